From an optimization exercise on the open Yosys and OpenROAD flow, aimed at a short achievable clock period and few clock cycles per item; shortcuts taken in it are not production practice.
Only simulation tests tie the RTL to the original design; equivalence was not proved.
Order is by start time. A run may have started before the one above it ended, and the first run may already hold edits.
Some runs may be left out. An edit can pass the tests and still lose a function that they never use.

**design/flow/run.sh**
```bash
#!/bin/bash
# synth_recipe.tcl (not shown) runs the flow's synth.tcl, then flattens the netlist and writes it again
# the make line also repeats each setting of config.mk as NAME=value (left out here)
make -C /OpenROAD-flow-scripts/flow DESIGN_CONFIG=/design/flow/config.mk WORK_HOME=/design/flow/orfs CLKGATE_MAP_FILE= SYNTH_SCRIPT=/design/flow/synth_recipe.tcl finish
```
**design/flow/config.mk**
```make
export PLATFORM = sky130hd
export DESIGN_NAME = accumulating_pid_controller
export DESIGN_NICKNAME = accumulating_pid_controller
export VERILOG_FILES = /design/flow/design.v
export SDC_FILE = /design/flow/constraint.sdc
export NUM_CORES = 4
export LEC_CHECK = 0
export CAP_MARGIN = 20
export CORE_MARGIN = 2
export CORE_UTILIZATION = 40
export SLEW_MARGIN = 20
```
**design/flow/constraint.sdc**
```tcl
create_clock -name core_clock -period 13.0 [get_ports {clk}]
set_input_delay 2.6000 -clock core_clock [delete_from_list [all_inputs] [get_ports {clk}]]
set_output_delay 2.6000 -clock core_clock [all_outputs]
set_load 0.01 [all_outputs]
```
**design/flow/design.v**
```verilog
package apid_pkg;
  localparam int DATA_W    = 32;
  localparam int TIME_W    = 24;
  localparam int CFG_IDX_W = 3;
endpackage
module apid_mul_pi (
  input  logic clk,
  input  logic [31:0] a,
  input  logic [31:0] b,
  output logic [47:0] y
);
  wire [63:0] r0_0 = ({64{b[0]}} & (64'(a) << 0));
  wire [63:0] r0_1 = ({64{b[1]}} & (64'(a) << 1));
  wire [63:0] r0_2 = ({64{b[2]}} & (64'(a) << 2));
  wire [63:0] r0_3 = ({64{b[3]}} & (64'(a) << 3));
  wire [63:0] r0_4 = ({64{b[4]}} & (64'(a) << 4));
  wire [63:0] r0_5 = ({64{b[5]}} & (64'(a) << 5));
  wire [63:0] r0_6 = ({64{b[6]}} & (64'(a) << 6));
  wire [63:0] r0_7 = ({64{b[7]}} & (64'(a) << 7));
  wire [63:0] r0_8 = ({64{b[8]}} & (64'(a) << 8));
  wire [63:0] r0_9 = ({64{b[9]}} & (64'(a) << 9));
  wire [63:0] r0_10 = ({64{b[10]}} & (64'(a) << 10));
  wire [63:0] r0_11 = ({64{b[11]}} & (64'(a) << 11));
  wire [63:0] r0_12 = ({64{b[12]}} & (64'(a) << 12));
  wire [63:0] r0_13 = ({64{b[13]}} & (64'(a) << 13));
  wire [63:0] r0_14 = ({64{b[14]}} & (64'(a) << 14));
  wire [63:0] r0_15 = ({64{b[15]}} & (64'(a) << 15));
  wire [63:0] r0_16 = ({64{b[16]}} & (64'(a) << 16));
  wire [63:0] r0_17 = ({64{b[17]}} & (64'(a) << 17));
  wire [63:0] r0_18 = ({64{b[18]}} & (64'(a) << 18));
  wire [63:0] r0_19 = ({64{b[19]}} & (64'(a) << 19));
  wire [63:0] r0_20 = ({64{b[20]}} & (64'(a) << 20));
  wire [63:0] r0_21 = ({64{b[21]}} & (64'(a) << 21));
  wire [63:0] r0_22 = ({64{b[22]}} & (64'(a) << 22));
  wire [63:0] r0_23 = ({64{b[23]}} & (64'(a) << 23));
  wire [63:0] r0_24 = ({64{b[24]}} & (64'(a) << 24));
  wire [63:0] r0_25 = ({64{b[25]}} & (64'(a) << 25));
  wire [63:0] r0_26 = ({64{b[26]}} & (64'(a) << 26));
  wire [63:0] r0_27 = ({64{b[27]}} & (64'(a) << 27));
  wire [63:0] r0_28 = ({64{b[28]}} & (64'(a) << 28));
  wire [63:0] r0_29 = ({64{b[29]}} & (64'(a) << 29));
  wire [63:0] r0_30 = ({64{b[30]}} & (64'(a) << 30));
  wire [63:0] r0_31 = ({64{b[31]}} & (64'(a) << 31));
  wire [63:0] r0_32 = 64'd32768;
  wire [63:0] l1_s0 = r0_0 ^ r0_1 ^ r0_2;
  wire [63:0] l1_c0 = ((r0_0 & r0_1) | (r0_0 & r0_2) | (r0_1 & r0_2)) << 1;
  wire [63:0] l1_s1 = r0_3 ^ r0_4 ^ r0_5;
  wire [63:0] l1_c1 = ((r0_3 & r0_4) | (r0_3 & r0_5) | (r0_4 & r0_5)) << 1;
  wire [63:0] l1_s2 = r0_6 ^ r0_7 ^ r0_8;
  wire [63:0] l1_c2 = ((r0_6 & r0_7) | (r0_6 & r0_8) | (r0_7 & r0_8)) << 1;
  wire [63:0] l1_s3 = r0_9 ^ r0_10 ^ r0_11;
  wire [63:0] l1_c3 = ((r0_9 & r0_10) | (r0_9 & r0_11) | (r0_10 & r0_11)) << 1;
  wire [63:0] l1_s4 = r0_12 ^ r0_13 ^ r0_14;
  wire [63:0] l1_c4 = ((r0_12 & r0_13) | (r0_12 & r0_14) | (r0_13 & r0_14)) << 1;
  wire [63:0] l1_s5 = r0_15 ^ r0_16 ^ r0_17;
  wire [63:0] l1_c5 = ((r0_15 & r0_16) | (r0_15 & r0_17) | (r0_16 & r0_17)) << 1;
  wire [63:0] l1_s6 = r0_18 ^ r0_19 ^ r0_20;
  wire [63:0] l1_c6 = ((r0_18 & r0_19) | (r0_18 & r0_20) | (r0_19 & r0_20)) << 1;
  wire [63:0] l1_s7 = r0_21 ^ r0_22 ^ r0_23;
  wire [63:0] l1_c7 = ((r0_21 & r0_22) | (r0_21 & r0_23) | (r0_22 & r0_23)) << 1;
  wire [63:0] l1_s8 = r0_24 ^ r0_25 ^ r0_26;
  wire [63:0] l1_c8 = ((r0_24 & r0_25) | (r0_24 & r0_26) | (r0_25 & r0_26)) << 1;
  wire [63:0] l1_s9 = r0_27 ^ r0_28 ^ r0_29;
  wire [63:0] l1_c9 = ((r0_27 & r0_28) | (r0_27 & r0_29) | (r0_28 & r0_29)) << 1;
  wire [63:0] l1_s10 = r0_30 ^ r0_31 ^ r0_32;
  wire [63:0] l1_c10 = ((r0_30 & r0_31) | (r0_30 & r0_32) | (r0_31 & r0_32)) << 1;
  wire [63:0] l2_s0 = l1_s0 ^ l1_c0 ^ l1_s1;
  wire [63:0] l2_c0 = ((l1_s0 & l1_c0) | (l1_s0 & l1_s1) | (l1_c0 & l1_s1)) << 1;
  wire [63:0] l2_s1 = l1_c1 ^ l1_s2 ^ l1_c2;
  wire [63:0] l2_c1 = ((l1_c1 & l1_s2) | (l1_c1 & l1_c2) | (l1_s2 & l1_c2)) << 1;
  wire [63:0] l2_s2 = l1_s3 ^ l1_c3 ^ l1_s4;
  wire [63:0] l2_c2 = ((l1_s3 & l1_c3) | (l1_s3 & l1_s4) | (l1_c3 & l1_s4)) << 1;
  wire [63:0] l2_s3 = l1_c4 ^ l1_s5 ^ l1_c5;
  wire [63:0] l2_c3 = ((l1_c4 & l1_s5) | (l1_c4 & l1_c5) | (l1_s5 & l1_c5)) << 1;
  wire [63:0] l2_s4 = l1_s6 ^ l1_c6 ^ l1_s7;
  wire [63:0] l2_c4 = ((l1_s6 & l1_c6) | (l1_s6 & l1_s7) | (l1_c6 & l1_s7)) << 1;
  wire [63:0] l2_s5 = l1_c7 ^ l1_s8 ^ l1_c8;
  wire [63:0] l2_c5 = ((l1_c7 & l1_s8) | (l1_c7 & l1_c8) | (l1_s8 & l1_c8)) << 1;
  wire [63:0] l2_s6 = l1_s9 ^ l1_c9 ^ l1_s10;
  wire [63:0] l2_c6 = ((l1_s9 & l1_c9) | (l1_s9 & l1_s10) | (l1_c9 & l1_s10)) << 1;
  wire [63:0] l3_s0 = l2_s0 ^ l2_c0 ^ l2_s1;
  wire [63:0] l3_c0 = ((l2_s0 & l2_c0) | (l2_s0 & l2_s1) | (l2_c0 & l2_s1)) << 1;
  wire [63:0] l3_s1 = l2_c1 ^ l2_s2 ^ l2_c2;
  wire [63:0] l3_c1 = ((l2_c1 & l2_s2) | (l2_c1 & l2_c2) | (l2_s2 & l2_c2)) << 1;
  wire [63:0] l3_s2 = l2_s3 ^ l2_c3 ^ l2_s4;
  wire [63:0] l3_c2 = ((l2_s3 & l2_c3) | (l2_s3 & l2_s4) | (l2_c3 & l2_s4)) << 1;
  wire [63:0] l3_s3 = l2_c4 ^ l2_s5 ^ l2_c5;
  wire [63:0] l3_c3 = ((l2_c4 & l2_s5) | (l2_c4 & l2_c5) | (l2_s5 & l2_c5)) << 1;
  wire [63:0] l3_s4 = l2_s6 ^ l2_c6 ^ l1_c10;
  wire [63:0] l3_c4 = ((l2_s6 & l2_c6) | (l2_s6 & l1_c10) | (l2_c6 & l1_c10)) << 1;
  wire [63:0] l4_s0 = l3_s0 ^ l3_c0 ^ l3_s1;
  wire [63:0] l4_c0 = ((l3_s0 & l3_c0) | (l3_s0 & l3_s1) | (l3_c0 & l3_s1)) << 1;
  wire [63:0] l4_s1 = l3_c1 ^ l3_s2 ^ l3_c2;
  wire [63:0] l4_c1 = ((l3_c1 & l3_s2) | (l3_c1 & l3_c2) | (l3_s2 & l3_c2)) << 1;
  wire [63:0] l4_s2 = l3_s3 ^ l3_c3 ^ l3_s4;
  wire [63:0] l4_c2 = ((l3_s3 & l3_c3) | (l3_s3 & l3_s4) | (l3_c3 & l3_s4)) << 1;
  logic [63:0] p0_0;
  always_ff @(posedge clk) p0_0 <= l4_s0;
  logic [63:0] p0_1;
  always_ff @(posedge clk) p0_1 <= l4_c0;
  logic [63:0] p0_2;
  always_ff @(posedge clk) p0_2 <= l4_s1;
  logic [63:0] p0_3;
  always_ff @(posedge clk) p0_3 <= l4_c1;
  logic [63:0] p0_4;
  always_ff @(posedge clk) p0_4 <= l4_s2;
  logic [63:0] p0_5;
  always_ff @(posedge clk) p0_5 <= l4_c2;
  logic [63:0] p0_6;
  always_ff @(posedge clk) p0_6 <= l3_c4;
  wire [63:0] l5_s0 = p0_0 ^ p0_1 ^ p0_2;
  wire [63:0] l5_c0 = ((p0_0 & p0_1) | (p0_0 & p0_2) | (p0_1 & p0_2)) << 1;
  wire [63:0] l5_s1 = p0_3 ^ p0_4 ^ p0_5;
  wire [63:0] l5_c1 = ((p0_3 & p0_4) | (p0_3 & p0_5) | (p0_4 & p0_5)) << 1;
  wire [63:0] l6_s0 = l5_s0 ^ l5_c0 ^ l5_s1;
  wire [63:0] l6_c0 = ((l5_s0 & l5_c0) | (l5_s0 & l5_s1) | (l5_c0 & l5_s1)) << 1;
  wire [63:0] l7_s0 = l6_s0 ^ l6_c0 ^ l5_c1;
  wire [63:0] l7_c0 = ((l6_s0 & l6_c0) | (l6_s0 & l5_c1) | (l6_c0 & l5_c1)) << 1;
  wire [63:0] l8_s0 = l7_s0 ^ l7_c0 ^ p0_6;
  wire [63:0] l8_c0 = ((l7_s0 & l7_c0) | (l7_s0 & p0_6) | (l7_c0 & p0_6)) << 1;
  logic [63:0] p1_0;
  always_ff @(posedge clk) p1_0 <= l8_s0;
  logic [63:0] p1_1;
  always_ff @(posedge clk) p1_1 <= l8_c0;
  wire [63:0] sum = p1_0 + p1_1;
  always_ff @(posedge clk) y <= sum[63:16];
endmodule
module apid_mul_x (
  input  logic clk,
  input  logic [31:0] a,
  input  logic [23:0] b,
  output logic [55:0] y
);
  wire [55:0] r0_0 = ({56{b[0]}} & (56'(a) << 0));
  wire [55:0] r0_1 = ({56{b[1]}} & (56'(a) << 1));
  wire [55:0] r0_2 = ({56{b[2]}} & (56'(a) << 2));
  wire [55:0] r0_3 = ({56{b[3]}} & (56'(a) << 3));
  wire [55:0] r0_4 = ({56{b[4]}} & (56'(a) << 4));
  wire [55:0] r0_5 = ({56{b[5]}} & (56'(a) << 5));
  wire [55:0] r0_6 = ({56{b[6]}} & (56'(a) << 6));
  wire [55:0] r0_7 = ({56{b[7]}} & (56'(a) << 7));
  wire [55:0] r0_8 = ({56{b[8]}} & (56'(a) << 8));
  wire [55:0] r0_9 = ({56{b[9]}} & (56'(a) << 9));
  wire [55:0] r0_10 = ({56{b[10]}} & (56'(a) << 10));
  wire [55:0] r0_11 = ({56{b[11]}} & (56'(a) << 11));
  wire [55:0] r0_12 = ({56{b[12]}} & (56'(a) << 12));
  wire [55:0] r0_13 = ({56{b[13]}} & (56'(a) << 13));
  wire [55:0] r0_14 = ({56{b[14]}} & (56'(a) << 14));
  wire [55:0] r0_15 = ({56{b[15]}} & (56'(a) << 15));
  wire [55:0] r0_16 = ({56{b[16]}} & (56'(a) << 16));
  wire [55:0] r0_17 = ({56{b[17]}} & (56'(a) << 17));
  wire [55:0] r0_18 = ({56{b[18]}} & (56'(a) << 18));
  wire [55:0] r0_19 = ({56{b[19]}} & (56'(a) << 19));
  wire [55:0] r0_20 = ({56{b[20]}} & (56'(a) << 20));
  wire [55:0] r0_21 = ({56{b[21]}} & (56'(a) << 21));
  wire [55:0] r0_22 = ({56{b[22]}} & (56'(a) << 22));
  wire [55:0] r0_23 = ({56{b[23]}} & (56'(a) << 23));
  wire [55:0] r0_24 = 56'd500000;
  wire [55:0] l1_s0 = r0_0 ^ r0_1 ^ r0_2;
  wire [55:0] l1_c0 = ((r0_0 & r0_1) | (r0_0 & r0_2) | (r0_1 & r0_2)) << 1;
  wire [55:0] l1_s1 = r0_3 ^ r0_4 ^ r0_5;
  wire [55:0] l1_c1 = ((r0_3 & r0_4) | (r0_3 & r0_5) | (r0_4 & r0_5)) << 1;
  wire [55:0] l1_s2 = r0_6 ^ r0_7 ^ r0_8;
  wire [55:0] l1_c2 = ((r0_6 & r0_7) | (r0_6 & r0_8) | (r0_7 & r0_8)) << 1;
  wire [55:0] l1_s3 = r0_9 ^ r0_10 ^ r0_11;
  wire [55:0] l1_c3 = ((r0_9 & r0_10) | (r0_9 & r0_11) | (r0_10 & r0_11)) << 1;
  wire [55:0] l1_s4 = r0_12 ^ r0_13 ^ r0_14;
  wire [55:0] l1_c4 = ((r0_12 & r0_13) | (r0_12 & r0_14) | (r0_13 & r0_14)) << 1;
  wire [55:0] l1_s5 = r0_15 ^ r0_16 ^ r0_17;
  wire [55:0] l1_c5 = ((r0_15 & r0_16) | (r0_15 & r0_17) | (r0_16 & r0_17)) << 1;
  wire [55:0] l1_s6 = r0_18 ^ r0_19 ^ r0_20;
  wire [55:0] l1_c6 = ((r0_18 & r0_19) | (r0_18 & r0_20) | (r0_19 & r0_20)) << 1;
  wire [55:0] l1_s7 = r0_21 ^ r0_22 ^ r0_23;
  wire [55:0] l1_c7 = ((r0_21 & r0_22) | (r0_21 & r0_23) | (r0_22 & r0_23)) << 1;
  wire [55:0] l2_s0 = l1_s0 ^ l1_c0 ^ l1_s1;
  wire [55:0] l2_c0 = ((l1_s0 & l1_c0) | (l1_s0 & l1_s1) | (l1_c0 & l1_s1)) << 1;
  wire [55:0] l2_s1 = l1_c1 ^ l1_s2 ^ l1_c2;
  wire [55:0] l2_c1 = ((l1_c1 & l1_s2) | (l1_c1 & l1_c2) | (l1_s2 & l1_c2)) << 1;
  wire [55:0] l2_s2 = l1_s3 ^ l1_c3 ^ l1_s4;
  wire [55:0] l2_c2 = ((l1_s3 & l1_c3) | (l1_s3 & l1_s4) | (l1_c3 & l1_s4)) << 1;
  wire [55:0] l2_s3 = l1_c4 ^ l1_s5 ^ l1_c5;
  wire [55:0] l2_c3 = ((l1_c4 & l1_s5) | (l1_c4 & l1_c5) | (l1_s5 & l1_c5)) << 1;
  wire [55:0] l2_s4 = l1_s6 ^ l1_c6 ^ l1_s7;
  wire [55:0] l2_c4 = ((l1_s6 & l1_c6) | (l1_s6 & l1_s7) | (l1_c6 & l1_s7)) << 1;
  wire [55:0] l3_s0 = l2_s0 ^ l2_c0 ^ l2_s1;
  wire [55:0] l3_c0 = ((l2_s0 & l2_c0) | (l2_s0 & l2_s1) | (l2_c0 & l2_s1)) << 1;
  wire [55:0] l3_s1 = l2_c1 ^ l2_s2 ^ l2_c2;
  wire [55:0] l3_c1 = ((l2_c1 & l2_s2) | (l2_c1 & l2_c2) | (l2_s2 & l2_c2)) << 1;
  wire [55:0] l3_s2 = l2_s3 ^ l2_c3 ^ l2_s4;
  wire [55:0] l3_c2 = ((l2_s3 & l2_c3) | (l2_s3 & l2_s4) | (l2_c3 & l2_s4)) << 1;
  wire [55:0] l3_s3 = l2_c4 ^ l1_c7 ^ r0_24;
  wire [55:0] l3_c3 = ((l2_c4 & l1_c7) | (l2_c4 & r0_24) | (l1_c7 & r0_24)) << 1;
  wire [55:0] l4_s0 = l3_s0 ^ l3_c0 ^ l3_s1;
  wire [55:0] l4_c0 = ((l3_s0 & l3_c0) | (l3_s0 & l3_s1) | (l3_c0 & l3_s1)) << 1;
  wire [55:0] l4_s1 = l3_c1 ^ l3_s2 ^ l3_c2;
  wire [55:0] l4_c1 = ((l3_c1 & l3_s2) | (l3_c1 & l3_c2) | (l3_s2 & l3_c2)) << 1;
  logic [55:0] p0_0;
  always_ff @(posedge clk) p0_0 <= l4_s0;
  logic [55:0] p0_1;
  always_ff @(posedge clk) p0_1 <= l4_c0;
  logic [55:0] p0_2;
  always_ff @(posedge clk) p0_2 <= l4_s1;
  logic [55:0] p0_3;
  always_ff @(posedge clk) p0_3 <= l4_c1;
  logic [55:0] p0_4;
  always_ff @(posedge clk) p0_4 <= l3_s3;
  logic [55:0] p0_5;
  always_ff @(posedge clk) p0_5 <= l3_c3;
  wire [55:0] l5_s0 = p0_0 ^ p0_1 ^ p0_2;
  wire [55:0] l5_c0 = ((p0_0 & p0_1) | (p0_0 & p0_2) | (p0_1 & p0_2)) << 1;
  wire [55:0] l5_s1 = p0_3 ^ p0_4 ^ p0_5;
  wire [55:0] l5_c1 = ((p0_3 & p0_4) | (p0_3 & p0_5) | (p0_4 & p0_5)) << 1;
  wire [55:0] l6_s0 = l5_s0 ^ l5_c0 ^ l5_s1;
  wire [55:0] l6_c0 = ((l5_s0 & l5_c0) | (l5_s0 & l5_s1) | (l5_c0 & l5_s1)) << 1;
  wire [55:0] l7_s0 = l6_s0 ^ l6_c0 ^ l5_c1;
  wire [55:0] l7_c0 = ((l6_s0 & l6_c0) | (l6_s0 & l5_c1) | (l6_c0 & l5_c1)) << 1;
  logic [55:0] p1_0;
  always_ff @(posedge clk) p1_0 <= l7_s0;
  logic [55:0] p1_1;
  always_ff @(posedge clk) p1_1 <= l7_c0;
  wire [55:0] sum = p1_0 + p1_1;
  always_ff @(posedge clk) y <= sum[55:0];
endmodule
module apid_mul_q (
  input  logic clk,
  input  logic [55:0] a,
  output logic [36:0] y
);
  wire [109:0] r0_0 = (~(110'(a) << 0));
  wire [109:0] r0_1 = (~(110'(a) << 2));
  wire [109:0] r0_2 = (110'(a) << 5);
  wire [109:0] r0_3 = (~(110'(a) << 8));
  wire [109:0] r0_4 = (~(110'(a) << 10));
  wire [109:0] r0_5 = (~(110'(a) << 13));
  wire [109:0] r0_6 = (~(110'(a) << 18));
  wire [109:0] r0_7 = (~(110'(a) << 20));
  wire [109:0] r0_8 = (~(110'(a) << 23));
  wire [109:0] r0_9 = (110'(a) << 25);
  wire [109:0] r0_10 = (110'(a) << 30);
  wire [109:0] r0_11 = (~(110'(a) << 32));
  wire [109:0] r0_12 = (~(110'(a) << 36));
  wire [109:0] r0_13 = (~(110'(a) << 41));
  wire [109:0] r0_14 = (110'(a) << 44);
  wire [109:0] r0_15 = (~(110'(a) << 47));
  wire [109:0] r0_16 = (110'(a) << 49);
  wire [109:0] r0_17 = (110'(a) << 53);
  wire [109:0] r0_18 = 110'd12;
  wire [109:0] l1_s0 = r0_0 ^ r0_1 ^ r0_2;
  wire [109:0] l1_c0 = ((r0_0 & r0_1) | (r0_0 & r0_2) | (r0_1 & r0_2)) << 1;
  wire [109:0] l1_s1 = r0_3 ^ r0_4 ^ r0_5;
  wire [109:0] l1_c1 = ((r0_3 & r0_4) | (r0_3 & r0_5) | (r0_4 & r0_5)) << 1;
  wire [109:0] l1_s2 = r0_6 ^ r0_7 ^ r0_8;
  wire [109:0] l1_c2 = ((r0_6 & r0_7) | (r0_6 & r0_8) | (r0_7 & r0_8)) << 1;
  wire [109:0] l1_s3 = r0_9 ^ r0_10 ^ r0_11;
  wire [109:0] l1_c3 = ((r0_9 & r0_10) | (r0_9 & r0_11) | (r0_10 & r0_11)) << 1;
  wire [109:0] l1_s4 = r0_12 ^ r0_13 ^ r0_14;
  wire [109:0] l1_c4 = ((r0_12 & r0_13) | (r0_12 & r0_14) | (r0_13 & r0_14)) << 1;
  wire [109:0] l1_s5 = r0_15 ^ r0_16 ^ r0_17;
  wire [109:0] l1_c5 = ((r0_15 & r0_16) | (r0_15 & r0_17) | (r0_16 & r0_17)) << 1;
  wire [109:0] l2_s0 = l1_s0 ^ l1_c0 ^ l1_s1;
  wire [109:0] l2_c0 = ((l1_s0 & l1_c0) | (l1_s0 & l1_s1) | (l1_c0 & l1_s1)) << 1;
  wire [109:0] l2_s1 = l1_c1 ^ l1_s2 ^ l1_c2;
  wire [109:0] l2_c1 = ((l1_c1 & l1_s2) | (l1_c1 & l1_c2) | (l1_s2 & l1_c2)) << 1;
  wire [109:0] l2_s2 = l1_s3 ^ l1_c3 ^ l1_s4;
  wire [109:0] l2_c2 = ((l1_s3 & l1_c3) | (l1_s3 & l1_s4) | (l1_c3 & l1_s4)) << 1;
  wire [109:0] l2_s3 = l1_c4 ^ l1_s5 ^ l1_c5;
  wire [109:0] l2_c3 = ((l1_c4 & l1_s5) | (l1_c4 & l1_c5) | (l1_s5 & l1_c5)) << 1;
  wire [109:0] l3_s0 = l2_s0 ^ l2_c0 ^ l2_s1;
  wire [109:0] l3_c0 = ((l2_s0 & l2_c0) | (l2_s0 & l2_s1) | (l2_c0 & l2_s1)) << 1;
  wire [109:0] l3_s1 = l2_c1 ^ l2_s2 ^ l2_c2;
  wire [109:0] l3_c1 = ((l2_c1 & l2_s2) | (l2_c1 & l2_c2) | (l2_s2 & l2_c2)) << 1;
  wire [109:0] l3_s2 = l2_s3 ^ l2_c3 ^ r0_18;
  wire [109:0] l3_c2 = ((l2_s3 & l2_c3) | (l2_s3 & r0_18) | (l2_c3 & r0_18)) << 1;
  logic [109:0] p0_0;
  always_ff @(posedge clk) p0_0 <= l3_s0;
  logic [109:0] p0_1;
  always_ff @(posedge clk) p0_1 <= l3_c0;
  logic [109:0] p0_2;
  always_ff @(posedge clk) p0_2 <= l3_s1;
  logic [109:0] p0_3;
  always_ff @(posedge clk) p0_3 <= l3_c1;
  logic [109:0] p0_4;
  always_ff @(posedge clk) p0_4 <= l3_s2;
  logic [109:0] p0_5;
  always_ff @(posedge clk) p0_5 <= l3_c2;
  wire [109:0] l4_s0 = p0_0 ^ p0_1 ^ p0_2;
  wire [109:0] l4_c0 = ((p0_0 & p0_1) | (p0_0 & p0_2) | (p0_1 & p0_2)) << 1;
  wire [109:0] l4_s1 = p0_3 ^ p0_4 ^ p0_5;
  wire [109:0] l4_c1 = ((p0_3 & p0_4) | (p0_3 & p0_5) | (p0_4 & p0_5)) << 1;
  wire [109:0] l5_s0 = l4_s0 ^ l4_c0 ^ l4_s1;
  wire [109:0] l5_c0 = ((l4_s0 & l4_c0) | (l4_s0 & l4_s1) | (l4_c0 & l4_s1)) << 1;
  wire [109:0] l6_s0 = l5_s0 ^ l5_c0 ^ l4_c1;
  wire [109:0] l6_c0 = ((l5_s0 & l5_c0) | (l5_s0 & l4_c1) | (l5_c0 & l4_c1)) << 1;
  logic [109:0] p1_0;
  always_ff @(posedge clk) p1_0 <= l6_s0;
  logic [109:0] p1_1;
  always_ff @(posedge clk) p1_1 <= l6_c0;
  wire [109:0] sum = p1_0 + p1_1;
  always_ff @(posedge clk) y <= sum[109:73];
endmodule
module apid_mul_d (
  input  logic clk,
  input  logic [32:0] a,
  input  logic [50:0] b,
  input  logic [23:0] x,
  output logic [67:0] y
);
  wire [83:0] r0_0 = ({84{b[0]}} & (84'(a) << 0));
  wire [83:0] r0_1 = ({84{b[1]}} & (84'(a) << 1));
  wire [83:0] r0_2 = ({84{b[2]}} & (84'(a) << 2));
  wire [83:0] r0_3 = ({84{b[3]}} & (84'(a) << 3));
  wire [83:0] r0_4 = ({84{b[4]}} & (84'(a) << 4));
  wire [83:0] r0_5 = ({84{b[5]}} & (84'(a) << 5));
  wire [83:0] r0_6 = ({84{b[6]}} & (84'(a) << 6));
  wire [83:0] r0_7 = ({84{b[7]}} & (84'(a) << 7));
  wire [83:0] r0_8 = ({84{b[8]}} & (84'(a) << 8));
  wire [83:0] r0_9 = ({84{b[9]}} & (84'(a) << 9));
  wire [83:0] r0_10 = ({84{b[10]}} & (84'(a) << 10));
  wire [83:0] r0_11 = ({84{b[11]}} & (84'(a) << 11));
  wire [83:0] r0_12 = ({84{b[12]}} & (84'(a) << 12));
  wire [83:0] r0_13 = ({84{b[13]}} & (84'(a) << 13));
  wire [83:0] r0_14 = ({84{b[14]}} & (84'(a) << 14));
  wire [83:0] r0_15 = ({84{b[15]}} & (84'(a) << 15));
  wire [83:0] r0_16 = ({84{b[16]}} & (84'(a) << 16));
  wire [83:0] r0_17 = ({84{b[17]}} & (84'(a) << 17));
  wire [83:0] r0_18 = ({84{b[18]}} & (84'(a) << 18));
  wire [83:0] r0_19 = ({84{b[19]}} & (84'(a) << 19));
  wire [83:0] r0_20 = ({84{b[20]}} & (84'(a) << 20));
  wire [83:0] r0_21 = ({84{b[21]}} & (84'(a) << 21));
  wire [83:0] r0_22 = ({84{b[22]}} & (84'(a) << 22));
  wire [83:0] r0_23 = ({84{b[23]}} & (84'(a) << 23));
  wire [83:0] r0_24 = ({84{b[24]}} & (84'(a) << 24));
  wire [83:0] r0_25 = ({84{b[25]}} & (84'(a) << 25));
  wire [83:0] r0_26 = ({84{b[26]}} & (84'(a) << 26));
  wire [83:0] r0_27 = ({84{b[27]}} & (84'(a) << 27));
  wire [83:0] r0_28 = ({84{b[28]}} & (84'(a) << 28));
  wire [83:0] r0_29 = ({84{b[29]}} & (84'(a) << 29));
  wire [83:0] r0_30 = ({84{b[30]}} & (84'(a) << 30));
  wire [83:0] r0_31 = ({84{b[31]}} & (84'(a) << 31));
  wire [83:0] r0_32 = ({84{b[32]}} & (84'(a) << 32));
  wire [83:0] r0_33 = ({84{b[33]}} & (84'(a) << 33));
  wire [83:0] r0_34 = ({84{b[34]}} & (84'(a) << 34));
  wire [83:0] r0_35 = ({84{b[35]}} & (84'(a) << 35));
  wire [83:0] r0_36 = ({84{b[36]}} & (84'(a) << 36));
  wire [83:0] r0_37 = ({84{b[37]}} & (84'(a) << 37));
  wire [83:0] r0_38 = ({84{b[38]}} & (84'(a) << 38));
  wire [83:0] r0_39 = ({84{b[39]}} & (84'(a) << 39));
  wire [83:0] r0_40 = ({84{b[40]}} & (84'(a) << 40));
  wire [83:0] r0_41 = ({84{b[41]}} & (84'(a) << 41));
  wire [83:0] r0_42 = ({84{b[42]}} & (84'(a) << 42));
  wire [83:0] r0_43 = ({84{b[43]}} & (84'(a) << 43));
  wire [83:0] r0_44 = ({84{b[44]}} & (84'(a) << 44));
  wire [83:0] r0_45 = ({84{b[45]}} & (84'(a) << 45));
  wire [83:0] r0_46 = ({84{b[46]}} & (84'(a) << 46));
  wire [83:0] r0_47 = ({84{b[47]}} & (84'(a) << 47));
  wire [83:0] r0_48 = ({84{b[48]}} & (84'(a) << 48));
  wire [83:0] r0_49 = ({84{b[49]}} & (84'(a) << 49));
  wire [83:0] r0_50 = ({84{b[50]}} & (84'(a) << 50));
  wire [83:0] r0_51 = (84'(x) << 15);
  wire [83:0] l1_s0 = r0_0 ^ r0_1 ^ r0_2;
  wire [83:0] l1_c0 = ((r0_0 & r0_1) | (r0_0 & r0_2) | (r0_1 & r0_2)) << 1;
  wire [83:0] l1_s1 = r0_3 ^ r0_4 ^ r0_5;
  wire [83:0] l1_c1 = ((r0_3 & r0_4) | (r0_3 & r0_5) | (r0_4 & r0_5)) << 1;
  wire [83:0] l1_s2 = r0_6 ^ r0_7 ^ r0_8;
  wire [83:0] l1_c2 = ((r0_6 & r0_7) | (r0_6 & r0_8) | (r0_7 & r0_8)) << 1;
  wire [83:0] l1_s3 = r0_9 ^ r0_10 ^ r0_11;
  wire [83:0] l1_c3 = ((r0_9 & r0_10) | (r0_9 & r0_11) | (r0_10 & r0_11)) << 1;
  wire [83:0] l1_s4 = r0_12 ^ r0_13 ^ r0_14;
  wire [83:0] l1_c4 = ((r0_12 & r0_13) | (r0_12 & r0_14) | (r0_13 & r0_14)) << 1;
  wire [83:0] l1_s5 = r0_15 ^ r0_16 ^ r0_17;
  wire [83:0] l1_c5 = ((r0_15 & r0_16) | (r0_15 & r0_17) | (r0_16 & r0_17)) << 1;
  wire [83:0] l1_s6 = r0_18 ^ r0_19 ^ r0_20;
  wire [83:0] l1_c6 = ((r0_18 & r0_19) | (r0_18 & r0_20) | (r0_19 & r0_20)) << 1;
  wire [83:0] l1_s7 = r0_21 ^ r0_22 ^ r0_23;
  wire [83:0] l1_c7 = ((r0_21 & r0_22) | (r0_21 & r0_23) | (r0_22 & r0_23)) << 1;
  wire [83:0] l1_s8 = r0_24 ^ r0_25 ^ r0_26;
  wire [83:0] l1_c8 = ((r0_24 & r0_25) | (r0_24 & r0_26) | (r0_25 & r0_26)) << 1;
  wire [83:0] l1_s9 = r0_27 ^ r0_28 ^ r0_29;
  wire [83:0] l1_c9 = ((r0_27 & r0_28) | (r0_27 & r0_29) | (r0_28 & r0_29)) << 1;
  wire [83:0] l1_s10 = r0_30 ^ r0_31 ^ r0_32;
  wire [83:0] l1_c10 = ((r0_30 & r0_31) | (r0_30 & r0_32) | (r0_31 & r0_32)) << 1;
  wire [83:0] l1_s11 = r0_33 ^ r0_34 ^ r0_35;
  wire [83:0] l1_c11 = ((r0_33 & r0_34) | (r0_33 & r0_35) | (r0_34 & r0_35)) << 1;
  wire [83:0] l1_s12 = r0_36 ^ r0_37 ^ r0_38;
  wire [83:0] l1_c12 = ((r0_36 & r0_37) | (r0_36 & r0_38) | (r0_37 & r0_38)) << 1;
  wire [83:0] l1_s13 = r0_39 ^ r0_40 ^ r0_41;
  wire [83:0] l1_c13 = ((r0_39 & r0_40) | (r0_39 & r0_41) | (r0_40 & r0_41)) << 1;
  wire [83:0] l1_s14 = r0_42 ^ r0_43 ^ r0_44;
  wire [83:0] l1_c14 = ((r0_42 & r0_43) | (r0_42 & r0_44) | (r0_43 & r0_44)) << 1;
  wire [83:0] l1_s15 = r0_45 ^ r0_46 ^ r0_47;
  wire [83:0] l1_c15 = ((r0_45 & r0_46) | (r0_45 & r0_47) | (r0_46 & r0_47)) << 1;
  wire [83:0] l1_s16 = r0_48 ^ r0_49 ^ r0_50;
  wire [83:0] l1_c16 = ((r0_48 & r0_49) | (r0_48 & r0_50) | (r0_49 & r0_50)) << 1;
  wire [83:0] l2_s0 = l1_s0 ^ l1_c0 ^ l1_s1;
  wire [83:0] l2_c0 = ((l1_s0 & l1_c0) | (l1_s0 & l1_s1) | (l1_c0 & l1_s1)) << 1;
  wire [83:0] l2_s1 = l1_c1 ^ l1_s2 ^ l1_c2;
  wire [83:0] l2_c1 = ((l1_c1 & l1_s2) | (l1_c1 & l1_c2) | (l1_s2 & l1_c2)) << 1;
  wire [83:0] l2_s2 = l1_s3 ^ l1_c3 ^ l1_s4;
  wire [83:0] l2_c2 = ((l1_s3 & l1_c3) | (l1_s3 & l1_s4) | (l1_c3 & l1_s4)) << 1;
  wire [83:0] l2_s3 = l1_c4 ^ l1_s5 ^ l1_c5;
  wire [83:0] l2_c3 = ((l1_c4 & l1_s5) | (l1_c4 & l1_c5) | (l1_s5 & l1_c5)) << 1;
  wire [83:0] l2_s4 = l1_s6 ^ l1_c6 ^ l1_s7;
  wire [83:0] l2_c4 = ((l1_s6 & l1_c6) | (l1_s6 & l1_s7) | (l1_c6 & l1_s7)) << 1;
  wire [83:0] l2_s5 = l1_c7 ^ l1_s8 ^ l1_c8;
  wire [83:0] l2_c5 = ((l1_c7 & l1_s8) | (l1_c7 & l1_c8) | (l1_s8 & l1_c8)) << 1;
  wire [83:0] l2_s6 = l1_s9 ^ l1_c9 ^ l1_s10;
  wire [83:0] l2_c6 = ((l1_s9 & l1_c9) | (l1_s9 & l1_s10) | (l1_c9 & l1_s10)) << 1;
  wire [83:0] l2_s7 = l1_c10 ^ l1_s11 ^ l1_c11;
  wire [83:0] l2_c7 = ((l1_c10 & l1_s11) | (l1_c10 & l1_c11) | (l1_s11 & l1_c11)) << 1;
  wire [83:0] l2_s8 = l1_s12 ^ l1_c12 ^ l1_s13;
  wire [83:0] l2_c8 = ((l1_s12 & l1_c12) | (l1_s12 & l1_s13) | (l1_c12 & l1_s13)) << 1;
  wire [83:0] l2_s9 = l1_c13 ^ l1_s14 ^ l1_c14;
  wire [83:0] l2_c9 = ((l1_c13 & l1_s14) | (l1_c13 & l1_c14) | (l1_s14 & l1_c14)) << 1;
  wire [83:0] l2_s10 = l1_s15 ^ l1_c15 ^ l1_s16;
  wire [83:0] l2_c10 = ((l1_s15 & l1_c15) | (l1_s15 & l1_s16) | (l1_c15 & l1_s16)) << 1;
  wire [83:0] l3_s0 = l2_s0 ^ l2_c0 ^ l2_s1;
  wire [83:0] l3_c0 = ((l2_s0 & l2_c0) | (l2_s0 & l2_s1) | (l2_c0 & l2_s1)) << 1;
  wire [83:0] l3_s1 = l2_c1 ^ l2_s2 ^ l2_c2;
  wire [83:0] l3_c1 = ((l2_c1 & l2_s2) | (l2_c1 & l2_c2) | (l2_s2 & l2_c2)) << 1;
  wire [83:0] l3_s2 = l2_s3 ^ l2_c3 ^ l2_s4;
  wire [83:0] l3_c2 = ((l2_s3 & l2_c3) | (l2_s3 & l2_s4) | (l2_c3 & l2_s4)) << 1;
  wire [83:0] l3_s3 = l2_c4 ^ l2_s5 ^ l2_c5;
  wire [83:0] l3_c3 = ((l2_c4 & l2_s5) | (l2_c4 & l2_c5) | (l2_s5 & l2_c5)) << 1;
  wire [83:0] l3_s4 = l2_s6 ^ l2_c6 ^ l2_s7;
  wire [83:0] l3_c4 = ((l2_s6 & l2_c6) | (l2_s6 & l2_s7) | (l2_c6 & l2_s7)) << 1;
  wire [83:0] l3_s5 = l2_c7 ^ l2_s8 ^ l2_c8;
  wire [83:0] l3_c5 = ((l2_c7 & l2_s8) | (l2_c7 & l2_c8) | (l2_s8 & l2_c8)) << 1;
  wire [83:0] l3_s6 = l2_s9 ^ l2_c9 ^ l2_s10;
  wire [83:0] l3_c6 = ((l2_s9 & l2_c9) | (l2_s9 & l2_s10) | (l2_c9 & l2_s10)) << 1;
  wire [83:0] l3_s7 = l2_c10 ^ l1_c16 ^ r0_51;
  wire [83:0] l3_c7 = ((l2_c10 & l1_c16) | (l2_c10 & r0_51) | (l1_c16 & r0_51)) << 1;
  wire [83:0] l4_s0 = l3_s0 ^ l3_c0 ^ l3_s1;
  wire [83:0] l4_c0 = ((l3_s0 & l3_c0) | (l3_s0 & l3_s1) | (l3_c0 & l3_s1)) << 1;
  wire [83:0] l4_s1 = l3_c1 ^ l3_s2 ^ l3_c2;
  wire [83:0] l4_c1 = ((l3_c1 & l3_s2) | (l3_c1 & l3_c2) | (l3_s2 & l3_c2)) << 1;
  wire [83:0] l4_s2 = l3_s3 ^ l3_c3 ^ l3_s4;
  wire [83:0] l4_c2 = ((l3_s3 & l3_c3) | (l3_s3 & l3_s4) | (l3_c3 & l3_s4)) << 1;
  wire [83:0] l4_s3 = l3_c4 ^ l3_s5 ^ l3_c5;
  wire [83:0] l4_c3 = ((l3_c4 & l3_s5) | (l3_c4 & l3_c5) | (l3_s5 & l3_c5)) << 1;
  wire [83:0] l4_s4 = l3_s6 ^ l3_c6 ^ l3_s7;
  wire [83:0] l4_c4 = ((l3_s6 & l3_c6) | (l3_s6 & l3_s7) | (l3_c6 & l3_s7)) << 1;
  logic [83:0] p0_0;
  always_ff @(posedge clk) p0_0 <= l4_s0;
  logic [83:0] p0_1;
  always_ff @(posedge clk) p0_1 <= l4_c0;
  logic [83:0] p0_2;
  always_ff @(posedge clk) p0_2 <= l4_s1;
  logic [83:0] p0_3;
  always_ff @(posedge clk) p0_3 <= l4_c1;
  logic [83:0] p0_4;
  always_ff @(posedge clk) p0_4 <= l4_s2;
  logic [83:0] p0_5;
  always_ff @(posedge clk) p0_5 <= l4_c2;
  logic [83:0] p0_6;
  always_ff @(posedge clk) p0_6 <= l4_s3;
  logic [83:0] p0_7;
  always_ff @(posedge clk) p0_7 <= l4_c3;
  logic [83:0] p0_8;
  always_ff @(posedge clk) p0_8 <= l4_s4;
  logic [83:0] p0_9;
  always_ff @(posedge clk) p0_9 <= l4_c4;
  logic [83:0] p0_10;
  always_ff @(posedge clk) p0_10 <= l3_c7;
  wire [83:0] l5_s0 = p0_0 ^ p0_1 ^ p0_2;
  wire [83:0] l5_c0 = ((p0_0 & p0_1) | (p0_0 & p0_2) | (p0_1 & p0_2)) << 1;
  wire [83:0] l5_s1 = p0_3 ^ p0_4 ^ p0_5;
  wire [83:0] l5_c1 = ((p0_3 & p0_4) | (p0_3 & p0_5) | (p0_4 & p0_5)) << 1;
  wire [83:0] l5_s2 = p0_6 ^ p0_7 ^ p0_8;
  wire [83:0] l5_c2 = ((p0_6 & p0_7) | (p0_6 & p0_8) | (p0_7 & p0_8)) << 1;
  wire [83:0] l6_s0 = l5_s0 ^ l5_c0 ^ l5_s1;
  wire [83:0] l6_c0 = ((l5_s0 & l5_c0) | (l5_s0 & l5_s1) | (l5_c0 & l5_s1)) << 1;
  wire [83:0] l6_s1 = l5_c1 ^ l5_s2 ^ l5_c2;
  wire [83:0] l6_c1 = ((l5_c1 & l5_s2) | (l5_c1 & l5_c2) | (l5_s2 & l5_c2)) << 1;
  wire [83:0] l7_s0 = l6_s0 ^ l6_c0 ^ l6_s1;
  wire [83:0] l7_c0 = ((l6_s0 & l6_c0) | (l6_s0 & l6_s1) | (l6_c0 & l6_s1)) << 1;
  wire [83:0] l7_s1 = l6_c1 ^ p0_9 ^ p0_10;
  wire [83:0] l7_c1 = ((l6_c1 & p0_9) | (l6_c1 & p0_10) | (p0_9 & p0_10)) << 1;
  wire [83:0] l8_s0 = l7_s0 ^ l7_c0 ^ l7_s1;
  wire [83:0] l8_c0 = ((l7_s0 & l7_c0) | (l7_s0 & l7_s1) | (l7_c0 & l7_s1)) << 1;
  wire [83:0] l9_s0 = l8_s0 ^ l8_c0 ^ l7_c1;
  wire [83:0] l9_c0 = ((l8_s0 & l8_c0) | (l8_s0 & l7_c1) | (l8_c0 & l7_c1)) << 1;
  logic [83:0] p1_0;
  always_ff @(posedge clk) p1_0 <= l9_s0;
  logic [83:0] p1_1;
  always_ff @(posedge clk) p1_1 <= l9_c0;
  wire [83:0] sum = p1_0 + p1_1;
  always_ff @(posedge clk) y <= sum[83:16];
endmodule
module apid_mul_kd (
  input  logic clk,
  input  logic [31:0] a,
  output logic [51:0] y
);
  wire [51:0] r0_0 = (52'(a) << 6);
  wire [51:0] r0_1 = (52'(a) << 9);
  wire [51:0] r0_2 = (52'(a) << 14);
  wire [51:0] r0_3 = (~(52'(a) << 16));
  wire [51:0] r0_4 = (52'(a) << 20);
  wire [51:0] r0_5 = 52'd1;
  wire [51:0] l1_s0 = r0_0 ^ r0_1 ^ r0_2;
  wire [51:0] l1_c0 = ((r0_0 & r0_1) | (r0_0 & r0_2) | (r0_1 & r0_2)) << 1;
  wire [51:0] l1_s1 = r0_3 ^ r0_4 ^ r0_5;
  wire [51:0] l1_c1 = ((r0_3 & r0_4) | (r0_3 & r0_5) | (r0_4 & r0_5)) << 1;
  wire [51:0] l2_s0 = l1_s0 ^ l1_c0 ^ l1_s1;
  wire [51:0] l2_c0 = ((l1_s0 & l1_c0) | (l1_s0 & l1_s1) | (l1_c0 & l1_s1)) << 1;
  wire [51:0] l3_s0 = l2_s0 ^ l2_c0 ^ l1_c1;
  wire [51:0] l3_c0 = ((l2_s0 & l2_c0) | (l2_s0 & l1_c1) | (l2_c0 & l1_c1)) << 1;
  logic [51:0] p0_0;
  always_ff @(posedge clk) p0_0 <= l3_s0;
  logic [51:0] p0_1;
  always_ff @(posedge clk) p0_1 <= l3_c0;
  wire [51:0] sum = p0_0 + p0_1;
  always_ff @(posedge clk) y <= sum[51:0];
endmodule
import apid_pkg::*;
module accumulating_pid_controller (
  input  logic                 clk,
  input  logic                 rst_n,
  input  logic                 in_valid,
  output logic                 in_ready,
  input  logic [89:0]          in_data,
  output logic                 out_valid,
  input  logic                 out_ready,
  output logic [64:0]          out_data,
  input  logic                 cfg_valid,
  output logic                 cfg_ready,
  input  logic [CFG_IDX_W-1:0] cfg_index,
  input  logic [DATA_W-1:0]    cfg_data
);
  localparam int NS    = 20;    
  localparam int DEPTH = 32;    
  localparam int PW    = 5;
  assign cfg_ready = 1'b1;
  logic        rst_q;
  logic        cfg_we_q;
  logic [2:0]  cfg_idx_q;
  logic [31:0] cfg_dat_q;
  always_ff @(posedge clk) begin
    rst_q     <= ~rst_n;
    cfg_we_q  <= cfg_valid & rst_n;
    cfg_idx_q <= cfg_index;
    cfg_dat_q <= cfg_data;
  end
  logic        kp_neg, ki_neg, kd_neg;
  logic [31:0] kp_mag, ki_mag, kd_mag;
  logic [30:0] lim;
  logic [31:0] limn;
  logic signed [31:0] floor_r, ceil_r;
  logic        ceil_max, floor_min;
  logic [31:0] cfg_mag;
  logic [51:0] kd1e6;
  assign cfg_mag = cfg_dat_q[31] ? (32'd0 - cfg_dat_q) : cfg_dat_q;
  always_ff @(posedge clk) begin
    if (rst_q) begin
      kp_neg <= 1'b0; kp_mag <= '0;
      ki_neg <= 1'b0; ki_mag <= '0;
      kd_neg <= 1'b0; kd_mag <= '0;
      lim <= '0; limn <= '0;
      floor_r <= '0; ceil_r <= '0;
      ceil_max <= 1'b0; floor_min <= 1'b0;
    end else if (cfg_we_q) begin
      case (cfg_idx_q)
        3'd0: begin kp_neg <= cfg_dat_q[31]; kp_mag <= cfg_mag; end
        3'd1: begin ki_neg <= cfg_dat_q[31]; ki_mag <= cfg_mag; end
        3'd2: begin kd_neg <= cfg_dat_q[31]; kd_mag <= cfg_mag; end
        3'd3: begin
          lim  <= cfg_dat_q[30:0];
          limn <= 32'd0 - {1'b0, cfg_dat_q[30:0]};
        end
        3'd4: begin
          floor_r   <= cfg_dat_q;
          floor_min <= (cfg_dat_q == 32'h8000_0000);
        end
        3'd5: begin
          ceil_r   <= cfg_dat_q;
          ceil_max <= (cfg_dat_q == 32'h7FFF_FFFF);
        end
        default: ;
      endcase
    end
  end
  apid_mul_kd u_mkd (.clk(clk), .a(kd_mag), .y(kd1e6));
  logic [NS:0]         v;           
  logic [NS:1]         upd, rop, skp;
  logic [89:0]         in0;
  logic [19:1][31:0]   rc;
  logic [16:1][23:0]   dts;
  logic [15:1][25:0]   dt3s;
  logic [15:1][26:0]   dt5s, dt7s;
  logic signed [31:0] target_r, meas_r, err_r, errp_r, acc_r, ctrl_r, chg_r;
  always_ff @(posedge clk) in0 <= in_data;
  logic [1:0]         op0;
  logic signed [31:0] val0;
  logic [23:0]        dt0;
  logic               dtnz0;
  logic signed [32:0] diff0;
  logic signed [31:0] sd0;
  assign op0   = in0[89:88];
  assign val0  = in0[87:56];
  assign dt0   = in0[23:0];
  assign dtnz0 = |dt0;
  always_comb begin
    if (op0 == 2'd0) diff0 = {val0[31], val0} - {meas_r[31], meas_r};
    else             diff0 = {target_r[31], target_r} - {val0[31], val0};
    if (diff0[32] != diff0[31]) sd0 = diff0[32] ? 32'sh8000_0000 : 32'sh7FFF_FFFF;
    else                        sd0 = diff0[31:0];
  end
  logic signed [31:0] e1, ep1;
  always_ff @(posedge clk) begin
    if (rst_q) begin
      target_r <= '0; meas_r <= '0; err_r <= '0; errp_r <= '0;
    end else if (v[0]) begin
      case (op0)
        2'd0: begin target_r <= val0; err_r <= sd0; errp_r <= sd0; end
        2'd1: begin meas_r <= val0; err_r <= sd0; end
        2'd2: if (dtnz0) errp_r <= err_r;
        2'd3: begin
          target_r <= val0; meas_r <= val0; err_r <= '0; errp_r <= '0;
        end
      endcase
    end
  end
  always_ff @(posedge clk) begin
    v[0]   <= in_valid & in_ready & rst_n;
    v[1]   <= rst_q ? 1'b0 : v[0];
    upd[1] <= (op0 == 2'd2) & dtnz0;
    skp[1] <= (op0 == 2'd2) & ~dtnz0;
    rop[1] <= (op0 == 2'd3);
    rc[1]  <= in0[55:24];
    dts[1] <= dt0;
    dt3s[1] <= 26'(dt0) + 26'({dt0, 1'b0});
    dt5s[1] <= 27'(dt0) + 27'({dt0, 2'b0});
    dt7s[1] <= 27'({dt0, 3'b0}) - 27'(dt0);
    e1  <= err_r;
    ep1 <= errp_r;
    for (int k = 2; k <= NS; k++) v[k] <= rst_q ? 1'b0 : v[k-1];
    for (int k = 2; k <= NS; k++) begin
      upd[k] <= upd[k-1]; rop[k] <= rop[k-1]; skp[k] <= skp[k-1];
    end
    for (int k = 2; k <= 19; k++) rc[k]  <= rc[k-1];
    for (int k = 2; k <= 16; k++) dts[k] <= dts[k-1];
    for (int k = 2; k <= 15; k++) begin
      dt3s[k] <= dt3s[k-1]; dt5s[k] <= dt5s[k-1]; dt7s[k] <= dt7s[k-1];
    end
  end
  logic [31:0]        emag2;
  logic [32:0]        demag2;
  logic [9:2]         eneg;
  logic [16:2]        deneg;
  logic signed [32:0] de1, nde1;
  assign de1  = {e1[31], e1} - {ep1[31], ep1};
  assign nde1 = {ep1[31], ep1} - {e1[31], e1};
  always_ff @(posedge clk) begin
    emag2   <= e1[31] ? (32'd0 - e1) : e1;
    eneg[2] <= e1[31];
    demag2  <= de1[32] ? nde1 : de1;
    deneg[2] <= de1[32];
    for (int k = 3; k <= 9; k++)  eneg[k]  <= eneg[k-1];
    for (int k = 3; k <= 16; k++) deneg[k] <= deneg[k-1];
  end
  logic [47:0] mp5;
  logic [55:0] x5;
  logic [67:0] m5;
  apid_mul_pi u_mp (.clk(clk), .a(emag2), .b(kp_mag), .y(mp5));
  apid_mul_x  u_mx (.clk(clk), .a(emag2), .b(dts[2]), .y(x5));
  apid_mul_d  u_md (.clk(clk), .a(demag2), .b(kd1e6), .x(dts[2]), .y(m5));
  function automatic logic [31:0] clampmag(input logic neg, input logic big,
                                           input logic [31:0] lo);
    if (neg) clampmag = (big || (lo[31] && |lo[30:0])) ? 32'h8000_0000 : lo;
    else     clampmag = (big || lo[31]) ? 32'h7FFF_FFFF : lo;
  endfunction
  logic [18:6][31:0] pmag;
  logic [18:6]       pneg;
  always_ff @(posedge clk) begin
    pneg[6] <= eneg[5] ^ kp_neg;
    pmag[6] <= clampmag(eneg[5] ^ kp_neg, |mp5[47:32], mp5[31:0]);
    for (int k = 7; k <= 18; k++) begin pmag[k] <= pmag[k-1]; pneg[k] <= pneg[k-1]; end
  end
  logic [36:0]        q8;
  logic signed [31:0] istep9;
  logic [31:0]        imag8;
  apid_mul_q u_mq (.clk(clk), .a(x5), .y(q8));
  assign imag8 = clampmag(eneg[8], |q8[36:32], q8[31:0]);
  always_ff @(posedge clk) istep9 <= eneg[8] ? (32'd0 - imag8) : imag8;
  logic signed [33:0] asum9, agt9, alt9;
  logic signed [31:0] lim_s;
  assign lim_s = {1'b0, lim};
  assign asum9 = 34'(acc_r) + 34'(istep9);
  assign agt9  = 34'(lim_s) - 34'(acc_r) - 34'(istep9);
  assign alt9  = 34'(acc_r) + 34'(istep9) + 34'(lim_s);
  always_ff @(posedge clk) begin
    if (rst_q) acc_r <= '0;
    else if (v[9] && rop[9]) acc_r <= '0;
    else if (v[9] && upd[9]) begin
      if (agt9[33])      acc_r <= {1'b0, lim};
      else if (alt9[33]) acc_r <= limn;
      else               acc_r <= asum9[31:0];
    end
  end
  logic [31:0]       amag11;
  logic [14:11]      aneg;
  logic [47:0]       mi14;
  logic [18:15][31:0] imag;
  logic [18:15]      ineg;
  always_ff @(posedge clk) begin
    amag11   <= acc_r[31] ? (32'd0 - acc_r) : acc_r;
    aneg[11] <= acc_r[31];
    for (int k = 12; k <= 14; k++) aneg[k] <= aneg[k-1];
  end
  apid_mul_pi u_mi (.clk(clk), .a(amag11), .b(ki_mag), .y(mi14));
  always_ff @(posedge clk) begin
    ineg[15] <= aneg[14] ^ ki_neg;
    imag[15] <= clampmag(aneg[14] ^ ki_neg, |mi14[47:32], mi14[31:0]);
    for (int k = 16; k <= 18; k++) begin imag[k] <= imag[k-1]; ineg[k] <= ineg[k-1]; end
  end
  logic [16:6][23:0] dr;
  logic [16:6][32:0] db;      
  logic [16:6][32:0] dq;
  logic [16:6]       dovf;
  function automatic logic [26:0] divstep(input logic [23:0] r, input logic [2:0] bits,
                                          input logic [23:0] dt, input logic [25:0] dt3,
                                          input logic [26:0] dt5, input logic [26:0] dt7);
    logic [26:0] t;
    logic [27:0] df1, df2, df3, df4, df5, df6, df7;
    t   = {r, bits};
    df1 = {1'b0, t} - 28'(dt);
    df2 = {1'b0, t} - 28'({dt, 1'b0});
    df3 = {1'b0, t} - 28'(dt3);
    df4 = {1'b0, t} - 28'({dt, 2'b0});
    df5 = {1'b0, t} - 28'(dt5);
    df6 = {1'b0, t} - 28'({dt3, 1'b0});
    df7 = {1'b0, t} - 28'(dt7);
    if (!df7[27])      divstep = {3'd7, df7[23:0]};
    else if (!df6[27]) divstep = {3'd6, df6[23:0]};
    else if (!df5[27]) divstep = {3'd5, df5[23:0]};
    else if (!df4[27]) divstep = {3'd4, df4[23:0]};
    else if (!df3[27]) divstep = {3'd3, df3[23:0]};
    else if (!df2[27]) divstep = {3'd2, df2[23:0]};
    else if (!df1[27]) divstep = {3'd1, df1[23:0]};
    else               divstep = {3'd0, t[23:0]};
  endfunction
  logic [26:0] ds6;
  logic [16:7][26:0] dsk;
  assign ds6 = divstep({1'b0, m5[55:33]}, m5[32:30], dts[5], dt3s[5], dt5s[5], dt7s[5]);
  always_comb
    for (int k = 7; k <= 16; k++)
      dsk[k] = divstep(dr[k-1], db[k-1][32:30], dts[k-1], dt3s[k-1], dt5s[k-1], dt7s[k-1]);
  always_ff @(posedge clk) begin
    dr[6]   <= ds6[23:0];
    db[6]   <= {m5[29:0], 3'b000};
    dq[6]   <= {30'd0, ds6[26:24]};
    dovf[6] <= (|m5[67:56]) || (m5[55:32] >= dts[5]);
    for (int k = 7; k <= 16; k++) begin
      dr[k]   <= dsk[k][23:0];
      db[k]   <= {db[k-1][29:0], 3'b000};
      dq[k]   <= {dq[k-1][29:0], dsk[k][26:24]};
      dovf[k] <= dovf[k-1];
    end
  end
  logic [31:0] dmag17;
  logic        dneg17;
  always_ff @(posedge clk) begin
    dneg17 <= deneg[16] ^ kd_neg;
    dmag17 <= clampmag(deneg[16] ^ kd_neg, dovf[16] | dq[16][32], dq[16][31:0]);
  end
  logic [33:0]        csum17;
  logic signed [31:0] chg18;
  assign csum17 = ({2'b00, pmag[17]} ^ {34{pneg[17]}})
                + ({2'b00, imag[17]} ^ {34{ineg[17]}})
                + ({2'b00, dmag17}   ^ {34{dneg17}})
                + 34'(pneg[17]) + 34'(ineg[17]) + 34'(dneg17);
  always_ff @(posedge clk) begin
    if (csum17[33] && !(&csum17[32:31]))     chg18 <= 32'sh8000_0000;
    else if (!csum17[33] && |csum17[32:31])  chg18 <= 32'sh7FFF_FFFF;
    else                                     chg18 <= csum17[31:0];
  end
  logic signed [33:0] cs18, cgt18, clt18;
  logic signed [31:0] csat18;
  assign cs18  = 34'(ctrl_r) + 34'(chg18);
  assign cgt18 = 34'(ceil_r) - 34'(ctrl_r) - 34'(chg18);
  assign clt18 = 34'(ctrl_r) + 34'(chg18) - 34'(floor_r);
  assign csat18 = (cs18[32] != cs18[31]) ? (cs18[32] ? 32'sh8000_0000 : 32'sh7FFF_FFFF)
                                         : cs18[31:0];
  always_ff @(posedge clk) begin
    if (rst_q) begin
      ctrl_r <= '0; chg_r <= '0;
    end else if (v[18] && rop[18]) begin
      ctrl_r <= rc[18]; chg_r <= '0;
    end else if (v[18] && upd[18]) begin
      chg_r <= chg18;
      if (cgt18[33] && !ceil_max)       ctrl_r <= ceil_r;
      else if (clt18[33] && !floor_min) ctrl_r <= floor_r;
      else                              ctrl_r <= csat18;
    end
  end
  logic [DEPTH-1:0][64:0] mem;
  logic [PW-1:0]          wptr, rptr;
  logic                   out_v;
  logic [64:0]            out_d;
  logic                   out_fire_q;
  logic [PW:0]            cnt, cnt_nxt;
  logic                   in_rdy;
  always_ff @(posedge clk) begin
    if (v[19]) mem[wptr] <= {skp[19] ? 32'd0 : ctrl_r, chg_r, skp[19]};
    if (rst_q) wptr <= '0;
    else if (v[19]) wptr <= wptr + 1'b1;
  end
  logic load, avail;
  assign load  = ~out_v | out_ready;
  assign avail = (rptr != wptr);
  always_ff @(posedge clk) begin
    if (!rst_n || rst_q) out_v <= 1'b0;
    else if (load) out_v <= avail;
    if (load) out_d <= mem[rptr];
    if (rst_q) rptr <= '0;
    else if (load && avail) rptr <= rptr + 1'b1;
    out_fire_q <= out_v & out_ready & rst_n;
  end
  assign cnt_nxt = cnt + (PW+1)'(v[0]) - (PW+1)'(out_fire_q);
  always_ff @(posedge clk) begin
    if (rst_q) begin
      cnt    <= '0;
      in_rdy <= 1'b1;
    end else begin
      cnt    <= cnt_nxt;
      in_rdy <= (cnt_nxt <= (PW+1)'(DEPTH - 2));
    end
  end
  assign in_ready  = in_rdy;
  assign out_valid = out_v;
  assign out_data  = out_d;
endmodule
```
==> flow_summary.yaml, run 1 <==
placed_design:
  placedCellCount: 68700
  dp_hpwl_um: 1210000
  io_buffers: 196
  routabilityCongestion: 0.920
worst_setup_path:
  rr_endpoint: "acc_r[22]"
  reg2reg_depth: 22
  r2r_slack_ns: 6.57
  cp.arrival_ns: 7.50
  critPathMaxFanout: 28
  critPathCaptureType: "flip-flop"
  rr_startpoint: "acc_r[0]"
  critPathKind: "reg2reg"
  start_kind: "flip-flop"
  cp.required_ns: 14.07
sta:
  relSlewSlack_pct: 15.8
  worst_pin_slew_ns: 1.26
  rsz0062_at_grt: "no"
  slew_viol_final: 0
  setup_violations: 0
  clock.fmax_mhz: 156
  min_period_ns: 6.43
  whs_ns: 0.210
  hold_viol: 0
  finalCritPeriodShare_pct: 49.4
  fin_worst_skew_ns: 0.150
floorplan:
  core_area_sq_um: 1360000
  fp.dieW_um: 1170
  fp.dieArea_sq_um: 1370000
  ioPinCount: 198
  initial_utilization_pct: 40.1
  row_count: 428
  floorplan.die.height_um: 1170
hold_path:
  hp-class: "reg2reg"
  min_to: "pmag[41]"
  hold_depth: 0
  worstHoldStart: "pmag[9]"
logic_synthesis:
  synthXorXnorAreaFrac_pct: 3.16
  synth_warnings: 7
  synth_compound_area_share_pct: 10.4
  synth-adder-area-share_pct: 27.3
  synth_cells: 52000
  synthMuxAreaShare_pct: 4.24
  yosys.area_share.simple_pct: 11.2
  synthesis.area_sq_um: 543000
  synthDistinctLibCells: 101
  synth.avg_cell_area_sq_um: 10.4
  synth_comb_area_leader: "adder cells"
  synth_async_sr_flop_share_pct: 0
  ys.flop_type: "dfxtp_1"
  synth_edf_count: 2145
  synth_seq_cells: 8999
  synth_fp_nets: 61100
  ys_seq_area_share_pct: 37.1
final_layout:
  fin_cells: 70600
  layout_common_cells: "inv_1 (7333), dfxtp_1 (6687), fa_1 (4914)"
  nets: 60800
  layout_commonest_cell: "inv_1"
  drive_gt1_share_pct: 7.69
  area_delta_synth_final_pct: 10.6
  fin_util_pct: 44.3
global_route:
  grt_pass1_wl_um: 2480000
  grt_use_total_pct: 23.9
  grt_overflow_total: 0
  grt_pass1_vias: 381000
  grt_max_degree: 187
  antenna_found_initial: 174
drt:
  drc: 0
  drt_pre_antenna_iters: 6
  ant_nets: 0
  num_vias: 374000
  wl_um: 1670000
  viasPerCell: 5.30
  wl_per_cell_um: 23.6
  drt_iter0_drc: 30600
clock_tree:
  post_cts_resized: 0
  hold_buffers: 0
  cts_buffers: 1106
  cts_buffer_depth: 6
  clk_pin_slew_ns: 0.06
  cts.sinks: 8999
  insertion_delay_ns: 1.33
  cts_tree: "done"
  cts_root_buffer: "clkbuf_16"
  post-cts-setup-buffer-count: 0
  cts.htree.levels: 7
flow_run:
  maxCapViolations: 0
outcome:
  status: "no timing/DRC/antenna violations"
## layout make-up
type                        count  area [sq um]
antenna                        60           150
multi-input combinational   33500        307000
timing repair buffer          755          6300
clock buffer                 1433         30900
inverter                     7337         27500
clock inverter                431          4770
fill                       128000        755000
tap                         18100         22600
sequential                   8999        202000
## state kept, by name, indices dropped and copies added (netlist names), 165 cells and up
| signal | cells |
|---|---|
| mem | 2080 |
| rc | 576 |
| dt7s | 405 |
| dt5s | 390 |
| pmag | 384 |
| dt3s | 360 |
| dts | 330 |
| dr | 240 |
| dq | 198 |
| db | 165 |
## critical path, cell delays in order (launching register included)
cell and delay [ns]:
dfxtp_1 0.36, ha_1 0.26, fa_1 0.41, a21oi_1 0.18, nor2b_1 0.10, a311oi_1 0.59
o31ai_1 0.26, a41oi_1 0.45, o21ai_0 0.33, a21oi_1 0.30, nand2_1 0.15, a31o_2 0.22
a21oi_1 0.17, xnor2_1 0.12, ha_1 0.32, o211ai_1 0.09, nor2_1 0.10, a221o_1 0.16
o21ai_0 0.14, a32oi_4 0.33, buf_4 0.57, mux2i_1 0.15, a2111oi_0 0.40
## routing by layer
metal | up-vias | part of all wire [%] | global-route usage [%]
met4 | 26 | 4.3 | 9.00
li1 | 171000 | - | -
met1 | 187000 | 43 | 32.3
met3 | 3179 | 7.1 | 3.56
met2 | 12700 | 46 | 39.1
met5 | - | 0.011 | 0
## cells by family after synthesis
family / count (synthesis)
XOR/XNOR: 1956
flip-flops: 8999
other: 1
AND/OR/NAND/NOR: 12100
buffers and inverters: 9512
multiplexers: 1412
adder cells (fa/ha/maj): 8898
AO/OA/AOI/OAI: 9169
## Yosys cell counts, types with 234 or more instances
cell type / n / area (sq um)
mux4_2: 650 / 14600
a211oi_1: 412 / 3090
nor2_1: 1729 / 6490
a21oi_1: 2281 / 11400
clkbuf_1: 1977 / 7420
inv_1: 7334 / 27500
nor3_1: 486 / 2430
o21ai_0: 3001 / 15000
and2_1: 3837 / 24000
a21o_1: 920 / 6910
fa_1: 4914 / 98400
xnor2_1: 1308 / 11500
nand2b_1: 454 / 2840
xor2_1: 646 / 5660
nor2b_1: 402 / 2510
nand3_1: 370 / 1850
a31oi_1: 234 / 1460
mux2_2: 608 / 6850
ha_1: 3975 / 49700
o21a_1: 460 / 3450
edfxtp_1: 2145 / 64400
dfxtp_1: 6854 / 137000
nand2_1: 3872 / 14500
## worst max-delay path by stage
stage	depth (start not counted)	to	start	slack, ns
global route	22	acc_r[23]	acc_r[0]	6.08
global placement	23	ctrl_r[13]	ctrl_r[0]	6.68
detailed placement	23	ctrl_r[13]	ctrl_r[0]	6.73
finish	22	acc_r[22]	acc_r[0]	6.57
CTS	21	ctrl_r[13]	ctrl_r[2]	6.66
floorplan	3	wptr[4]	v[19]	-2.72
## through the flow
| stage | setup TNS [ns] | worst slack, ns | cell area, sq um |
|---|---|---|---|
| 3_5_place_dp | 0 | 6.73 | 565000 |
| 5_1_grt | 0 | 6.08 | 601000 |
| 4_1_cts | 0 | 6.66 | 601000 |
| 6_report | 0 | 6.57 | 601000 |
| 3_3_place_gp | 0 | 6.68 | 565000 |
| 2_1_floorplan | -4294.34 | -2.72 | 543000 |
Testbench counts, summed over its fixed seeds: cycles 2,584, items 2,400.
Power of run 1 is not shown: the default activity estimate is doubtful for this run.
==> inputs of run 2 (changes only) <==
==> design/flow/flow/run.sh (new file) <==
#!/bin/bash
set -euo pipefail
bash standard.sh SETUP_SLACK_MARGIN=8.5 finish > standard_make.log 2>&1
==> design/flow/standard.sh (new file) <==
#!/bin/bash
# synth_recipe.tcl (not shown) runs the flow's synth.tcl, then flattens the netlist and writes it again
# the make line also repeats each setting of config.mk as NAME=value (left out here)
make -C /OpenROAD-flow-scripts/flow DESIGN_CONFIG=/design/flow/config.mk WORK_HOME=/design/flow/orfs CLKGATE_MAP_FILE= SYNTH_SCRIPT=/design/flow/synth_recipe.tcl "${@:-finish}"
removed: design/flow/run.sh
==> run 2 against run 1 <==
Effect of this change: still clean on timing, DRC and antenna; cell area rose by 1.1%; synthesized cell count did not move; wire length rose by 0.79%; worst setup slack improved by 1.4 ns; global-route usage rose by 0.12 points; first-iteration DRC count rose by 0.90%; clock-buffer cell count did not move; critical path type unchanged.
==> flow_summary.yaml, run 2 <==
worst_setup_path:
  cpMaxStageDelayCell: "a2111oi_0"
  crit_cells: 19
  critPathKind: "reg2reg"
  critPathMaxFanout: 7
  crit_buf_inv: 3
  reg2reg_depth: 19
  cp_cell_sequence: "ha_4 -> fa_2 -> ha_1 -> a31o_2 -> a21o_1 -> a21o_1 -> a21o_1 -> a2111oi_0 -> o211ai_1 -> a21oi_2 -> o211ai_1 -> a221o_1 -> nand2_2 -> a32oi_4 -> buf_12 -> buf_6 -> buf_12 -> mux2i_2 -> a2111oi_2"
  cp.arrival_ns: 6.16
  start_kind: "flip-flop"
  cpMostUsedCell: "a21o_1"
  r2r_slack_ns: 7.94
  cp.required_ns: 14.09
  critPathCaptureType: "flip-flop"
  path_delay_family: "compound AO/OA/AOI/OAI gates"
  cp_slowest_stage_delay_ns: 0.59
sta:
  relSlewSlack_pct: 13.7
  min_period_ns: 5.06
  clock.fmax_mhz: 197
  finalCritPeriodShare_pct: 39.0
  hold_viol: 0
  worst_pin_slew_ns: 1.29
  fin_worst_skew_ns: 0.151
  rsz0062_at_grt: "yes"
  slew_viol_final: 0
  setup_violations: 0
logic_synthesis:
  synth_seq_cells: 8999
  synth_async_sr_flop_share_pct: 0
  ys.flop_type: "dfxtp_1"
  synth.avg_cell_area_sq_um: 10.4
  synth_common_cells: "inv_1 (7334), dfxtp_1 (6854), fa_1 (4914)"
  synth_warnings: 7
  synth.most_common_cell: "inv_1"
  synth_cells: 52000
  ys_seq_area_share_pct: 37.1
  synth_area_leaders: "dfxtp_1 (25%), fa_1 (18%), edfxtp_1 (12%)"
  synth_fp_nets: 61100
  synth_edf_count: 2145
  yosysTopAreaCell: "dfxtp_1"
  yosysTopAreaCellShare_pct: 25.2
  synthesis.area_sq_um: 543000
  synthDistinctLibCells: 101
final_layout:
  layout_common_cells: "inv_1 (7317), dfxtp_1 (6607), fa_1 (4908)"
  drive_gt1_share_pct: 9.47
  multi_input_area_sq_um: 311000
  fin_cells: 70900
  seqCellArea_sq_um: 202000
  reg_top3: "mem x2080, rc x576, dt7s x405"
  regMostFlops: "mem"
  layout_commonest_cell: "inv_1"
  fillers: 128000
  largest_reg_flops: 2080
  nets: 61000
  area_delta_synth_final_pct: 11.8
drt:
  drt_iter0_drc: 30900
  drc: 0
  num_vias: 376000
  wl_per_cell_um: 23.7
  wl_um: 1680000
  drt_pre_antenna_iters: 6
  ant_nets: 0
  viasPerCell: 5.31
floorplan:
  fp.dieArea_sq_um: 1370000
  initial_utilization_pct: 40.1
  floorplan.die.height_um: 1170
  fp.dieW_um: 1170
  ioPinCount: 198
  core_area_sq_um: 1360000
  row_count: 428
flow_run:
  maxCapViolations: 0
hold_path:
  hp-class: "reg2reg"
  hold_depth: 0
global_route:
  grt_pass1_wl_um: 2490000
  grt_overflow_total: 0
  grt_pass1_vias: 383000
  grt_use_total_pct: 24.0
  antenna_found_initial: 180
  grt_max_degree: 187
clock_tree:
  insertion_delay_ns: 1.33
  cts_tree: "done"
  cts_root_buffer: "clkbuf_16"
  cts.htree.levels: 7
  clk_pin_slew_ns: 0.06
  cts.sinks: 8999
  cts_buffer_depth: 6
  hold_buffers: 0
  cts_buffers: 1106
placed_design:
  dp_hpwl_um: 1210000
  io_buffers: 196
  routabilityCongestion: 0.920
  placedCellCount: 68700
outcome:
  status: "no timing/DRC/antenna violations"
==> run 2: cell types whose count changed in the layout (fill, tap and decap cells not counted), sizes merged, moves of 2 or more <==
| cell | before | now |
|---|---|---|
| buf | 559 | 860 |
| clkdlybuf4s50 | 195 | 128 |
| diode | 60 | 69 |
| bufbuf | 0 | 4 |
| clkbuf | 1434 | 1438 |
| a311o | 16 | 19 |
| clkinvlp | 59 | 62 |
| inv | 7389 | 7387 |
| or2 | 140 | 142 |
==> run 2: metrics by stage <==
stage	area (sq um)	hold slack [ns]	worst slack, ns	utilization [%]	setup TNS (ns)
final	608000	0.217	7.94	44.8	0
after global routing	608000	0.217	7.75	44.8	0
after CTS	605000	0.224	7.99	44.6	0
after detailed placement	565000	0.312	6.73	41.7	0
after global placement	565000	0.310	6.68	41.7	0
after floorplan	543000	0.310	-2.72	-	-4294.34
==> run 2: kinds of logic after synthesis <==
group / count (synthesis) / synth area share (%)
AND/OR/NAND/NOR: 12100 / 11.2
flip-flops: 8999 / 37.1
XOR/XNOR: 1956 / 3.16
AO/OA/AOI/OAI: 9169 / 10.4
buffers and inverters: 9512 / 6.58
adder cells (fa/ha/maj): 8898 / 27.3
multiplexers: 1412 / 4.24
other: 1 / 0.000690
==> run 2: final timing paths <==
kind               end     start
min           pmag[41]   pmag[9]
min reg2reg   pmag[41]   pmag[9]
max          acc_r[22]  acc_r[0]
max reg2reg  acc_r[22]  acc_r[0]
==> run 2: final cells by class <==
class | count | area share (%)
Tap cell | 18100 | 3.72
Clock inverter | 431 | 0.786
Antenna cell | 69 | 0.0284
Inverter | 7337 | 4.53
Multi-Input combinational cell | 33500 | 51.1
Timing Repair Buffer | 997 | 1.47
Sequential cell | 8999 | 33.2
Clock buffer | 1433 | 5.09
==> run 2: metal layers <==
| metal | track usage (%) | vias up | part of all wire (%) |
|---|---|---|---|
| li1 | - | 171000 | - |
| met1 | 32.3 | 189000 | 42 |
| met2 | 39.4 | 12900 | 46 |
| met3 | 3.60 | 3231 | 7.0 |
| met4 | 8.98 | 32 | 4.3 |
| met5 | 0 | - | 0.013 |
==> run 2: timing repair <==
action                                  in CTS  in global routing
endpoints found under the setup margin     716                584
cloned                                      15                  8
pin swaps                                  241                186
gates resized for setup                    996                468
setup buffers                              132                 97
Power of run 2 is not shown: the default activity estimate is doubtful for this run.
==> inputs of run 3 (changes only) <==
--- a/design/flow/design.v
+++ b/design/flow/design.v
@@ -94,36 +94,32 @@
   wire [63:0] l4_c1 = ((l3_c1 & l3_s2) | (l3_c1 & l3_c2) | (l3_s2 & l3_c2)) << 1;
   wire [63:0] l4_s2 = l3_s3 ^ l3_c3 ^ l3_s4;
   wire [63:0] l4_c2 = ((l3_s3 & l3_c3) | (l3_s3 & l3_s4) | (l3_c3 & l3_s4)) << 1;
+  wire [63:0] l5_s0 = l4_s0 ^ l4_c0 ^ l4_s1;
+  wire [63:0] l5_c0 = ((l4_s0 & l4_c0) | (l4_s0 & l4_s1) | (l4_c0 & l4_s1)) << 1;
+  wire [63:0] l5_s1 = l4_c1 ^ l4_s2 ^ l4_c2;
+  wire [63:0] l5_c1 = ((l4_c1 & l4_s2) | (l4_c1 & l4_c2) | (l4_s2 & l4_c2)) << 1;
+  wire [63:0] l6_s0 = l5_s0 ^ l5_c0 ^ l5_s1;
+  wire [63:0] l6_c0 = ((l5_s0 & l5_c0) | (l5_s0 & l5_s1) | (l5_c0 & l5_s1)) << 1;
   logic [63:0] p0_0;
-  always_ff @(posedge clk) p0_0 <= l4_s0;
+  always_ff @(posedge clk) p0_0 <= l6_s0;
   logic [63:0] p0_1;
-  always_ff @(posedge clk) p0_1 <= l4_c0;
+  always_ff @(posedge clk) p0_1 <= l6_c0;
   logic [63:0] p0_2;
-  always_ff @(posedge clk) p0_2 <= l4_s1;
+  always_ff @(posedge clk) p0_2 <= l5_c1;
   logic [63:0] p0_3;
-  always_ff @(posedge clk) p0_3 <= l4_c1;
-  logic [63:0] p0_4;
-  always_ff @(posedge clk) p0_4 <= l4_s2;
-  logic [63:0] p0_5;
-  always_ff @(posedge clk) p0_5 <= l4_c2;
-  logic [63:0] p0_6;
-  always_ff @(posedge clk) p0_6 <= l3_c4;
-  wire [63:0] l5_s0 = p0_0 ^ p0_1 ^ p0_2;
-  wire [63:0] l5_c0 = ((p0_0 & p0_1) | (p0_0 & p0_2) | (p0_1 & p0_2)) << 1;
-  wire [63:0] l5_s1 = p0_3 ^ p0_4 ^ p0_5;
-  wire [63:0] l5_c1 = ((p0_3 & p0_4) | (p0_3 & p0_5) | (p0_4 & p0_5)) << 1;
-  wire [63:0] l6_s0 = l5_s0 ^ l5_c0 ^ l5_s1;
-  wire [63:0] l6_c0 = ((l5_s0 & l5_c0) | (l5_s0 & l5_s1) | (l5_c0 & l5_s1)) << 1;
-  wire [63:0] l7_s0 = l6_s0 ^ l6_c0 ^ l5_c1;
-  wire [63:0] l7_c0 = ((l6_s0 & l6_c0) | (l6_s0 & l5_c1) | (l6_c0 & l5_c1)) << 1;
-  wire [63:0] l8_s0 = l7_s0 ^ l7_c0 ^ p0_6;
-  wire [63:0] l8_c0 = ((l7_s0 & l7_c0) | (l7_s0 & p0_6) | (l7_c0 & p0_6)) << 1;
-  logic [63:0] p1_0;
-  always_ff @(posedge clk) p1_0 <= l8_s0;
-  logic [63:0] p1_1;
-  always_ff @(posedge clk) p1_1 <= l8_c0;
-  wire [63:0] sum = p1_0 + p1_1;
-  always_ff @(posedge clk) y <= sum[63:16];
+  always_ff @(posedge clk) p0_3 <= l3_c4;
+  wire [63:0] l7_s0 = p0_0 ^ p0_1 ^ p0_2;
+  wire [63:0] l7_c0 = ((p0_0 & p0_1) | (p0_0 & p0_2) | (p0_1 & p0_2)) << 1;
+  wire [63:0] l8_s0 = l7_s0 ^ l7_c0 ^ p0_3;
+  wire [63:0] l8_c0 = ((l7_s0 & l7_c0) | (l7_s0 & p0_3) | (l7_c0 & p0_3)) << 1;
+  wire [32:0] sl = {1'b0, l8_s0[31:0]} + {1'b0, l8_c0[31:0]};
+  logic [31:0] ha, hb;
+  logic hc;
+  logic [15:0] ylo;
+  always_ff @(posedge clk) ylo <= sl[31:16];
+  always_ff @(posedge clk) begin ha <= l8_s0[63:32]; hb <= l8_c0[63:32]; hc <= sl[32]; end
+  wire [31:0] sh = ha + hb + {31'd0, hc};
+  always_ff @(posedge clk) y <= {sh[31:0], ylo};
 endmodule
 module apid_mul_x (
   input  logic clk,
@@ -194,32 +190,28 @@
   wire [55:0] l4_c0 = ((l3_s0 & l3_c0) | (l3_s0 & l3_s1) | (l3_c0 & l3_s1)) << 1;
   wire [55:0] l4_s1 = l3_c1 ^ l3_s2 ^ l3_c2;
   wire [55:0] l4_c1 = ((l3_c1 & l3_s2) | (l3_c1 & l3_c2) | (l3_s2 & l3_c2)) << 1;
+  wire [55:0] l5_s0 = l4_s0 ^ l4_c0 ^ l4_s1;
+  wire [55:0] l5_c0 = ((l4_s0 & l4_c0) | (l4_s0 & l4_s1) | (l4_c0 & l4_s1)) << 1;
+  wire [55:0] l5_s1 = l4_c1 ^ l3_s3 ^ l3_c3;
+  wire [55:0] l5_c1 = ((l4_c1 & l3_s3) | (l4_c1 & l3_c3) | (l3_s3 & l3_c3)) << 1;
+  wire [55:0] l6_s0 = l5_s0 ^ l5_c0 ^ l5_s1;
+  wire [55:0] l6_c0 = ((l5_s0 & l5_c0) | (l5_s0 & l5_s1) | (l5_c0 & l5_s1)) << 1;
   logic [55:0] p0_0;
-  always_ff @(posedge clk) p0_0 <= l4_s0;
+  always_ff @(posedge clk) p0_0 <= l6_s0;
   logic [55:0] p0_1;
-  always_ff @(posedge clk) p0_1 <= l4_c0;
+  always_ff @(posedge clk) p0_1 <= l6_c0;
   logic [55:0] p0_2;
-  always_ff @(posedge clk) p0_2 <= l4_s1;
-  logic [55:0] p0_3;
-  always_ff @(posedge clk) p0_3 <= l4_c1;
-  logic [55:0] p0_4;
-  always_ff @(posedge clk) p0_4 <= l3_s3;
-  logic [55:0] p0_5;
-  always_ff @(posedge clk) p0_5 <= l3_c3;
-  wire [55:0] l5_s0 = p0_0 ^ p0_1 ^ p0_2;
-  wire [55:0] l5_c0 = ((p0_0 & p0_1) | (p0_0 & p0_2) | (p0_1 & p0_2)) << 1;
-  wire [55:0] l5_s1 = p0_3 ^ p0_4 ^ p0_5;
-  wire [55:0] l5_c1 = ((p0_3 & p0_4) | (p0_3 & p0_5) | (p0_4 & p0_5)) << 1;
-  wire [55:0] l6_s0 = l5_s0 ^ l5_c0 ^ l5_s1;
-  wire [55:0] l6_c0 = ((l5_s0 & l5_c0) | (l5_s0 & l5_s1) | (l5_c0 & l5_s1)) << 1;
-  wire [55:0] l7_s0 = l6_s0 ^ l6_c0 ^ l5_c1;
-  wire [55:0] l7_c0 = ((l6_s0 & l6_c0) | (l6_s0 & l5_c1) | (l6_c0 & l5_c1)) << 1;
-  logic [55:0] p1_0;
-  always_ff @(posedge clk) p1_0 <= l7_s0;
-  logic [55:0] p1_1;
-  always_ff @(posedge clk) p1_1 <= l7_c0;
-  wire [55:0] sum = p1_0 + p1_1;
-  always_ff @(posedge clk) y <= sum[55:0];
+  always_ff @(posedge clk) p0_2 <= l5_c1;
+  wire [55:0] l7_s0 = p0_0 ^ p0_1 ^ p0_2;
+  wire [55:0] l7_c0 = ((p0_0 & p0_1) | (p0_0 & p0_2) | (p0_1 & p0_2)) << 1;
+  wire [28:0] sl = {1'b0, l7_s0[27:0]} + {1'b0, l7_c0[27:0]};
+  logic [27:0] ha, hb;
+  logic hc;
+  logic [27:0] ylo;
+  always_ff @(posedge clk) ylo <= sl[27:0];
+  always_ff @(posedge clk) begin ha <= l7_s0[55:28]; hb <= l7_c0[55:28]; hc <= sl[28]; end
+  wire [27:0] sh = ha + hb + {27'd0, hc};
+  always_ff @(posedge clk) y <= {sh[27:0], ylo};
 endmodule
 module apid_mul_q (
   input  logic clk,
@@ -271,37 +263,29 @@
   wire [109:0] l3_c1 = ((l2_c1 & l2_s2) | (l2_c1 & l2_c2) | (l2_s2 & l2_c2)) << 1;
   wire [109:0] l3_s2 = l2_s3 ^ l2_c3 ^ r0_18;
   wire [109:0] l3_c2 = ((l2_s3 & l2_c3) | (l2_s3 & r0_18) | (l2_c3 & r0_18)) << 1;
-  logic [109:0] p0_0;
-  always_ff @(posedge clk) p0_0 <= l3_s0;
-  logic [109:0] p0_1;
-  always_ff @(posedge clk) p0_1 <= l3_c0;
-  logic [109:0] p0_2;
-  always_ff @(posedge clk) p0_2 <= l3_s1;
-  logic [109:0] p0_3;
-  always_ff @(posedge clk) p0_3 <= l3_c1;
-  logic [109:0] p0_4;
-  always_ff @(posedge clk) p0_4 <= l3_s2;
-  logic [109:0] p0_5;
-  always_ff @(posedge clk) p0_5 <= l3_c2;
-  wire [109:0] l4_s0 = p0_0 ^ p0_1 ^ p0_2;
-  wire [109:0] l4_c0 = ((p0_0 & p0_1) | (p0_0 & p0_2) | (p0_1 & p0_2)) << 1;
-  wire [109:0] l4_s1 = p0_3 ^ p0_4 ^ p0_5;
-  wire [109:0] l4_c1 = ((p0_3 & p0_4) | (p0_3 & p0_5) | (p0_4 & p0_5)) << 1;
+  wire [109:0] l4_s0 = l3_s0 ^ l3_c0 ^ l3_s1;
+  wire [109:0] l4_c0 = ((l3_s0 & l3_c0) | (l3_s0 & l3_s1) | (l3_c0 & l3_s1)) << 1;
+  wire [109:0] l4_s1 = l3_c1 ^ l3_s2 ^ l3_c2;
+  wire [109:0] l4_c1 = ((l3_c1 & l3_s2) | (l3_c1 & l3_c2) | (l3_s2 & l3_c2)) << 1;
   wire [109:0] l5_s0 = l4_s0 ^ l4_c0 ^ l4_s1;
   wire [109:0] l5_c0 = ((l4_s0 & l4_c0) | (l4_s0 & l4_s1) | (l4_c0 & l4_s1)) << 1;
   wire [109:0] l6_s0 = l5_s0 ^ l5_c0 ^ l4_c1;
   wire [109:0] l6_c0 = ((l5_s0 & l5_c0) | (l5_s0 & l4_c1) | (l5_c0 & l4_c1)) << 1;
-  logic [109:0] p1_0;
-  always_ff @(posedge clk) p1_0 <= l6_s0;
-  logic [109:0] p1_1;
-  always_ff @(posedge clk) p1_1 <= l6_c0;
-  wire [109:0] sum = p1_0 + p1_1;
-  always_ff @(posedge clk) y <= sum[109:73];
+  logic [109:0] p0_0;
+  always_ff @(posedge clk) p0_0 <= l6_s0;
+  logic [109:0] p0_1;
+  always_ff @(posedge clk) p0_1 <= l6_c0;
+  wire [73:0] sl = {1'b0, p0_0[72:0]} + {1'b0, p0_1[72:0]};
+  logic [36:0] ha, hb;
+  logic hc;
+  always_ff @(posedge clk) begin ha <= p0_0[109:73]; hb <= p0_1[109:73]; hc <= sl[73]; end
+  wire [36:0] sh = ha + hb + {36'd0, hc};
+  always_ff @(posedge clk) y <= sh[36:0];
 endmodule
 module apid_mul_d (
   input  logic clk,
-  input  logic [32:0] a,
-  input  logic [50:0] b,
+  input  logic [50:0] a,
+  input  logic [32:0] b,
   input  logic [23:0] x,
   output logic [67:0] y
 );
@@ -338,25 +322,7 @@
   wire [83:0] r0_30 = ({84{b[30]}} & (84'(a) << 30));
   wire [83:0] r0_31 = ({84{b[31]}} & (84'(a) << 31));
   wire [83:0] r0_32 = ({84{b[32]}} & (84'(a) << 32));
-  wire [83:0] r0_33 = ({84{b[33]}} & (84'(a) << 33));
-  wire [83:0] r0_34 = ({84{b[34]}} & (84'(a) << 34));
-  wire [83:0] r0_35 = ({84{b[35]}} & (84'(a) << 35));
-  wire [83:0] r0_36 = ({84{b[36]}} & (84'(a) << 36));
-  wire [83:0] r0_37 = ({84{b[37]}} & (84'(a) << 37));
-  wire [83:0] r0_38 = ({84{b[38]}} & (84'(a) << 38));
-  wire [83:0] r0_39 = ({84{b[39]}} & (84'(a) << 39));
-  wire [83:0] r0_40 = ({84{b[40]}} & (84'(a) << 40));
-  wire [83:0] r0_41 = ({84{b[41]}} & (84'(a) << 41));
-  wire [83:0] r0_42 = ({84{b[42]}} & (84'(a) << 42));
-  wire [83:0] r0_43 = ({84{b[43]}} & (84'(a) << 43));
-  wire [83:0] r0_44 = ({84{b[44]}} & (84'(a) << 44));
-  wire [83:0] r0_45 = ({84{b[45]}} & (84'(a) << 45));
-  wire [83:0] r0_46 = ({84{b[46]}} & (84'(a) << 46));
-  wire [83:0] r0_47 = ({84{b[47]}} & (84'(a) << 47));
-  wire [83:0] r0_48 = ({84{b[48]}} & (84'(a) << 48));
-  wire [83:0] r0_49 = ({84{b[49]}} & (84'(a) << 49));
-  wire [83:0] r0_50 = ({84{b[50]}} & (84'(a) << 50));
-  wire [83:0] r0_51 = (84'(x) << 15);
+  wire [83:0] r0_33 = (84'(x) << 15);
   wire [83:0] l1_s0 = r0_0 ^ r0_1 ^ r0_2;
   wire [83:0] l1_c0 = ((r0_0 & r0_1) | (r0_0 & r0_2) | (r0_1 & r0_2)) << 1;
   wire [83:0] l1_s1 = r0_3 ^ r0_4 ^ r0_5;
@@ -379,18 +345,6 @@
   wire [83:0] l1_c9 = ((r0_27 & r0_28) | (r0_27 & r0_29) | (r0_28 & r0_29)) << 1;
   wire [83:0] l1_s10 = r0_30 ^ r0_31 ^ r0_32;
   wire [83:0] l1_c10 = ((r0_30 & r0_31) | (r0_30 & r0_32) | (r0_31 & r0_32)) << 1;
-  wire [83:0] l1_s11 = r0_33 ^ r0_34 ^ r0_35;
-  wire [83:0] l1_c11 = ((r0_33 & r0_34) | (r0_33 & r0_35) | (r0_34 & r0_35)) << 1;
-  wire [83:0] l1_s12 = r0_36 ^ r0_37 ^ r0_38;
-  wire [83:0] l1_c12 = ((r0_36 & r0_37) | (r0_36 & r0_38) | (r0_37 & r0_38)) << 1;
-  wire [83:0] l1_s13 = r0_39 ^ r0_40 ^ r0_41;
-  wire [83:0] l1_c13 = ((r0_39 & r0_40) | (r0_39 & r0_41) | (r0_40 & r0_41)) << 1;
-  wire [83:0] l1_s14 = r0_42 ^ r0_43 ^ r0_44;
-  wire [83:0] l1_c14 = ((r0_42 & r0_43) | (r0_42 & r0_44) | (r0_43 & r0_44)) << 1;
-  wire [83:0] l1_s15 = r0_45 ^ r0_46 ^ r0_47;
-  wire [83:0] l1_c15 = ((r0_45 & r0_46) | (r0_45 & r0_47) | (r0_46 & r0_47)) << 1;
-  wire [83:0] l1_s16 = r0_48 ^ r0_49 ^ r0_50;
-  wire [83:0] l1_c16 = ((r0_48 & r0_49) | (r0_48 & r0_50) | (r0_49 & r0_50)) << 1;
   wire [83:0] l2_s0 = l1_s0 ^ l1_c0 ^ l1_s1;
   wire [83:0] l2_c0 = ((l1_s0 & l1_c0) | (l1_s0 & l1_s1) | (l1_c0 & l1_s1)) << 1;
   wire [83:0] l2_s1 = l1_c1 ^ l1_s2 ^ l1_c2;
@@ -405,14 +359,6 @@
   wire [83:0] l2_c5 = ((l1_c7 & l1_s8) | (l1_c7 & l1_c8) | (l1_s8 & l1_c8)) << 1;
   wire [83:0] l2_s6 = l1_s9 ^ l1_c9 ^ l1_s10;
   wire [83:0] l2_c6 = ((l1_s9 & l1_c9) | (l1_s9 & l1_s10) | (l1_c9 & l1_s10)) << 1;
-  wire [83:0] l2_s7 = l1_c10 ^ l1_s11 ^ l1_c11;
-  wire [83:0] l2_c7 = ((l1_c10 & l1_s11) | (l1_c10 & l1_c11) | (l1_s11 & l1_c11)) << 1;
-  wire [83:0] l2_s8 = l1_s12 ^ l1_c12 ^ l1_s13;
-  wire [83:0] l2_c8 = ((l1_s12 & l1_c12) | (l1_s12 & l1_s13) | (l1_c12 & l1_s13)) << 1;
-  wire [83:0] l2_s9 = l1_c13 ^ l1_s14 ^ l1_c14;
-  wire [83:0] l2_c9 = ((l1_c13 & l1_s14) | (l1_c13 & l1_c14) | (l1_s14 & l1_c14)) << 1;
-  wire [83:0] l2_s10 = l1_s15 ^ l1_c15 ^ l1_s16;
-  wire [83:0] l2_c10 = ((l1_s15 & l1_c15) | (l1_s15 & l1_s16) | (l1_c15 & l1_s16)) << 1;
   wire [83:0] l3_s0 = l2_s0 ^ l2_c0 ^ l2_s1;
   wire [83:0] l3_c0 = ((l2_s0 & l2_c0) | (l2_s0 & l2_s1) | (l2_c0 & l2_s1)) << 1;
   wire [83:0] l3_s1 = l2_c1 ^ l2_s2 ^ l2_c2;
@@ -421,70 +367,42 @@
   wire [83:0] l3_c2 = ((l2_s3 & l2_c3) | (l2_s3 & l2_s4) | (l2_c3 & l2_s4)) << 1;
   wire [83:0] l3_s3 = l2_c4 ^ l2_s5 ^ l2_c5;
   wire [83:0] l3_c3 = ((l2_c4 & l2_s5) | (l2_c4 & l2_c5) | (l2_s5 & l2_c5)) << 1;
-  wire [83:0] l3_s4 = l2_s6 ^ l2_c6 ^ l2_s7;
-  wire [83:0] l3_c4 = ((l2_s6 & l2_c6) | (l2_s6 & l2_s7) | (l2_c6 & l2_s7)) << 1;
-  wire [83:0] l3_s5 = l2_c7 ^ l2_s8 ^ l2_c8;
-  wire [83:0] l3_c5 = ((l2_c7 & l2_s8) | (l2_c7 & l2_c8) | (l2_s8 & l2_c8)) << 1;
-  wire [83:0] l3_s6 = l2_s9 ^ l2_c9 ^ l2_s10;
-  wire [83:0] l3_c6 = ((l2_s9 & l2_c9) | (l2_s9 & l2_s10) | (l2_c9 & l2_s10)) << 1;
-  wire [83:0] l3_s7 = l2_c10 ^ l1_c16 ^ r0_51;
-  wire [83:0] l3_c7 = ((l2_c10 & l1_c16) | (l2_c10 & r0_51) | (l1_c16 & r0_51)) << 1;
+  wire [83:0] l3_s4 = l2_s6 ^ l2_c6 ^ l1_c10;
+  wire [83:0] l3_c4 = ((l2_s6 & l2_c6) | (l2_s6 & l1_c10) | (l2_c6 & l1_c10)) << 1;
   wire [83:0] l4_s0 = l3_s0 ^ l3_c0 ^ l3_s1;
   wire [83:0] l4_c0 = ((l3_s0 & l3_c0) | (l3_s0 & l3_s1) | (l3_c0 & l3_s1)) << 1;
   wire [83:0] l4_s1 = l3_c1 ^ l3_s2 ^ l3_c2;
   wire [83:0] l4_c1 = ((l3_c1 & l3_s2) | (l3_c1 & l3_c2) | (l3_s2 & l3_c2)) << 1;
   wire [83:0] l4_s2 = l3_s3 ^ l3_c3 ^ l3_s4;
   wire [83:0] l4_c2 = ((l3_s3 & l3_c3) | (l3_s3 & l3_s4) | (l3_c3 & l3_s4)) << 1;
-  wire [83:0] l4_s3 = l3_c4 ^ l3_s5 ^ l3_c5;
-  wire [83:0] l4_c3 = ((l3_c4 & l3_s5) | (l3_c4 & l3_c5) | (l3_s5 & l3_c5)) << 1;
-  wire [83:0] l4_s4 = l3_s6 ^ l3_c6 ^ l3_s7;
-  wire [83:0] l4_c4 = ((l3_s6 & l3_c6) | (l3_s6 & l3_s7) | (l3_c6 & l3_s7)) << 1;
+  wire [83:0] l5_s0 = l4_s0 ^ l4_c0 ^ l4_s1;
+  wire [83:0] l5_c0 = ((l4_s0 & l4_c0) | (l4_s0 & l4_s1) | (l4_c0 & l4_s1)) << 1;
+  wire [83:0] l5_s1 = l4_c1 ^ l4_s2 ^ l4_c2;
+  wire [83:0] l5_c1 = ((l4_c1 & l4_s2) | (l4_c1 & l4_c2) | (l4_s2 & l4_c2)) << 1;
+  wire [83:0] l6_s0 = l5_s0 ^ l5_c0 ^ l5_s1;
+  wire [83:0] l6_c0 = ((l5_s0 & l5_c0) | (l5_s0 & l5_s1) | (l5_c0 & l5_s1)) << 1;
+  wire [83:0] l6_s1 = l5_c1 ^ l3_c4 ^ r0_33;
+  wire [83:0] l6_c1 = ((l5_c1 & l3_c4) | (l5_c1 & r0_33) | (l3_c4 & r0_33)) << 1;
   logic [83:0] p0_0;
-  always_ff @(posedge clk) p0_0 <= l4_s0;
+  always_ff @(posedge clk) p0_0 <= l6_s0;
   logic [83:0] p0_1;
-  always_ff @(posedge clk) p0_1 <= l4_c0;
+  always_ff @(posedge clk) p0_1 <= l6_c0;
   logic [83:0] p0_2;
-  always_ff @(posedge clk) p0_2 <= l4_s1;
+  always_ff @(posedge clk) p0_2 <= l6_s1;
   logic [83:0] p0_3;
-  always_ff @(posedge clk) p0_3 <= l4_c1;
-  logic [83:0] p0_4;
-  always_ff @(posedge clk) p0_4 <= l4_s2;
-  logic [83:0] p0_5;
-  always_ff @(posedge clk) p0_5 <= l4_c2;
-  logic [83:0] p0_6;
-  always_ff @(posedge clk) p0_6 <= l4_s3;
-  logic [83:0] p0_7;
-  always_ff @(posedge clk) p0_7 <= l4_c3;
-  logic [83:0] p0_8;
-  always_ff @(posedge clk) p0_8 <= l4_s4;
-  logic [83:0] p0_9;
-  always_ff @(posedge clk) p0_9 <= l4_c4;
-  logic [83:0] p0_10;
-  always_ff @(posedge clk) p0_10 <= l3_c7;
-  wire [83:0] l5_s0 = p0_0 ^ p0_1 ^ p0_2;
-  wire [83:0] l5_c0 = ((p0_0 & p0_1) | (p0_0 & p0_2) | (p0_1 & p0_2)) << 1;
-  wire [83:0] l5_s1 = p0_3 ^ p0_4 ^ p0_5;
-  wire [83:0] l5_c1 = ((p0_3 & p0_4) | (p0_3 & p0_5) | (p0_4 & p0_5)) << 1;
-  wire [83:0] l5_s2 = p0_6 ^ p0_7 ^ p0_8;
-  wire [83:0] l5_c2 = ((p0_6 & p0_7) | (p0_6 & p0_8) | (p0_7 & p0_8)) << 1;
-  wire [83:0] l6_s0 = l5_s0 ^ l5_c0 ^ l5_s1;
-  wire [83:0] l6_c0 = ((l5_s0 & l5_c0) | (l5_s0 & l5_s1) | (l5_c0 & l5_s1)) << 1;
-  wire [83:0] l6_s1 = l5_c1 ^ l5_s2 ^ l5_c2;
-  wire [83:0] l6_c1 = ((l5_c1 & l5_s2) | (l5_c1 & l5_c2) | (l5_s2 & l5_c2)) << 1;
-  wire [83:0] l7_s0 = l6_s0 ^ l6_c0 ^ l6_s1;
-  wire [83:0] l7_c0 = ((l6_s0 & l6_c0) | (l6_s0 & l6_s1) | (l6_c0 & l6_s1)) << 1;
-  wire [83:0] l7_s1 = l6_c1 ^ p0_9 ^ p0_10;
-  wire [83:0] l7_c1 = ((l6_c1 & p0_9) | (l6_c1 & p0_10) | (p0_9 & p0_10)) << 1;
-  wire [83:0] l8_s0 = l7_s0 ^ l7_c0 ^ l7_s1;
-  wire [83:0] l8_c0 = ((l7_s0 & l7_c0) | (l7_s0 & l7_s1) | (l7_c0 & l7_s1)) << 1;
-  wire [83:0] l9_s0 = l8_s0 ^ l8_c0 ^ l7_c1;
-  wire [83:0] l9_c0 = ((l8_s0 & l8_c0) | (l8_s0 & l7_c1) | (l8_c0 & l7_c1)) << 1;
-  logic [83:0] p1_0;
-  always_ff @(posedge clk) p1_0 <= l9_s0;
-  logic [83:0] p1_1;
-  always_ff @(posedge clk) p1_1 <= l9_c0;
-  wire [83:0] sum = p1_0 + p1_1;
-  always_ff @(posedge clk) y <= sum[83:16];
+  always_ff @(posedge clk) p0_3 <= l6_c1;
+  wire [83:0] l7_s0 = p0_0 ^ p0_1 ^ p0_2;
+  wire [83:0] l7_c0 = ((p0_0 & p0_1) | (p0_0 & p0_2) | (p0_1 & p0_2)) << 1;
+  wire [83:0] l8_s0 = l7_s0 ^ l7_c0 ^ p0_3;
+  wire [83:0] l8_c0 = ((l7_s0 & l7_c0) | (l7_s0 & p0_3) | (l7_c0 & p0_3)) << 1;
+  wire [44:0] sl = {1'b0, l8_s0[43:0]} + {1'b0, l8_c0[43:0]};
+  logic [39:0] ha, hb;
+  logic hc;
+  logic [27:0] ylo;
+  always_ff @(posedge clk) ylo <= sl[43:16];
+  always_ff @(posedge clk) begin ha <= l8_s0[83:44]; hb <= l8_c0[83:44]; hc <= sl[44]; end
+  wire [39:0] sh = ha + hb + {39'd0, hc};
+  always_ff @(posedge clk) y <= {sh[39:0], ylo};
 endmodule
 module apid_mul_kd (
   input  logic clk,
@@ -505,12 +423,14 @@
   wire [51:0] l2_c0 = ((l1_s0 & l1_c0) | (l1_s0 & l1_s1) | (l1_c0 & l1_s1)) << 1;
   wire [51:0] l3_s0 = l2_s0 ^ l2_c0 ^ l1_c1;
   wire [51:0] l3_c0 = ((l2_s0 & l2_c0) | (l2_s0 & l1_c1) | (l2_c0 & l1_c1)) << 1;
-  logic [51:0] p0_0;
-  always_ff @(posedge clk) p0_0 <= l3_s0;
-  logic [51:0] p0_1;
-  always_ff @(posedge clk) p0_1 <= l3_c0;
-  wire [51:0] sum = p0_0 + p0_1;
-  always_ff @(posedge clk) y <= sum[51:0];
+  wire [26:0] sl = {1'b0, l3_s0[25:0]} + {1'b0, l3_c0[25:0]};
+  logic [25:0] ha, hb;
+  logic hc;
+  logic [25:0] ylo;
+  always_ff @(posedge clk) ylo <= sl[25:0];
+  always_ff @(posedge clk) begin ha <= l3_s0[51:26]; hb <= l3_c0[51:26]; hc <= sl[26]; end
+  wire [25:0] sh = ha + hb + {25'd0, hc};
+  always_ff @(posedge clk) y <= {sh[25:0], ylo};
 endmodule
 import apid_pkg::*;
 module accumulating_pid_controller (
@@ -527,7 +447,7 @@
   input  logic [CFG_IDX_W-1:0] cfg_index,
   input  logic [DATA_W-1:0]    cfg_data
 );
-  localparam int NS    = 20;    
+  localparam int NS    = 21;    
   localparam int DEPTH = 32;    
   localparam int PW    = 5;
   assign cfg_ready = 1'b1;
@@ -545,7 +465,9 @@
   logic [31:0] kp_mag, ki_mag, kd_mag;
   logic [30:0] lim;
   logic [31:0] limn;
+  logic [34:0] limc;               
   logic signed [31:0] floor_r, ceil_r;
+  logic [34:0] nceil, nfloor;      
   logic        ceil_max, floor_min;
   logic [31:0] cfg_mag;
   logic [51:0] kd1e6;
@@ -555,8 +477,8 @@
       kp_neg <= 1'b0; kp_mag <= '0;
       ki_neg <= 1'b0; ki_mag <= '0;
       kd_neg <= 1'b0; kd_mag <= '0;
-      lim <= '0; limn <= '0;
-      floor_r <= '0; ceil_r <= '0;
+      lim <= '0; limn <= '0; limc <= '1;
+      floor_r <= '0; ceil_r <= '0; nceil <= '1; nfloor <= '0;
       ceil_max <= 1'b0; floor_min <= 1'b0;
     end else if (cfg_we_q) begin
       case (cfg_idx_q)
@@ -566,13 +488,16 @@
         3'd3: begin
           lim  <= cfg_dat_q[30:0];
           limn <= 32'd0 - {1'b0, cfg_dat_q[30:0]};
+          limc <= ~{4'd0, cfg_dat_q[30:0]};
         end
         3'd4: begin
           floor_r   <= cfg_dat_q;
+          nfloor    <= 35'd0 - {{3{cfg_dat_q[31]}}, cfg_dat_q};
           floor_min <= (cfg_dat_q == 32'h8000_0000);
         end
         3'd5: begin
           ceil_r   <= cfg_dat_q;
+          nceil    <= ~{{3{cfg_dat_q[31]}}, cfg_dat_q};
           ceil_max <= (cfg_dat_q == 32'h7FFF_FFFF);
         end
         default: ;
@@ -585,40 +510,63 @@
   logic [89:0]         in0;
   logic [19:1][31:0]   rc;
   logic [16:1][23:0]   dts;
-  logic [15:1][25:0]   dt3s;
-  logic [15:1][26:0]   dt5s, dt7s;
+  logic [16:1][25:0]   dt3s;
+  logic [16:1][26:0]   dt5s, dt7s;
   logic signed [31:0] target_r, meas_r, err_r, errp_r, acc_r, ctrl_r, chg_r;
+  function automatic logic sign3(input logic [34:0] a, input logic [34:0] b,
+                                 input logic [34:0] c);
+    logic [34:0] s, cy, t;
+    s  = a ^ b ^ c;
+    cy = ((a & b) | (a & c) | (b & c)) << 1;
+    t  = s + cy;
+    sign3 = t[34];
+  endfunction
+  function automatic logic [34:0] sx35(input logic [31:0] x);
+    sx35 = {{3{x[31]}}, x};
+  endfunction
   always_ff @(posedge clk) in0 <= in_data;
   logic [1:0]         op0;
   logic signed [31:0] val0;
   logic [23:0]        dt0;
   logic               dtnz0;
-  logic signed [32:0] diff0;
-  logic signed [31:0] sd0;
+  logic signed [32:0] da1, db1;    
+  logic [1:0]         op1;
   assign op0   = in0[89:88];
   assign val0  = in0[87:56];
   assign dt0   = in0[23:0];
   assign dtnz0 = |dt0;
-  always_comb begin
-    if (op0 == 2'd0) diff0 = {val0[31], val0} - {meas_r[31], meas_r};
-    else             diff0 = {target_r[31], target_r} - {val0[31], val0};
-    if (diff0[32] != diff0[31]) sd0 = diff0[32] ? 32'sh8000_0000 : 32'sh7FFF_FFFF;
-    else                        sd0 = diff0[31:0];
-  end
-  logic signed [31:0] e1, ep1;
   always_ff @(posedge clk) begin
     if (rst_q) begin
-      target_r <= '0; meas_r <= '0; err_r <= '0; errp_r <= '0;
+      target_r <= '0; meas_r <= '0;
     end else if (v[0]) begin
-      case (op0)
-        2'd0: begin target_r <= val0; err_r <= sd0; errp_r <= sd0; end
-        2'd1: begin meas_r <= val0; err_r <= sd0; end
-        2'd2: if (dtnz0) errp_r <= err_r;
-        2'd3: begin
-          target_r <= val0; meas_r <= val0; err_r <= '0; errp_r <= '0;
-        end
+      if (op0 == 2'd0 || op0 == 2'd3) target_r <= val0;
+      if (op0 == 2'd1 || op0 == 2'd3) meas_r   <= val0;
+    end
+    da1 <= {val0[31], val0} - {meas_r[31], meas_r};
+    db1 <= {target_r[31], target_r} - {val0[31], val0};
+    op1 <= op0;
+  end
+  function automatic logic signed [31:0] sat33(input logic signed [32:0] x);
+    if (x[32] != x[31]) sat33 = x[32] ? 32'sh8000_0000 : 32'sh7FFF_FFFF;
+    else                sat33 = x[31:0];
+  endfunction
+  logic signed [31:0] sa1, sb1;
+  logic signed [31:0] e2, ep2;
+  assign sa1 = sat33(da1);
+  assign sb1 = sat33(db1);
+  always_ff @(posedge clk) begin
+    if (rst_q) begin
+      err_r <= '0; errp_r <= '0;
+    end else if (v[1]) begin
+      case (op1)
+        2'd0: begin err_r <= sa1; errp_r <= sa1; end
+        2'd1: err_r <= sb1;
+        2'd2: if (upd[1]) errp_r <= err_r;
+        2'd3: begin err_r <= '0; errp_r <= '0; end
       endcase
     end
+    e2  <= err_r;
+    ep2 <= errp_r;
   end
   always_ff @(posedge clk) begin
     v[0]   <= in_valid & in_ready & rst_n;
@@ -631,92 +579,91 @@
     dt3s[1] <= 26'(dt0) + 26'({dt0, 1'b0});
     dt5s[1] <= 27'(dt0) + 27'({dt0, 2'b0});
     dt7s[1] <= 27'({dt0, 3'b0}) - 27'(dt0);
-    e1  <= err_r;
-    ep1 <= errp_r;
     for (int k = 2; k <= NS; k++) v[k] <= rst_q ? 1'b0 : v[k-1];
     for (int k = 2; k <= NS; k++) begin
       upd[k] <= upd[k-1]; rop[k] <= rop[k-1]; skp[k] <= skp[k-1];
     end
     for (int k = 2; k <= 19; k++) rc[k]  <= rc[k-1];
     for (int k = 2; k <= 16; k++) dts[k] <= dts[k-1];
-    for (int k = 2; k <= 15; k++) begin
+    for (int k = 2; k <= 16; k++) begin
       dt3s[k] <= dt3s[k-1]; dt5s[k] <= dt5s[k-1]; dt7s[k] <= dt7s[k-1];
     end
   end
-  logic [31:0]        emag2;
-  logic [32:0]        demag2;
-  logic [9:2]         eneg;
-  logic [16:2]        deneg;
-  logic signed [32:0] de1, nde1;
-  assign de1  = {e1[31], e1} - {ep1[31], ep1};
-  assign nde1 = {ep1[31], ep1} - {e1[31], e1};
-  always_ff @(posedge clk) begin
-    emag2   <= e1[31] ? (32'd0 - e1) : e1;
-    eneg[2] <= e1[31];
-    demag2  <= de1[32] ? nde1 : de1;
-    deneg[2] <= de1[32];
-    for (int k = 3; k <= 9; k++)  eneg[k]  <= eneg[k-1];
-    for (int k = 3; k <= 16; k++) deneg[k] <= deneg[k-1];
-  end
-  logic [47:0] mp5;
-  logic [55:0] x5;
-  logic [67:0] m5;
-  apid_mul_pi u_mp (.clk(clk), .a(emag2), .b(kp_mag), .y(mp5));
-  apid_mul_x  u_mx (.clk(clk), .a(emag2), .b(dts[2]), .y(x5));
-  apid_mul_d  u_md (.clk(clk), .a(demag2), .b(kd1e6), .x(dts[2]), .y(m5));
+  logic [31:0]        emag3;
+  logic [32:0]        demag3;
+  logic [9:3]         eneg;
+  logic [17:3]        deneg;
+  logic signed [32:0] de2, nde2;
+  assign de2  = {e2[31], e2} - {ep2[31], ep2};
+  assign nde2 = {ep2[31], ep2} - {e2[31], e2};
+  always_ff @(posedge clk) begin
+    emag3    <= e2[31] ? (32'd0 - e2) : e2;
+    eneg[3]  <= e2[31];
+    demag3   <= de2[32] ? nde2 : de2;
+    deneg[3] <= de2[32];
+    for (int k = 4; k <= 9; k++)  eneg[k]  <= eneg[k-1];
+    for (int k = 4; k <= 17; k++) deneg[k] <= deneg[k-1];
+  end
+  logic [47:0] mp6;
+  logic [55:0] x6;
+  logic [67:0] m6;
+  apid_mul_pi u_mp (.clk(clk), .a(emag3), .b(kp_mag), .y(mp6));
+  apid_mul_x  u_mx (.clk(clk), .a(emag3), .b(dts[3]), .y(x6));
+  apid_mul_d  u_md (.clk(clk), .a(kd1e6[50:0]), .b(demag3), .x(dts[3]), .y(m6));
   function automatic logic [31:0] clampmag(input logic neg, input logic big,
                                            input logic [31:0] lo);
     if (neg) clampmag = (big || (lo[31] && |lo[30:0])) ? 32'h8000_0000 : lo;
     else     clampmag = (big || lo[31]) ? 32'h7FFF_FFFF : lo;
   endfunction
-  logic [18:6][31:0] pmag;
-  logic [18:6]       pneg;
-  always_ff @(posedge clk) begin
-    pneg[6] <= eneg[5] ^ kp_neg;
-    pmag[6] <= clampmag(eneg[5] ^ kp_neg, |mp5[47:32], mp5[31:0]);
-    for (int k = 7; k <= 18; k++) begin pmag[k] <= pmag[k-1]; pneg[k] <= pneg[k-1]; end
-  end
-  logic [36:0]        q8;
-  logic signed [31:0] istep9;
-  logic [31:0]        imag8;
-  apid_mul_q u_mq (.clk(clk), .a(x5), .y(q8));
-  assign imag8 = clampmag(eneg[8], |q8[36:32], q8[31:0]);
-  always_ff @(posedge clk) istep9 <= eneg[8] ? (32'd0 - imag8) : imag8;
-  logic signed [33:0] asum9, agt9, alt9;
-  logic signed [31:0] lim_s;
-  assign lim_s = {1'b0, lim};
-  assign asum9 = 34'(acc_r) + 34'(istep9);
-  assign agt9  = 34'(lim_s) - 34'(acc_r) - 34'(istep9);
-  assign alt9  = 34'(acc_r) + 34'(istep9) + 34'(lim_s);
+  logic [31:0]        pmag7;
+  logic               pneg7;
+  logic [18:8][31:0]  pv;
+  always_ff @(posedge clk) begin
+    pneg7 <= eneg[6] ^ kp_neg;
+    pmag7 <= clampmag(eneg[6] ^ kp_neg, |mp6[47:32], mp6[31:0]);
+    pv[8] <= pneg7 ? (32'd0 - pmag7) : pmag7;
+    for (int k = 9; k <= 18; k++) pv[k] <= pv[k-1];
+  end
+  logic [36:0]        q9;
+  logic signed [31:0] istep10;
+  logic [31:0]        imag9;
+  apid_mul_q u_mq (.clk(clk), .a(x6), .y(q9));
+  assign imag9 = clampmag(eneg[9], |q9[36:32], q9[31:0]);
+  always_ff @(posedge clk) istep10 <= eneg[9] ? (32'd0 - imag9) : imag9;
+  logic [32:0] asum10;
+  logic        agt10, alt10;
+  assign asum10 = 33'(acc_r) + 33'(istep10);
+  assign agt10  = ~sign3(sx35(acc_r), sx35(istep10), limc);         
+  assign alt10  = sign3(sx35(acc_r), sx35(istep10), {4'd0, lim});   
   always_ff @(posedge clk) begin
     if (rst_q) acc_r <= '0;
-    else if (v[9] && rop[9]) acc_r <= '0;
-    else if (v[9] && upd[9]) begin
-      if (agt9[33])      acc_r <= {1'b0, lim};
-      else if (alt9[33]) acc_r <= limn;
-      else               acc_r <= asum9[31:0];
+    else if (v[10] && rop[10]) acc_r <= '0;
+    else if (v[10] && upd[10]) begin
+      if (agt10)      acc_r <= {1'b0, lim};
+      else if (alt10) acc_r <= limn;
+      else            acc_r <= asum10[31:0];
     end
   end
-  logic [31:0]       amag11;
-  logic [14:11]      aneg;
-  logic [47:0]       mi14;
-  logic [18:15][31:0] imag;
-  logic [18:15]      ineg;
-  always_ff @(posedge clk) begin
-    amag11   <= acc_r[31] ? (32'd0 - acc_r) : acc_r;
-    aneg[11] <= acc_r[31];
-    for (int k = 12; k <= 14; k++) aneg[k] <= aneg[k-1];
-  end
-  apid_mul_pi u_mi (.clk(clk), .a(amag11), .b(ki_mag), .y(mi14));
-  always_ff @(posedge clk) begin
-    ineg[15] <= aneg[14] ^ ki_neg;
-    imag[15] <= clampmag(aneg[14] ^ ki_neg, |mi14[47:32], mi14[31:0]);
-    for (int k = 16; k <= 18; k++) begin imag[k] <= imag[k-1]; ineg[k] <= ineg[k-1]; end
-  end
-  logic [16:6][23:0] dr;
-  logic [16:6][32:0] db;      
-  logic [16:6][32:0] dq;
-  logic [16:6]       dovf;
+  logic [31:0]        amag12;
+  logic [15:12]       aneg;
+  logic [47:0]        mi15;
+  logic [18:16][31:0] iv;
+  always_ff @(posedge clk) begin
+    amag12   <= acc_r[31] ? (32'd0 - acc_r) : acc_r;
+    aneg[12] <= acc_r[31];
+    for (int k = 13; k <= 15; k++) aneg[k] <= aneg[k-1];
+  end
+  apid_mul_pi u_mi (.clk(clk), .a(amag12), .b(ki_mag), .y(mi15));
+  logic [31:0] imag15;
+  assign imag15 = clampmag(aneg[15] ^ ki_neg, |mi15[47:32], mi15[31:0]);
+  always_ff @(posedge clk) begin
+    iv[16] <= (aneg[15] ^ ki_neg) ? (32'd0 - imag15) : imag15;
+    for (int k = 17; k <= 18; k++) iv[k] <= iv[k-1];
+  end
+  logic [17:7][23:0] dr;
+  logic [17:7][32:0] db;      
+  logic [17:7][32:0] dq;
+  logic [17:7]       dovf;
   function automatic logic [26:0] divstep(input logic [23:0] r, input logic [2:0] bits,
                                           input logic [23:0] dt, input logic [25:0] dt3,
                                           input logic [26:0] dt5, input logic [26:0] dt7);
@@ -739,18 +686,18 @@
     else if (!df1[27]) divstep = {3'd1, df1[23:0]};
     else               divstep = {3'd0, t[23:0]};
   endfunction
-  logic [26:0] ds6;
-  logic [16:7][26:0] dsk;
-  assign ds6 = divstep({1'b0, m5[55:33]}, m5[32:30], dts[5], dt3s[5], dt5s[5], dt7s[5]);
+  logic [26:0]       ds7;
+  logic [17:8][26:0] dsk;
+  assign ds7 = divstep({1'b0, m6[55:33]}, m6[32:30], dts[6], dt3s[6], dt5s[6], dt7s[6]);
   always_comb
-    for (int k = 7; k <= 16; k++)
+    for (int k = 8; k <= 17; k++)
       dsk[k] = divstep(dr[k-1], db[k-1][32:30], dts[k-1], dt3s[k-1], dt5s[k-1], dt7s[k-1]);
   always_ff @(posedge clk) begin
-    dr[6]   <= ds6[23:0];
-    db[6]   <= {m5[29:0], 3'b000};
-    dq[6]   <= {30'd0, ds6[26:24]};
-    dovf[6] <= (|m5[67:56]) || (m5[55:32] >= dts[5]);
-    for (int k = 7; k <= 16; k++) begin
+    dr[7]   <= ds7[23:0];
+    db[7]   <= {m6[29:0], 3'b000};
+    dq[7]   <= {30'd0, ds7[26:24]};
+    dovf[7] <= (|m6[67:56]) || (m6[55:32] >= dts[6]);
+    for (int k = 8; k <= 17; k++) begin
       dr[k]   <= dsk[k][23:0];
       db[k]   <= {db[k-1][29:0], 3'b000};
       dq[k]   <= {dq[k-1][29:0], dsk[k][26:24]};
@@ -759,74 +706,90 @@
   end
   logic [31:0] dmag17;
   logic        dneg17;
-  always_ff @(posedge clk) begin
-    dneg17 <= deneg[16] ^ kd_neg;
-    dmag17 <= clampmag(deneg[16] ^ kd_neg, dovf[16] | dq[16][32], dq[16][31:0]);
-  end
-  logic [33:0]        csum17;
-  logic signed [31:0] chg18;
-  assign csum17 = ({2'b00, pmag[17]} ^ {34{pneg[17]}})
-                + ({2'b00, imag[17]} ^ {34{ineg[17]}})
-                + ({2'b00, dmag17}   ^ {34{dneg17}})
-                + 34'(pneg[17]) + 34'(ineg[17]) + 34'(dneg17);
-  always_ff @(posedge clk) begin
-    if (csum17[33] && !(&csum17[32:31]))     chg18 <= 32'sh8000_0000;
-    else if (!csum17[33] && |csum17[32:31])  chg18 <= 32'sh7FFF_FFFF;
-    else                                     chg18 <= csum17[31:0];
-  end
-  logic signed [33:0] cs18, cgt18, clt18;
-  logic signed [31:0] csat18;
-  assign cs18  = 34'(ctrl_r) + 34'(chg18);
-  assign cgt18 = 34'(ceil_r) - 34'(ctrl_r) - 34'(chg18);
-  assign clt18 = 34'(ctrl_r) + 34'(chg18) - 34'(floor_r);
-  assign csat18 = (cs18[32] != cs18[31]) ? (cs18[32] ? 32'sh8000_0000 : 32'sh7FFF_FFFF)
-                                         : cs18[31:0];
+  logic [31:0] dv18;
+  assign dneg17 = deneg[17] ^ kd_neg;
+  assign dmag17 = clampmag(dneg17, dovf[17] | dq[17][32], dq[17][31:0]);
+  always_ff @(posedge clk) dv18 <= dneg17 ? (32'd0 - dmag17) : dmag17;
+  logic [34:0]        cs18, cc18, csum18;
+  logic signed [31:0] chg19;
+  always_comb begin
+    cs18   = sx35(pv[18]) ^ sx35(iv[18]) ^ sx35(dv18);
+    cc18   = ((sx35(pv[18]) & sx35(iv[18])) | (sx35(pv[18]) & sx35(dv18))
+             | (sx35(iv[18]) & sx35(dv18))) << 1;
+    csum18 = cs18 + cc18;
+  end
+  always_ff @(posedge clk) begin
+    if (csum18[34] && !(&csum18[33:31]))     chg19 <= 32'sh8000_0000;
+    else if (!csum18[34] && |csum18[33:31])  chg19 <= 32'sh7FFF_FFFF;
+    else                                     chg19 <= csum18[31:0];
+  end
+  logic [32:0]        cs19;
+  logic signed [31:0] csat19;
+  logic               cgt19, clt19;
+  assign cs19   = 33'(ctrl_r) + 33'(chg19);
+  assign csat19 = (cs19[32] != cs19[31]) ? (cs19[32] ? 32'sh8000_0000 : 32'sh7FFF_FFFF)
+                                         : cs19[31:0];
+  assign cgt19  = ~sign3(sx35(ctrl_r), sx35(chg19), nceil) & ~ceil_max;    
+  assign clt19  = sign3(sx35(ctrl_r), sx35(chg19), nfloor) & ~floor_min;   
   always_ff @(posedge clk) begin
     if (rst_q) begin
       ctrl_r <= '0; chg_r <= '0;
-    end else if (v[18] && rop[18]) begin
-      ctrl_r <= rc[18]; chg_r <= '0;
-    end else if (v[18] && upd[18]) begin
-      chg_r <= chg18;
-      if (cgt18[33] && !ceil_max)       ctrl_r <= ceil_r;
-      else if (clt18[33] && !floor_min) ctrl_r <= floor_r;
-      else                              ctrl_r <= csat18;
+    end else if (v[19] && rop[19]) begin
+      ctrl_r <= rc[19]; chg_r <= '0;
+    end else if (v[19] && upd[19]) begin
+      chg_r <= chg19;
+      if (cgt19)      ctrl_r <= ceil_r;
+      else if (clt19) ctrl_r <= floor_r;
+      else            ctrl_r <= csat19;
     end
   end
   logic [DEPTH-1:0][64:0] mem;
   logic [PW-1:0]          wptr, rptr;
-  logic                   out_v;
+  logic                   out_v, out_vo;
   logic [64:0]            out_d;
   logic                   out_fire_q;
   logic [PW:0]            cnt, cnt_nxt;
-  logic                   in_rdy;
+  logic                   in_rdy, in_rdyo;
   always_ff @(posedge clk) begin
-    if (v[19]) mem[wptr] <= {skp[19] ? 32'd0 : ctrl_r, chg_r, skp[19]};
+    if (v[20]) mem[wptr] <= {skp[20] ? 32'd0 : ctrl_r, chg_r, skp[20]};
     if (rst_q) wptr <= '0;
-    else if (v[19]) wptr <= wptr + 1'b1;
+    else if (v[20]) wptr <= wptr + 1'b1;
   end
-  logic load, avail;
-  assign load  = ~out_v | out_ready;
-  assign avail = (rptr != wptr);
+  logic          load, avail, load_o;
+  logic [PW-1:0] rptr_m1;            
+  logic [64:0]   head, shown;
+  assign load   = ~out_v | out_ready;
+  assign load_o = ~out_vo | out_ready;
+  assign avail  = (rptr != wptr);
+  assign head   = mem[rptr];
+  assign shown  = mem[rptr_m1];
   always_ff @(posedge clk) begin
     if (!rst_n || rst_q) out_v <= 1'b0;
     else if (load) out_v <= avail;
-    if (load) out_d <= mem[rptr];
-    if (rst_q) rptr <= '0;
-    else if (load && avail) rptr <= rptr + 1'b1;
+    out_vo <= rst_n & ~rst_q & ((load_o & avail) | (~load_o & out_vo));
+    out_d  <= ({65{load_o}} & head) | ({65{~load_o}} & shown);
+    if (rst_q) begin
+      rptr    <= '0;
+      rptr_m1 <= '1;
+    end else if (load && avail) begin
+      rptr    <= rptr + 1'b1;
+      rptr_m1 <= rptr;
+    end
     out_fire_q <= out_v & out_ready & rst_n;
   end
   assign cnt_nxt = cnt + (PW+1)'(v[0]) - (PW+1)'(out_fire_q);
   always_ff @(posedge clk) begin
     if (rst_q) begin
-      cnt    <= '0;
-      in_rdy <= 1'b1;
+      cnt     <= '0;
+      in_rdy  <= 1'b1;
+      in_rdyo <= 1'b1;
     end else begin
-      cnt    <= cnt_nxt;
-      in_rdy <= (cnt_nxt <= (PW+1)'(DEPTH - 2));
+      cnt     <= cnt_nxt;
+      in_rdy  <= (cnt_nxt <= (PW+1)'(DEPTH - 2));
+      in_rdyo <= ((cnt + (PW+1)'(v[0])) <= (PW+1)'(DEPTH - 2) + (PW+1)'(out_fire_q));
     end
   end
-  assign in_ready  = in_rdy;
-  assign out_valid = out_v;
+  assign in_ready  = in_rdyo;
+  assign out_valid = out_vo;
   assign out_data  = out_d;
 endmodule
==> design/flow/flow/run.sh (replaced) <==
#!/bin/bash
set -euo pipefail
bash standard.sh SETUP_SLACK_MARGIN=9 finish > standard_make.log 2>&1
==> run 3 against run 2 <==
Effect of this change: still clean; wire length grew 12%; first-iteration DRC count grew 26%; sequential share of layout area decreased by 3.6 points; critical path type unchanged.
==> flow_summary.yaml, run 3 <==
logic_synthesis:
  synth.avg_cell_area_sq_um: 10.4
  synth_common_cells: "inv_1 (6778), dfxtp_1 (6238), fa_1 (4988)"
  yosysTopAreaCellShare_pct: 23.1
  synth_area_leaders: "dfxtp_1 (23%), fa_1 (18%), edfxtp_1 (12%)"
  synthDistinctLibCells: 112
  synth_warnings: 6
  yosysTopAreaCell: "dfxtp_1"
  synth_edf_count: 2080
  synth.most_common_cell: "inv_1"
  synth_fp_nets: 61000
  ys_seq_area_share_pct: 34.6
  synthesis.area_sq_um: 542000
  ys.flop_type: "dfxtp_1"
  synth_seq_cells: 8318
  synth_cells: 52200
  synth_async_sr_flop_share_pct: 0
sta:
  setup_tns_ns: 0
  finalCritPeriodShare_pct: 34.7
  slew_viol_final: 0
  fin_worst_skew_ns: 0.195
  clock.fmax_mhz: 222
  hold_viol: 0
  worst_pin_slew_ns: 1.26
  relSlewSlack_pct: 15.6
  min_period_ns: 4.51
  rsz0062_at_grt: "yes"
  setup_violations: 0
global_route:
  grt_overflow_total: 0
  gr-usage-met3_pct: 5.56
  met2_usage_pct: 42.1
  grt.busiest_layer: "met2"
  grt_pass1_vias: 400000
  use_met1_pct: 34.1
  grt_max_degree: 177
  grt_use_total_pct: 26.5
  antenna_found_initial: 221
  grt_pass1_wl_um: 2700000
placed_design:
  io_buffers: 196
  dp_hpwl_um: 1200000
  routabilityCongestion: 0.939
  dpl-instance-area_sq_um: 563000
  placedCellCount: 68600
clock_tree:
  insertion_delay_ns: 1.34
  clk_pin_slew_ns: 0.06
  cts_buffer_depth: 5
  cts.htree.levels: 6
  cts.sinks: 8318
  cts_buffers: 892
  cts_tree: "done"
  cts_root_buffer: "clkbuf_16"
  hold_buffers: 0
final_layout:
  area_delta_synth_final_pct: 17.5
  multi_input_area_sq_um: 332000
  nets: 62200
  reg_top3: "mem x2080, rc x608"
  drive_gt1_share_pct: 18.1
  layout_common_cells: "inv_1 (6098), dfxtp_1 (5706), nand2_1 (4754)"
  finalInstanceArea_sq_um: 637000
  seqCellArea_sq_um: 189000
  fillers: 123000
  largest_reg_flops: 2080
  regMostFlops: "mem"
  fin_cells: 72300
  layout_commonest_cell: "inv_1"
  fin_util_pct: 47.1
floorplan:
  core_area_sq_um: 1350000
  fp.dieW_um: 1170
  fp.dieArea_sq_um: 1360000
  row_count: 427
  initial_utilization_pct: 40.1
  ioPinCount: 198
  floorplan.die.height_um: 1170
drt:
  wl_per_cell_um: 26.1
  drt_iter0_drc: 38800
  viasPerCell: 5.57
  drt_pre_antenna_iters: 8
  ant_nets: 0
  num_vias: 403000
  drc: 0
  wl_um: 1880000
worst_setup_path:
  start_kind: "flip-flop"
  r2r_slack_ns: 8.49
  critPathCaptureType: "flip-flop"
  critPathKind: "reg2reg"
  cp.arrival_ns: 5.61
  cp.required_ns: 14.09
  critPathMaxFanout: 4
flow_run:
  maxCapViolations: 0
outcome:
  status: "no timing/DRC/antenna violations"
hold_path:
  hp-class: "reg2reg"
==> run 3: cell count changes in the layout (fill, tap and decap cells not counted), moves of 456 or more <==
cell | previous run | this run
inv_2 | 12 | 625
mux4_2 | 650 | 1300
dfxtp_1 | 6607 | 5706
and2_4 | 8 | 493
fa_1 | 4908 | 4218
and2_1 | 3823 | 2380
fa_2 | 6 | 770
nand2_1 | 3782 | 4754
buf_12 | 47 | 503
inv_1 | 7317 | 6098
==> run 3: path summary, 6_finish.rpt <==
kind / start / to / depth (start not counted)
setup / recovery: emag3[12] / u_mp.p0_0[30] / 12
hold / removal: rc[350] / rc[382] / 0
setup reg to reg: emag3[12] / u_mp.p0_0[30] / 12
hold reg to reg: rc[350] / rc[382] / 0
==> run 3: critical path: stages (launching register included) <==
cell and delay (ns):
dfxtp_4 0.49, buf_6 0.15, buf_16 0.14, nand2_4 0.07, fa_1 0.52, fa_1 0.55, fa_1 0.60, inv_1 0.08
fa_1 0.52, inv_2 0.04, fa_1 0.59, inv_1 0.07, fa_2 0.52
==> run 3: what timing repair did <==
action	4_1_cts	5_1_grt
endpoints found under the setup margin	2810	1797
pin swaps	1523	1406
cloned	264	57
setup buffers	1034	469
gates resized for setup	4022	2136
==> run 3: stage by stage <==
stage | hold slack [ns] | worst slack, ns
after detailed placement | 0.312 | 7.51
after global placement | 0.310 | 7.60
final | 0.195 | 8.49
after CTS | 0.212 | 8.44
after global routing | 0.221 | 8.40
after floorplan | 0.310 | -2.59
==> run 3: routing by layer <==
layer	up-vias	wire (um)
met4	56	125000
li1	177000	-
met5	-	346
met1	201000	732000
met3	4877	179000
met2	19300	849000
==> run 3: kinds of logic after synthesis <==
kind of cell / after synthesis / synth area share (%)
muxes: 2033 / 6.88
adders and majority gates: 8711 / 27.0
other: 1 / 0.000692
DFF: 8318 / 34.6
AOI/OAI and AO/OA: 9607 / 10.9
xor gates and xnor gates: 1935 / 3.13
buffers and inverters: 9187 / 6.38
and+or+nand+nor: 12400 / 11.1
==> run 3: final cells by class <==
cell class	instances	area share (%)
tap	18000	3.54
timing repair buffer	2638	5.72
clock buffer	1161	3.91
sequential	8318	29.6
clock inverter	511	1.03
multi-input combinational	34700	52.1
antenna	134	0.0527
inverter	6780	4.03
Testbench counts for the RTL of run 3, summed over its fixed seeds: cycles 2,592, items 2,400.
Power of run 3 is left out: the tool's default activity adds up to more than one toggle a clock period on the data nets, which glitch-free logic cannot reach.
==> inputs of run 4 (changes only) <==
--- a/design/flow/design.v
+++ b/design/flow/design.v
@@ -98,20 +98,22 @@
   wire [63:0] l5_c0 = ((l4_s0 & l4_c0) | (l4_s0 & l4_s1) | (l4_c0 & l4_s1)) << 1;
   wire [63:0] l5_s1 = l4_c1 ^ l4_s2 ^ l4_c2;
   wire [63:0] l5_c1 = ((l4_c1 & l4_s2) | (l4_c1 & l4_c2) | (l4_s2 & l4_c2)) << 1;
-  wire [63:0] l6_s0 = l5_s0 ^ l5_c0 ^ l5_s1;
-  wire [63:0] l6_c0 = ((l5_s0 & l5_c0) | (l5_s0 & l5_s1) | (l5_c0 & l5_s1)) << 1;
   logic [63:0] p0_0;
-  always_ff @(posedge clk) p0_0 <= l6_s0;
+  always_ff @(posedge clk) p0_0 <= l5_s0;
   logic [63:0] p0_1;
-  always_ff @(posedge clk) p0_1 <= l6_c0;
+  always_ff @(posedge clk) p0_1 <= l5_c0;
   logic [63:0] p0_2;
-  always_ff @(posedge clk) p0_2 <= l5_c1;
+  always_ff @(posedge clk) p0_2 <= l5_s1;
   logic [63:0] p0_3;
-  always_ff @(posedge clk) p0_3 <= l3_c4;
-  wire [63:0] l7_s0 = p0_0 ^ p0_1 ^ p0_2;
-  wire [63:0] l7_c0 = ((p0_0 & p0_1) | (p0_0 & p0_2) | (p0_1 & p0_2)) << 1;
-  wire [63:0] l8_s0 = l7_s0 ^ l7_c0 ^ p0_3;
-  wire [63:0] l8_c0 = ((l7_s0 & l7_c0) | (l7_s0 & p0_3) | (l7_c0 & p0_3)) << 1;
+  always_ff @(posedge clk) p0_3 <= l5_c1;
+  logic [63:0] p0_4;
+  always_ff @(posedge clk) p0_4 <= l3_c4;
+  wire [63:0] l6_s0 = p0_0 ^ p0_1 ^ p0_2;
+  wire [63:0] l6_c0 = ((p0_0 & p0_1) | (p0_0 & p0_2) | (p0_1 & p0_2)) << 1;
+  wire [63:0] l7_s0 = l6_s0 ^ l6_c0 ^ p0_3;
+  wire [63:0] l7_c0 = ((l6_s0 & l6_c0) | (l6_s0 & p0_3) | (l6_c0 & p0_3)) << 1;
+  wire [63:0] l8_s0 = l7_s0 ^ l7_c0 ^ p0_4;
+  wire [63:0] l8_c0 = ((l7_s0 & l7_c0) | (l7_s0 & p0_4) | (l7_c0 & p0_4)) << 1;
   wire [32:0] sl = {1'b0, l8_s0[31:0]} + {1'b0, l8_c0[31:0]};
   logic [31:0] ha, hb;
   logic hc;
@@ -194,16 +196,18 @@
   wire [55:0] l5_c0 = ((l4_s0 & l4_c0) | (l4_s0 & l4_s1) | (l4_c0 & l4_s1)) << 1;
   wire [55:0] l5_s1 = l4_c1 ^ l3_s3 ^ l3_c3;
   wire [55:0] l5_c1 = ((l4_c1 & l3_s3) | (l4_c1 & l3_c3) | (l3_s3 & l3_c3)) << 1;
-  wire [55:0] l6_s0 = l5_s0 ^ l5_c0 ^ l5_s1;
-  wire [55:0] l6_c0 = ((l5_s0 & l5_c0) | (l5_s0 & l5_s1) | (l5_c0 & l5_s1)) << 1;
   logic [55:0] p0_0;
-  always_ff @(posedge clk) p0_0 <= l6_s0;
+  always_ff @(posedge clk) p0_0 <= l5_s0;
   logic [55:0] p0_1;
-  always_ff @(posedge clk) p0_1 <= l6_c0;
+  always_ff @(posedge clk) p0_1 <= l5_c0;
   logic [55:0] p0_2;
-  always_ff @(posedge clk) p0_2 <= l5_c1;
-  wire [55:0] l7_s0 = p0_0 ^ p0_1 ^ p0_2;
-  wire [55:0] l7_c0 = ((p0_0 & p0_1) | (p0_0 & p0_2) | (p0_1 & p0_2)) << 1;
+  always_ff @(posedge clk) p0_2 <= l5_s1;
+  logic [55:0] p0_3;
+  always_ff @(posedge clk) p0_3 <= l5_c1;
+  wire [55:0] l6_s0 = p0_0 ^ p0_1 ^ p0_2;
+  wire [55:0] l6_c0 = ((p0_0 & p0_1) | (p0_0 & p0_2) | (p0_1 & p0_2)) << 1;
+  wire [55:0] l7_s0 = l6_s0 ^ l6_c0 ^ p0_3;
+  wire [55:0] l7_c0 = ((l6_s0 & l6_c0) | (l6_s0 & p0_3) | (l6_c0 & p0_3)) << 1;
   wire [28:0] sl = {1'b0, l7_s0[27:0]} + {1'b0, l7_c0[27:0]};
   logic [27:0] ha, hb;
   logic hc;
@@ -269,16 +273,18 @@
   wire [109:0] l4_c1 = ((l3_c1 & l3_s2) | (l3_c1 & l3_c2) | (l3_s2 & l3_c2)) << 1;
   wire [109:0] l5_s0 = l4_s0 ^ l4_c0 ^ l4_s1;
   wire [109:0] l5_c0 = ((l4_s0 & l4_c0) | (l4_s0 & l4_s1) | (l4_c0 & l4_s1)) << 1;
-  wire [109:0] l6_s0 = l5_s0 ^ l5_c0 ^ l4_c1;
-  wire [109:0] l6_c0 = ((l5_s0 & l5_c0) | (l5_s0 & l4_c1) | (l5_c0 & l4_c1)) << 1;
   logic [109:0] p0_0;
-  always_ff @(posedge clk) p0_0 <= l6_s0;
+  always_ff @(posedge clk) p0_0 <= l5_s0;
   logic [109:0] p0_1;
-  always_ff @(posedge clk) p0_1 <= l6_c0;
-  wire [73:0] sl = {1'b0, p0_0[72:0]} + {1'b0, p0_1[72:0]};
+  always_ff @(posedge clk) p0_1 <= l5_c0;
+  logic [109:0] p0_2;
+  always_ff @(posedge clk) p0_2 <= l4_c1;
+  wire [109:0] l6_s0 = p0_0 ^ p0_1 ^ p0_2;
+  wire [109:0] l6_c0 = ((p0_0 & p0_1) | (p0_0 & p0_2) | (p0_1 & p0_2)) << 1;
+  wire [73:0] sl = {1'b0, l6_s0[72:0]} + {1'b0, l6_c0[72:0]};
   logic [36:0] ha, hb;
   logic hc;
-  always_ff @(posedge clk) begin ha <= p0_0[109:73]; hb <= p0_1[109:73]; hc <= sl[73]; end
+  always_ff @(posedge clk) begin ha <= l6_s0[109:73]; hb <= l6_c0[109:73]; hc <= sl[73]; end
   wire [36:0] sh = ha + hb + {36'd0, hc};
   always_ff @(posedge clk) y <= sh[36:0];
 endmodule
@@ -379,22 +385,26 @@
   wire [83:0] l5_c0 = ((l4_s0 & l4_c0) | (l4_s0 & l4_s1) | (l4_c0 & l4_s1)) << 1;
   wire [83:0] l5_s1 = l4_c1 ^ l4_s2 ^ l4_c2;
   wire [83:0] l5_c1 = ((l4_c1 & l4_s2) | (l4_c1 & l4_c2) | (l4_s2 & l4_c2)) << 1;
-  wire [83:0] l6_s0 = l5_s0 ^ l5_c0 ^ l5_s1;
-  wire [83:0] l6_c0 = ((l5_s0 & l5_c0) | (l5_s0 & l5_s1) | (l5_c0 & l5_s1)) << 1;
-  wire [83:0] l6_s1 = l5_c1 ^ l3_c4 ^ r0_33;
-  wire [83:0] l6_c1 = ((l5_c1 & l3_c4) | (l5_c1 & r0_33) | (l3_c4 & r0_33)) << 1;
   logic [83:0] p0_0;
-  always_ff @(posedge clk) p0_0 <= l6_s0;
+  always_ff @(posedge clk) p0_0 <= l5_s0;
   logic [83:0] p0_1;
-  always_ff @(posedge clk) p0_1 <= l6_c0;
+  always_ff @(posedge clk) p0_1 <= l5_c0;
   logic [83:0] p0_2;
-  always_ff @(posedge clk) p0_2 <= l6_s1;
+  always_ff @(posedge clk) p0_2 <= l5_s1;
   logic [83:0] p0_3;
-  always_ff @(posedge clk) p0_3 <= l6_c1;
-  wire [83:0] l7_s0 = p0_0 ^ p0_1 ^ p0_2;
-  wire [83:0] l7_c0 = ((p0_0 & p0_1) | (p0_0 & p0_2) | (p0_1 & p0_2)) << 1;
-  wire [83:0] l8_s0 = l7_s0 ^ l7_c0 ^ p0_3;
-  wire [83:0] l8_c0 = ((l7_s0 & l7_c0) | (l7_s0 & p0_3) | (l7_c0 & p0_3)) << 1;
+  always_ff @(posedge clk) p0_3 <= l5_c1;
+  logic [83:0] p0_4;
+  always_ff @(posedge clk) p0_4 <= l3_c4;
+  logic [83:0] p0_5;
+  always_ff @(posedge clk) p0_5 <= r0_33;
+  wire [83:0] l6_s0 = p0_0 ^ p0_1 ^ p0_2;
+  wire [83:0] l6_c0 = ((p0_0 & p0_1) | (p0_0 & p0_2) | (p0_1 & p0_2)) << 1;
+  wire [83:0] l6_s1 = p0_3 ^ p0_4 ^ p0_5;
+  wire [83:0] l6_c1 = ((p0_3 & p0_4) | (p0_3 & p0_5) | (p0_4 & p0_5)) << 1;
+  wire [83:0] l7_s0 = l6_s0 ^ l6_c0 ^ l6_s1;
+  wire [83:0] l7_c0 = ((l6_s0 & l6_c0) | (l6_s0 & l6_s1) | (l6_c0 & l6_s1)) << 1;
+  wire [83:0] l8_s0 = l7_s0 ^ l7_c0 ^ l6_c1;
+  wire [83:0] l8_c0 = ((l7_s0 & l7_c0) | (l7_s0 & l6_c1) | (l7_c0 & l6_c1)) << 1;
   wire [44:0] sl = {1'b0, l8_s0[43:0]} + {1'b0, l8_c0[43:0]};
   logic [39:0] ha, hb;
   logic hc;
@@ -447,7 +457,7 @@
   input  logic [CFG_IDX_W-1:0] cfg_index,
   input  logic [DATA_W-1:0]    cfg_data
 );
-  localparam int NS    = 21;    
+  localparam int NS    = 20;    
   localparam int DEPTH = 32;    
   localparam int PW    = 5;
   assign cfg_ready = 1'b1;
@@ -508,10 +518,10 @@
   logic [NS:0]         v;           
   logic [NS:1]         upd, rop, skp;
   logic [89:0]         in0;
-  logic [19:1][31:0]   rc;
-  logic [16:1][23:0]   dts;
-  logic [16:1][25:0]   dt3s;
-  logic [16:1][26:0]   dt5s, dt7s;
+  logic [18:1][31:0]   rc;
+  logic [15:1][23:0]   dts;
+  logic [15:5][25:0]   dt3s;
+  logic [15:5][26:0]   dt5s, dt7s;
   logic signed [31:0] target_r, meas_r, err_r, errp_r, acc_r, ctrl_r, chg_r;
   function automatic logic sign3(input logic [34:0] a, input logic [34:0] b,
                                  input logic [34:0] c);
@@ -551,9 +561,15 @@
     else                sat33 = x[31:0];
   endfunction
   logic signed [31:0] sa1, sb1;
-  logic signed [31:0] e2, ep2;
-  assign sa1 = sat33(da1);
-  assign sb1 = sat33(db1);
+  logic [31:0]        emag2;
+  logic [32:0]        demag2;
+  logic [8:2]         eneg;
+  logic [16:2]        deneg;
+  logic signed [32:0] de1, nde1;
+  assign sa1  = sat33(da1);
+  assign sb1  = sat33(db1);
+  assign de1  = {err_r[31], err_r} - {errp_r[31], errp_r};
+  assign nde1 = {errp_r[31], errp_r} - {err_r[31], err_r};
   always_ff @(posedge clk) begin
     if (rst_q) begin
       err_r <= '0; errp_r <= '0;
@@ -565,8 +581,12 @@
         2'd3: begin err_r <= '0; errp_r <= '0; end
       endcase
     end
-    e2  <= err_r;
-    ep2 <= errp_r;
+    emag2    <= err_r[31] ? (32'd0 - err_r) : err_r;
+    eneg[2]  <= err_r[31];
+    demag2   <= de1[32] ? nde1 : de1;
+    deneg[2] <= de1[32];
+    for (int k = 3; k <= 8; k++)  eneg[k]  <= eneg[k-1];
+    for (int k = 3; k <= 16; k++) deneg[k] <= deneg[k-1];
   end
   always_ff @(posedge clk) begin
     v[0]   <= in_valid & in_ready & rst_n;
@@ -576,94 +596,79 @@
     rop[1] <= (op0 == 2'd3);
     rc[1]  <= in0[55:24];
     dts[1] <= dt0;
-    dt3s[1] <= 26'(dt0) + 26'({dt0, 1'b0});
-    dt5s[1] <= 27'(dt0) + 27'({dt0, 2'b0});
-    dt7s[1] <= 27'({dt0, 3'b0}) - 27'(dt0);
+    dt3s[5] <= 26'(dts[4]) + 26'({dts[4], 1'b0});
+    dt5s[5] <= 27'(dts[4]) + 27'({dts[4], 2'b0});
+    dt7s[5] <= 27'({dts[4], 3'b0}) - 27'(dts[4]);
     for (int k = 2; k <= NS; k++) v[k] <= rst_q ? 1'b0 : v[k-1];
     for (int k = 2; k <= NS; k++) begin
       upd[k] <= upd[k-1]; rop[k] <= rop[k-1]; skp[k] <= skp[k-1];
     end
-    for (int k = 2; k <= 19; k++) rc[k]  <= rc[k-1];
-    for (int k = 2; k <= 16; k++) dts[k] <= dts[k-1];
-    for (int k = 2; k <= 16; k++) begin
+    for (int k = 2; k <= 18; k++) rc[k]  <= rc[k-1];
+    for (int k = 2; k <= 15; k++) dts[k] <= dts[k-1];
+    for (int k = 6; k <= 15; k++) begin
       dt3s[k] <= dt3s[k-1]; dt5s[k] <= dt5s[k-1]; dt7s[k] <= dt7s[k-1];
     end
   end
-  logic [31:0]        emag3;
-  logic [32:0]        demag3;
-  logic [9:3]         eneg;
-  logic [17:3]        deneg;
-  logic signed [32:0] de2, nde2;
-  assign de2  = {e2[31], e2} - {ep2[31], ep2};
-  assign nde2 = {ep2[31], ep2} - {e2[31], e2};
-  always_ff @(posedge clk) begin
-    emag3    <= e2[31] ? (32'd0 - e2) : e2;
-    eneg[3]  <= e2[31];
-    demag3   <= de2[32] ? nde2 : de2;
-    deneg[3] <= de2[32];
-    for (int k = 4; k <= 9; k++)  eneg[k]  <= eneg[k-1];
-    for (int k = 4; k <= 17; k++) deneg[k] <= deneg[k-1];
-  end
-  logic [47:0] mp6;
-  logic [55:0] x6;
-  logic [67:0] m6;
-  apid_mul_pi u_mp (.clk(clk), .a(emag3), .b(kp_mag), .y(mp6));
-  apid_mul_x  u_mx (.clk(clk), .a(emag3), .b(dts[3]), .y(x6));
-  apid_mul_d  u_md (.clk(clk), .a(kd1e6[50:0]), .b(demag3), .x(dts[3]), .y(m6));
+  logic [47:0] mp5;
+  logic [55:0] x5;
+  logic [67:0] m5;
+  apid_mul_pi u_mp (.clk(clk), .a(emag2), .b(kp_mag), .y(mp5));
+  apid_mul_x  u_mx (.clk(clk), .a(emag2), .b(dts[2]), .y(x5));
+  apid_mul_d  u_md (.clk(clk), .a(kd1e6[50:0]), .b(demag2), .x(dts[2]), .y(m5));
   function automatic logic [31:0] clampmag(input logic neg, input logic big,
                                            input logic [31:0] lo);
     if (neg) clampmag = (big || (lo[31] && |lo[30:0])) ? 32'h8000_0000 : lo;
     else     clampmag = (big || lo[31]) ? 32'h7FFF_FFFF : lo;
   endfunction
-  logic [31:0]        pmag7;
-  logic               pneg7;
-  logic [18:8][31:0]  pv;
-  always_ff @(posedge clk) begin
-    pneg7 <= eneg[6] ^ kp_neg;
-    pmag7 <= clampmag(eneg[6] ^ kp_neg, |mp6[47:32], mp6[31:0]);
-    pv[8] <= pneg7 ? (32'd0 - pmag7) : pmag7;
-    for (int k = 9; k <= 18; k++) pv[k] <= pv[k-1];
-  end
-  logic [36:0]        q9;
-  logic signed [31:0] istep10;
-  logic [31:0]        imag9;
-  apid_mul_q u_mq (.clk(clk), .a(x6), .y(q9));
-  assign imag9 = clampmag(eneg[9], |q9[36:32], q9[31:0]);
-  always_ff @(posedge clk) istep10 <= eneg[9] ? (32'd0 - imag9) : imag9;
-  logic [32:0] asum10;
-  logic        agt10, alt10;
-  assign asum10 = 33'(acc_r) + 33'(istep10);
-  assign agt10  = ~sign3(sx35(acc_r), sx35(istep10), limc);         
-  assign alt10  = sign3(sx35(acc_r), sx35(istep10), {4'd0, lim});   
+  logic [31:0]        pmag6;
+  logic               pneg6;
+  logic [17:7][31:0]  pv;
+  always_ff @(posedge clk) begin
+    pneg6 <= eneg[5] ^ kp_neg;
+    pmag6 <= clampmag(eneg[5] ^ kp_neg, |mp5[47:32], mp5[31:0]);
+    pv[7] <= pneg6 ? (32'd0 - pmag6) : pmag6;
+    for (int k = 8; k <= 17; k++) pv[k] <= pv[k-1];
+  end
+  logic [36:0]        q8;
+  logic signed [31:0] istep9;
+  logic [31:0]        imag8;
+  apid_mul_q u_mq (.clk(clk), .a(x5), .y(q8));
+  assign imag8 = clampmag(eneg[8], |q8[36:32], q8[31:0]);
+  always_ff @(posedge clk) istep9 <= eneg[8] ? (32'd0 - imag8) : imag8;
+  logic [32:0] asum9;
+  logic        agt9, alt9;
+  assign asum9 = 33'(acc_r) + 33'(istep9);
+  assign agt9  = ~sign3(sx35(acc_r), sx35(istep9), limc);         
+  assign alt9  = sign3(sx35(acc_r), sx35(istep9), {4'd0, lim});   
   always_ff @(posedge clk) begin
     if (rst_q) acc_r <= '0;
-    else if (v[10] && rop[10]) acc_r <= '0;
-    else if (v[10] && upd[10]) begin
-      if (agt10)      acc_r <= {1'b0, lim};
-      else if (alt10) acc_r <= limn;
-      else            acc_r <= asum10[31:0];
+    else if (v[9] && rop[9]) acc_r <= '0;
+    else if (v[9] && upd[9]) begin
+      if (agt9)      acc_r <= {1'b0, lim};
+      else if (alt9) acc_r <= limn;
+      else           acc_r <= asum9[31:0];
     end
   end
-  logic [31:0]        amag12;
-  logic [15:12]       aneg;
-  logic [47:0]        mi15;
-  logic [18:16][31:0] iv;
-  always_ff @(posedge clk) begin
-    amag12   <= acc_r[31] ? (32'd0 - acc_r) : acc_r;
-    aneg[12] <= acc_r[31];
-    for (int k = 13; k <= 15; k++) aneg[k] <= aneg[k-1];
-  end
-  apid_mul_pi u_mi (.clk(clk), .a(amag12), .b(ki_mag), .y(mi15));
-  logic [31:0] imag15;
-  assign imag15 = clampmag(aneg[15] ^ ki_neg, |mi15[47:32], mi15[31:0]);
-  always_ff @(posedge clk) begin
-    iv[16] <= (aneg[15] ^ ki_neg) ? (32'd0 - imag15) : imag15;
-    for (int k = 17; k <= 18; k++) iv[k] <= iv[k-1];
-  end
-  logic [17:7][23:0] dr;
-  logic [17:7][32:0] db;      
-  logic [17:7][32:0] dq;
-  logic [17:7]       dovf;
+  logic [31:0]        amag11;
+  logic [14:11]       aneg;
+  logic [47:0]        mi14;
+  logic [17:15][31:0] iv;
+  always_ff @(posedge clk) begin
+    amag11   <= acc_r[31] ? (32'd0 - acc_r) : acc_r;
+    aneg[11] <= acc_r[31];
+    for (int k = 12; k <= 14; k++) aneg[k] <= aneg[k-1];
+  end
+  apid_mul_pi u_mi (.clk(clk), .a(amag11), .b(ki_mag), .y(mi14));
+  logic [31:0] imag14;
+  assign imag14 = clampmag(aneg[14] ^ ki_neg, |mi14[47:32], mi14[31:0]);
+  always_ff @(posedge clk) begin
+    iv[15] <= (aneg[14] ^ ki_neg) ? (32'd0 - imag14) : imag14;
+    for (int k = 16; k <= 17; k++) iv[k] <= iv[k-1];
+  end
+  logic [16:6][23:0] dr;
+  logic [16:6][32:0] db;      
+  logic [16:6][32:0] dq;
+  logic [16:6]       dovf;
   function automatic logic [26:0] divstep(input logic [23:0] r, input logic [2:0] bits,
                                           input logic [23:0] dt, input logic [25:0] dt3,
                                           input logic [26:0] dt5, input logic [26:0] dt7);
@@ -686,61 +691,64 @@
     else if (!df1[27]) divstep = {3'd1, df1[23:0]};
     else               divstep = {3'd0, t[23:0]};
   endfunction
-  logic [26:0]       ds7;
-  logic [17:8][26:0] dsk;
-  assign ds7 = divstep({1'b0, m6[55:33]}, m6[32:30], dts[6], dt3s[6], dt5s[6], dt7s[6]);
+  logic [26:0]       ds6;
+  logic [16:7][26:0] dsk;
+  assign ds6 = divstep({1'b0, m5[55:33]}, m5[32:30], dts[5], dt3s[5], dt5s[5], dt7s[5]);
   always_comb
-    for (int k = 8; k <= 17; k++)
+    for (int k = 7; k <= 16; k++)
       dsk[k] = divstep(dr[k-1], db[k-1][32:30], dts[k-1], dt3s[k-1], dt5s[k-1], dt7s[k-1]);
   always_ff @(posedge clk) begin
-    dr[7]   <= ds7[23:0];
-    db[7]   <= {m6[29:0], 3'b000};
-    dq[7]   <= {30'd0, ds7[26:24]};
-    dovf[7] <= (|m6[67:56]) || (m6[55:32] >= dts[6]);
-    for (int k = 8; k <= 17; k++) begin
+    dr[6]   <= ds6[23:0];
+    db[6]   <= {m5[29:0], 3'b000};
+    dq[6]   <= {30'd0, ds6[26:24]};
+    dovf[6] <= (|m5[67:56]) || (m5[55:32] >= dts[5]);
+    for (int k = 7; k <= 16; k++) begin
       dr[k]   <= dsk[k][23:0];
       db[k]   <= {db[k-1][29:0], 3'b000};
       dq[k]   <= {dq[k-1][29:0], dsk[k][26:24]};
       dovf[k] <= dovf[k-1];
     end
   end
-  logic [31:0] dmag17;
-  logic        dneg17;
-  logic [31:0] dv18;
-  assign dneg17 = deneg[17] ^ kd_neg;
-  assign dmag17 = clampmag(dneg17, dovf[17] | dq[17][32], dq[17][31:0]);
-  always_ff @(posedge clk) dv18 <= dneg17 ? (32'd0 - dmag17) : dmag17;
-  logic [34:0]        cs18, cc18, csum18;
-  logic signed [31:0] chg19;
+  logic [31:0] dmag16;
+  logic        dneg16, dneg17;
+  logic [34:0] dx17;
+  assign dneg16 = deneg[16] ^ kd_neg;
+  assign dmag16 = clampmag(dneg16, dovf[16] | dq[16][32], dq[16][31:0]);
+  always_ff @(posedge clk) begin
+    dx17   <= {3'b000, dmag16} ^ {35{dneg16}};
+    dneg17 <= dneg16;
+  end
+  logic [34:0]        cs17, cc17, csum17;
+  logic signed [31:0] chg18;
   always_comb begin
-    cs18   = sx35(pv[18]) ^ sx35(iv[18]) ^ sx35(dv18);
-    cc18   = ((sx35(pv[18]) & sx35(iv[18])) | (sx35(pv[18]) & sx35(dv18))
-             | (sx35(iv[18]) & sx35(dv18))) << 1;
-    csum18 = cs18 + cc18;
-  end
-  always_ff @(posedge clk) begin
-    if (csum18[34] && !(&csum18[33:31]))     chg19 <= 32'sh8000_0000;
-    else if (!csum18[34] && |csum18[33:31])  chg19 <= 32'sh7FFF_FFFF;
-    else                                     chg19 <= csum18[31:0];
-  end
-  logic [32:0]        cs19;
-  logic signed [31:0] csat19;
-  logic               cgt19, clt19;
-  assign cs19   = 33'(ctrl_r) + 33'(chg19);
-  assign csat19 = (cs19[32] != cs19[31]) ? (cs19[32] ? 32'sh8000_0000 : 32'sh7FFF_FFFF)
-                                         : cs19[31:0];
-  assign cgt19  = ~sign3(sx35(ctrl_r), sx35(chg19), nceil) & ~ceil_max;    
-  assign clt19  = sign3(sx35(ctrl_r), sx35(chg19), nfloor) & ~floor_min;   
+    cs17   = sx35(pv[17]) ^ sx35(iv[17]) ^ dx17;
+    cc17   = (((sx35(pv[17]) & sx35(iv[17])) | (sx35(pv[17]) & dx17)
+              | (sx35(iv[17]) & dx17)) << 1) | {34'd0, dneg17};
+    csum17 = cs17 + cc17;
+  end
+  always_ff @(posedge clk) begin
+    if (csum17[34] && !(&csum17[33:31]))     chg18 <= 32'sh8000_0000;
+    else if (!csum17[34] && |csum17[33:31])  chg18 <= 32'sh7FFF_FFFF;
+    else                                     chg18 <= csum17[31:0];
+  end
+  logic [32:0]        cs18;
+  logic signed [31:0] csat18;
+  logic               cgt18, clt18;
+  assign cs18   = 33'(ctrl_r) + 33'(chg18);
+  assign csat18 = (cs18[32] != cs18[31]) ? (cs18[32] ? 32'sh8000_0000 : 32'sh7FFF_FFFF)
+                                         : cs18[31:0];
+  assign cgt18  = ~sign3(sx35(ctrl_r), sx35(chg18), nceil) & ~ceil_max;    
+  assign clt18  = sign3(sx35(ctrl_r), sx35(chg18), nfloor) & ~floor_min;   
   always_ff @(posedge clk) begin
     if (rst_q) begin
       ctrl_r <= '0; chg_r <= '0;
-    end else if (v[19] && rop[19]) begin
-      ctrl_r <= rc[19]; chg_r <= '0;
-    end else if (v[19] && upd[19]) begin
-      chg_r <= chg19;
-      if (cgt19)      ctrl_r <= ceil_r;
-      else if (clt19) ctrl_r <= floor_r;
-      else            ctrl_r <= csat19;
+    end else if (v[18] && rop[18]) begin
+      ctrl_r <= rc[18]; chg_r <= '0;
+    end else if (v[18] && upd[18]) begin
+      chg_r <= chg18;
+      if (cgt18)      ctrl_r <= ceil_r;
+      else if (clt18) ctrl_r <= floor_r;
+      else            ctrl_r <= csat18;
     end
   end
   logic [DEPTH-1:0][64:0] mem;
@@ -750,28 +758,33 @@
   logic                   out_fire_q;
   logic [PW:0]            cnt, cnt_nxt;
   logic                   in_rdy, in_rdyo;
+  logic        wr;
+  logic [64:0] wdata;
+  assign wr    = v[19];
+  assign wdata = {skp[19] ? 32'd0 : ctrl_r, chg_r, skp[19]};
   always_ff @(posedge clk) begin
-    if (v[20]) mem[wptr] <= {skp[20] ? 32'd0 : ctrl_r, chg_r, skp[20]};
+    if (wr) mem[wptr] <= wdata;
     if (rst_q) wptr <= '0;
-    else if (v[20]) wptr <= wptr + 1'b1;
+    else if (wr) wptr <= wptr + 1'b1;
   end
-  logic          load, avail, load_o;
+  logic          load, avail, load_o, nxt;
   logic [PW-1:0] rptr_m1;            
   logic [64:0]   head, shown;
   assign load   = ~out_v | out_ready;
   assign load_o = ~out_vo | out_ready;
   assign avail  = (rptr != wptr);
-  assign head   = mem[rptr];
+  assign nxt    = avail | wr;        
+  assign head   = avail ? mem[rptr] : wdata;
   assign shown  = mem[rptr_m1];
   always_ff @(posedge clk) begin
     if (!rst_n || rst_q) out_v <= 1'b0;
-    else if (load) out_v <= avail;
-    out_vo <= rst_n & ~rst_q & ((load_o & avail) | (~load_o & out_vo));
+    else if (load) out_v <= nxt;
+    out_vo <= rst_n & ~rst_q & ((load_o & nxt) | (~load_o & out_vo));
     out_d  <= ({65{load_o}} & head) | ({65{~load_o}} & shown);
     if (rst_q) begin
       rptr    <= '0;
       rptr_m1 <= '1;
-    end else if (load && avail) begin
+    end else if (load && nxt) begin
       rptr    <= rptr + 1'b1;
       rptr_m1 <= rptr;
     end
--- a/design/flow/config.mk
+++ b/design/flow/config.mk
@@ -7,5 +7,7 @@
 export LEC_CHECK = 0
 export CAP_MARGIN = 20
 export CORE_MARGIN = 2
-export CORE_UTILIZATION = 40
+export CORE_UTILIZATION = 55
+export CTS_CLUSTER_DIAMETER = 100
+export CTS_CLUSTER_SIZE = 22
 export SLEW_MARGIN = 20
==> run 4 against run 3 <==
Effect of this change: synthesized cell count barely moved; hold slack improved by 0.072 ns; global-route usage rose by 10 points; cell count fell by 9.2%; cell area fell by 8.0%; sequential share of layout area rose by 1.6 points; non-clock buffer count fell by 1161; wire length fell by 2.3%; sequential cell count fell by 273; fmax rose by 0.51%.
==> flow_summary.yaml, run 4 <==
drt:
  viasPerCell: 6.04
  drt_pre_antenna_iters: 8
  drc: 0
  num_vias: 396000
  wl_um: 1840000
  drt_iter0_drc: 38300
  wl_met3_um: 163000
  highest_layer: "met5"
  wl_met2_um: 847000
  wl_per_cell_um: 28.1
  wl_met1_um: 704000
  ant_nets: 0
floorplan:
  fp.dieW_um: 992
  initial_utilization_pct: 55.1
  floorplan.die.height_um: 992
  ioPinCount: 198
  core_area_sq_um: 976000
  fp.dieArea_sq_um: 985000
  row_count: 363
logic_synthesis:
  synth.avg_cell_area_sq_um: 10.3
  synth.most_common_cell: "inv_1"
  synthDistinctLibCells: 101
  yosysTopAreaCellShare_pct: 22.2
  synth_async_sr_flop_share_pct: 0
  synthesis.area_sq_um: 537000
  synth_seq_cells: 8045
  synth_fp_nets: 61100
  synth_edf_count: 2080
  synth_cells: 52200
  ys.flop_type: "dfxtp_1"
  ys_seq_area_share_pct: 33.8
  synth_warnings: 6
  synth_area_leaders: "dfxtp_1 (22%), fa_1 (19%), edfxtp_1 (12%)"
  yosysTopAreaCell: "dfxtp_1"
  synth_common_cells: "inv_1 (7129), dfxtp_1 (5965), nand2_1 (5194)"
clock_tree:
  cts.htree.levels: 5
  hold_buffers: 0
  cts_buffer_depth: 5
  clk_pin_slew_ns: 0.10
  cts_buffers: 484
  cts_tree: "done"
  cts.sinks: 8045
  insertion_delay_ns: 1.23
  cts_root_buffer: "clkbuf_16"
worst_setup_path:
  path_delay_family: "flip-flops"
  critPathCaptureType: "primary output"
  cp.arrival_ns: 1.89
  cp_slowest_stage_delay_ns: 0.51
  critPathKind: "reg2out"
  start_kind: "flip-flop"
  cp.required_ns: 10.40
  cp_cell_sequence: "buf_6"
  cpMaxStageDelayCell: "dfxtp_4"
  crit_buf_inv: 1
  crit_cells: 1
  reg2reg_depth: 18
  critPathMaxFanout: 1
outcome:
  status: "no timing/DRC/antenna violations"
global_route:
  grt_max_degree: 178
  antenna_found_initial: 177
  grt_pass1_wl_um: 2660000
  grt_pass1_vias: 404000
  grt_use_total_pct: 36.5
  grt_overflow_total: 0
final_layout:
  layout_commonest_cell: "inv_1"
  area_delta_synth_final_pct: 8.96
  regMostFlops: "mem"
  largest_reg_flops: 2080
  nets: 60600
  layout_common_cells: "inv_1 (7049), dfxtp_1 (5421), nand2_1 (5110)"
  drive_gt1_share_pct: 11.3
  reg_top3: "mem x2080, rc x576, pv x352"
hold_path:
  hp-class: "reg2reg"
  hold_depth: 0
placed_design:
  routabilityCongestion: 0.991
  dp_hpwl_um: 1320000
  io_buffers: 196
sta:
  relSlewSlack_pct: 12.8
  worst_pin_slew_ns: 1.30
  whs_ns: 0.267
  min_period_ns: 4.49
  fin_worst_skew_ns: 0.137
  clock.fmax_mhz: 223
  hold_viol: 0
  slew_viol_final: 0
  rsz0062_at_grt: "yes"
  finalCritPeriodShare_pct: 34.5
  setup_violations: 0
flow_run:
  maxCapViolations: 0
==> run 4: cell types whose count changed after synthesis, moves of 43 or more <==
cell,previous run,this run
inv_1,6778,7129
and2_1,2878,2588
dfxtp_1,6238,5965
nand2_1,4985,5194
nor2b_1,445,333
mux2i_1,186,260
a21o_1,903,854
a21oi_1,2429,2472
==> run 4: path summary, 6_finish.rpt <==
path | to | slack (ns) | from
max | out_data[43] | 8.51 | out_d[43]
min | rc[37] | 0.27 | rc[5]
max reg2reg | u_md.ylo[26] | 8.51 | u_md.p0_0[25]
min reg2reg | rc[37] | 0.27 | rc[5]
==> run 4: cell type report <==
type                       count  area (sq um)
fill                       82100        390000
multi-input combinational  34700        328000
sequential                  8045        183000
inverter                    7129         27000
tap                        13000         16200
timing repair buffer        1477         15000
clock buffer                 613         12800
clock inverter               158          2280
antenna                      519          1300
timing repair inverter         2          10.0
==> run 4: cells by family (layout without fill, tap and decap cells) <==
| kind of cell | count (synthesis) | after routing | share of synthesized area (%) |
|---|---|---|---|
| simple gates | 12200 | 12300 | 10.9 |
| compound gates | 9638 | 9644 | 11.1 |
| buf+inv | 9532 | 9379 | 6.66 |
| fa+ha+maj | 8712 | 8712 | 27.3 |
| flops | 8045 | 8045 | 33.8 |
| mux | 2140 | 2140 | 7.15 |
| xor+xnor | 1929 | 1929 | 3.15 |
| other cells | 1 | 520 | 0.000698 |
==> run 4: repair_timing <==
action / CTS / global route
gates cloned: 17 / 30
endpoints found under the hold margin: 0 / 0
setup endpoints to repair: 2397 / 1466
setup buffers: 286 / 303
resized for setup: 1881 / 1131
pin swaps: 218 / 321
==> run 4: layer usage <==
layer	GRT usage, %	up-vias
met5	0	-
met2	59.0	18300
met4	20.1	68
met1	46.1	199000
met3	7.38	4569
li1	-	174000
==> run 4: through the flow <==
stage	TNS [ns]	std cells	util, %	area [sq um]	setup WS [ns]
final	0	65600	60.0	586000	8.51
after floorplan	-4258.70	52200	-	537000	-2.42
after detailed placement	0	63700	56.7	553000	7.05
after CTS	0	64700	59.1	577000	8.46
after global routing	0	65500	60.0	585000	8.39
after global placement	0	63700	56.7	553000	7.09
Testbench counts for the RTL of run 4, summed over its fixed seeds: cycles 2,576, items 2,400.
Power of run 4 is not shown: the default activity estimate is doubtful for this run.
==> inputs of run 5 (changes only) <==
--- a/design/flow/design.v
+++ b/design/flow/design.v
@@ -622,12 +622,12 @@
   endfunction
   logic [31:0]        pmag6;
   logic               pneg6;
-  logic [17:7][31:0]  pv;
+  logic [16:7][31:0]  pv;
   always_ff @(posedge clk) begin
     pneg6 <= eneg[5] ^ kp_neg;
     pmag6 <= clampmag(eneg[5] ^ kp_neg, |mp5[47:32], mp5[31:0]);
     pv[7] <= pneg6 ? (32'd0 - pmag6) : pmag6;
-    for (int k = 8; k <= 17; k++) pv[k] <= pv[k-1];
+    for (int k = 8; k <= 16; k++) pv[k] <= pv[k-1];
   end
   logic [36:0]        q8;
   logic signed [31:0] istep9;
@@ -652,7 +652,7 @@
   logic [31:0]        amag11;
   logic [14:11]       aneg;
   logic [47:0]        mi14;
-  logic [17:15][31:0] iv;
+  logic [16:15][31:0] iv;
   always_ff @(posedge clk) begin
     amag11   <= acc_r[31] ? (32'd0 - acc_r) : acc_r;
     aneg[11] <= acc_r[31];
@@ -663,7 +663,7 @@
   assign imag14 = clampmag(aneg[14] ^ ki_neg, |mi14[47:32], mi14[31:0]);
   always_ff @(posedge clk) begin
     iv[15] <= (aneg[14] ^ ki_neg) ? (32'd0 - imag14) : imag14;
-    for (int k = 16; k <= 17; k++) iv[k] <= iv[k-1];
+    iv[16] <= iv[15];
   end
   logic [16:6][23:0] dr;
   logic [16:6][32:0] db;      
@@ -710,22 +710,20 @@
     end
   end
   logic [31:0] dmag16;
-  logic        dneg16, dneg17;
-  logic [34:0] dx17;
+  logic        dneg16;
+  logic [34:0] dx16;
+  logic [34:0] cs17, cc17;
   assign dneg16 = deneg[16] ^ kd_neg;
   assign dmag16 = clampmag(dneg16, dovf[16] | dq[16][32], dq[16][31:0]);
+  assign dx16   = {3'b000, dmag16} ^ {35{dneg16}};
   always_ff @(posedge clk) begin
-    dx17   <= {3'b000, dmag16} ^ {35{dneg16}};
-    dneg17 <= dneg16;
+    cs17 <= sx35(pv[16]) ^ sx35(iv[16]) ^ dx16;
+    cc17 <= (((sx35(pv[16]) & sx35(iv[16])) | (sx35(pv[16]) & dx16)
+             | (sx35(iv[16]) & dx16)) << 1) | {34'd0, dneg16};
   end
-  logic [34:0]        cs17, cc17, csum17;
+  logic [34:0]        csum17;
   logic signed [31:0] chg18;
-  always_comb begin
-    cs17   = sx35(pv[17]) ^ sx35(iv[17]) ^ dx17;
-    cc17   = (((sx35(pv[17]) & sx35(iv[17])) | (sx35(pv[17]) & dx17)
-              | (sx35(iv[17]) & dx17)) << 1) | {34'd0, dneg17};
-    csum17 = cs17 + cc17;
-  end
+  assign csum17 = cs17 + cc17;
   always_ff @(posedge clk) begin
     if (csum17[34] && !(&csum17[33:31]))     chg18 <= 32'sh8000_0000;
     else if (!csum17[34] && |csum17[33:31])  chg18 <= 32'sh7FFF_FFFF;
@@ -762,10 +760,17 @@
   logic [64:0] wdata;
   assign wr    = v[19];
   assign wdata = {skp[19] ? 32'd0 : ctrl_r, chg_r, skp[19]};
+  logic [DEPTH-1:0] wsel;            
   always_ff @(posedge clk) begin
-    if (wr) mem[wptr] <= wdata;
-    if (rst_q) wptr <= '0;
-    else if (wr) wptr <= wptr + 1'b1;
+    for (int k = 0; k < DEPTH; k++)
+      if (wr && wsel[k]) mem[k] <= wdata;
+    if (rst_q) begin
+      wptr <= '0;
+      wsel <= DEPTH'(1);
+    end else if (wr) begin
+      wptr <= wptr + 1'b1;
+      wsel <= {wsel[DEPTH-2:0], wsel[DEPTH-1]};
+    end
   end
   logic          load, avail, load_o, nxt;
   logic [PW-1:0] rptr_m1;            
==> run 5 against run 4 <==
Effect of this change: cell count down 6.1%; clock-buffer cell count is 7 lower; via count shrank 7.5%; core utilization is 0.51 points higher; area after synthesis down 4.1%; wire length decreased by 6.4%; non-clock buffer count grew 18; hold slack lost 0.026 ns; critical path type unchanged; critical endpoint is now out_data[7]; largest cell class unchanged.
==> flow_summary.yaml, run 5 <==
outcome:
  status: "no timing/DRC/antenna violations"
drt:
  ant_nets: 0
  drt_pre_antenna_iters: 8
  drc: 0
  num_vias: 367000
  wl_um: 1720000
  viasPerCell: 5.95
  drt_iter0_drc: 30900
  wl_per_cell_um: 28.0
logic_synthesis:
  synth_warnings: 6
  yosys.area_share.simple_pct: 10.2
  synthXorXnorAreaFrac_pct: 3.26
  synthesis.area_sq_um: 516000
  synth_cells: 48000
  yosysTopAreaCell: "dfxtp_1"
  synth_area_leaders: "dfxtp_1 (23%), fa_1 (19%), edfxtp_1 (12%)"
  synth_edf_count: 2080
  synth_common_cells: "inv_1 (7210), dfxtp_1 (5967), fa_1 (4994)"
  ys_seq_area_share_pct: 35.3
  ys.flop_type: "dfxtp_1"
  synth_seq_cells: 8047
  synth.avg_cell_area_sq_um: 10.7
  synth_comb_area_leader: "adder cells"
  yosysTopAreaCellShare_pct: 23.2
  synth.most_common_cell: "inv_1"
  synthMuxAreaShare_pct: 6.23
  synth-adder-area-share_pct: 28.4
  synth_fp_nets: 56900
  synth_async_sr_flop_share_pct: 0
  synth_compound_area_share_pct: 10.1
  synthDistinctLibCells: 96
clock_tree:
  cts.sinks: 8047
  clk_pin_slew_ns: 0.10
  cts_buffer_depth: 5
  cts_root_buffer: "clkbuf_16"
  insertion_delay_ns: 1.20
  cts_tree: "done"
  cts.htree.levels: 5
  cts_buffers: 478
worst_setup_path:
  cp.arrival_ns: 1.74
  rr_startpoint: "u_mi.p0_1[13]"
  path_delay_family: "flip-flops"
  start_kind: "flip-flop"
  cp.required_ns: 10.40
  crit_cells: 1
  cpMaxStageDelayCell: "dfxtp_4"
  critPathCaptureType: "primary output"
  critPathKind: "reg2out"
  reg2reg_depth: 16
  crit_buf_inv: 1
  rr_endpoint: "u_mi.ylo[15]"
  crit_path_end: "out_data[7]"
  cp_slowest_stage_delay_ns: 0.42
  cp_cell_sequence: "buf_6"
  r2r_slack_ns: 8.71
  critPathLaunch: "out_d[7]"
  critPathMaxFanout: 1
floorplan:
  ioPinCount: 198
  fp.dieW_um: 972
  floorplan.die.height_um: 972
  fp.dieArea_sq_um: 945000
  row_count: 355
  core_area_sq_um: 934000
  initial_utilization_pct: 55.2
placed_design:
  dp_hpwl_um: 1250000
  io_buffers: 196
  placedCellCount: 59600
  routabilityCongestion: 0.988
  dpl-instance-area_sq_um: 533000
final_layout:
  fillers: 77000
  seqCellArea_sq_um: 183000
  fin_cells: 61600
  area_delta_synth_final_pct: 9.69
  nets: 57000
  regMostFlops: "mem"
  multi_input_area_sq_um: 308000
  finalInstanceArea_sq_um: 565000
  layout_common_cells: "inv_1 (7114), dfxtp_1 (5447), fa_1 (4939)"
  reg_top3: "mem x2080, rc x576, dts x338"
  drive_gt1_share_pct: 11.1
  largest_reg_flops: 2080
  layout_commonest_cell: "inv_1"
sta:
  setup_tns_ns: 0
  finalCritPeriodShare_pct: 33.4
  clock.fmax_mhz: 231
  setup_violations: 0
  rsz0062_at_grt: "yes"
  min_period_ns: 4.34
  slew_viol_final: 0
  fin_worst_skew_ns: 0.107
  hold_viol: 0
  worst_pin_slew_ns: 1.36
  relSlewSlack_pct: 8.66
global_route:
  antenna_found_initial: 166
  grt_pass1_vias: 377000
  grt_max_degree: 179
  grt_pass1_wl_um: 2480000
  grt_use_total_pct: 35.5
  grt_overflow_total: 0
flow_run:
  maxCapViolations: 0
hold_path:
  hp-class: "reg2reg"
## run 5: cell type report
cell class                      instances  share of cell area, %
Inverter                             7212                   4.83
Timing Repair Buffer                 1495                   2.71
Tap cell                            12500                   2.76
Sequential cell                      8047                   32.4
Antenna cell                          604                  0.267
Clock buffer                          606                   2.24
Clock inverter                        142                  0.351
Timing Repair inverter                  1               0.000885
Multi-Input combinational cell      31000                   54.5
## run 5: per-layer routing
layer	GRT usage [%]	vias up	share of wire, %
met3	6.39	4289	8.0
met5	0.135	-	0.017
li1	-	161000	-
met2	58.9	16100	47
met1	44.1	185000	38
met4	20.1	42	7.2
## run 5: kinds of logic after synthesis
family | after synthesis
adder cells (fa/ha/maj) | 8700
AND/OR/NAND/NOR | 10700
flip-flops | 8047
buffers and inverters | 9023
other | 1
AO/OA/AOI/OAI | 8065
multiplexers | 1582
XOR/XNOR | 1919
## run 5: worst min path at each step
| stage | depth (start not counted) | to | startpoint |
|---|---|---|---|
| 6_report | 0 | rc[416] | rc[384] |
| 5_1_grt | 0 | rc[396] | rc[364] |
| 4_1_cts | 0 | rc[396] | rc[364] |
| 3_5_place_dp | 0 | u_mkd.y[10] | u_mkd.ylo[10] |
| 3_3_place_gp | 0 | rc[174] | rc[142] |
| 2_1_floorplan | 0 | aneg[12] | aneg[11] |
## run 5: repair_timing
action | 4_1_cts | 5_1_grt
cloned | 20 | 33
pin swaps | 266 | 391
setup endpoints to repair | 1237 | 874
hold endpoints to repair | 0 | 0
setup buffers | 341 | 262
hold buffers | 0 | 0
gates resized for setup | 1912 | 1063
## run 5: stage by stage
step                setup WS, ns  utilization [%]  hold slack (ns)
detailed placement          7.38             57.0            0.312
CTS                         8.60             59.6            0.239
global placement            7.34             57.0            0.310
floorplan                   8.94                -            0.310
finish                      8.66             60.5            0.241
global route                8.62             60.5            0.234
Testbench counts for the RTL of run 5, summed over its fixed seeds: cycles 2,576, items 2,400.
Power of run 5 is not shown: the default activity estimate is doubtful for this run.
==> inputs of run 6 (changes only) <==
--- a/design/flow/design.v
+++ b/design/flow/design.v
@@ -405,14 +405,14 @@
   wire [83:0] l7_c0 = ((l6_s0 & l6_c0) | (l6_s0 & l6_s1) | (l6_c0 & l6_s1)) << 1;
   wire [83:0] l8_s0 = l7_s0 ^ l7_c0 ^ l6_c1;
   wire [83:0] l8_c0 = ((l7_s0 & l7_c0) | (l7_s0 & l6_c1) | (l7_c0 & l6_c1)) << 1;
-  wire [44:0] sl = {1'b0, l8_s0[43:0]} + {1'b0, l8_c0[43:0]};
-  logic [39:0] ha, hb;
+  wire [32:0] sl = {1'b0, l8_s0[31:0]} + {1'b0, l8_c0[31:0]};
+  logic [51:0] ha, hb;
   logic hc;
-  logic [27:0] ylo;
-  always_ff @(posedge clk) ylo <= sl[43:16];
-  always_ff @(posedge clk) begin ha <= l8_s0[83:44]; hb <= l8_c0[83:44]; hc <= sl[44]; end
-  wire [39:0] sh = ha + hb + {39'd0, hc};
-  always_ff @(posedge clk) y <= {sh[39:0], ylo};
+  logic [15:0] ylo;
+  always_ff @(posedge clk) ylo <= sl[31:16];
+  always_ff @(posedge clk) begin ha <= l8_s0[83:32]; hb <= l8_c0[83:32]; hc <= sl[32]; end
+  wire [51:0] sh = ha + hb + {51'd0, hc};
+  always_ff @(posedge clk) y <= {sh[51:0], ylo};
 endmodule
 module apid_mul_kd (
   input  logic clk,
@@ -776,7 +776,7 @@
   logic [PW-1:0] rptr_m1;            
   logic [64:0]   head, shown;
   assign load   = ~out_v | out_ready;
-  assign load_o = ~out_vo | out_ready;
+  assign load_o = ~out_v | out_ready;    
   assign avail  = (rptr != wptr);
   assign nxt    = avail | wr;        
   assign head   = avail ? mem[rptr] : wdata;
@@ -784,7 +784,7 @@
   always_ff @(posedge clk) begin
     if (!rst_n || rst_q) out_v <= 1'b0;
     else if (load) out_v <= nxt;
-    out_vo <= rst_n & ~rst_q & ((load_o & nxt) | (~load_o & out_vo));
+    out_vo <= rst_n & ~rst_q & ((load_o & nxt) | (~load_o & out_v));
     out_d  <= ({65{load_o}} & head) | ({65{~load_o}} & shown);
     if (rst_q) begin
       rptr    <= '0;
==> run 6 against run 5 <==
Effect of this change: die area barely moved; non-clock buffer count shrank 91; critical endpoint is now out_data[54]; worst setup slack got worse by 0.027 ns; sequential share of layout area up 0.20 points; hold slack worse by 0.051 ns; wire length shrank 1.5%; global-route usage down 0.38 points; critical path depth unchanged.
==> flow_summary.yaml, run 6 <==
global_route:
  grt_pass1_vias: 375000
  grt_pass1_wl_um: 2450000
  grt_overflow_total: 0
  grt_max_degree: 130
  antenna_found_initial: 187
  grt_use_total_pct: 35.1
sta:
  clock.fmax_mhz: 229
  fin_worst_skew_ns: 0.173
  worst_pin_slew_ns: 1.39
  relSlewSlack_pct: 6.34
  setup_violations: 0
  min_period_ns: 4.36
  finalCritPeriodShare_pct: 33.6
  setup_tns_ns: 0
  rsz0062_at_grt: "yes"
  hold_viol: 0
  slew_viol_final: 0
worst_setup_path:
  cp.arrival_ns: 1.76
  crit_cells: 1
  cp_slowest_stage_delay_ns: 0.43
  path_delay_family: "flip-flops"
  cpMaxStageDelayCell: "dfxtp_4"
  cp_cell_sequence: "buf_6"
  cp.required_ns: 10.40
  critPathMaxFanout: 2
  reg2reg_depth: 13
  r2r_slack_ns: 8.90
  crit_buf_inv: 1
  start_kind: "flip-flop"
  critPathCaptureType: "primary output"
  critPathKind: "reg2out"
clock_tree:
  cts_buffers: 473
  cts_buffer_depth: 5
  cts_tree: "done"
  cts_root_buffer: "clkbuf_16"
  clk_pin_slew_ns: 0.09
  insertion_delay_ns: 1.20
  cts.htree.levels: 5
  cts.sinks: 8059
placed_design:
  dpl-instance-area_sq_um: 532000
  routabilityCongestion: 0.998
  dp_hpwl_um: 1240000
  io_buffers: 196
logic_synthesis:
  ys_seq_area_share_pct: 35.3
  synth_common_cells: "inv_1 (7202), dfxtp_1 (5979), fa_1 (4994)"
  synth_warnings: 6
  synth_area_leaders: "dfxtp_1 (23%), fa_1 (19%), edfxtp_1 (12%)"
  synth_edf_count: 2080
  yosysTopAreaCell: "dfxtp_1"
  synthesis.area_sq_um: 516000
  synth_async_sr_flop_share_pct: 0
  synth_seq_cells: 8059
  synth.most_common_cell: "inv_1"
  ys.flop_type: "dfxtp_1"
  synthDistinctLibCells: 97
  yosysTopAreaCellShare_pct: 23.2
  synth_fp_nets: 56900
  synth_cells: 48000
  synth.avg_cell_area_sq_um: 10.7
final_layout:
  largest_reg_flops: 2080
  reg_top3: "mem x2080, rc x576, dts x338"
  drive_gt1_share_pct: 10.5
  nets: 56900
  regMostFlops: "mem"
  area_delta_synth_final_pct: 9.16
  layout_common_cells: "inv_1 (7119), dfxtp_1 (5450), fa_1 (4948)"
  fin_util_pct: 60.2
  finalInstanceArea_sq_um: 563000
  layout_commonest_cell: "inv_1"
floorplan:
  core_area_sq_um: 935000
  ioPinCount: 198
  fp.dieArea_sq_um: 945000
  floorplan.die.height_um: 972
  fp.dieW_um: 972
  row_count: 355
  initial_utilization_pct: 55.2
outcome:
  status: "no timing/DRC/antenna violations"
drt:
  drt_iter0_drc: 32200
  ant_nets: 0
  drt_pre_antenna_iters: 10
  num_vias: 365000
  viasPerCell: 5.95
  wl_um: 1700000
  wl_per_cell_um: 27.7
  drc: 0
hold_path:
  hold_depth: 0
  hp-class: "reg2reg"
flow_run:
  maxCapViolations: 0
run 6: cell count changes after synthesis, sizes merged, moves of 17 or more:
cell     before   now
a211o       157    91
o211ai      304   287
xor2        682   700
a221o        37    54
a22oi        57    76
o21a        398   366
o22ai       108   129
a2111oi      59    80
nand2b      412   484
o21ai      1547  1573
run 6: layout make-up:
type / count / area, sq um
Multi-Input combinational cell: 31000 / 307000
Fill cell: 77800 / 372000
Tap cell: 12500 / 15600
Clock buffer: 609 / 12500
Antenna cell: 534 / 1340
Clock inverter: 133 / 1860
Inverter: 7202 / 27300
Timing Repair Buffer: 1404 / 14100
Sequential cell: 8059 / 183000
run 6: worst paths after layout:
| check | startpoint | endpoint |
|---|---|---|
| setup / recovery | out_d[54] | out_data[54] |
| hold / removal | rc[485] | rc[517] |
| setup reg to reg | dts[112] | dr[1] |
| hold reg to reg | rc[485] | rc[517] |
run 6: timing repair:
action / 4_1_cts / 5_1_grt
hold buffers: 0 / 0
gates resized for setup: 1808 / 946
setup buffers: 342 / 258
endpoints found under the setup margin: 1204 / 911
cloned: 21 / 23
pin swaps: 207 / 310
run 6: kinds of logic after synthesis:
logic type,synth area share (%)
multiplexers,6.20
XOR/XNOR,3.27
buffers and inverters,6.57
other,0.000727
AO/OA/AOI/OAI,10.0
AND/OR/NAND/NOR,10.2
flip-flops,35.3
adder cells (fa/ha/maj),28.4
run 6: metal layers:
layer  vias to the layer above  track usage, %  routed length (um)
met5                         -               0                 292
met4                        46            19.1              115000
met3                      3869            6.47              137000
met2                     15800            57.5              793000
met1                    185000            44.5              652000
li1                     161000               -                   -
run 6: per-stage QoR:
stage	hold WS (ns)	setup WS, ns	std cells
finish	0.189	8.64	61400
global route	0.206	8.57	61300
CTS	0.201	8.56	60600
detailed placement	0.312	7.64	59500
global placement	0.310	7.71	59500
floorplan	0.310	9.02	48000
Testbench counts for the RTL of run 6, summed over its fixed seeds: cycles 2,576, items 2,400.
Power of run 6 is not shown: the default activity estimate is doubtful for this run.
==> inputs of run 7 (changes only) <==
--- a/design/flow/design.v
+++ b/design/flow/design.v
@@ -114,14 +114,12 @@
   wire [63:0] l7_c0 = ((l6_s0 & l6_c0) | (l6_s0 & p0_3) | (l6_c0 & p0_3)) << 1;
   wire [63:0] l8_s0 = l7_s0 ^ l7_c0 ^ p0_4;
   wire [63:0] l8_c0 = ((l7_s0 & l7_c0) | (l7_s0 & p0_4) | (l7_c0 & p0_4)) << 1;
-  wire [32:0] sl = {1'b0, l8_s0[31:0]} + {1'b0, l8_c0[31:0]};
-  logic [31:0] ha, hb;
+  wire [16:0] sl = {1'b0, l8_s0[15:0]} + {1'b0, l8_c0[15:0]};
+  logic [47:0] ha, hb;
   logic hc;
-  logic [15:0] ylo;
-  always_ff @(posedge clk) ylo <= sl[31:16];
-  always_ff @(posedge clk) begin ha <= l8_s0[63:32]; hb <= l8_c0[63:32]; hc <= sl[32]; end
-  wire [31:0] sh = ha + hb + {31'd0, hc};
-  always_ff @(posedge clk) y <= {sh[31:0], ylo};
+  always_ff @(posedge clk) begin ha <= l8_s0[63:16]; hb <= l8_c0[63:16]; hc <= sl[16]; end
+  wire [47:0] sh = ha + hb + {47'd0, hc};
+  always_ff @(posedge clk) y <= sh[47:0];
 endmodule
 module apid_mul_x (
   input  logic clk,
==> run 7 against run 6 <==
Effect of this change: core utilization fell by 0.24 points; sequential share of layout area rose by 0.068 points; die area rose by 0.37%; hold slack improved by 0.046 ns; register-to-register slack barely moved; area after synthesis rose by 0.37%; cell area barely moved; fmax rose by 0.57%; cell count fell by 0.29%; synthesized cell count rose by 0.52%.
==> flow_summary.yaml, run 7 <==
outcome:
  status: "no timing/DRC/antenna violations"
global_route:
  grt_use_total_pct: 33.2
  grt_pass1_vias: 376000
  grt_max_degree: 185
  grt_overflow_total: 0
  grt_pass1_wl_um: 2370000
  antenna_found_initial: 106
clock_tree:
  clk_pin_slew_ns: 0.09
  cts_tree: "done"
  cts.htree.levels: 5
  insertion_delay_ns: 1.20
  cts.sinks: 8091
  cts_root_buffer: "clkbuf_16"
  cts_buffers: 477
  cts_buffer_depth: 5
hold_path:
  hp-class: "reg2reg"
logic_synthesis:
  synth_area_leaders: "dfxtp_1 (23%), fa_1 (19%), edfxtp_1 (12%)"
  synthesis.area_sq_um: 518000
  synth_cells: 48300
  ys_seq_area_share_pct: 35.3
  synth_fp_nets: 57100
  yosysTopAreaCell: "dfxtp_1"
  yosysTopAreaCellShare_pct: 23.3
  synth_seq_cells: 8091
  synth_edf_count: 2080
  ys.flop_type: "dfxtp_1"
  synth_warnings: 6
  synthDistinctLibCells: 94
  synth.most_common_cell: "inv_1"
  synth_common_cells: "inv_1 (7187), dfxtp_1 (6011), fa_1 (4994)"
  synth_async_sr_flop_share_pct: 0
  synth.avg_cell_area_sq_um: 10.7
placed_design:
  dp_hpwl_um: 1180000
  routabilityCongestion: 0.970
  io_buffers: 196
worst_setup_path:
  crit_buf_inv: 1
  start_kind: "flip-flop"
  crit_path_end: "out_data[56]"
  cp_cell_sequence: "buf_6"
  rr_endpoint: "ki_mag[29]"
  r2r_slack_ns: 8.90
  critPathLaunch: "out_d[56]"
  critPathMaxFanout: 1
  crit_cells: 1
  rr_startpoint: "cfg_dat_q[1]"
  cpMaxStageDelayCell: "dfxtp_4"
  cp_slowest_stage_delay_ns: 0.43
  cp.arrival_ns: 1.74
  cp.required_ns: 10.40
  path_delay_family: "flip-flops"
  critPathCaptureType: "primary output"
  critPathKind: "reg2out"
  reg2reg_depth: 12
floorplan:
  initial_utilization_pct: 55.1
  row_count: 356
  floorplan.die.height_um: 974
  ioPinCount: 198
  core_area_sq_um: 939000
  fp.dieW_um: 974
  fp.dieArea_sq_um: 949000
final_layout:
  layout_common_cells: "inv_1 (7099), dfxtp_1 (5523), fa_1 (4947)"
  layout_commonest_cell: "inv_1"
  reg_top3: "mem x2080, rc x576, dts x338"
  largest_reg_flops: 2080
  nets: 57100
  drive_gt1_share_pct: 10.3
  area_delta_synth_final_pct: 8.82
  regMostFlops: "mem"
sta:
  slew_viol_final: 0
  min_period_ns: 4.34
  fin_worst_skew_ns: 0.160
  clock.fmax_mhz: 230
  hold_viol: 0
  relSlewSlack_pct: 8.61
  setup_tns_ns: 0
  setup_violations: 0
  worst_pin_slew_ns: 1.34
  rsz0062_at_grt: "yes"
  finalCritPeriodShare_pct: 33.4
drt:
  wl_per_cell_um: 26.3
  num_vias: 362000
  ant_nets: 0
  drc: 0
  wl_um: 1610000
  viasPerCell: 5.91
  drt_pre_antenna_iters: 6
  drt_iter0_drc: 29200
flow_run:
  maxCapViolations: 0
## run 7: changes by cell type after synthesis, moves of 25 or more
cell      before   now
o21ai_0     1558  1627
o21bai_1     239   186
a21o_1       894   830
dfxtp_1     5979  6011
mux2i_1      249   291
nor2b_1      332   362
a211oi_1     478   512
nor2_1      1888  1913
a21oi_1     2393  2465
o22ai_1      129   165
o21a_1       366   425
o211ai_1     287   260
a211o_1       91   123
## run 7: per-layer routing
| layer | share of wire [%] | GRT usage (%) | up-vias |
|---|---|---|---|
| met1 | 39 | 42.6 | 183000 |
| met2 | 48 | 55.8 | 14200 |
| met4 | 5.6 | 14.7 | 22 |
| li1 | - | - | 161000 |
| met3 | 7.2 | 5.33 | 3615 |
| met5 | 0.0085 | 0.0200 | - |
## run 7: cells by family after synthesis
group,Yosys count,share of synthesized area (%)
buf+inv,9014,6.54
simple gates,10800,10.3
mux,1617,6.26
compound gates,8159,10.1
xor+xnor,1930,3.27
other cells,1,0.000725
flops,8091,35.3
fa+ha+maj,8697,28.3
## run 7: timing repair
| action | in CTS | in global routing |
|---|---|---|
| hold buffers | 0 | 0 |
| setup endpoints to repair | 1113 | 874 |
| gates resized for setup | 1735 | 1018 |
| pin swaps | 196 | 325 |
| setup buffers | 283 | 227 |
| gates cloned | 28 | 25 |
## run 7: final cells by class
class / instances / area, sq um
inverter: 7189 / 27200
timing repair buffer: 1379 / 13800
clock buffer: 598 / 12500
multi-input combinational: 31200 / 308000
fill: 78200 / 376000
clock inverter: 135 / 1830
sequential: 8091 / 184000
tap: 12500 / 15700
antenna: 111 / 278
## run 7: worst min path at each step
stage                          end      from  depth (start not counted)  slack, ns
after detailed placement   db[149]   db[113]                          0       0.31
after global routing       rc[260]   rc[228]                          0       0.24
after global placement     rc[140]   rc[108]                          0       0.31
after floorplan           aneg[12]  aneg[11]                          0       0.31
final                        rc[3]   in0[27]                          0       0.24
after CTS                    rc[3]   in0[27]                          0       0.23
## run 7: through the flow
step	instance area [sq um]	utilization, %	setup WS, ns	cells	hold slack (ns)
3_3_place_gp	534000	56.9	7.65	59800	0.310
2_1_floorplan	518000	-	9.07	48300	0.310
4_1_cts	556000	59.3	8.60	60900	0.233
6_report	563000	60.0	8.66	61200	0.235
3_5_place_dp	534000	56.9	7.62	59800	0.312
5_1_grt	563000	60.0	8.64	61200	0.236
Testbench counts for the RTL of run 7, summed over its fixed seeds: cycles 2,576, items 2,400.
Power of run 7 is not shown: the default activity estimate is doubtful for this run.

separate check: timing with driven ports:
The flow's constraints put no driver on any port. The routed layouts listed below were extracted and timed again, unchanged, in two steps. Step 1 (the two cells are an assumption about what drives the block):
set clk [get_ports {clk}]
set_driving_cell -lib_cell sky130_fd_sc_hd__clkbuf_16 $clk
set_driving_cell -lib_cell sky130_fd_sc_hd__buf_2 [delete_from_list [all_inputs] $clk]
Step 2 adds t to the input delays and takes it off the output delays; t is the mean of the earliest and latest rising clock arrival at the registers after step 1. Input paths then give back, and output paths get back, about the clock's delay inside the block. Slacks: no drivers / after step 1 / after step 2; pairs: no drivers / after step 1.
| run | t, ns | setup WS [ns] | worst data-port slew with drivers (ns) | cell pins on the clock port's net |
|---|---|---|---|---|
| run 1 | 1.417 | 6.573 / 6.573 / 6.573 | 0.27 | 1 |
| run 2 | 1.449 | 7.935 / 7.935 / 7.558 | 0.28 | 1 |
| run 3 | 1.413 | 8.486 / 8.345 / 7.828 | 0.17 | 1 |
| run 4 | 1.321 | 8.509 / 8.342 / 7.808 | 0.12 | 1 |
| run 5 | 1.272 | 8.663 / 8.498 / 8.159 | 0.17 | 1 |
| run 6 | 1.286 | 8.636 / 8.467 / 7.944 | 0.42 | 1 |
| run 7 | 1.276 | 8.660 / 8.505 / 7.963 | 0.13 | 1 |
After both steps every run listed still meets setup and hold. For run 4, which loses most, drivers alone change the setup slack by -0.167 ns; drivers and shift together by -0.701 ns.
